This design comes from an exercise in tuning for small area and few clock cycles per item on the open sky130 flow, not from production work. Function was checked by simulation only, so behaviour that the tests miss may differ from the original. Runs are listed by start time; runs that overlapped did not see each other's results, and the first one shown may already differ from the original design. Some runs may be left out. An edit can pass the tests and still lose a function that they never use.

**design/flow/run.sh**
```bash
#!/bin/bash
# synth_recipe.tcl (not shown) runs the flow's synth.tcl, then flattens the netlist and writes it again
# the make line also repeats each setting of config.mk as NAME=value (left out here)
make -C /OpenROAD-flow-scripts/flow DESIGN_CONFIG=/design/flow/config.mk WORK_HOME=/design/flow/orfs CLKGATE_MAP_FILE= SYNTH_SCRIPT=/design/flow/synth_recipe.tcl finish
```
**design/flow/config.mk**
```make
export PLATFORM = sky130hd
export DESIGN_NAME = desApbTop
export DESIGN_NICKNAME = desApbTop
export VERILOG_FILES = /design/flow/design.v
export SDC_FILE = /design/flow/constraint.sdc
export NUM_CORES = 4
export LEC_CHECK = 0
export CAP_MARGIN = 20
export CORE_MARGIN = 2
export CORE_UTILIZATION = 40
export SLEW_MARGIN = 20
```
**design/flow/constraint.sdc**
```tcl
create_clock -name core_clock -period 10.0 [get_ports {clk}]
set_input_delay 2.0000 -clock core_clock [delete_from_list [all_inputs] [get_ports {clk}]]
set_output_delay 2.0000 -clock core_clock [all_outputs]
set_load 0.01 [all_outputs]
```
**design/flow/design.v**
```verilog
`default_nettype none
package desPkg;
  typedef logic [63:0] blockT;
  typedef logic [31:0] halfT;
  typedef logic [27:0] cdT;
  typedef logic [47:0] subkeyT;
  typedef logic [5:0]  sboxInT;
  typedef logic [3:0]  sboxOutT;
  typedef logic [3:0]  roundT;
  typedef logic [31:0] apbDataT;
  typedef enum logic {
    idle,
    run
  } coreStateT;
  localparam int numRounds = 16;
  localparam logic [447:0] ipTable = {
    7'd58, 7'd50, 7'd42, 7'd34, 7'd26, 7'd18, 7'd10, 7'd2,
    7'd60, 7'd52, 7'd44, 7'd36, 7'd28, 7'd20, 7'd12, 7'd4,
    7'd62, 7'd54, 7'd46, 7'd38, 7'd30, 7'd22, 7'd14, 7'd6,
    7'd64, 7'd56, 7'd48, 7'd40, 7'd32, 7'd24, 7'd16, 7'd8,
    7'd57, 7'd49, 7'd41, 7'd33, 7'd25, 7'd17, 7'd9, 7'd1,
    7'd59, 7'd51, 7'd43, 7'd35, 7'd27, 7'd19, 7'd11, 7'd3,
    7'd61, 7'd53, 7'd45, 7'd37, 7'd29, 7'd21, 7'd13, 7'd5,
    7'd63, 7'd55, 7'd47, 7'd39, 7'd31, 7'd23, 7'd15, 7'd7
  };
  localparam logic [447:0] fpTable = {
    7'd40, 7'd8, 7'd48, 7'd16, 7'd56, 7'd24, 7'd64, 7'd32,
    7'd39, 7'd7, 7'd47, 7'd15, 7'd55, 7'd23, 7'd63, 7'd31,
    7'd38, 7'd6, 7'd46, 7'd14, 7'd54, 7'd22, 7'd62, 7'd30,
    7'd37, 7'd5, 7'd45, 7'd13, 7'd53, 7'd21, 7'd61, 7'd29,
    7'd36, 7'd4, 7'd44, 7'd12, 7'd52, 7'd20, 7'd60, 7'd28,
    7'd35, 7'd3, 7'd43, 7'd11, 7'd51, 7'd19, 7'd59, 7'd27,
    7'd34, 7'd2, 7'd42, 7'd10, 7'd50, 7'd18, 7'd58, 7'd26,
    7'd33, 7'd1, 7'd41, 7'd9, 7'd49, 7'd17, 7'd57, 7'd25
  };
  localparam logic [335:0] eTable = {
    7'd32, 7'd1, 7'd2, 7'd3, 7'd4, 7'd5, 7'd4, 7'd5,
    7'd6, 7'd7, 7'd8, 7'd9, 7'd8, 7'd9, 7'd10, 7'd11,
    7'd12, 7'd13, 7'd12, 7'd13, 7'd14, 7'd15, 7'd16, 7'd17,
    7'd16, 7'd17, 7'd18, 7'd19, 7'd20, 7'd21, 7'd20, 7'd21,
    7'd22, 7'd23, 7'd24, 7'd25, 7'd24, 7'd25, 7'd26, 7'd27,
    7'd28, 7'd29, 7'd28, 7'd29, 7'd30, 7'd31, 7'd32, 7'd1
  };
  localparam logic [223:0] pTable = {
    7'd16, 7'd7, 7'd20, 7'd21, 7'd29, 7'd12, 7'd28, 7'd17,
    7'd1, 7'd15, 7'd23, 7'd26, 7'd5, 7'd18, 7'd31, 7'd10,
    7'd2, 7'd8, 7'd24, 7'd14, 7'd32, 7'd27, 7'd3, 7'd9,
    7'd19, 7'd13, 7'd30, 7'd6, 7'd22, 7'd11, 7'd4, 7'd25
  };
  localparam logic [391:0] pc1Table = {
    7'd57, 7'd49, 7'd41, 7'd33, 7'd25, 7'd17, 7'd9, 7'd1,
    7'd58, 7'd50, 7'd42, 7'd34, 7'd26, 7'd18, 7'd10, 7'd2,
    7'd59, 7'd51, 7'd43, 7'd35, 7'd27, 7'd19, 7'd11, 7'd3,
    7'd60, 7'd52, 7'd44, 7'd36, 7'd63, 7'd55, 7'd47, 7'd39,
    7'd31, 7'd23, 7'd15, 7'd7, 7'd62, 7'd54, 7'd46, 7'd38,
    7'd30, 7'd22, 7'd14, 7'd6, 7'd61, 7'd53, 7'd45, 7'd37,
    7'd29, 7'd21, 7'd13, 7'd5, 7'd28, 7'd20, 7'd12, 7'd4
  };
  localparam logic [335:0] pc2Table = {
    7'd14, 7'd17, 7'd11, 7'd24, 7'd1, 7'd5, 7'd3, 7'd28,
    7'd15, 7'd6, 7'd21, 7'd10, 7'd23, 7'd19, 7'd12, 7'd4,
    7'd26, 7'd8, 7'd16, 7'd7, 7'd27, 7'd20, 7'd13, 7'd2,
    7'd41, 7'd52, 7'd31, 7'd37, 7'd47, 7'd55, 7'd30, 7'd40,
    7'd51, 7'd45, 7'd33, 7'd48, 7'd44, 7'd49, 7'd39, 7'd56,
    7'd34, 7'd53, 7'd46, 7'd42, 7'd50, 7'd36, 7'd29, 7'd32
  };
  localparam logic [2047:0] sboxTable = {
    256'hE4D12FB83A6C5907_0F74E2D1A6CB9538_41E8D62BFC973A50_FC8249175B3EA06D,
    256'hF18E6B34972DC05A_3D47F28EC01A69B5_0E7BA4D158C6932F_D8A13F42B67C05E9,
    256'hA09E63F51DC7B428_D70934A6285ECBF1_D6498F30B12C5AE7_1AD069874FE3B52C,
    256'h7DE3069A1285BC4F_D8B56F03472C1AE9_A690CB7DF13E5284_3F06A1D8945BC72E,
    256'h2C417AB6853FD0E9_EB2C47D150FA3986_421BAD78F9C5630E_B8C71E2D6F09A453,
    256'hC1AF92680D34E75B_AF427C9561DE0B38_9EF528C3704A1DB6_432C95FABE17608D,
    256'h4B2EF08D3C975A61_D0B7491AE35C2F86_14BDC37EAF680592_6BD814A7950FE23C,
    256'hD2846FB1A93E50C7_1FD8A374C56B0E92_7B419CE206ADF358_21E74A8DFC90356B
  };
  localparam logic [15:0] shiftOneMask = 16'h8103;
  localparam logic [4:0] regKeyHi    = 5'h00;
  localparam logic [4:0] regKeyLo    = 5'h04;
  localparam logic [4:0] regDataHi   = 5'h08;
  localparam logic [4:0] regDataLo   = 5'h0C;
  localparam logic [4:0] regCtrl     = 5'h10;
  localparam logic [4:0] regStatus   = 5'h14;
  localparam logic [4:0] regResultHi = 5'h18;
  localparam logic [4:0] regResultLo = 5'h1C;
endpackage
`default_nettype wire
`timescale 1ns/1ps
`default_nettype none
module desKeySchedule (
  input  logic           clk,
  input  logic           rst,
  input  logic           load,
  input  logic           advance,
  input  logic           decrypt,
  input  desPkg::blockT  key,
  output desPkg::subkeyT subkey
);
  desPkg::cdT    c;
  desPkg::cdT    d;
  desPkg::cdT    cPc1;
  desPkg::cdT    dPc1;
  desPkg::roundT round;
  logic [55:0]   pc1Out;
  logic [55:0]   cd;
  logic          shiftOne;
  function automatic logic [27:0] rotl(logic [27:0] x, logic one);
    rotl = one ? {x[26:0], x[27]} : {x[25:0], x[27:26]};
  endfunction
  function automatic logic [27:0] rotr(logic [27:0] x, logic one);
    rotr = one ? {x[0], x[27:1]} : {x[1:0], x[27:2]};
  endfunction
  always_comb begin
    for (int i = 0; i < 56; i++) begin
      pc1Out[55 - i] = key[64 - desPkg::pc1Table[7 * (55 - i) +: 7]];
    end
  end
  assign cPc1 = pc1Out[55:28];
  assign dPc1 = pc1Out[27:0];
  assign cd   = {c, d};
  always_comb begin
    for (int i = 0; i < 48; i++) begin
      subkey[47 - i] = cd[56 - desPkg::pc2Table[7 * (47 - i) +: 7]];
    end
  end
  assign shiftOne = decrypt ? desPkg::shiftOneMask[~round]
                            : desPkg::shiftOneMask[round + 1'b1];
  always_ff @(posedge clk) begin
    if (rst) begin
      round <= '0;
    end else if (load) begin
      round <= '0;
    end else if (advance) begin
      round <= round + 1'b1;
    end
  end
  always_ff @(posedge clk) begin
    if (load) begin
      if (decrypt) begin
        c <= cPc1;
        d <= dPc1;
      end else begin
        c <= rotl(cPc1, desPkg::shiftOneMask[0]);
        d <= rotl(dPc1, desPkg::shiftOneMask[0]);
      end
    end else if (advance) begin
      if (decrypt) begin
        c <= rotr(c, shiftOne);
        d <= rotr(d, shiftOne);
      end else begin
        c <= rotl(c, shiftOne);
        d <= rotl(d, shiftOne);
      end
    end
  end
endmodule
`default_nettype wire
`timescale 1ns/1ps
`default_nettype none
module desFeistelRound (
  input  desPkg::halfT   left,
  input  desPkg::halfT   right,
  input  desPkg::subkeyT subkey,
  output desPkg::halfT   newLeft,
  output desPkg::halfT   newRight
);
  desPkg::subkeyT  expanded;
  desPkg::subkeyT  mixed;
  desPkg::halfT    sboxOut;
  desPkg::halfT    permuted;
  desPkg::sboxInT  sIn;
  desPkg::sboxOutT sOut;
  always_comb begin
    for (int i = 0; i < 48; i++) begin
      expanded[47 - i] = right[32 - desPkg::eTable[7 * (47 - i) +: 7]];
    end
  end
  assign mixed = expanded ^ subkey;
  always_comb begin
    int entry;
    sIn = '0;
    sOut = '0;
    for (int b = 0; b < 8; b++) begin
      sIn = mixed[47 - 6 * b -: 6];
      entry = {sIn[5], sIn[0], sIn[4:1]};
      sOut = desPkg::sboxTable[256 * (7 - b) + 255 - 4 * entry -: 4];
      sboxOut[31 - 4 * b -: 4] = sOut;
    end
  end
  always_comb begin
    for (int i = 0; i < 32; i++) begin
      permuted[31 - i] = sboxOut[32 - desPkg::pTable[7 * (31 - i) +: 7]];
    end
  end
  assign newLeft  = right;
  assign newRight = left ^ permuted;
endmodule
`default_nettype wire
`timescale 1ns/1ps
`default_nettype none
module desCore (
  input  logic          clk,
  input  logic          rst,
  input  logic          start,
  input  logic          decrypt,
  input  desPkg::blockT key,
  input  desPkg::blockT dataIn,
  output logic          busy,
  output logic          done,
  output desPkg::blockT dataOut
);
  desPkg::coreStateT state;
  desPkg::roundT     roundCnt;
  logic              lastStep;
  logic              dirReg;
  logic              keyDecrypt;
  logic              advance;
  desPkg::blockT     permIn;
  desPkg::blockT     preOut;
  desPkg::halfT      left;
  desPkg::halfT      right;
  desPkg::halfT      newLeft;
  desPkg::halfT      newRight;
  desPkg::subkeyT    subkey;
  always_comb begin
    for (int i = 0; i < 64; i++) begin
      permIn[63 - i] = dataIn[64 - desPkg::ipTable[7 * (63 - i) +: 7]];
    end
  end
  assign preOut = {right, left};
  always_comb begin
    for (int i = 0; i < 64; i++) begin
      dataOut[63 - i] = preOut[64 - desPkg::fpTable[7 * (63 - i) +: 7]];
    end
  end
  assign busy       = state == desPkg::run;
  assign done       = busy & lastStep;
  assign advance    = busy & ~lastStep;
  assign keyDecrypt = start ? decrypt : dirReg;
  desKeySchedule i_desKeySchedule (
    .clk     (clk),
    .rst     (rst),
    .load    (start),
    .advance (advance),
    .decrypt (keyDecrypt),
    .key     (key),
    .subkey  (subkey)
  );
  desFeistelRound i_desFeistelRound (
    .left     (left),
    .right    (right),
    .subkey   (subkey),
    .newLeft  (newLeft),
    .newRight (newRight)
  );
  always_ff @(posedge clk) begin
    if (rst) begin
      state    <= desPkg::idle;
      roundCnt <= '0;
      lastStep <= 1'b0;
      dirReg   <= 1'b0;
    end else begin
      case (state)
        desPkg::idle: begin
          if (start) begin
            state    <= desPkg::run;
            roundCnt <= '0;
            lastStep <= 1'b0;
            dirReg   <= decrypt;
          end
        end
        default: begin
          if (lastStep) begin
            state    <= desPkg::idle;
            lastStep <= 1'b0;
          end else begin
            roundCnt <= roundCnt + 1'b1;
            lastStep <= roundCnt == desPkg::roundT'(desPkg::numRounds - 1);
          end
        end
      endcase
    end
  end
  always_ff @(posedge clk) begin
    if (start) begin
      {left, right} <= permIn;
    end else if (advance) begin
      left  <= newLeft;
      right <= newRight;
    end
  end
endmodule
`default_nettype wire
`timescale 1ns/1ps
`default_nettype none
module desApbRegs #(
  parameter int addrWidth = 8
) (
  input  logic                 clk,
  input  logic                 rst,
  input  logic                 pSel,
  input  logic                 pEnable,
  input  logic                 pWrite,
  input  logic [addrWidth-1:0] pAddr,
  input  desPkg::apbDataT      pWdata,
  output desPkg::apbDataT      pRdata,
  output logic                 pReady,
  output logic                 pSlverr,
  output logic                 start,
  output logic                 decrypt,
  output desPkg::blockT        key,
  output desPkg::blockT        dataIn,
  input  logic                 busy,
  input  logic                 done,
  input  desPkg::blockT        dataOut
);
  logic            access;
  logic            mapped;
  logic            badAccess;
  logic            wrEn;
  logic [4:0]      offset;
  logic            decryptReg;
  logic            doneFlag;
  desPkg::blockT   keyReg;
  desPkg::blockT   dataReg;
  desPkg::blockT   resultReg;
  desPkg::apbDataT readData;
  assign access = pSel & pEnable;
  assign offset = pAddr[4:0];
  assign mapped = (pAddr >> 5) == '0;
  always_comb begin
    readData  = '0;
    badAccess = 1'b0;
    if (!mapped) begin
      badAccess = 1'b1;
    end else begin
      case (offset)
        desPkg::regKeyHi:  readData = keyReg[63:32];
        desPkg::regKeyLo:  readData = keyReg[31:0];
        desPkg::regDataHi: readData = dataReg[63:32];
        desPkg::regDataLo: readData = dataReg[31:0];
        desPkg::regCtrl: begin
          readData  = {30'd0, decryptReg, 1'b0};
          badAccess = pWrite & pWdata[0] & busy;
        end
        desPkg::regStatus: begin
          readData  = {30'd0, doneFlag, busy};
          badAccess = pWrite;
        end
        desPkg::regResultHi: begin
          readData  = resultReg[63:32];
          badAccess = pWrite;
        end
        desPkg::regResultLo: begin
          readData  = resultReg[31:0];
          badAccess = pWrite;
        end
        default: badAccess = 1'b1;
      endcase
    end
  end
  assign pRdata  = readData;
  assign pReady  = 1'b1;
  assign pSlverr = access & badAccess;
  assign wrEn    = access & pWrite & ~badAccess;
  assign start   = wrEn & (offset == desPkg::regCtrl) & pWdata[0];
  assign decrypt = start ? pWdata[1] : decryptReg;
  assign key     = keyReg;
  assign dataIn  = dataReg;
  always_ff @(posedge clk) begin
    if (rst) begin
      keyReg     <= '0;
      dataReg    <= '0;
      resultReg  <= '0;
      decryptReg <= 1'b0;
      doneFlag   <= 1'b0;
    end else begin
      if (wrEn) begin
        case (offset)
          desPkg::regKeyHi:  keyReg[63:32]  <= pWdata;
          desPkg::regKeyLo:  keyReg[31:0]   <= pWdata;
          desPkg::regDataHi: dataReg[63:32] <= pWdata;
          desPkg::regDataLo: dataReg[31:0]  <= pWdata;
          desPkg::regCtrl:   decryptReg     <= pWdata[1];
          default: ;
        endcase
      end
      if (done) begin
        resultReg <= dataOut;
        doneFlag  <= 1'b1;
      end else if (start) begin
        doneFlag  <= 1'b0;
      end
    end
  end
endmodule
`default_nettype wire
`timescale 1ns/1ps
`default_nettype none
module desApbTop #(
  parameter int addrWidth = 8
) (
  input  logic                 clk,
  input  logic                 rst,
  input  logic                 pSel,
  input  logic                 pEnable,
  input  logic                 pWrite,
  input  logic [addrWidth-1:0] pAddr,
  input  desPkg::apbDataT      pWdata,
  output desPkg::apbDataT      pRdata,
  output logic                 pReady,
  output logic                 pSlverr
);
  logic          start;
  logic          decrypt;
  logic          busy;
  logic          done;
  desPkg::blockT key;
  desPkg::blockT dataIn;
  desPkg::blockT dataOut;
  desApbRegs #(
    .addrWidth (addrWidth)
  ) i_desApbRegs (
    .clk     (clk),
    .rst     (rst),
    .pSel    (pSel),
    .pEnable (pEnable),
    .pWrite  (pWrite),
    .pAddr   (pAddr),
    .pWdata  (pWdata),
    .pRdata  (pRdata),
    .pReady  (pReady),
    .pSlverr (pSlverr),
    .start   (start),
    .decrypt (decrypt),
    .key     (key),
    .dataIn  (dataIn),
    .busy    (busy),
    .done    (done),
    .dataOut (dataOut)
  );
  desCore i_desCore (
    .clk     (clk),
    .rst     (rst),
    .start   (start),
    .decrypt (decrypt),
    .key     (key),
    .dataIn  (dataIn),
    .busy    (busy),
    .done    (done),
    .dataOut (dataOut)
  );
endmodule
`default_nettype wire
```
==> results.py, run 1 <==
metrics = {
    "run_status": {
        "run_status": "no timing/DRC/antenna violations",
    },
    "drt": {
        "via_count_of_the_routed_design": 26500,
        "avgViaCountPerCell": 6.56,
        "detailedRoute.firstIterationViolations": 3540,
        "post_drt_wl_per_cell_um": 24.4,
        "drt_pass1_iterations": 9,
        "wl_um": 98600,
        "number_of_drc_violations_after_detailed_routing": 0,
        "final_antenna_net_count": 0,
    },
    "worst_setup_path": {
        "timing.reg2reg.setup_slack_ns": 4.31,
        "rr_startpoint": "i_desCore.right[1]",
        "critical_path.endpoint_type": "primary output",
        "critical_path.max_fanout": 34,
        "cp_data_required_time_ns": 8.00,
        "critical_path_arrival_ns": 5.89,
        "regToRegEndpoint": "i_desCore.right[27]",
        "reg2regPathDepth": 12,
        "critical_path.startpoint_type": "primary input",
        "criticalPathCategory": "in2out",
    },
    "sta": {
        "drv_slew": 0,
        "worst-slew-pin-transition_ns": 1.16,
        "setup_viol": 0,
        "final.setup.worst_slack_ns": 2.11,
        "grt_setup_unrepaired": "no",
        "max_freq_mhz": 127,
        "timing_hold_violations_final": 0,
        "min_period_ns": 7.89,
        "setup-tns-final_ns": 0,
        "slew_headroom": 0.226,
        "timing.clock.skew_ns": 0.0321,
        "post-route-period-util": 0.789,
    },
    "logic_synthesis": {
        "synthArstFlopShare": 0,
        "muxShareOfSynthArea": 0.0559,
        "synth-compound-area-share": 0.278,
        "yosysWarnings": 4,
        "synth_area_leader_cell": "dfxtp_1",
        "yosys.area_share.adder": 0.0385,
        "syn_avg_cell_area_um2": 7.46,
        "synthTopCellsByArea": "dfxtp_1 (17%), edfxtp_1 (15%), nand2_1 (13%)",
        "ys_ff_latch": 325,
        "synthesis.instances": 3307,
        "count_of_flip_flops_with_a_built_in_enable_after_synthesis": 120,
        "combinational_family_with_the_most_area_after_synthesis": "compound AO/OA/AOI/OAI gates",
        "yosys.area.top_type_share": 0.166,
        "synth_cell_types": 86,
        "synth_simple_gate_area_share": 0.214,
        "postSynth.topFlopCell": "dfxtp_1",
        "syn-cell-area_um2": 24700,
        "synth_nets": 3427,
        "yosysSeqAreaShare": 0.313,
        "synth_xor_area_frac": 0.0490,
    },
    "run": {
        "timing.max_cap.violations": 0,
    },
    "grt": {
        "grt_max_degree": 115,
        "grt.overflow.total": 0,
        "grt_use_total": 0.298,
        "first_global_vias": 24300,
        "grt_antenna_before_repair": 1,
        "global_route_wire_length_before_repair_um": 149000,
    },
    "floorplan": {
        "io_pins": 79,
        "die_w_um": 252,
        "floorplan.initialDensity": 0.402,
        "core_um2": 61400,
        "die_h_um": 252,
        "fp.dieArea_um2": 63600,
        "rows": 91,
    },
    "final_layout": {
        "layout.cells.non_filler": 4040,
        "nNetsFinal": 3342,
        "synthToLayoutAreaGrowth_pct": 10.1,
        "multi_input_area_um2": 15800,
        "layout.cells.most_common": "nand2_1",
        "antenna_cells_inserted": 0,
        "layout.cell_area.non_filler_um2": 27100,
        "seqCellArea_um2": 7710,
        "final_cell_mix": "nand2_1 (831), a21oi_1 (402), dfxtp_1 (205)",
        "post_route_cells_drive_above_1_share": 0.0597,
        "fillers": 6165,
    },
    "clock_network": {
        "cts_setup_buffers": 0,
        "clockBufferDepth": 3,
        "cts_inserted_buffers": 36,
        "cts_tree": "built",
        "clock_insertion_delay_at_the_later_pin_of_the_skew_report_ns": 0.55,
        "worst_setup_hold_path_clk_slew_ns": 0.05,
        "cts-hold-fix-buffers": 0,
        "post_cts.resized_instances": 0,
        "clock_tree.root_cell": "clkbuf_16",
        "cts.sinks": 325,
        "htree_num_levels": 2,
    },
    "placement": {
        "detailedPlace.worstSlack_ns": 2.39,
        "number_of_placed_cells_counting_well_taps": 3974,
        "place.port_buffers": 77,
        "dp_hpwl_um": 68600,
        "gp_routability_congestion": 0.973,
        "placement.cell_area_um2": 26000,
    },
    "hold_path": {
        "hold-path-endpoint": "i_desApbRegs.decryptReg",
        "worst_hold_startpoint": "i_desApbRegs.decryptReg",
        "timing.hold.worst_path_depth": 2,
        "worst_hold_path_class": "reg2reg",
    },
}
-- worst max path at each step --
stage	cells past startpoint	start	end	slack (ns)
after CTS	7	pAddr[2]	pRdata[10]	2.36
final	7	pAddr[2]	pRdata[10]	2.11
after floorplan	9	pAddr[4]	i_desCore.roundCnt[3]	3.60
after global placement	7	pAddr[2]	pRdata[10]	2.43
after detailed placement	7	pAddr[2]	pRdata[10]	2.39
after global routing	7	pAddr[2]	pRdata[10]	2.16
-- through the flow --
step | hold WS, ns | util
after floorplan | 0.431 | -
after detailed placement | 0.446 | 0.423
final | 0.452 | 0.442
after global routing | 0.475 | 0.442
after CTS | 0.454 | 0.442
after global placement | 0.438 | 0.423
-- layout make-up --
class | instances | share of cell area
multi-input cells | 2653 | 0.581
flip-flops and latches | 325 | 0.284
repair buffers | 146 | 0.0475
clock buffers | 51 | 0.0383
well taps | 790 | 0.0364
inverters | 60 | 0.00839
clock inverters | 15 | 0.00484
-- sequential cells by signal, indices dropped and copies added, names as in the netlist --
signal,count
i_desApbRegs.dataReg,64
i_desCore.roundCnt,4
i_desCore.dirReg,1
i_desCore.lastStep,1
i_desCore.state,1
i_desApbRegs.keyReg,64
i_desCore.right,32
i_desApbRegs.decryptReg,1
i_desApbRegs.resultReg,64
i_desCore.i_desKeySchedule.c,28
i_desCore.i_desKeySchedule.round,4
i_desCore.i_desKeySchedule.d,28
i_desApbRegs.doneFlag,1
i_desCore.left,32
-- metal layers --
metal,vias up,track usage,wire length [um]
met3,208,0.0480,9830
met5,-,0,7
met2,1561,0.461,43100
li1,11900,-,-
met4,2,0.102,3610
met1,12800,0.421,42100
-- cell usage after synthesis (all sizes together), types with 12 or more instances --
cell type and instances:
a2111oi 16, a211oi 40, a21oi 402, a222oi 33
a311oi 16, a31oi 96, a32o 57, and3 18
buf 30, clkbuf 239, dfxtp 205, edfxtp 120
ha 75, inv 54, mux2i 96, mux4 14
nand2 833, nand3 76, nand4 32, nor2 160
nor2b 13, nor3 62, nor4 27, o211ai 47
o21ai 175, o221ai 12, o22ai 17, o311ai 26
o31ai 27, xnor2 62, xor2 69
-- logic make-up after synthesis --
group                      Yosys count
AOI/OAI and AO/OA                 1063
buffers and inverters              329
muxes                              119
and+or+nand+nor                   1261
DFF                                325
adders and majority gates           76
xor gates and xnor gates           133
other                                1
-- worst max-delay path: stages --
cell	delay, ns
clkdlybuf4s50_1	0.58
nor4_2	0.40
buf_4	0.53
nor2b_4	1.03
a222oi_1	0.33
a21oi_1	0.35
clkdlybuf4s50_1	0.61
Testbench counts, summed over its fixed seeds: cycles 8,192, ops 256.
Power of run 1 is not shown: the default activity estimate is doubtful for this run.
==> run 2, diff against run 1 <==
==> design/flow/design.v (replaced) <==
`default_nettype none
package desPkg;
  typedef logic [63:0] blockT;
  typedef logic [31:0] halfT;
  typedef logic [27:0] cdT;
  typedef logic [47:0] subkeyT;
  typedef logic [5:0]  sboxInT;
  typedef logic [3:0]  sboxOutT;
  typedef logic [3:0]  roundT;
  typedef logic [31:0] apbDataT;
  typedef enum logic {
    idle,
    run
  } coreStateT;
  localparam int numRounds = 16;
  localparam logic [447:0] ipTable = {
    7'd58, 7'd50, 7'd42, 7'd34, 7'd26, 7'd18, 7'd10, 7'd2,
    7'd60, 7'd52, 7'd44, 7'd36, 7'd28, 7'd20, 7'd12, 7'd4,
    7'd62, 7'd54, 7'd46, 7'd38, 7'd30, 7'd22, 7'd14, 7'd6,
    7'd64, 7'd56, 7'd48, 7'd40, 7'd32, 7'd24, 7'd16, 7'd8,
    7'd57, 7'd49, 7'd41, 7'd33, 7'd25, 7'd17, 7'd9, 7'd1,
    7'd59, 7'd51, 7'd43, 7'd35, 7'd27, 7'd19, 7'd11, 7'd3,
    7'd61, 7'd53, 7'd45, 7'd37, 7'd29, 7'd21, 7'd13, 7'd5,
    7'd63, 7'd55, 7'd47, 7'd39, 7'd31, 7'd23, 7'd15, 7'd7
  };
  localparam logic [447:0] fpTable = {
    7'd40, 7'd8, 7'd48, 7'd16, 7'd56, 7'd24, 7'd64, 7'd32,
    7'd39, 7'd7, 7'd47, 7'd15, 7'd55, 7'd23, 7'd63, 7'd31,
    7'd38, 7'd6, 7'd46, 7'd14, 7'd54, 7'd22, 7'd62, 7'd30,
    7'd37, 7'd5, 7'd45, 7'd13, 7'd53, 7'd21, 7'd61, 7'd29,
    7'd36, 7'd4, 7'd44, 7'd12, 7'd52, 7'd20, 7'd60, 7'd28,
    7'd35, 7'd3, 7'd43, 7'd11, 7'd51, 7'd19, 7'd59, 7'd27,
    7'd34, 7'd2, 7'd42, 7'd10, 7'd50, 7'd18, 7'd58, 7'd26,
    7'd33, 7'd1, 7'd41, 7'd9, 7'd49, 7'd17, 7'd57, 7'd25
  };
  localparam logic [335:0] eTable = {
    7'd32, 7'd1, 7'd2, 7'd3, 7'd4, 7'd5, 7'd4, 7'd5,
    7'd6, 7'd7, 7'd8, 7'd9, 7'd8, 7'd9, 7'd10, 7'd11,
    7'd12, 7'd13, 7'd12, 7'd13, 7'd14, 7'd15, 7'd16, 7'd17,
    7'd16, 7'd17, 7'd18, 7'd19, 7'd20, 7'd21, 7'd20, 7'd21,
    7'd22, 7'd23, 7'd24, 7'd25, 7'd24, 7'd25, 7'd26, 7'd27,
    7'd28, 7'd29, 7'd28, 7'd29, 7'd30, 7'd31, 7'd32, 7'd1
  };
  localparam logic [223:0] pTable = {
    7'd16, 7'd7, 7'd20, 7'd21, 7'd29, 7'd12, 7'd28, 7'd17,
    7'd1, 7'd15, 7'd23, 7'd26, 7'd5, 7'd18, 7'd31, 7'd10,
    7'd2, 7'd8, 7'd24, 7'd14, 7'd32, 7'd27, 7'd3, 7'd9,
    7'd19, 7'd13, 7'd30, 7'd6, 7'd22, 7'd11, 7'd4, 7'd25
  };
  localparam logic [391:0] pc1Table = {
    7'd57, 7'd49, 7'd41, 7'd33, 7'd25, 7'd17, 7'd9, 7'd1,
    7'd58, 7'd50, 7'd42, 7'd34, 7'd26, 7'd18, 7'd10, 7'd2,
    7'd59, 7'd51, 7'd43, 7'd35, 7'd27, 7'd19, 7'd11, 7'd3,
    7'd60, 7'd52, 7'd44, 7'd36, 7'd63, 7'd55, 7'd47, 7'd39,
    7'd31, 7'd23, 7'd15, 7'd7, 7'd62, 7'd54, 7'd46, 7'd38,
    7'd30, 7'd22, 7'd14, 7'd6, 7'd61, 7'd53, 7'd45, 7'd37,
    7'd29, 7'd21, 7'd13, 7'd5, 7'd28, 7'd20, 7'd12, 7'd4
  };
  localparam logic [335:0] pc2Table = {
    7'd14, 7'd17, 7'd11, 7'd24, 7'd1, 7'd5, 7'd3, 7'd28,
    7'd15, 7'd6, 7'd21, 7'd10, 7'd23, 7'd19, 7'd12, 7'd4,
    7'd26, 7'd8, 7'd16, 7'd7, 7'd27, 7'd20, 7'd13, 7'd2,
    7'd41, 7'd52, 7'd31, 7'd37, 7'd47, 7'd55, 7'd30, 7'd40,
    7'd51, 7'd45, 7'd33, 7'd48, 7'd44, 7'd49, 7'd39, 7'd56,
    7'd34, 7'd53, 7'd46, 7'd42, 7'd50, 7'd36, 7'd29, 7'd32
  };
  localparam logic [2047:0] sboxTable = {
    256'hE4D12FB83A6C5907_0F74E2D1A6CB9538_41E8D62BFC973A50_FC8249175B3EA06D,
    256'hF18E6B34972DC05A_3D47F28EC01A69B5_0E7BA4D158C6932F_D8A13F42B67C05E9,
    256'hA09E63F51DC7B428_D70934A6285ECBF1_D6498F30B12C5AE7_1AD069874FE3B52C,
    256'h7DE3069A1285BC4F_D8B56F03472C1AE9_A690CB7DF13E5284_3F06A1D8945BC72E,
    256'h2C417AB6853FD0E9_EB2C47D150FA3986_421BAD78F9C5630E_B8C71E2D6F09A453,
    256'hC1AF92680D34E75B_AF427C9561DE0B38_9EF528C3704A1DB6_432C95FABE17608D,
    256'h4B2EF08D3C975A61_D0B7491AE35C2F86_14BDC37EAF680592_6BD814A7950FE23C,
    256'hD2846FB1A93E50C7_1FD8A374C56B0E92_7B419CE206ADF358_21E74A8DFC90356B
  };
  localparam logic [15:0] shiftOneMask = 16'h8103;
  localparam logic [4:0] regKeyHi    = 5'h00;
  localparam logic [4:0] regKeyLo    = 5'h04;
  localparam logic [4:0] regDataHi   = 5'h08;
  localparam logic [4:0] regDataLo   = 5'h0C;
  localparam logic [4:0] regCtrl     = 5'h10;
  localparam logic [4:0] regStatus   = 5'h14;
  localparam logic [4:0] regResultHi = 5'h18;
  localparam logic [4:0] regResultLo = 5'h1C;
endpackage
`default_nettype wire
`timescale 1ns/1ps
`default_nettype none
module desKeySchedule (
  input  logic           clk,
  input  logic           load,
  input  logic           decrypt,
  input  logic [2:0]     pair,
  input  desPkg::blockT  key,
  output desPkg::subkeyT subkeyA,
  output desPkg::subkeyT subkeyB
);
  logic [55:0] pc1Out;
  logic [55:0] cd;
  logic [55:0] x;
  logic [55:0] xB;
  logic [55:0] xNext;
  logic        oneB;
  logic        threeNext;
  function automatic logic [55:0] rot(logic [55:0] v, int n);
    logic [27:0] c;
    logic [27:0] d;
    c = v[55:28];
    d = v[27:0];
    for (int i = 0; i < n; i++) begin
      c = {c[26:0], c[27]};
      d = {d[26:0], d[27]};
    end
    rot = {c, d};
  endfunction
  function automatic logic [48-1:0] pc2(logic [55:0] v);
    for (int i = 0; i < 48; i++) begin
      pc2[47 - i] = v[56 - desPkg::pc2Table[7 * (47 - i) +: 7]];
    end
  endfunction
  for (genvar i = 0; i < 56; i++) begin : g_pc1
    assign pc1Out[55 - i] = key[64 - desPkg::pc1Table[7 * (55 - i) +: 7]];
  end
  assign x = load ? (decrypt ? pc1Out : rot(pc1Out, 1)) : cd;
  assign oneB      = pair == 3'd0 || pair == 3'd7;
  assign threeNext = pair == 3'd0 || pair == 3'd3;
  always_comb begin
    case ({decrypt, oneB})
      2'b00:   xB = rot(x, 2);
      2'b01:   xB = rot(x, 1);
      2'b10:   xB = rot(x, 26);
      default: xB = rot(x, 27);
    endcase
    case ({decrypt, threeNext})
      2'b00:   xNext = rot(x, 4);
      2'b01:   xNext = rot(x, 3);
      2'b10:   xNext = rot(x, 24);
      default: xNext = rot(x, 25);
    endcase
  end
  assign subkeyA = pc2(x);
  assign subkeyB = pc2(xB);
  always_ff @(posedge clk) begin
    cd <= xNext;
  end
endmodule
`default_nettype wire
`timescale 1ns/1ps
`default_nettype none
module desFeistelRound (
  input  desPkg::halfT   left,
  input  desPkg::halfT   right,
  input  desPkg::subkeyT subkey,
  output desPkg::halfT   newLeft,
  output desPkg::halfT   newRight
);
  desPkg::subkeyT expanded;
  desPkg::subkeyT mixed;
  desPkg::halfT   sboxOut;
  desPkg::halfT   permuted;
  for (genvar i = 0; i < 48; i++) begin : g_e
    assign expanded[47 - i] = right[32 - desPkg::eTable[7 * (47 - i) +: 7]];
  end
  assign mixed = expanded ^ subkey;
  for (genvar b = 0; b < 8; b++) begin : g_s
    desSbox #(.box(b)) i_sbox (
      .x (mixed[47 - 6 * b -: 6]),
      .y (sboxOut[31 - 4 * b -: 4])
    );
  end
  for (genvar i = 0; i < 32; i++) begin : g_p
    assign permuted[31 - i] = sboxOut[32 - desPkg::pTable[7 * (31 - i) +: 7]];
  end
  assign newLeft  = right;
  assign newRight = left ^ permuted;
endmodule
module desSbox1(input logic [5:0] x, output logic [3:0] y);
  wire x0 = x[0];
  wire x1 = x[1];
  wire x2 = x[2];
  wire x3 = x[3];
  wire x4 = x[4];
  wire x5 = x[5];
  wire new_n11, new_n12, new_n13, new_n14, new_n15, new_n16, new_n17, new_n18, new_n19, new_n20, new_n21, new_n22, new_n23, new_n24, new_n25, new_n26, new_n27, new_n28, new_n29, new_n30, new_n31, new_n32, new_n33, new_n34, new_n35, new_n36, new_n37, new_n38, new_n39, new_n40, new_n41, new_n42, new_n43, new_n44, new_n45, new_n46, new_n47, new_n48, new_n49, new_n50, new_n51, new_n52, new_n53, new_n54, new_n55, new_n57, new_n58, new_n59, new_n60, new_n61, new_n62, new_n63, new_n64, new_n65, new_n66, new_n67, new_n68, new_n70, new_n71, new_n72, new_n73, new_n74, new_n75, new_n76, new_n77, new_n78, new_n79, new_n81, new_n82, new_n83, new_n84, new_n85, new_n86;
  wire y0; assign y[0] = y0;
  wire y1; assign y[1] = y1;
  wire y2; assign y[2] = y2;
  wire y3; assign y[3] = y3;
  assign new_n11 = (~(x5));
  assign new_n12 = (~(x0) & ~(x1));
  assign new_n13 = (~(x0));
  assign new_n14 = (~(x1));
  assign new_n15 = (~(new_n13) & ~(new_n14));
  assign new_n16 = (~(new_n12) & ~(new_n15));
  assign new_n17 = (~(new_n16));
  assign new_n18 = (~(x2) & ~(new_n17));
  assign new_n19 = (~(x2) & ~(new_n18))  |  (~(new_n12) & ~(new_n18));
  assign new_n20 = (~(new_n18));
  assign new_n21 = (~(x3) & ~(new_n20));
  assign new_n22 = (~(x3) & ~(x4) & ~(new_n21))  |  (~(new_n19) & ~(x4) & ~(new_n21));
  assign new_n23 = (~(x4));
  assign new_n24 = (~(x3));
  assign new_n25 = (~(x1) & ~(new_n13));
  assign new_n26 = (~(x2));
  assign new_n27 = (~(new_n13) & ~(new_n26))  |  (~(x1) & ~(new_n26));
  assign new_n28 = (~(new_n27));
  assign new_n29 = (~(new_n25) & ~(new_n28));
  assign new_n30 = (~(new_n24) & ~(new_n29));
  assign new_n31 = (~(new_n12));
  assign new_n32 = (~(new_n31))  |  (~(new_n24));
  assign new_n33 = (~(new_n15));
  assign new_n34 = (~(new_n33) & ~(new_n28))  |  (~(new_n24) & ~(new_n28));
  assign new_n35 = (~(new_n34));
  assign new_n36 = (~(new_n13) & ~(x3))  |  (~(new_n26) & ~(x3));
  assign new_n37 = (~(new_n35))  |  (~(new_n36));
  assign new_n38 = (~(new_n37));
  assign new_n39 = (~(new_n32) & ~(new_n38));
  assign new_n40 = (~(new_n30) & ~(new_n39))  |  (~(new_n31) & ~(new_n39));
  assign new_n41 = (~(new_n23) & ~(new_n40));
  assign new_n42 = (~(new_n38))  |  (~(new_n20));
  assign new_n43 = (~(new_n24) & ~(new_n25));
  assign new_n44 = (~(x0) & ~(x2))  |  (~(new_n43));
  assign new_n45 = (~(new_n24) & ~(new_n31))  |  (~(new_n44));
  assign new_n46 = (~(new_n30))  |  (~(new_n45));
  assign new_n47 = (~(x0) & ~(new_n14))  |  (~(new_n26));
  assign new_n48 = (~(new_n46))  |  (~(x3))  |  (~(new_n47));
  assign new_n49 = (~(new_n42))  |  (~(new_n23))  |  (~(new_n48));
  assign new_n50 = (~(new_n49))  |  (~(new_n11));
  assign new_n51 = ((x3) & (new_n44))  |  ((new_n19) & (new_n44));
  assign new_n52 = (~(new_n23) & ~(new_n51));
  assign new_n53 = (~(new_n42) & ~(new_n23))  |  (~(new_n46) & ~(new_n23));
  assign new_n54 = (~(new_n52) & ~(new_n53));
  assign new_n55 = (~(new_n30) & ~(new_n54));
  assign y0 = (~(new_n11) & ~(new_n22) & ~(new_n41))  |  (~(new_n50) & ~(new_n55));
  assign new_n57 = (~(x2) & ~(new_n33))  |  (~(new_n36));
  assign new_n58 = (~(new_n33))  |  (~(x2));
  assign new_n59 = (~(new_n12) & ~(new_n58));
  assign new_n60 = (~(new_n43) & ~(x4))  |  (~(new_n47) & ~(x4));
  assign new_n61 = (~(new_n57) & ~(new_n59))  |  (~(new_n60));
  assign new_n62 = (~(new_n61))  |  (~(x5));
  assign new_n63 = (~(new_n25) & ~(new_n26))  |  (~(new_n24) & ~(new_n26));
  assign new_n64 = (~(new_n63) & ~(new_n21))  |  (~(new_n24) & ~(new_n31))  |  (~(new_n23));
  assign new_n65 = (~(new_n59))  |  (~(x3));
  assign new_n66 = (~(new_n12) & ~(new_n58))  |  (~(new_n24));
  assign new_n67 = (~(new_n65))  |  (~(x4))  |  (~(new_n66));
  assign new_n68 = (~(new_n64))  |  (~(new_n11))  |  (~(new_n67));
  assign y1 = (~(new_n52) & ~(new_n62))  |  (~(new_n68));
  assign new_n70 = (~(x2) & ~(new_n33));
  assign new_n71 = (~(new_n58))  |  (~(x3));
  assign new_n72 = (~(new_n66) & ~(new_n39))  |  (~(new_n70) & ~(new_n71));
  assign new_n73 = (~(x3) & ~(new_n15) & ~(new_n27));
  assign new_n74 = (~(new_n73) & ~(new_n34));
  assign new_n75 = (~(new_n23) & ~(new_n74));
  assign new_n76 = (~(new_n72) & ~(new_n75))  |  (~(new_n23) & ~(new_n75));
  assign new_n77 = (~(new_n27) & ~(new_n57));
  assign new_n78 = (~(x4) & ~(new_n45) & ~(new_n77));
  assign new_n79 = (~(new_n78) & ~(new_n53))  |  (~(new_n11));
  assign y2 = (~(new_n11) & ~(new_n76))  |  (~(new_n79));
  assign new_n81 = (~(new_n37))  |  (~(new_n46));
  assign new_n82 = (~(new_n81))  |  (~(x5));
  assign new_n83 = (~(new_n32) & ~(new_n70))  |  (~(new_n11));
  assign new_n84 = (~(new_n18) & ~(new_n71))  |  ((new_n83));
  assign new_n85 = (~(new_n17) & ~(new_n82))  |  (~(new_n24))  |  (~(new_n83));
  assign new_n86 = (~(new_n46) & ~(new_n23))  |  (~(x3) & ~(new_n23))  |  (~(new_n58) & ~(new_n23));
  assign y3 = (~(new_n23) & ~(new_n85))  |  (~(new_n23) & ~(new_n86))  |  (~(new_n82) & ~(new_n85))  |  (~(new_n84) & ~(new_n85))  |  (~(new_n82) & ~(new_n86))  |  (~(new_n84) & ~(new_n86));
endmodule
module desSbox2(input logic [5:0] x, output logic [3:0] y);
  wire x0 = x[0];
  wire x1 = x[1];
  wire x2 = x[2];
  wire x3 = x[3];
  wire x4 = x[4];
  wire x5 = x[5];
  wire new_n11, new_n12, new_n13, new_n14, new_n15, new_n16, new_n17, new_n18, new_n19, new_n20, new_n21, new_n22, new_n23, new_n24, new_n25, new_n26, new_n27, new_n28, new_n29, new_n30, new_n31, new_n32, new_n33, new_n34, new_n35, new_n36, new_n37, new_n38, new_n39, new_n40, new_n41, new_n42, new_n43, new_n44, new_n45, new_n47, new_n48, new_n49, new_n50, new_n51, new_n52, new_n53, new_n54, new_n55, new_n56, new_n57, new_n58, new_n59, new_n60, new_n61, new_n63, new_n64, new_n65, new_n66, new_n67, new_n68, new_n69, new_n70, new_n71, new_n72, new_n73, new_n74, new_n76, new_n77, new_n78, new_n79, new_n80, new_n81, new_n82, new_n83;
  wire y0; assign y[0] = y0;
  wire y1; assign y[1] = y1;
  wire y2; assign y[2] = y2;
  wire y3; assign y[3] = y3;
  assign new_n11 = (~(x5));
  assign new_n12 = (~(x1));
  assign new_n13 = (~(x2));
  assign new_n14 = (~(x0) & ~(new_n12))  |  (~(x3));
  assign new_n15 = (~(new_n12) & ~(new_n14))  |  (~(new_n13) & ~(new_n14));
  assign new_n16 = (~(new_n13) & ~(x3))  |  (~(x0) & ~(x3));
  assign new_n17 = (~(new_n16));
  assign new_n18 = (~(x0) & ~(x1));
  assign new_n19 = (~(x0));
  assign new_n20 = (~(new_n19) & ~(new_n12));
  assign new_n21 = (~(new_n18) & ~(new_n20));
  assign new_n22 = (~(new_n13) & ~(new_n21));
  assign new_n23 = (~(new_n17) & ~(new_n22))  |  (~(x4));
  assign new_n24 = (~(x1) & ~(new_n13));
  assign new_n25 = (~(new_n18));
  assign new_n26 = (~(new_n25))  |  (~(x2));
  assign new_n27 = (~(new_n20) & ~(new_n26));
  assign new_n28 = (~(x4));
  assign new_n29 = (~(x3) & ~(new_n24) & ~(new_n27))  |  (~(new_n28));
  assign new_n30 = (~(new_n26))  |  (~(x3));
  assign new_n31 = (~(x2) & ~(new_n18) & ~(new_n20));
  assign new_n32 = (~(new_n31) & ~(new_n22));
  assign new_n33 = (~(new_n30) & ~(new_n32));
  assign new_n34 = (~(new_n29) & ~(new_n33))  |  (~(new_n15) & ~(new_n23));
  assign new_n35 = (~(x1) & ~(new_n19));
  assign new_n36 = (~(x3));
  assign new_n37 = (~(x1) & ~(x2))  |  (~(new_n36));
  assign new_n38 = (~(x2) & ~(new_n25));
  assign new_n39 = (~(new_n38));
  assign new_n40 = (~(new_n39) & ~(new_n28))  |  (~(new_n12) & ~(new_n28))  |  (~(x3) & ~(new_n28));
  assign new_n41 = (~(new_n35) & ~(new_n37))  |  (~(new_n40));
  assign new_n42 = (~(x3) & ~(new_n12))  |  (~(x0));
  assign new_n43 = (~(new_n42) & ~(x4))  |  (~(new_n13) & ~(x4));
  assign new_n44 = (~(new_n13) & ~(new_n42))  |  (~(new_n43));
  assign new_n45 = (~(new_n41))  |  (~(x5))  |  (~(new_n44));
  assign y0 = (~(new_n11) & (new_n45))  |  (~(new_n34) & (new_n45));
  assign new_n47 = (~(new_n37) & ~(new_n20));
  assign new_n48 = (~(new_n24) & ~(new_n14))  |  (~(x5));
  assign new_n49 = (~(x3) & ~(new_n24));
  assign new_n50 = (~(x2) & ~(new_n12));
  assign new_n51 = (~(new_n50));
  assign new_n52 = (~(new_n49))  |  (~(new_n51));
  assign new_n53 = (~(new_n52))  |  (~(new_n11));
  assign new_n54 = (~(new_n36) & ~(new_n27));
  assign new_n55 = (~(new_n53) & ~(new_n54))  |  (~(new_n47) & ~(new_n48));
  assign new_n56 = (~(x0) & ~(new_n51));
  assign new_n57 = (~(new_n19) & ~(x1))  |  (~(new_n54));
  assign new_n58 = (~(x3) & ~(new_n22) & ~(new_n56))  |  (~(new_n11))  |  (~(new_n57));
  assign new_n59 = (~(new_n17) & ~(new_n27));
  assign new_n60 = (~(new_n48) & ~(new_n59));
  assign new_n61 = (~(new_n28) & ~(new_n60));
  assign y1 = (~(new_n28) & ~(new_n58))  |  (~(new_n28) & ~(new_n61))  |  (~(new_n55) & ~(new_n58))  |  (~(new_n55) & ~(new_n61));
  assign new_n63 = (~(new_n21))  |  (~(new_n49));
  assign new_n64 = (~(new_n54))  |  (~(new_n51));
  assign new_n65 = (~(new_n19) & ~(new_n50));
  assign new_n66 = (~(x3) & ~(new_n38) & ~(new_n22))  |  (~(new_n14) & ~(new_n65));
  assign new_n67 = (~(new_n66))  |  (~(new_n28));
  assign new_n68 = (~(new_n36) & ~(new_n24) & ~(new_n50));
  assign new_n69 = (~(new_n32));
  assign new_n70 = (~(x3) & ~(new_n69));
  assign new_n71 = (~(new_n67) & ~(new_n68) & ~(new_n70))  |  (~(new_n29) & ~(new_n68) & ~(new_n70));
  assign new_n72 = ((x4) & (new_n63) & (new_n64))  |  ((new_n71));
  assign new_n73 = (~(new_n28) & ~(new_n31));
  assign new_n74 = (~(new_n64) & ~(new_n11) & ~(new_n71))  |  (~(new_n73) & ~(new_n11) & ~(new_n71));
  assign y2 = (~(new_n72) & ~(new_n74))  |  (~(new_n11) & ~(new_n74));
  assign new_n76 = (~(new_n36) & ~(new_n69))  |  (~(new_n52));
  assign new_n77 = (~(new_n76) & ~(x5))  |  (~(x4) & ~(x5));
  assign new_n78 = (~(new_n65) & ~(new_n56));
  assign new_n79 = (~(new_n78) & ~(x4))  |  (~(x3) & ~(x4));
  assign new_n80 = (~(x3) & ~(new_n78))  |  (~(new_n79));
  assign new_n81 = (~(new_n38) & ~(new_n30))  |  (~(x4));
  assign new_n82 = (~(new_n81) & ~(new_n70));
  assign new_n83 = (~(new_n11) & ~(new_n82));
  assign y3 = (~(new_n77) & ~(new_n83))  |  (~(new_n77) & ~(new_n67))  |  (~(new_n80) & ~(new_n83))  |  (~(new_n80) & ~(new_n67));
endmodule
module desSbox3(input logic [5:0] x, output logic [3:0] y);
  wire x0 = x[0];
  wire x1 = x[1];
  wire x2 = x[2];
  wire x3 = x[3];
  wire x4 = x[4];
  wire x5 = x[5];
  wire new_n11, new_n12, new_n13, new_n14, new_n15, new_n16, new_n17, new_n18, new_n19, new_n20, new_n21, new_n22, new_n23, new_n24, new_n25, new_n26, new_n27, new_n28, new_n29, new_n30, new_n31, new_n32, new_n33, new_n34, new_n35, new_n36, new_n37, new_n39, new_n40, new_n41, new_n42, new_n43, new_n44, new_n45, new_n46, new_n47, new_n48, new_n49, new_n50, new_n51, new_n52, new_n53, new_n54, new_n55, new_n56, new_n57, new_n58, new_n59, new_n60, new_n61, new_n62, new_n63, new_n65, new_n66, new_n67, new_n68, new_n69, new_n70, new_n71, new_n72, new_n73, new_n74, new_n76, new_n77, new_n78, new_n79, new_n80;
  wire y0; assign y[0] = y0;
  wire y1; assign y[1] = y1;
  wire y2; assign y[2] = y2;
  wire y3; assign y[3] = y3;
  assign new_n11 = (~(x5));
  assign new_n12 = (~(x3));
  assign new_n13 = (~(x1) & ~(x2));
  assign new_n14 = (~(new_n12) & ~(new_n13))  |  (~(x1) & ~(new_n13));
  assign new_n15 = (~(x0) & ~(x4))  |  ((x0) & (x4));
  assign new_n16 = ((new_n14) & ~(new_n15))  |  (~(new_n14) & (new_n15));
  assign new_n17 = (~(x0) & ~(x2));
  assign new_n18 = (~(x2));
  assign new_n19 = (~(x1));
  assign new_n20 = (~(x0) & ~(new_n19));
  assign new_n21 = (~(new_n18) & ~(new_n20));
  assign new_n22 = (~(new_n17) & ~(new_n21));
  assign new_n23 = (~(new_n22));
  assign new_n24 = (~(new_n13));
  assign new_n25 = (~(new_n23))  |  (~(x3))  |  (~(new_n24));
  assign new_n26 = (~(x0));
  assign new_n27 = (~(new_n17));
  assign new_n28 = (~(new_n26) & ~(new_n19))  |  (~(new_n12))  |  (~(new_n27));
  assign new_n29 = (~(new_n25) & ~(new_n11))  |  (~(x4) & ~(new_n11))  |  (~(new_n28) & ~(new_n11));
  assign new_n30 = (~(x1) & ~(new_n26));
  assign new_n31 = (~(new_n30) & ~(new_n20));
  assign new_n32 = (~(new_n18) & ~(new_n31))  |  (~(new_n24));
  assign new_n33 = (~(x4) & ~(new_n12));
  assign new_n34 = (~(x3) & ~(x4));
  assign new_n35 = (~(new_n34));
  assign new_n36 = (~(new_n32))  |  (~(new_n35));
  assign new_n37 = (~(new_n32) & ~(new_n33))  |  (~(new_n36));
  assign y0 = (~(new_n11) & ~(new_n29))  |  (~(new_n11) & ~(new_n37))  |  (~(new_n16) & ~(new_n29))  |  (~(new_n16) & ~(new_n37));
  assign new_n39 = (~(x2) & ~(x3) & ~(new_n19));
  assign new_n40 = (~(x2) & ~(new_n31));
  assign new_n41 = (~(new_n18) & ~(new_n30));
  assign new_n42 = (~(new_n41));
  assign new_n43 = (~(new_n20) & ~(new_n42));
  assign new_n44 = (~(new_n40) & ~(new_n43));
  assign new_n45 = (~(new_n12) & ~(new_n44));
  assign new_n46 = (~(x4));
  assign new_n47 = (~(new_n39) & ~(new_n45))  |  (~(new_n46));
  assign new_n48 = (~(new_n31));
  assign new_n49 = (~(new_n19))  |  (~(x2));
  assign new_n50 = (~(new_n48))  |  (~(new_n12))  |  (~(new_n49));
  assign new_n51 = (~(new_n49))  |  (~(x3));
  assign new_n52 = (~(new_n51));
  assign new_n53 = (~(new_n52))  |  (~(new_n31));
  assign new_n54 = (~(new_n50) & ~(new_n11))  |  (~(x4) & ~(new_n11))  |  (~(new_n53) & ~(new_n11));
  assign new_n55 = (~(new_n13) & ~(new_n23))  |  (~(new_n33));
  assign new_n56 = (~(new_n21) & ~(new_n35) & ~(new_n40))  |  (~(new_n11))  |  (~(new_n55));
  assign new_n57 = (~(x2) & ~(new_n48));
  assign new_n58 = (~(new_n57));
  assign new_n59 = (~(new_n27))  |  (~(new_n49));
  assign new_n60 = (~(new_n59) & ~(new_n57));
  assign new_n61 = (~(x3) & ~(new_n60))  |  (~(x4));
  assign new_n62 = (~(new_n58) & ~(new_n61))  |  (~(new_n52) & ~(new_n61));
  assign new_n63 = (~(new_n56) & ~(new_n62));
  assign y1 = (~(new_n47) & ~(new_n63))  |  (~(new_n54) & ~(new_n63));
  assign new_n65 = (~(new_n58) & ~(new_n12))  |  (~(new_n42) & ~(new_n12));
  assign new_n66 = (~(x3) & ~(new_n20));
  assign new_n67 = (~(new_n65));
  assign new_n68 = (~(new_n46) & ~(new_n67));
  assign new_n69 = (~(new_n18) & ~(new_n68))  |  (~(new_n66) & ~(new_n68));
  assign new_n70 = (~(x4) & ~(new_n65))  |  (~(new_n69));
  assign new_n71 = (~(new_n22) & ~(x5))  |  (~(new_n34) & ~(x5));
  assign new_n72 = (~(x3) & ~(new_n46) & ~(new_n17) & ~(new_n43));
  assign new_n73 = (~(new_n34) & ~(new_n11) & ~(new_n72) & ~(new_n68))  |  (~(new_n59) & ~(new_n11) & ~(new_n72) & ~(new_n68));
  assign new_n74 = ((new_n51) & (new_n73))  |  ((new_n47) & (new_n73));
  assign y2 = (~(new_n70) & ~(new_n74))  |  (~(new_n71) & ~(new_n74));
  assign new_n76 = ((new_n45) & (new_n24))  |  ((new_n12) & (new_n32))  |  ((new_n46));
  assign new_n77 = (~(x3) & ~(new_n13) & ~(new_n41))  |  (~(new_n46))  |  (~(new_n51));
  assign new_n78 = (~(new_n45))  |  (~(x4));
  assign new_n79 = (~(new_n12) & ~(x4) & ~(new_n60));
  assign new_n80 = (~(new_n12) & ~(new_n79) & ~(new_n11))  |  (~(new_n12) & ~(new_n42) & ~(new_n11))  |  (~(new_n44) & ~(new_n79) & ~(new_n11))  |  (~(new_n44) & ~(new_n42) & ~(new_n11));
  assign y3 = (~(new_n76) & ~(new_n78))  |  (~(new_n76) & ~(new_n80))  |  (~(new_n11) & ~(new_n78))  |  (~(new_n77) & ~(new_n78))  |  (~(new_n11) & ~(new_n80))  |  (~(new_n77) & ~(new_n80));
endmodule
module desSbox4(input logic [5:0] x, output logic [3:0] y);
  wire x0 = x[0];
  wire x1 = x[1];
  wire x2 = x[2];
  wire x3 = x[3];
  wire x4 = x[4];
  wire x5 = x[5];
  wire new_n11, new_n12, new_n13, new_n14, new_n15, new_n16, new_n17, new_n18, new_n19, new_n20, new_n21, new_n22, new_n23, new_n24, new_n25, new_n26, new_n27, new_n28, new_n29, new_n30, new_n31, new_n32, new_n33, new_n34, new_n35, new_n36, new_n37, new_n38, new_n39, new_n40, new_n41, new_n42, new_n43, new_n44, new_n45, new_n46, new_n47, new_n48, new_n49, new_n50, new_n51, new_n52, new_n53, new_n54, new_n56, new_n57, new_n58, new_n59, new_n60, new_n61, new_n62, new_n63, new_n64, new_n65, new_n66, new_n67, new_n68, new_n70, new_n71, new_n72, new_n73, new_n74, new_n75, new_n77, new_n78, new_n79, new_n80, new_n81, new_n82, new_n83, new_n84, new_n85;
  wire y0; assign y[0] = y0;
  wire y1; assign y[1] = y1;
  wire y2; assign y[2] = y2;
  wire y3; assign y[3] = y3;
  assign new_n11 = (~(x5));
  assign new_n12 = (~(x1));
  assign new_n13 = (~(x0));
  assign new_n14 = (~(x2) & ~(new_n13));
  assign new_n15 = (~(new_n14));
  assign new_n16 = (~(new_n12) & ~(new_n15));
  assign new_n17 = (~(x3) & ~(new_n16));
  assign new_n18 = (~(x2));
  assign new_n19 = (~(new_n12) & ~(new_n18));
  assign new_n20 = (~(new_n19))  |  (~(new_n13));
  assign new_n21 = (~(new_n18))  |  (~(x3));
  assign new_n22 = (~(x0) & ~(x1));
  assign new_n23 = (~(new_n13) & ~(new_n12));
  assign new_n24 = (~(new_n22) & ~(new_n23));
  assign new_n25 = (~(new_n21) & ~(new_n24))  |  (~(x4));
  assign new_n26 = (~(new_n17) & ~(new_n25))  |  (~(new_n20) & ~(new_n25));
  assign new_n27 = (~(x3));
  assign new_n28 = (~(x1) & ~(x2));
  assign new_n29 = (~(new_n27) & ~(new_n28) & ~(new_n23));
  assign new_n30 = (~(new_n13))  |  (~(x2));
  assign new_n31 = (~(new_n28));
  assign new_n32 = (~(new_n13) & ~(new_n31));
  assign new_n33 = (~(new_n18) & ~(new_n24));
  assign new_n34 = (~(new_n32) & ~(new_n33))  |  (~(x3));
  assign new_n35 = (~(new_n34));
  assign new_n36 = (~(new_n15) & ~(new_n35))  |  (~(x1) & ~(new_n30));
  assign new_n37 = (~(x4) & ~(new_n29) & ~(new_n36));
  assign new_n38 = (~(new_n33));
  assign new_n39 = (~(new_n24))  |  (~(new_n18));
  assign new_n40 = (~(new_n38))  |  (~(new_n39));
  assign new_n41 = (~(new_n29));
  assign new_n42 = (~(new_n19) & ~(new_n41))  |  ((new_n27) & (new_n40));
  assign new_n43 = (~(new_n42))  |  (~(x4));
  assign new_n44 = (~(new_n28) & ~(new_n19));
  assign new_n45 = (~(x3) & ~(new_n14) & ~(new_n44));
  assign new_n46 = (~(x3) & ~(new_n45))  |  (~(new_n31) & ~(new_n45));
  assign new_n47 = (~(x4));
  assign new_n48 = (~(x0) & ~(x1))  |  (~(new_n17));
  assign new_n49 = (~(new_n24) & ~(new_n46))  |  (~(new_n47))  |  (~(new_n48));
  assign new_n50 = (~(new_n14) & ~(new_n19))  |  (~(new_n27));
  assign new_n51 = (~(new_n41))  |  (~(x4))  |  (~(new_n50));
  assign new_n52 = (~(new_n51))  |  (~(new_n11));
  assign new_n53 = (~(x5) & ~(new_n44))  |  (~(new_n52));
  assign new_n54 = (~(new_n43))  |  (~(new_n49))  |  (~(new_n53));
  assign y0 = (~(new_n11) & ~(new_n26) & ~(new_n37))  |  (~(new_n54));
  assign new_n56 = (~(new_n27) & ~(new_n40));
  assign new_n57 = (~(new_n46))  |  (~(new_n30));
  assign new_n58 = (~(new_n28) & ~(new_n57))  |  (~(x4));
  assign new_n59 = (~(x3) & ~(new_n14))  |  (~(new_n12));
  assign new_n60 = (~(new_n30))  |  (~(x1))  |  (~(new_n27));
  assign new_n61 = (~(new_n59))  |  (~(new_n60));
  assign new_n62 = (~(new_n22) & ~(new_n21))  |  (~(new_n47));
  assign new_n63 = (~(new_n62));
  assign new_n64 = (~(new_n61))  |  (~(new_n63));
  assign new_n65 = (~(new_n56) & ~(new_n58))  |  (~(new_n64));
  assign new_n66 = (~(x2) & ~(new_n56))  |  (~(new_n60) & ~(new_n56))  |  (~(new_n59) & ~(new_n56));
  assign new_n67 = (~(new_n66) & ~(new_n11))  |  (~(new_n47) & ~(new_n11));
  assign new_n68 = (~(new_n27) & ~(new_n30))  |  (~(x4))  |  (~(new_n57));
  assign y1 = (~(new_n11) & ~(new_n67))  |  (~(new_n11) & ~(new_n68))  |  (~(new_n65) & ~(new_n67))  |  (~(new_n65) & ~(new_n68));
  assign new_n70 = (~(new_n24))  |  (~(x2));
  assign new_n71 = (~(new_n17) & ~(new_n62))  |  (~(new_n70) & ~(new_n62));
  assign new_n72 = (~(new_n30))  |  (~(x1));
  assign new_n73 = (~(new_n15))  |  (~(x3))  |  (~(new_n72));
  assign new_n74 = (~(new_n73))  |  (~(new_n47))  |  (~(new_n60));
  assign new_n75 = (~(new_n43))  |  (~(x5))  |  (~(new_n74));
  assign y2 = (~(new_n52) & ~(new_n71))  |  (~(new_n75));
  assign new_n77 = (~(new_n35))  |  (~(new_n12));
  assign new_n78 = (~(new_n38))  |  (~(new_n27));
  assign new_n79 = (~(new_n77) & ~(new_n47))  |  (~(new_n78) & ~(new_n47));
  assign new_n80 = (~(x3) & ~(new_n45))  |  (~(new_n30) & ~(new_n45));
  assign new_n81 = (~(x4) & ~(new_n16) & ~(new_n80));
  assign new_n82 = (~(x3) & ~(new_n44))  |  (~(x4));
  assign new_n83 = (~(new_n82) & ~(new_n35))  |  (~(x5));
  assign new_n84 = (~(new_n36))  |  (~(x3));
  assign new_n85 = (~(new_n84) & ~(x4))  |  (~(new_n48) & ~(x4));
  assign y3 = (~(x5) & ~(new_n79) & ~(new_n81))  |  (~(new_n83) & ~(new_n85));
endmodule
module desSbox5(input logic [5:0] x, output logic [3:0] y);
  wire x0 = x[0];
  wire x1 = x[1];
  wire x2 = x[2];
  wire x3 = x[3];
  wire x4 = x[4];
  wire x5 = x[5];
  wire new_n11, new_n12, new_n13, new_n14, new_n15, new_n16, new_n17, new_n18, new_n19, new_n20, new_n21, new_n22, new_n23, new_n24, new_n25, new_n26, new_n27, new_n28, new_n29, new_n30, new_n31, new_n32, new_n33, new_n34, new_n35, new_n36, new_n37, new_n38, new_n39, new_n40, new_n41, new_n42, new_n43, new_n44, new_n45, new_n46, new_n47, new_n48, new_n49, new_n50, new_n51, new_n53, new_n54, new_n55, new_n56, new_n57, new_n58, new_n59, new_n60, new_n61, new_n62, new_n63, new_n64, new_n65, new_n66, new_n68, new_n69, new_n70, new_n71, new_n72, new_n73, new_n74, new_n75, new_n76, new_n77, new_n78, new_n79, new_n80, new_n82, new_n83, new_n84, new_n85, new_n86, new_n87, new_n88, new_n89, new_n90;
  wire y0; assign y[0] = y0;
  wire y1; assign y[1] = y1;
  wire y2; assign y[2] = y2;
  wire y3; assign y[3] = y3;
  assign new_n11 = (~(x5));
  assign new_n12 = (~(x3));
  assign new_n13 = (~(new_n12))  |  (~(x2));
  assign new_n14 = (~(x0));
  assign new_n15 = (~(x1) & ~(new_n14));
  assign new_n16 = (~(x2));
  assign new_n17 = (~(new_n16))  |  (~(new_n12))  |  (~(x0));
  assign new_n18 = (~(x1) & ~(new_n17))  |  (~(new_n13) & ~(new_n15));
  assign new_n19 = (~(x1));
  assign new_n20 = (~(x0) & ~(new_n19));
  assign new_n21 = (~(new_n20) & ~(new_n15));
  assign new_n22 = (~(x2) & ~(new_n21));
  assign new_n23 = (~(new_n21));
  assign new_n24 = (~(new_n16) & ~(new_n23));
  assign new_n25 = (~(new_n22) & ~(new_n24));
  assign new_n26 = (~(new_n12) & ~(new_n25));
  assign new_n27 = (~(new_n11) & ~(new_n18) & ~(new_n26));
  assign new_n28 = (~(x2) & ~(new_n19));
  assign new_n29 = (~(new_n16))  |  (~(x0));
  assign new_n30 = (~(new_n29))  |  (~(x3));
  assign new_n31 = (~(new_n30));
  assign new_n32 = (~(new_n20) & ~(new_n28) & ~(new_n31));
  assign new_n33 = (~(new_n20) & ~(new_n32))  |  (~(new_n13) & ~(new_n32));
  assign new_n34 = (~(x4));
  assign new_n35 = (~(x5) & ~(new_n33))  |  (~(new_n34));
  assign new_n36 = (~(new_n14) & ~(x1))  |  (~(new_n16) & ~(x1));
  assign new_n37 = (~(x2) & ~(new_n20));
  assign new_n38 = (~(new_n37));
  assign new_n39 = (~(new_n14) & ~(new_n12))  |  (~(x2) & ~(new_n12));
  assign new_n40 = (~(new_n38))  |  (~(new_n39));
  assign new_n41 = (~(x3) & ~(new_n36))  |  (~(new_n40));
  assign new_n42 = (~(new_n20));
  assign new_n43 = (~(new_n28) & ~(new_n24));
  assign new_n44 = (~(new_n12) & ~(new_n43));
  assign new_n45 = (~(new_n44))  |  (~(new_n38));
  assign new_n46 = (~(new_n45))  |  (~(new_n40));
  assign new_n47 = (~(new_n24))  |  (~(new_n39));
  assign new_n48 = (~(new_n46) & ~(x5))  |  (~(new_n47) & ~(x5));
  assign new_n49 = (~(new_n48));
  assign new_n50 = (~(new_n42) & ~(new_n49))  |  (~(new_n41) & ~(new_n49));
  assign new_n51 = (~(x5) & ~(new_n50))  |  (~(new_n41) & ~(new_n50));
  assign y0 = (~(new_n34) & ~(new_n51))  |  (~(new_n27) & ~(new_n35));
  assign new_n53 = (~(new_n30))  |  (~(new_n17));
  assign new_n54 = (~(new_n19) & ~(new_n53));
  assign new_n55 = (~(new_n53))  |  (~(new_n19));
  assign new_n56 = (~(new_n55))  |  (~(x5));
  assign new_n57 = (~(x3) & ~(new_n20));
  assign new_n58 = (~(new_n15) & ~(new_n13))  |  (~(new_n57));
  assign new_n59 = (~(new_n14) & ~(new_n28))  |  (~(x3));
  assign new_n60 = (~(new_n58))  |  (~(new_n11))  |  (~(new_n59));
  assign new_n61 = (~(new_n54) & ~(new_n56))  |  (~(new_n60));
  assign new_n62 = (~(x1) & ~(new_n16));
  assign new_n63 = (~(new_n62) & ~(new_n54))  |  (~(x5));
  assign new_n64 = (~(new_n63))  |  (~(x4));
  assign new_n65 = (~(new_n13))  |  (~(new_n11));
  assign new_n66 = (~(new_n26) & ~(new_n65))  |  (~(new_n42) & ~(new_n65));
  assign y1 = (~(new_n64) & ~(new_n66))  |  (~(x4) & ~(new_n61));
  assign new_n68 = (~(new_n26));
  assign new_n69 = (~(new_n14) & ~(x3))  |  (~(x2) & ~(x3));
  assign new_n70 = (~(new_n38) & ~(new_n34))  |  (~(new_n69) & ~(new_n34));
  assign new_n71 = (~(new_n68) & ~(new_n11))  |  (~(new_n70) & ~(new_n11));
  assign new_n72 = (~(new_n28));
  assign new_n73 = (~(x1) & ~(new_n25))  |  (~(new_n72));
  assign new_n74 = (~(new_n73))  |  (~(new_n12));
  assign new_n75 = (~(new_n44) & ~(new_n57))  |  (~(new_n34))  |  (~(new_n74));
  assign new_n76 = (~(new_n25) & ~(x4))  |  (~(new_n12) & ~(x4));
  assign new_n77 = (~(new_n12) & ~(new_n21));
  assign new_n78 = (~(new_n31) & ~(new_n23))  |  (~(x4));
  assign new_n79 = (~(new_n77) & ~(new_n78))  |  (~(new_n11));
  assign new_n80 = (~(new_n45) & ~(new_n79))  |  (~(new_n76) & ~(new_n79));
  assign y2 = (~(new_n71) & ~(new_n80))  |  (~(new_n75) & ~(new_n80));
  assign new_n82 = (~(x5) & ~(new_n22));
  assign new_n83 = (~(new_n23) & ~(x3))  |  (~(new_n72) & ~(x3));
  assign new_n84 = (~(new_n40) & ~(new_n83))  |  (~(new_n77) & ~(new_n83));
  assign new_n85 = (~(new_n11) & ~(new_n84));
  assign new_n86 = (~(new_n74) & ~(new_n85))  |  (~(new_n47) & ~(new_n85))  |  (~(new_n82) & ~(new_n85));
  assign new_n87 = (~(x3) & ~(new_n83))  |  (~(x3) & ~(new_n29))  |  (~(new_n36) & ~(new_n83))  |  (~(new_n36) & ~(new_n29));
  assign new_n88 = (~(new_n11) & ~(new_n87))  |  (~(new_n34));
  assign new_n89 = (~(new_n29))  |  (~(new_n19));
  assign new_n90 = (~(new_n69) & ~(new_n49))  |  (~(new_n89) & ~(new_n49));
  assign y3 = (~(new_n88) & ~(new_n90))  |  (~(new_n34) & ~(new_n86));
endmodule
module desSbox6(input logic [5:0] x, output logic [3:0] y);
  wire x0 = x[0];
  wire x1 = x[1];
  wire x2 = x[2];
  wire x3 = x[3];
  wire x4 = x[4];
  wire x5 = x[5];
  wire new_n11, new_n12, new_n13, new_n14, new_n15, new_n16, new_n17, new_n18, new_n19, new_n20, new_n21, new_n22, new_n23, new_n24, new_n25, new_n26, new_n27, new_n28, new_n29, new_n30, new_n31, new_n32, new_n33, new_n34, new_n35, new_n36, new_n37, new_n38, new_n39, new_n40, new_n41, new_n42, new_n43, new_n45, new_n46, new_n47, new_n48, new_n49, new_n50, new_n51, new_n52, new_n53, new_n54, new_n55, new_n56, new_n57, new_n58, new_n59, new_n60, new_n61, new_n62, new_n63, new_n64, new_n65, new_n66, new_n68, new_n69, new_n70, new_n71, new_n72, new_n73, new_n74, new_n75, new_n76, new_n77, new_n78, new_n79, new_n80, new_n81, new_n82, new_n84, new_n85, new_n86, new_n87, new_n88, new_n89, new_n90, new_n91;
  wire y0; assign y[0] = y0;
  wire y1; assign y[1] = y1;
  wire y2; assign y[2] = y2;
  wire y3; assign y[3] = y3;
  assign new_n11 = (~(x4));
  assign new_n12 = (~(x1));
  assign new_n13 = (~(x2) & ~(new_n12));
  assign new_n14 = (~(x2));
  assign new_n15 = (~(x1) & ~(new_n14));
  assign new_n16 = (~(new_n13) & ~(new_n15));
  assign new_n17 = (~(new_n16));
  assign new_n18 = (~(x0) & ~(new_n14));
  assign new_n19 = (~(new_n18) & ~(new_n13));
  assign new_n20 = (~(x0));
  assign new_n21 = (~(new_n20))  |  (~(new_n12));
  assign new_n22 = (~(x3));
  assign new_n23 = (~(new_n21))  |  (~(new_n22));
  assign new_n24 = (~(new_n23));
  assign new_n25 = (~(new_n19) & ~(new_n24));
  assign new_n26 = (~(new_n11) & ~(new_n17) & ~(new_n25));
  assign new_n27 = (~(new_n13));
  assign new_n28 = (~(x3) & ~(new_n18));
  assign new_n29 = (~(new_n27) & ~(new_n25))  |  (~(new_n28) & ~(new_n25));
  assign new_n30 = (~(x5));
  assign new_n31 = (~(x4) & ~(new_n29))  |  (~(new_n30));
  assign new_n32 = (~(x0) & ~(x2));
  assign new_n33 = (~(x0))  |  (~(x1));
  assign new_n34 = (~(new_n21))  |  (~(new_n33));
  assign new_n35 = (~(new_n34));
  assign new_n36 = (~(new_n14) & ~(new_n35));
  assign new_n37 = (~(new_n32) & ~(new_n36))  |  (~(x3));
  assign new_n38 = (~(new_n34))  |  (~(new_n14));
  assign new_n39 = (~(new_n38))  |  (~(new_n28));
  assign new_n40 = (~(new_n37) & ~(x4))  |  (~(new_n39) & ~(x4));
  assign new_n41 = (~(new_n28) & ~(new_n11))  |  (~(new_n27) & ~(new_n11));
  assign new_n42 = (~(new_n37))  |  (~(new_n41));
  assign new_n43 = (~(new_n42))  |  (~(x5));
  assign y0 = (~(new_n40) & ~(new_n43))  |  (~(new_n26) & ~(new_n31));
  assign new_n45 = (~(new_n11) & ~(new_n17));
  assign new_n46 = (~(x2) & ~(new_n20));
  assign new_n47 = (~(new_n11) & ~(new_n46));
  assign new_n48 = (~(new_n47) & ~(new_n16))  |  (~(new_n22));
  assign new_n49 = (~(new_n18) & ~(new_n46));
  assign new_n50 = (~(new_n49));
  assign new_n51 = (~(new_n50))  |  (~(x4));
  assign new_n52 = (~(x1) & ~(new_n49))  |  (~(new_n11));
  assign new_n53 = (~(new_n51) & ~(new_n13))  |  (~(new_n52) & ~(new_n13));
  assign new_n54 = (~(new_n22) & ~(new_n53))  |  (~(new_n45) & ~(new_n48));
  assign new_n55 = (~(new_n36));
  assign new_n56 = (~(new_n35))  |  (~(new_n14));
  assign new_n57 = (~(new_n55))  |  (~(new_n56));
  assign new_n58 = (~(new_n57))  |  (~(x3));
  assign new_n59 = (~(x0) & ~(x2))  |  (~(new_n57));
  assign new_n60 = (~(new_n59) & ~(new_n11))  |  (~(new_n22) & ~(new_n11));
  assign new_n61 = (~(new_n32) & ~(new_n58))  |  (~(new_n60));
  assign new_n62 = (~(new_n50) & ~(new_n36));
  assign new_n63 = (~(new_n19) & ~(new_n24))  |  (~(new_n62));
  assign new_n64 = (~(new_n15));
  assign new_n65 = (~(new_n56))  |  (~(x3))  |  (~(new_n64));
  assign new_n66 = (~(new_n63) & ~(x5))  |  (~(new_n11) & ~(x5))  |  (~(new_n65) & ~(x5));
  assign y1 = (~(x5) & ~(new_n61))  |  (~(x5) & ~(new_n66))  |  (~(new_n54) & ~(new_n61))  |  (~(new_n54) & ~(new_n66));
  assign new_n68 = (~(new_n38) & ~(new_n22))  |  (~(new_n64) & ~(new_n22));
  assign new_n69 = (~(new_n57) & ~(new_n68))  |  (~(x3) & ~(new_n68));
  assign new_n70 = (~(new_n69));
  assign new_n71 = (~(new_n29) & ~(new_n70));
  assign new_n72 = (~(new_n62) & ~(new_n71));
  assign new_n73 = (~(x4) & ~(new_n72));
  assign new_n74 = (~(new_n71))  |  (~(new_n62));
  assign new_n75 = (~(new_n73))  |  (~(new_n74));
  assign new_n76 = (~(x0) & ~(new_n71))  |  (~(x4))  |  (~(new_n39));
  assign new_n77 = (~(x3) & ~(new_n34));
  assign new_n78 = (~(new_n77) & ~(new_n68))  |  (~(x4));
  assign new_n79 = (~(new_n32) & ~(new_n16));
  assign new_n80 = (~(new_n79))  |  (~(new_n23));
  assign new_n81 = (~(new_n32) & ~(new_n16))  |  (~(new_n24));
  assign new_n82 = (~(new_n80) & ~(new_n30))  |  (~(new_n11) & ~(new_n30))  |  (~(new_n81) & ~(new_n30));
  assign y2 = ((new_n75) & (new_n76) & (new_n30))  |  ((new_n78) & (new_n82));
  assign new_n84 = (~(new_n24))  |  (~(new_n49));
  assign new_n85 = (~(new_n58) & ~(x4))  |  (~(new_n84) & ~(x4));
  assign new_n86 = (~(new_n65))  |  (~(x4))  |  (~(new_n84));
  assign new_n87 = (~(new_n86))  |  (~(new_n30));
  assign new_n88 = (~(new_n50))  |  (~(x4))  |  (~(new_n64));
  assign new_n89 = (~(new_n32) & ~(new_n36))  |  (~(new_n11));
  assign new_n90 = (~(new_n89) & ~(x3))  |  (~(new_n88) & ~(x3));
  assign new_n91 = (~(new_n70) & ~(new_n90))  |  (~(new_n38) & ~(new_n90))  |  (~(new_n88) & ~(new_n90));
  assign y3 = (~(new_n30) & ~(new_n91))  |  (~(new_n85) & ~(new_n87));
endmodule
module desSbox7(input logic [5:0] x, output logic [3:0] y);
  wire x0 = x[0];
  wire x1 = x[1];
  wire x2 = x[2];
  wire x3 = x[3];
  wire x4 = x[4];
  wire x5 = x[5];
  wire new_n11, new_n12, new_n13, new_n14, new_n15, new_n16, new_n17, new_n18, new_n19, new_n20, new_n21, new_n22, new_n23, new_n24, new_n25, new_n26, new_n27, new_n28, new_n29, new_n30, new_n31, new_n32, new_n33, new_n34, new_n35, new_n36, new_n37, new_n38, new_n39, new_n40, new_n41, new_n42, new_n43, new_n44, new_n45, new_n46, new_n47, new_n48, new_n49, new_n50, new_n51, new_n52, new_n53, new_n54, new_n55, new_n56, new_n57, new_n58, new_n59, new_n60, new_n61, new_n63, new_n64, new_n65, new_n66, new_n67, new_n68, new_n69, new_n70, new_n71, new_n72, new_n73, new_n75, new_n76, new_n77, new_n78, new_n79, new_n80, new_n81, new_n83, new_n84, new_n85, new_n86;
  wire y0; assign y[0] = y0;
  wire y1; assign y[1] = y1;
  wire y2; assign y[2] = y2;
  wire y3; assign y[3] = y3;
  assign new_n11 = (~(x3));
  assign new_n12 = (~(x1) & ~(new_n11));
  assign new_n13 = (~(new_n12));
  assign new_n14 = (~(x0));
  assign new_n15 = (~(new_n14))  |  (~(x3));
  assign new_n16 = (~(new_n13))  |  (~(new_n15));
  assign new_n17 = (~(x1) & ~(x2));
  assign new_n18 = (~(x1));
  assign new_n19 = (~(x2));
  assign new_n20 = (~(new_n18) & ~(new_n19));
  assign new_n21 = (~(new_n17) & ~(new_n20));
  assign new_n22 = (~(new_n16))  |  (~(new_n21));
  assign new_n23 = (~(new_n22))  |  (~(x4));
  assign new_n24 = (~(x0) & ~(x1));
  assign new_n25 = (~(x3) & ~(new_n24));
  assign new_n26 = (~(new_n25));
  assign new_n27 = (~(x1) & ~(new_n19));
  assign new_n28 = (~(new_n15) & ~(new_n27));
  assign new_n29 = (~(new_n28));
  assign new_n30 = (~(x0) & ~(new_n21));
  assign new_n31 = (~(new_n21));
  assign new_n32 = (~(new_n14) & ~(new_n31));
  assign new_n33 = (~(new_n30) & ~(new_n32));
  assign new_n34 = (~(new_n33));
  assign new_n35 = (~(x3) & ~(new_n34))  |  (~(new_n29) & ~(new_n34));
  assign new_n36 = (~(x2) & ~(new_n35))  |  (~(new_n26));
  assign new_n37 = (~(new_n19))  |  (~(new_n11))  |  (~(x0));
  assign new_n38 = (~(new_n36))  |  (~(new_n37));
  assign new_n39 = (~(new_n24) & ~(new_n34));
  assign new_n40 = (~(new_n38) & ~(new_n39))  |  (~(new_n11) & ~(new_n39));
  assign new_n41 = (~(new_n26) & ~(new_n40));
  assign new_n42 = (~(x3) & ~(new_n35))  |  (~(new_n32) & ~(new_n35));
  assign new_n43 = (~(x3) & ~(new_n18));
  assign new_n44 = (~(new_n12) & ~(new_n43));
  assign new_n45 = (~(x0) & ~(new_n44));
  assign new_n46 = (~(new_n27) & ~(new_n45));
  assign new_n47 = (~(new_n11))  |  (~(x0));
  assign new_n48 = (~(new_n15))  |  (~(new_n47));
  assign new_n49 = (~(new_n48))  |  (~(new_n20));
  assign new_n50 = (~(x2) & ~(new_n46))  |  (~(x2) & ~(new_n49))  |  (~(new_n45) & ~(new_n46))  |  (~(new_n45) & ~(new_n49));
  assign new_n51 = (~(new_n50));
  assign new_n52 = (~(x0) & ~(new_n12) & ~(new_n43));
  assign new_n53 = (~(new_n20));
  assign new_n54 = (~(new_n52) & ~(x4))  |  (~(new_n53) & ~(x4));
  assign new_n55 = (~(new_n42) & (new_n54))  |  (~(new_n51) & (new_n54));
  assign new_n56 = (~(new_n27))  |  (~(new_n11));
  assign new_n57 = (~(x5));
  assign new_n58 = (~(new_n55) & ~(new_n57))  |  (~(new_n56) & ~(new_n57));
  assign new_n59 = (~(new_n23) & ~(new_n41))  |  (~(new_n58));
  assign new_n60 = (~(new_n23) & ~(new_n39));
  assign new_n61 = (~(new_n60) & ~(new_n55))  |  (~(new_n57));
  assign y0 = (~(new_n59))  |  (~(new_n61));
  assign new_n63 = (~(new_n20) & ~(new_n48));
  assign new_n64 = (~(new_n49));
  assign new_n65 = (~(new_n63) & ~(new_n64))  |  (~(x5));
  assign new_n66 = (~(x4));
  assign new_n67 = (~(new_n51) & ~(new_n66))  |  (~(new_n57) & ~(new_n66));
  assign new_n68 = (~(new_n38))  |  (~(x5));
  assign new_n69 = (~(new_n45));
  assign new_n70 = (~(new_n19) & ~(new_n16));
  assign new_n71 = (~(new_n70));
  assign new_n72 = (~(new_n27) & ~(new_n69))  |  (~(new_n71));
  assign new_n73 = (~(new_n72) & ~(x4))  |  (~(new_n57) & ~(x4));
  assign y1 = (~(new_n65) & ~(new_n68))  |  (~(new_n65) & ~(new_n73))  |  (~(new_n67) & ~(new_n68))  |  (~(new_n67) & ~(new_n73));
  assign new_n75 = (~(x1) & ~(new_n37))  |  (~(x4));
  assign new_n76 = ((new_n75))  |  ((new_n40));
  assign new_n77 = (~(new_n14) & ~(new_n44))  |  (~(new_n54));
  assign new_n78 = (~(new_n14) & ~(new_n44));
  assign new_n79 = (~(new_n71) & ~(new_n52))  |  (~(new_n78) & ~(new_n52));
  assign new_n80 = (~(new_n51) & ~(x4) & ~(new_n21))  |  (~(new_n26) & ~(x4) & ~(new_n21))  |  (~(new_n79) & ~(x4) & ~(new_n21));
  assign new_n81 = (~(x4) & ~(x5) & ~(new_n80))  |  (~(new_n79) & ~(x5) & ~(new_n80));
  assign y2 = (~(new_n76) & ~(new_n81))  |  (~(x5) & ~(new_n81))  |  (~(new_n77) & ~(new_n81));
  assign new_n83 = (~(x2) & ~(new_n34))  |  (~(new_n25) & ~(new_n50))  |  (~(new_n66));
  assign new_n84 = (~(new_n14) & ~(new_n31))  |  (~(x4))  |  (~(new_n29))  |  (~(new_n56));
  assign new_n85 = (~(new_n66) & ~(new_n42))  |  (~(new_n77));
  assign new_n86 = (~(x5) & ~(new_n85));
  assign y3 = (~(x5) & ~(new_n86))  |  (~(new_n83) & ~(new_n86))  |  (~(new_n84) & ~(new_n86));
endmodule
module desSbox8(input logic [5:0] x, output logic [3:0] y);
  wire x0 = x[0];
  wire x1 = x[1];
  wire x2 = x[2];
  wire x3 = x[3];
  wire x4 = x[4];
  wire x5 = x[5];
  wire new_n11, new_n12, new_n13, new_n14, new_n15, new_n16, new_n17, new_n18, new_n19, new_n20, new_n21, new_n22, new_n23, new_n24, new_n25, new_n26, new_n27, new_n28, new_n29, new_n30, new_n31, new_n32, new_n33, new_n34, new_n35, new_n36, new_n37, new_n38, new_n39, new_n40, new_n41, new_n42, new_n43, new_n44, new_n45, new_n46, new_n47, new_n48, new_n50, new_n51, new_n52, new_n53, new_n54, new_n55, new_n56, new_n57, new_n58, new_n59, new_n60, new_n61, new_n62, new_n63, new_n64, new_n66, new_n67, new_n68, new_n69, new_n70, new_n71, new_n72, new_n73, new_n74, new_n75, new_n76, new_n78, new_n79, new_n80, new_n81, new_n82;
  wire y0; assign y[0] = y0;
  wire y1; assign y[1] = y1;
  wire y2; assign y[2] = y2;
  wire y3; assign y[3] = y3;
  assign new_n11 = (~(x2));
  assign new_n12 = (~(x0));
  assign new_n13 = (~(x1) & ~(new_n12));
  assign new_n14 = (~(x1));
  assign new_n15 = (~(x0) & ~(new_n14));
  assign new_n16 = (~(new_n13) & ~(new_n15));
  assign new_n17 = (~(new_n16));
  assign new_n18 = (~(new_n11) & ~(new_n17));
  assign new_n19 = (~(x3) & ~(new_n14));
  assign new_n20 = (~(x3));
  assign new_n21 = (~(x1) & ~(new_n20));
  assign new_n22 = (~(new_n19) & ~(new_n21));
  assign new_n23 = (~(new_n22));
  assign new_n24 = (~(new_n11))  |  (~(x0));
  assign new_n25 = (~(new_n14) & ~(new_n24));
  assign new_n26 = (~(new_n14) & ~(new_n25))  |  (~(x2) & ~(new_n25));
  assign new_n27 = (~(new_n26));
  assign new_n28 = (~(new_n17) & ~(new_n27));
  assign new_n29 = (~(new_n19) & ~(new_n28));
  assign new_n30 = (~(x2) & ~(new_n14));
  assign new_n31 = ((new_n21))  |  ((new_n30));
  assign new_n32 = (~(x4));
  assign new_n33 = (~(new_n29) & ~(new_n32))  |  (~(new_n31) & ~(new_n32));
  assign new_n34 = (~(new_n33))  |  (~(new_n14));
  assign new_n35 = (~(new_n18) & ~(new_n23) & ~(new_n34));
  assign new_n36 = (~(new_n20) & ~(new_n26));
  assign new_n37 = (~(x3) & ~(new_n27));
  assign new_n38 = (~(new_n36) & ~(new_n37));
  assign new_n39 = (~(new_n38));
  assign new_n40 = (~(x1) & ~(new_n12))  |  (~(new_n20));
  assign new_n41 = (~(new_n39) & ~(new_n25))  |  (~(new_n40) & ~(new_n25));
  assign new_n42 = (~(new_n18) & ~(new_n23))  |  (~(new_n41));
  assign new_n43 = (~(new_n11) & ~(new_n16))  |  (~(new_n40));
  assign new_n44 = (~(new_n11) & ~(x3) & ~(new_n16))  |  (~(x4))  |  (~(new_n43));
  assign new_n45 = (~(new_n34))  |  (~(new_n44));
  assign new_n46 = (~(new_n42) & ~(new_n45))  |  (~(new_n32) & ~(new_n45));
  assign new_n47 = (~(x4) & ~(new_n19) & ~(new_n28));
  assign new_n48 = (~(new_n44))  |  (~(x5));
  assign y0 = (~(x5) & ~(new_n35) & ~(new_n46))  |  (~(new_n47) & ~(new_n48));
  assign new_n50 = (~(x2) & ~(new_n16));
  assign new_n51 = (~(new_n23) & ~(new_n50))  |  (~(new_n31) & ~(new_n50));
  assign new_n52 = (~(new_n32) & ~(new_n51));
  assign new_n53 = (~(x5));
  assign new_n54 = (~(x4) & ~(new_n31))  |  (~(new_n53));
  assign new_n55 = (~(new_n25));
  assign new_n56 = (~(new_n12))  |  (~(x2));
  assign new_n57 = (~(new_n55) & ~(x3))  |  (~(new_n56) & ~(x3));
  assign new_n58 = (~(new_n55))  |  (~(new_n56));
  assign new_n59 = (~(new_n20) & ~(new_n58));
  assign new_n60 = (~(new_n57) & ~(new_n59))  |  (~(new_n32));
  assign new_n61 = (~(new_n60))  |  (~(x5));
  assign new_n62 = (~(new_n50) & ~(new_n18));
  assign new_n63 = (~(new_n28) & ~(new_n62));
  assign new_n64 = (~(new_n63) & ~(new_n32) & ~(new_n59))  |  (~(new_n20) & ~(new_n32) & ~(new_n59));
  assign y1 = (~(new_n61) & ~(new_n64))  |  (~(new_n52) & ~(new_n54));
  assign new_n66 = (~(new_n14) & ~(new_n30))  |  (~(new_n20) & ~(new_n30));
  assign new_n67 = (~(new_n66) & ~(new_n32))  |  (~(x0) & ~(new_n32));
  assign new_n68 = (~(x0) & ~(new_n66))  |  (~(new_n67));
  assign new_n69 = (~(new_n24))  |  (~(new_n56));
  assign new_n70 = (~(new_n69) & ~(x4))  |  (~(x3) & ~(x4));
  assign new_n71 = (~(x3) & ~(new_n62))  |  (~(new_n70));
  assign new_n72 = (~(x0) & ~(new_n22))  |  (~(new_n41));
  assign new_n73 = (~(new_n72))  |  (~(x4));
  assign new_n74 = (~(new_n37) & ~(x4))  |  (~(new_n17) & ~(x4));
  assign new_n75 = (~(x1) & ~(x3))  |  (~(new_n62));
  assign new_n76 = (~(new_n74) & ~(new_n53))  |  (~(new_n75) & ~(new_n53));
  assign y2 = (~(new_n53) & ~(new_n73))  |  (~(new_n53) & ~(new_n76))  |  (~(new_n68) & ~(new_n73))  |  (~(new_n71) & ~(new_n73))  |  (~(new_n68) & ~(new_n76))  |  (~(new_n71) & ~(new_n76));
  assign new_n78 = (~(new_n40) & ~(new_n69))  |  (~(new_n33));
  assign new_n79 = (~(new_n17) & ~(x4))  |  (~(new_n69) & ~(x4));
  assign new_n80 = (~(x3) & ~(new_n17))  |  (~(new_n79));
  assign new_n81 = (~(new_n20) & ~(new_n63))  |  (~(new_n74));
  assign new_n82 = (~(new_n39) & ~(x5))  |  (~(x4) & ~(x5));
  assign y3 = (~(new_n78) & ~(new_n81))  |  (~(new_n78) & ~(new_n82))  |  (~(x5) & ~(new_n81))  |  (~(new_n80) & ~(new_n81))  |  (~(x5) & ~(new_n82))  |  (~(new_n80) & ~(new_n82));
endmodule
module desSbox #(parameter int box = 0) (input logic [5:0] x, output logic [3:0] y);
  if (box == 0) begin : g0 desSbox1 i (.x(x), .y(y)); end
  else if (box == 1) begin : g1 desSbox2 i (.x(x), .y(y)); end
  else if (box == 2) begin : g2 desSbox3 i (.x(x), .y(y)); end
  else if (box == 3) begin : g3 desSbox4 i (.x(x), .y(y)); end
  else if (box == 4) begin : g4 desSbox5 i (.x(x), .y(y)); end
  else if (box == 5) begin : g5 desSbox6 i (.x(x), .y(y)); end
  else if (box == 6) begin : g6 desSbox7 i (.x(x), .y(y)); end
  else begin : g7 desSbox8 i (.x(x), .y(y)); end
endmodule
`default_nettype wire
`timescale 1ns/1ps
`default_nettype none
module desCore (
  input  logic          clk,
  input  logic          rst,
  input  logic          start,
  input  logic          decrypt,
  input  desPkg::blockT key,
  input  desPkg::blockT dataIn,
  output logic          almostDone,
  output desPkg::blockT dataOut
);
  logic [2:0]     pair;
  logic           running;
  logic           dirReg;
  logic           dir;
  desPkg::blockT  permIn;
  desPkg::blockT  preOut;
  desPkg::halfT   left;
  desPkg::halfT   right;
  desPkg::halfT   inLeft;
  desPkg::halfT   inRight;
  desPkg::halfT   midLeft;
  desPkg::halfT   midRight;
  desPkg::halfT   newLeft;
  desPkg::halfT   newRight;
  desPkg::subkeyT subkeyA;
  desPkg::subkeyT subkeyB;
  for (genvar i = 0; i < 64; i++) begin : g_ip
    assign permIn[63 - i] = dataIn[64 - desPkg::ipTable[7 * (63 - i) +: 7]];
  end
  assign preOut = {right, left};
  for (genvar i = 0; i < 64; i++) begin : g_fp
    assign dataOut[63 - i] = preOut[64 - desPkg::fpTable[7 * (63 - i) +: 7]];
  end
  assign running    = pair != 3'd0;
  assign almostDone = pair == 3'd5;
  assign dir        = start ? decrypt : dirReg;
  desKeySchedule i_desKeySchedule (
    .clk     (clk),
    .load    (start),
    .decrypt (dir),
    .pair    (start ? 3'd0 : pair),
    .key     (key),
    .subkeyA (subkeyA),
    .subkeyB (subkeyB)
  );
  assign {inLeft, inRight} = start ? permIn : {left, right};
  desFeistelRound i_roundA (
    .left     (inLeft),
    .right    (inRight),
    .subkey   (subkeyA),
    .newLeft  (midLeft),
    .newRight (midRight)
  );
  desFeistelRound i_roundB (
    .left     (midLeft),
    .right    (midRight),
    .subkey   (subkeyB),
    .newLeft  (newLeft),
    .newRight (newRight)
  );
  always_ff @(posedge clk) begin
    if (rst) begin
      pair <= 3'd0;
    end else if (start) begin
      pair <= 3'd1;
    end else if (running) begin
      pair <= pair + 3'd1;
    end
  end
  always_ff @(posedge clk) begin
    if (start) begin
      dirReg <= decrypt;
    end
  end
  always_ff @(posedge clk) begin
    if (start | running) begin
      left  <= newLeft;
      right <= newRight;
    end
  end
endmodule
`default_nettype wire
`timescale 1ns/1ps
`default_nettype none
module desApbRegs #(
  parameter int addrWidth = 8
) (
  input  logic                 clk,
  input  logic                 rst,
  input  logic                 pSel,
  input  logic                 pEnable,
  input  logic                 pWrite,
  input  logic [addrWidth-1:0] pAddr,
  input  desPkg::apbDataT      pWdata,
  output desPkg::apbDataT      pRdata,
  output logic                 pReady,
  output logic                 pSlverr,
  output logic                 start,
  output logic                 decrypt,
  output desPkg::blockT        key,
  output desPkg::blockT        dataIn,
  input  logic                 almostDone,
  input  desPkg::blockT        dataOut
);
  logic            access;
  logic            mapped;
  logic            badAccess;
  logic            wrEn;
  logic [2:0]      offset;
  logic            decryptReg;
  logic            busy;
  logic            doneFlag;
  desPkg::blockT   keyReg;
  desPkg::blockT   dataReg;
  desPkg::apbDataT readData;
  assign access = pSel & pEnable;
  assign offset = pAddr[4:2];
  assign mapped = (pAddr >> 5) == '0 && pAddr[1:0] == 2'd0;
  always_comb begin
    case (offset)
      3'd0:    readData = keyReg[63:32];
      3'd1:    readData = keyReg[31:0];
      3'd2:    readData = dataReg[63:32];
      3'd3:    readData = dataReg[31:0];
      3'd4:    readData = {30'd0, decryptReg, 1'b0};
      3'd5:    readData = {30'd0, doneFlag, busy};
      3'd6:    readData = dataOut[63:32];
      default: readData = dataOut[31:0];
    endcase
  end
  always_comb begin
    badAccess = 1'b0;
    if (!mapped) begin
      badAccess = 1'b1;
    end else if (pWrite) begin
      if (offset == 3'd4) badAccess = pWdata[0] & busy;
      else if (offset[2] & (offset[1] | offset[0])) badAccess = 1'b1;
    end
  end
  assign pRdata  = readData;
  assign pReady  = 1'b1;
  assign pSlverr = access & badAccess;
  assign wrEn    = access & pWrite & ~badAccess;
  assign start   = wrEn & (offset == 3'd4) & pWdata[0];
  assign decrypt = pWdata[1];
  assign key     = keyReg;
  assign dataIn  = dataReg;
  always_ff @(posedge clk) begin
    if (rst) begin
      keyReg     <= '0;
      dataReg    <= '0;
      decryptReg <= 1'b0;
      busy       <= 1'b0;
      doneFlag   <= 1'b0;
    end else begin
      if (wrEn) begin
        case (offset)
          3'd0: keyReg[63:32]  <= pWdata;
          3'd1: keyReg[31:0]   <= pWdata;
          3'd2: dataReg[63:32] <= pWdata;
          3'd3: dataReg[31:0]  <= pWdata;
          3'd4: decryptReg     <= pWdata[1];
          default: ;
        endcase
      end
      if (start) begin
        busy     <= 1'b1;
        doneFlag <= 1'b0;
      end else if (busy & almostDone) begin
        busy     <= 1'b0;
        doneFlag <= 1'b1;
      end
    end
  end
endmodule
`default_nettype wire
`timescale 1ns/1ps
`default_nettype none
module desApbTop #(
  parameter int addrWidth = 8
) (
  input  logic                 clk,
  input  logic                 rst,
  input  logic                 pSel,
  input  logic                 pEnable,
  input  logic                 pWrite,
  input  logic [addrWidth-1:0] pAddr,
  input  desPkg::apbDataT      pWdata,
  output desPkg::apbDataT      pRdata,
  output logic                 pReady,
  output logic                 pSlverr
);
  logic          start;
  logic          decrypt;
  logic          almostDone;
  desPkg::blockT key;
  desPkg::blockT dataIn;
  desPkg::blockT dataOut;
  desApbRegs #(
    .addrWidth (addrWidth)
  ) i_desApbRegs (
    .clk        (clk),
    .rst        (rst),
    .pSel       (pSel),
    .pEnable    (pEnable),
    .pWrite     (pWrite),
    .pAddr      (pAddr),
    .pWdata     (pWdata),
    .pRdata     (pRdata),
    .pReady     (pReady),
    .pSlverr    (pSlverr),
    .start      (start),
    .decrypt    (decrypt),
    .key        (key),
    .dataIn     (dataIn),
    .almostDone (almostDone),
    .dataOut    (dataOut)
  );
  desCore i_desCore (
    .clk        (clk),
    .rst        (rst),
    .start      (start),
    .decrypt    (decrypt),
    .key        (key),
    .dataIn     (dataIn),
    .almostDone (almostDone),
    .dataOut    (dataOut)
  );
endmodule
`default_nettype wire
--- a/design/flow/config.mk
+++ b/design/flow/config.mk
@@ -5,6 +5,7 @@
 export SDC_FILE = /design/flow/constraint.sdc
 export NUM_CORES = 4
 export LEC_CHECK = 0
+export ABC_AREA = 1
 export CAP_MARGIN = 20
 export CORE_MARGIN = 2
 export CORE_UTILIZATION = 40
==> run 2 against run 1 <==
Die area down 2.8%. First-iteration DRC count up 13%. Register-to-register slack worse by 0.87 ns. Area after synthesis down 2.9%. Hold slack better by 0.023 ns. Utilization up 0.32 points. Critical path depth up 28. Cell count up 14%. Via count up 4.6%. Clock skew down 0.017 ns. Sequential share of layout area down 6.6 points. Maximum frequency down 4.6%. Largest cell class unchanged.
==> results.py, run 2 <==
metrics = {
    "worst_setup_path": {
        "cp_data_required_time_ns": 10.37,
        "cpMostUsedCell": "nand2_1",
        "critical_path.endpoint_type": "flip-flop",
        "critical_path.startpoint_type": "primary input",
        "slowest_delay_ns": 0.64,
        "critical_path_arrival_ns": 8.64,
        "critical_path.max_fanout": 21,
        "criticalPathCategory": "in2reg",
        "worst_path_max_delay_cell": "nand2_2",
    },
    "clock_network": {
        "htree_num_levels": 1,
        "worst_setup_hold_path_clk_slew_ns": 0.06,
        "post_cts.resized_instances": 0,
        "clockBufferDepth": 3,
        "cts_setup_buffers": 0,
        "clock_insertion_delay_at_the_later_pin_of_the_skew_report_ns": 0.62,
        "cts.sinks": 255,
        "cts_inserted_buffers": 31,
        "cts-hold-fix-buffers": 0,
        "clock_tree.root_cell": "clkbuf_16",
        "cts_tree": "built",
    },
    "final_layout": {
        "fillers": 6297,
        "reg_top3": "i_desApbRegs.dataReg: 64 flops, i_desApbRegs.keyReg: 64 flops, i_desCore.i_desKeySchedule.cd: 56 flops",
        "nNetsFinal": 3957,
        "final_cell_mix": "nand2_1 (1,031), inv_1 (416), nand3_1 (387)",
        "layout.cell_area.non_filler_um2": 26300,
        "synthToLayoutAreaGrowth_pct": 9.99,
        "multi_input_area_um2": 15600,
        "post_route_cells_drive_above_1_share": 0.110,
        "layout.cells.most_common": "nand2_1",
        "seqCellArea_um2": 5750,
    },
    "sta": {
        "setup-tns-final_ns": 0,
        "slew_headroom": 0.255,
        "min_period_ns": 8.27,
        "post-route-period-util": 0.827,
        "grt_setup_unrepaired": "no",
        "max_freq_mhz": 121,
        "setup_viol": 0,
        "worst-slew-pin-transition_ns": 1.11,
        "drv_slew": 0,
        "timing_hold_violations_final": 0,
        "timing.clock.skew_ns": 0.0147,
    },
    "drt": {
        "post_drt_wl_per_cell_um": 25.0,
        "final_antenna_net_count": 0,
        "avgViaCountPerCell": 6.00,
        "drt_pass1_iterations": 23,
        "via_count_of_the_routed_design": 27700,
        "detailedRoute.firstIterationViolations": 3990,
        "number_of_drc_violations_after_detailed_routing": 0,
        "wl_um": 115000,
    },
    "grt": {
        "grt_max_degree": 131,
        "first_global_vias": 24900,
        "grt_antenna_before_repair": 1,
        "grt.overflow.total": 0,
        "global_route_wire_length_before_repair_um": 168000,
        "grt_use_total": 0.358,
    },
    "logic_synthesis": {
        "postSynth.topFlopCell": "dfxtp_1",
        "synth_top_cells_by_count": "nand2_1 (1,032), inv_1 (417), nand3_1 (387)",
        "count_of_flip_flops_with_a_built_in_enable_after_synthesis": 64,
        "syn_avg_cell_area_um2": 6.30,
        "syn-cell-area_um2": 24000,
        "yosysWarnings": 3,
        "yosysSeqAreaShare": 0.240,
        "synthArstFlopShare": 0,
        "synth_nets": 3941,
        "ys_ff_latch": 255,
        "yosys.cell_count.top_type": "nand2_1",
        "synth_cell_types": 69,
        "synthesis.instances": 3801,
        "synthTopCellsByArea": "nand2_1 (16%), dfxtp_1 (16%), nand3_1 (8.1%)",
        "synth_area_leader_cell": "nand2_1",
        "yosys.area.top_type_share": 0.162,
    },
    "run_status": {
        "run_status": "no timing/DRC/antenna violations",
    },
    "floorplan": {
        "rows": 89,
        "die_w_um": 249,
        "die_h_um": 249,
        "fp.dieArea_um2": 61900,
        "floorplan.initialDensity": 0.405,
        "io_pins": 79,
        "core_um2": 59100,
    },
    "placement": {
        "placement.cell_area_um2": 25300,
        "place.port_buffers": 77,
        "dp_hpwl_um": 89300,
        "gp_routability_congestion": 1.07,
    },
    "hold_path": {
        "worst_hold_path_class": "reg2reg",
    },
    "run": {
        "timing.max_cap.violations": 0,
    },
}
-- run 2: cell types whose count changed after synthesis, moves of 124 or more --
cell	delta
a21oi_1	-198
nor2_1	+124
inv_1	+369
nand2_1	+199
clkbuf_1	-153
nand3_1	+311
-- run 2: worst paths after layout --
path                    startpoint                    end  slack (ns)  depth (start not counted)
max reg2reg      i_desApbRegs.busy    i_desCore.right[13]        3.44                         34
max                      pWdata[0]    i_desCore.right[13]        1.73                         35
min reg2reg  i_desApbRegs.doneFlag  i_desApbRegs.doneFlag        0.48                          2
min          i_desApbRegs.doneFlag  i_desApbRegs.doneFlag        0.48                          2
-- run 2: layout make-up --
class                   count  area share
repair buffers            126      0.0444
well taps                 773      0.0367
inverters                 492      0.0702
diodes                      2    0.000190
flip-flops and latches    255       0.218
clock inverters            14     0.00546
clock buffers              43      0.0335
multi-input cells        2911       0.591
-- run 2: kinds of logic after synthesis --
kind of cell / share of synthesized area
other: 0.000157
AND/OR/NAND/NOR: 0.355
flip-flops: 0.240
AO/OA/AOI/OAI: 0.216
buffers and inverters: 0.112
XOR/XNOR: 0.0272
adder cells (fa/ha/maj): 0.0496
multiplexers: 0.000418
-- run 2: per-stage QoR --
stage               utilization  setup WS [ns]  hold WS (ns)  instances
finish                    0.446           1.73         0.475       4616
global route              0.445           1.26         0.521       4614
CTS                       0.445           1.88         0.478       4612
detailed placement        0.427           1.27         0.466       4555
global placement          0.427           1.17         0.469       4555
floorplan                     -           3.35         0.431       3801
-- run 2: metal layers --
layer	up-vias	global-route usage	routed length [um]
met5	-	0.00232	0
met3	381	0.0931	14100
li1	12700	-	-
met1	12900	0.479	46300
met2	1743	0.509	45900
met4	0	0.229	9150
-- run 2: worst max-delay path, delay by kind of cell --
kind / cells / cell delay [ns]
AND/OR/NAND/NOR: 22 / 3.55
buffers and inverters: 6 / 1.29
AO/OA/AOI/OAI: 4 / 0.97
adder cells (fa/ha/maj): 3 / 0.80
Testbench counts for the RTL of run 2, summed over its fixed seeds: cycles 5,120, ops 256.
Power of run 2 is not shown: default switching activity piles up to over one toggle a cycle in this logic, so the estimate is an artifact.
==> run 3, diff against run 2 <==
--- a/design/flow/design.v
+++ b/design/flow/design.v
@@ -1018,6 +1018,8 @@
   desPkg::blockT   keyReg;
   desPkg::blockT   dataReg;
   desPkg::apbDataT readData;
+  desPkg::apbDataT wrData;
+  logic [3:0]      wrSel;
   assign access = pSel & pEnable;
   assign offset = pAddr[4:2];
   assign mapped = (pAddr >> 5) == '0 && pAddr[1:0] == 2'd0;
@@ -1050,23 +1052,22 @@
   assign decrypt = pWdata[1];
   assign key     = keyReg;
   assign dataIn  = dataReg;
+  assign wrData = rst ? '0 : pWdata;
+  assign wrSel  = {4{wrEn}} & {offset == 3'd3, offset == 3'd2, offset == 3'd1, offset == 3'd0};
+  always_ff @(posedge clk) begin
+    if (rst | wrSel[0]) keyReg[63:32]  <= wrData;
+    if (rst | wrSel[1]) keyReg[31:0]   <= wrData;
+    if (rst | wrSel[2]) dataReg[63:32] <= wrData;
+    if (rst | wrSel[3]) dataReg[31:0]  <= wrData;
+  end
   always_ff @(posedge clk) begin
     if (rst) begin
-      keyReg     <= '0;
-      dataReg    <= '0;
       decryptReg <= 1'b0;
       busy       <= 1'b0;
       doneFlag   <= 1'b0;
     end else begin
-      if (wrEn) begin
-        case (offset)
-          3'd0: keyReg[63:32]  <= pWdata;
-          3'd1: keyReg[31:0]   <= pWdata;
-          3'd2: dataReg[63:32] <= pWdata;
-          3'd3: dataReg[31:0]  <= pWdata;
-          3'd4: decryptReg     <= pWdata[1];
-          default: ;
-        endcase
+      if (wrEn && offset == 3'd4) begin
+        decryptReg <= pWdata[1];
       end
       if (start) begin
         busy     <= 1'b1;
==> design/flow/flow/run.sh (new file) <==
#!/bin/bash
# The standard synthesis, then its combinational logic re-mapped for area
# (flow/remap.tcl), then the standard layout steps on the re-mapped netlist.
set -euo pipefail
W=$(pwd)
R=$W/orfs/results/$FLOW_PLATFORM/desApbTop/base
bash standard.sh synth > std_synth.log 2>&1
cp "$R/1_2_yosys.v" "$W/std_1_2_yosys.v"
REMAP_LIB=$FLOW_HOME/platforms/$FLOW_PLATFORM/lib/sky130_fd_sc_hd__tt_025C_1v80.lib \
REMAP_IN=$W/std_1_2_yosys.v REMAP_OUT=$R/1_2_yosys.v REMAP_ABC=$W/flow/remap.abc \
REMAP_TOP=$FLOW_TOP REMAP_STAT=$W/remap_stat.txt \
  yosys -c "$W/flow/remap.tcl" > remap.log 2>&1
rm -f "$R/1_synth.odb" "$R/1_synth.sdc"
bash standard.sh synth > remap_synth.log 2>&1
bash standard.sh finish > finish.log 2>&1
test -f out/final.def
==> design/flow/flow/remap.abc (new file) <==
strash
ifraig
dc2
&get -n
&dch -f
&nf -R 1000
&put
strash
&get -n
&dch -f
&nf -R 1000
&put
topo
stime -c
==> design/flow/flow/remap.tcl (new file) <==
# Re-map the combinational logic of the standard synthesis netlist with an
# area-oriented ABC script. Every flip-flop (and tie cell) instance is kept as
# it is, so the registers keep the standard synthesis's names and cell types.
yosys -import
set lib $::env(REMAP_LIB)
set top $::env(REMAP_TOP)
read_liberty -ignore_miss_func -setattr liberty_cell $lib
read_verilog $::env(REMAP_IN)
hierarchy -top $top
setattr -mod -set keep_hierarchy 1 sky130_fd_sc_hd__df* sky130_fd_sc_hd__edf* sky130_fd_sc_hd__sdf* sky130_fd_sc_hd__dl* sky130_fd_sc_hd__conb_1
flatten
select -module $top
opt -purge
# the platform's don't-use cells
set dont {}
set fp [open $lib r]
set text [read $fp]
close $fp
foreach {all name} [regexp -all -inline {cell \(\"?(sky130_fd_sc_hd__[a-z0-9_]+)\"?\)} $text] {
  if {[string match *lpflow* $name] || [string match *probe* $name]} { lappend dont -dont_use $name }
}
abc -liberty $lib {*}$dont -script $::env(REMAP_ABC)
splitnets
opt_clean -purge
hilomap -singleton -hicell sky130_fd_sc_hd__conb_1 HI -locell sky130_fd_sc_hd__conb_1 LO
insbuf -buf sky130_fd_sc_hd__buf_4 A X
select -clear
tee -o $::env(REMAP_STAT) stat -liberty $lib $top
yosys delete A:liberty_cell
yosys write_verilog -noattr -nohex -nodec $::env(REMAP_OUT)
==> design/flow/standard.sh (new file) <==
#!/bin/bash
# synth_recipe.tcl (not shown) runs the flow's synth.tcl, then flattens the netlist and writes it again
# the make line also repeats each setting of config.mk as NAME=value (left out here)
make -C /OpenROAD-flow-scripts/flow DESIGN_CONFIG=/design/flow/config.mk WORK_HOME=/design/flow/orfs CLKGATE_MAP_FILE= SYNTH_SCRIPT=/design/flow/synth_recipe.tcl "${@:-finish}"
removed: design/flow/run.sh
==> run 3 against run 2 <==
Still clean. Maximum frequency fell by 14%. Routed wire length fell by 26%. Critical path depth fell by 7. Critical path type unchanged.
==> results.py, run 3 <==
metrics = {
    "worst_setup_path": {
        "crit_family": "simple AND/OR/NAND/NOR gates",
        "path_buf_inv": 4,
        "worst_path_max_delay_cell": "o21ai_0",
        "critical_path.max_fanout": 21,
        "criticalPathCategory": "in2reg",
        "cp_data_required_time_ns": 10.29,
        "slowest_delay_ns": 0.88,
        "critical_path_arrival_ns": 9.88,
        "critical_path.startpoint_type": "primary input",
        "critical_path.endpoint_type": "flip-flop",
        "timing.reg2reg.setup_slack_ns": 2.27,
    },
    "clock_network": {
        "clockBufferDepth": 3,
        "htree_num_levels": 1,
        "cts.sinks": 255,
        "worst_setup_hold_path_clk_slew_ns": 0.06,
        "cts_inserted_buffers": 29,
        "clock_tree.root_cell": "clkbuf_16",
        "cts_tree": "built",
        "clock_insertion_delay_at_the_later_pin_of_the_skew_report_ns": 0.58,
    },
    "floorplan": {
        "die_h_um": 221,
        "io_pins": 79,
        "floorplan.initialDensity": 0.405,
        "core_um2": 46700,
        "die_w_um": 221,
        "rows": 79,
        "fp.dieArea_um2": 49000,
    },
    "final_layout": {
        "synthToLayoutAreaGrowth_pct": 20.3,
        "post_route_cells_drive_above_1_share": 0.0915,
        "layout.cells.most_common": "nand2_1",
        "antenna_cells_inserted": 0,
        "final_cell_mix": "nand2_1 (384), nor2_1 (251), edfxtp_1 (192)",
        "reg_top3": "i_desApbRegs.dataReg: 64 flops, i_desApbRegs.keyReg: 64 flops, i_desCore.i_desKeySchedule.cd: 56 flops",
        "nNetsFinal": 2557,
    },
    "sta": {
        "worst-slew-pin-transition_ns": 1.15,
        "slew_headroom": 0.229,
        "setup_viol": 0,
        "max_freq_mhz": 104,
        "post-route-period-util": 0.959,
        "timing.clock.skew_ns": 0.0211,
        "drv_slew": 0,
        "grt_setup_unrepaired": "no",
        "finalHoldWorstSlack_ns": 0.499,
        "min_period_ns": 9.59,
        "timing_hold_violations_final": 0,
    },
    "drt": {
        "via_count_of_the_routed_design": 20800,
        "drt_pass1_iterations": 20,
        "detailedRoute.firstIterationViolations": 3656,
        "avgViaCountPerCell": 6.61,
        "wl_um": 85100,
        "final_antenna_net_count": 0,
        "number_of_drc_violations_after_detailed_routing": 0,
        "post_drt_wl_per_cell_um": 27.1,
    },
    "grt": {
        "grt.overflow.total": 0,
        "grt_antenna_before_repair": 0,
        "first_global_vias": 19100,
        "grt_max_degree": 65,
        "grt_use_total": 0.334,
        "global_route_wire_length_before_repair_um": 125000,
    },
    "logic_synthesis": {
        "syn_avg_cell_area_um2": 8.42,
        "yosysWarnings": 3,
        "synthesis.instances": 2246,
        "synth_nets": 2291,
        "syn-cell-area_um2": 18900,
    },
    "hold_path": {
        "worst_hold_path_class": "reg2reg",
    },
    "placement": {
        "dp_hpwl_um": 61400,
        "gp_routability_congestion": 1.00,
        "place.port_buffers": 77,
    },
    "run": {
        "timing.max_cap.violations": 0,
    },
    "run_status": {
        "run_status": "no timing/DRC/antenna violations",
    },
}
run 3: cell types whose count changed in the layout (fill, tap and decap cells not counted), moves of 109 or more:
cell and change:
nand3_1 -353, inv_1 -416, edfxtp_1 +128, xnor2_1 +134, buf_4 +109, nand2_1 -647, dfxtp_1 -128
run 3: worst register-to-register path, stage by stage (launching register included):
cell and delay (ns):
dfxtp_1 0.37, nand2_1 0.09, a21oi_1 0.09, nor3_1 0.26
nand2_1 0.11, nor3_1 0.29, buf_4 0.20, and2_4 0.38
buf_12 0.25, o22ai_1 0.10, nor2_1 0.58, xnor2_1 0.24
buf_4 0.21, or2_0 0.27, nand2_1 0.14, nor2_1 0.07
a21oi_1 0.15, o21ai_0 0.09, o21ai_0 0.88, xor2_1 0.40
xor2_1 0.85, nand2_1 0.16, nor2b_1 0.21, or2_0 0.25
a21oi_1 0.21, nor3_1 0.08, a31oi_1 0.42, xnor2_1 0.11
run 3: worst paths after layout:
kind	startpoint	end	cells past startpoint
setup / recovery	pAddr[2]	i_desCore.right[2]	28
hold / removal	i_desApbRegs.doneFlag	i_desApbRegs.doneFlag	2
setup reg to reg	i_desApbRegs.busy	i_desCore.right[2]	27
hold reg to reg	i_desApbRegs.doneFlag	i_desApbRegs.doneFlag	2
run 3: final cells by class:
type,count,area (um2)
fillers,4545,23900
multi-input cells,1948,11900
flip-flops and latches,255,7030
repair buffers,235,1990
clock buffers,36,762
well taps,607,759
inverters,43,161
clock inverters,18,154
run 3: stage by stage:
| stage | std cells | utilization | setup TNS (ns) | worst slack [ns] | instance area (um2) |
|---|---|---|---|---|---|
| 5_1_grt | 3142 | 0.487 | 0 | 0.0119 | 22700 |
| 3_5_place_dp | 3088 | 0.466 | -0.260 | -0.161 | 21800 |
| 3_3_place_gp | 3088 | 0.466 | -0.225 | -0.162 | 21800 |
| 2_1_floorplan | 2246 | - | 0 | 0.0669 | 18900 |
| 4_1_cts | 3142 | 0.486 | 0 | 0.429 | 22700 |
| 6_report | 3142 | 0.487 | 0 | 0.413 | 22700 |
run 3: layer usage:
| layer | global-route usage | part of all wire |
|---|---|---|
| met1 | 0.454 | 0.40 |
| met2 | 0.515 | 0.43 |
| met3 | 0.0583 | 0.11 |
| met4 | 0.166 | 0.062 |
| met5 | 0 | 0 |
run 3: repair_timing:
item | in CTS | in global routing
hold buffers | 0 | 0
endpoints found under the setup margin | 0 | 8
setup buffers | 0 | 0
resized for setup | 0 | 8
Testbench counts for the RTL of run 3, summed over its fixed seeds: cycles 5,120, ops 256.
Power of run 3 is left out for the same reason.
==> run 4, diff against run 3 <==
--- a/design/flow/design.v
+++ b/design/flow/design.v
@@ -917,6 +917,9 @@
   logic           running;
   logic           dirReg;
   logic           dir;
+  logic           pending;
+  logic           fromData;
+  logic           load;
   desPkg::blockT  permIn;
   desPkg::blockT  preOut;
   desPkg::halfT   left;
@@ -938,17 +941,19 @@
   end
   assign running    = pair != 3'd0;
   assign almostDone = pair == 3'd5;
-  assign dir        = start ? decrypt : dirReg;
+  assign fromData   = ~running | pending;
+  assign load       = pending | (start & ~running);
+  assign dir        = fromData & ~pending ? decrypt : dirReg;
   desKeySchedule i_desKeySchedule (
     .clk     (clk),
-    .load    (start),
+    .load    (fromData),
     .decrypt (dir),
-    .pair    (start ? 3'd0 : pair),
+    .pair    (fromData ? 3'd0 : pair),
     .key     (key),
     .subkeyA (subkeyA),
     .subkeyB (subkeyB)
   );
-  assign {inLeft, inRight} = start ? permIn : {left, right};
+  assign {inLeft, inRight} = fromData ? permIn : {left, right};
   desFeistelRound i_roundA (
     .left     (inLeft),
     .right    (inRight),
@@ -965,11 +970,15 @@
   );
   always_ff @(posedge clk) begin
     if (rst) begin
-      pair <= 3'd0;
-    end else if (start) begin
-      pair <= 3'd1;
-    end else if (running) begin
-      pair <= pair + 3'd1;
+      pair    <= 3'd0;
+      pending <= 1'b0;
+    end else begin
+      pending <= start & running;
+      if (load) begin
+        pair <= 3'd1;
+      end else if (running) begin
+        pair <= pair + 3'd1;
+      end
     end
   end
   always_ff @(posedge clk) begin
@@ -978,7 +987,7 @@
     end
   end
   always_ff @(posedge clk) begin
-    if (start | running) begin
+    if (load | running) begin
       left  <= newLeft;
       right <= newRight;
     end
--- a/design/flow/config.mk
+++ b/design/flow/config.mk
@@ -6,7 +6,10 @@
 export NUM_CORES = 4
 export LEC_CHECK = 0
 export ABC_AREA = 1
-export CAP_MARGIN = 20
+export CAP_MARGIN = 10
 export CORE_MARGIN = 2
-export CORE_UTILIZATION = 40
-export SLEW_MARGIN = 20
+export CORE_UTILIZATION = 55
+export CTS_BUF_LIST = sky130_fd_sc_hd__clkbuf_4 sky130_fd_sc_hd__clkbuf_8
+export CTS_CLUSTER_SIZE = 25
+export GPL_TIMING_DRIVEN = 0
+export SLEW_MARGIN = 10
==> run 4 against run 3 <==
Clock skew is 0.030 ns higher. Area after synthesis is 0.69% higher. Final area fell by 2.3%. Routed wire length fell by 13%. Critical endpoint is now i_desCore.right[4].
==> results.py, run 4 <==
metrics = {
    "worst_setup_path": {
        "timing.reg2reg.setup_slack_ns": 1.13,
        "critical_path_arrival_ns": 9.85,
        "critical_path.max_fanout": 65,
        "criticalPathCategory": "in2reg",
        "rr_startpoint": "i_desCore.pair[2]",
        "cp_data_required_time_ns": 10.34,
        "critical_path.startpoint_type": "primary input",
        "reg2regPathDepth": 29,
        "regToRegEndpoint": "i_desCore.right[4]",
        "critical_path.endpoint_type": "flip-flop",
    },
    "placement": {
        "placement.cell_area_um2": 21100,
        "detailedPlace.worstSlack_ns": -0.341,
        "gp_routability_congestion": 0.970,
        "dp_hpwl_um": 53900,
        "place.port_buffers": 77,
    },
    "hold_path": {
        "hold-path-endpoint": "i_desApbRegs.decryptReg",
        "worst_hold_path_class": "reg2reg",
        "worst_hold_startpoint": "i_desApbRegs.decryptReg",
        "timing.hold.worst_path_depth": 2,
    },
    "floorplan": {
        "io_pins": 79,
        "rows": 68,
        "floorplan.initialDensity": 0.555,
        "die_w_um": 190,
        "fp.dieArea_um2": 36100,
        "core_um2": 34300,
        "die_h_um": 190,
    },
    "sta": {
        "min_period_ns": 9.51,
        "drv_slew": 0,
        "worst-slew-pin-transition_ns": 1.38,
        "final.setup.worst_slack_ns": 0.492,
        "grt_setup_unrepaired": "no",
        "slew_headroom": 0.0767,
        "finalHoldWorstSlack_ns": 0.477,
        "setup_viol": 0,
        "timing_hold_violations_final": 0,
        "timing.clock.skew_ns": 0.0515,
        "max_freq_mhz": 105,
        "post-route-period-util": 0.951,
    },
    "grt": {
        "global_route_wire_length_before_repair_um": 112000,
        "first_global_vias": 18600,
        "grt_max_degree": 68,
        "grt_use_total": 0.401,
        "grt_antenna_before_repair": 0,
        "grt.overflow.total": 0,
    },
    "final_layout": {
        "layout.cell_area.non_filler_um2": 22200,
        "seqCellArea_um2": 7060,
        "fillers": 2934,
        "layout.core_utilization": 0.648,
        "synthToLayoutAreaGrowth_pct": 16.6,
        "multi_input_area_um2": 12000,
        "final_cell_mix": "nand2_1 (405), nor2_1 (222), o21ai_0 (196)",
        "antenna_cells_inserted": 0,
        "layout.cells.most_common": "nand2_1",
        "post_route_cells_drive_above_1_share": 0.0587,
        "nNetsFinal": 2460,
        "reg_top3": "i_desApbRegs.dataReg: 64 flops, i_desApbRegs.keyReg: 64 flops, i_desCore.i_desKeySchedule.cd: 56 flops",
    },
    "run_status": {
        "run_status": "no timing/DRC/antenna violations",
    },
    "drt": {
        "number_of_drc_violations_after_detailed_routing": 0,
        "detailedRoute.firstIterationViolations": 4343,
        "drt_pass1_iterations": 14,
        "avgViaCountPerCell": 7.05,
        "via_count_of_the_routed_design": 20500,
        "final_antenna_net_count": 0,
        "wl_um": 74200,
        "post_drt_wl_per_cell_um": 25.5,
    },
    "logic_synthesis": {
        "synth_nets": 2301,
        "syn_avg_cell_area_um2": 8.44,
        "synthesis.instances": 2256,
        "syn-cell-area_um2": 19000,
        "yosysWarnings": 3,
    },
    "clock_network": {
        "worst_setup_hold_path_clk_slew_ns": 0.06,
        "clock_tree.root_cell": "clkbuf_8",
        "cts_inserted_buffers": 48,
        "cts_tree": "built",
        "cts.sinks": 256,
        "htree_num_levels": 2,
        "clock_insertion_delay_at_the_later_pin_of_the_skew_report_ns": 0.65,
        "clockBufferDepth": 3,
    },
    "run": {
        "timing.max_cap.violations": 0,
    },
}
==> run 4: through the flow <==
| step | std cells | TNS (ns) |
|---|---|---|
| finish | 2908 | 0 |
| detailed placement | 2820 | -0.619 |
| CTS | 2908 | 0 |
| floorplan | 2256 | 0 |
| global route | 2908 | 0 |
| global placement | 2788 | -219.04 |
==> run 4: per-layer routing <==
layer | GRT usage | up-vias | wire [um]
li1 | - | 9057 | -
met1 | 0.534 | 9575 | 27800
met2 | 0.605 | 1612 | 32100
met3 | 0.107 | 265 | 10400
met4 | 0.195 | 0 | 3920
met5 | 0 | - | 0
==> run 4: worst max-delay path, stage by stage <==
cell and delay (ns):
clkdlybuf4s50_1 0.61, mux2_4 0.38, buf_16 0.31, nand2_1 0.10, a31oi_1 1.05, xnor2_1 0.38
nor2_1 0.55, nand2_1 0.11, a21oi_1 0.37, clkinv_1 0.10, a21boi_0 0.23, a211oi_1 0.11
o22ai_1 0.17, nand2_1 0.18, xnor2_1 0.25, xnor2_1 0.81, clkinv_1 0.21, nand2_1 0.13
nand2b_1 0.11, nand2_1 0.09, and2_0 0.25, nand2_1 0.08, a21oi_1 0.18, o32ai_1 0.11
a21oi_1 0.21, a21oi_1 0.06, o22ai_1 0.49, xnor2_1 0.12
==> run 4: how the worst max path moves through the flow <==
stage               startpoint             endpoint  cells after the start
finish               pWdata[1]   i_desCore.right[4]                     28
global route         pWdata[1]  i_desCore.right[17]                     24
CTS                  pWdata[1]  i_desCore.right[17]                     24
detailed placement   pWdata[1]  i_desCore.right[17]                     24
global placement     pWdata[1]  i_desCore.right[17]                     15
floorplan            pWdata[1]  i_desCore.right[29]                     20
==> run 4: cell type report <==
class                   count  area share
clock inverters            30      0.0131
clock buffers              58      0.0334
repair buffers            109      0.0615
flip-flops and latches    256       0.318
multi-input cells        1949       0.540
inverters                  51     0.00862
well taps                 455      0.0256
==> run 4: what timing repair did <==
item,CTS,global route
setup buffers,0,0
setup endpoints to repair,0,5
hold buffers,0,0
resized for setup,0,7
Testbench counts for the RTL of run 4, summed over its fixed seeds: cycles 5,120, ops 256.
Power of run 4 is not shown: the default activity estimate is doubtful for this run.
==> run 5, diff against run 4 <==
==> design/flow/design.v (replaced) <==
`default_nettype none
package desPkg;
  typedef logic [63:0] blockT;
  typedef logic [31:0] halfT;
  typedef logic [27:0] cdT;
  typedef logic [47:0] subkeyT;
  typedef logic [5:0]  sboxInT;
  typedef logic [3:0]  sboxOutT;
  typedef logic [3:0]  roundT;
  typedef logic [31:0] apbDataT;
  typedef enum logic {
    idle,
    run
  } coreStateT;
  localparam int numRounds = 16;
  localparam logic [447:0] ipTable = {
    7'd58, 7'd50, 7'd42, 7'd34, 7'd26, 7'd18, 7'd10, 7'd2,
    7'd60, 7'd52, 7'd44, 7'd36, 7'd28, 7'd20, 7'd12, 7'd4,
    7'd62, 7'd54, 7'd46, 7'd38, 7'd30, 7'd22, 7'd14, 7'd6,
    7'd64, 7'd56, 7'd48, 7'd40, 7'd32, 7'd24, 7'd16, 7'd8,
    7'd57, 7'd49, 7'd41, 7'd33, 7'd25, 7'd17, 7'd9, 7'd1,
    7'd59, 7'd51, 7'd43, 7'd35, 7'd27, 7'd19, 7'd11, 7'd3,
    7'd61, 7'd53, 7'd45, 7'd37, 7'd29, 7'd21, 7'd13, 7'd5,
    7'd63, 7'd55, 7'd47, 7'd39, 7'd31, 7'd23, 7'd15, 7'd7
  };
  localparam logic [447:0] fpTable = {
    7'd40, 7'd8, 7'd48, 7'd16, 7'd56, 7'd24, 7'd64, 7'd32,
    7'd39, 7'd7, 7'd47, 7'd15, 7'd55, 7'd23, 7'd63, 7'd31,
    7'd38, 7'd6, 7'd46, 7'd14, 7'd54, 7'd22, 7'd62, 7'd30,
    7'd37, 7'd5, 7'd45, 7'd13, 7'd53, 7'd21, 7'd61, 7'd29,
    7'd36, 7'd4, 7'd44, 7'd12, 7'd52, 7'd20, 7'd60, 7'd28,
    7'd35, 7'd3, 7'd43, 7'd11, 7'd51, 7'd19, 7'd59, 7'd27,
    7'd34, 7'd2, 7'd42, 7'd10, 7'd50, 7'd18, 7'd58, 7'd26,
    7'd33, 7'd1, 7'd41, 7'd9, 7'd49, 7'd17, 7'd57, 7'd25
  };
  localparam logic [335:0] eTable = {
    7'd32, 7'd1, 7'd2, 7'd3, 7'd4, 7'd5, 7'd4, 7'd5,
    7'd6, 7'd7, 7'd8, 7'd9, 7'd8, 7'd9, 7'd10, 7'd11,
    7'd12, 7'd13, 7'd12, 7'd13, 7'd14, 7'd15, 7'd16, 7'd17,
    7'd16, 7'd17, 7'd18, 7'd19, 7'd20, 7'd21, 7'd20, 7'd21,
    7'd22, 7'd23, 7'd24, 7'd25, 7'd24, 7'd25, 7'd26, 7'd27,
    7'd28, 7'd29, 7'd28, 7'd29, 7'd30, 7'd31, 7'd32, 7'd1
  };
  localparam logic [223:0] pTable = {
    7'd16, 7'd7, 7'd20, 7'd21, 7'd29, 7'd12, 7'd28, 7'd17,
    7'd1, 7'd15, 7'd23, 7'd26, 7'd5, 7'd18, 7'd31, 7'd10,
    7'd2, 7'd8, 7'd24, 7'd14, 7'd32, 7'd27, 7'd3, 7'd9,
    7'd19, 7'd13, 7'd30, 7'd6, 7'd22, 7'd11, 7'd4, 7'd25
  };
  localparam logic [391:0] pc1Table = {
    7'd57, 7'd49, 7'd41, 7'd33, 7'd25, 7'd17, 7'd9, 7'd1,
    7'd58, 7'd50, 7'd42, 7'd34, 7'd26, 7'd18, 7'd10, 7'd2,
    7'd59, 7'd51, 7'd43, 7'd35, 7'd27, 7'd19, 7'd11, 7'd3,
    7'd60, 7'd52, 7'd44, 7'd36, 7'd63, 7'd55, 7'd47, 7'd39,
    7'd31, 7'd23, 7'd15, 7'd7, 7'd62, 7'd54, 7'd46, 7'd38,
    7'd30, 7'd22, 7'd14, 7'd6, 7'd61, 7'd53, 7'd45, 7'd37,
    7'd29, 7'd21, 7'd13, 7'd5, 7'd28, 7'd20, 7'd12, 7'd4
  };
  localparam logic [335:0] pc2Table = {
    7'd14, 7'd17, 7'd11, 7'd24, 7'd1, 7'd5, 7'd3, 7'd28,
    7'd15, 7'd6, 7'd21, 7'd10, 7'd23, 7'd19, 7'd12, 7'd4,
    7'd26, 7'd8, 7'd16, 7'd7, 7'd27, 7'd20, 7'd13, 7'd2,
    7'd41, 7'd52, 7'd31, 7'd37, 7'd47, 7'd55, 7'd30, 7'd40,
    7'd51, 7'd45, 7'd33, 7'd48, 7'd44, 7'd49, 7'd39, 7'd56,
    7'd34, 7'd53, 7'd46, 7'd42, 7'd50, 7'd36, 7'd29, 7'd32
  };
  localparam logic [2047:0] sboxTable = {
    256'hE4D12FB83A6C5907_0F74E2D1A6CB9538_41E8D62BFC973A50_FC8249175B3EA06D,
    256'hF18E6B34972DC05A_3D47F28EC01A69B5_0E7BA4D158C6932F_D8A13F42B67C05E9,
    256'hA09E63F51DC7B428_D70934A6285ECBF1_D6498F30B12C5AE7_1AD069874FE3B52C,
    256'h7DE3069A1285BC4F_D8B56F03472C1AE9_A690CB7DF13E5284_3F06A1D8945BC72E,
    256'h2C417AB6853FD0E9_EB2C47D150FA3986_421BAD78F9C5630E_B8C71E2D6F09A453,
    256'hC1AF92680D34E75B_AF427C9561DE0B38_9EF528C3704A1DB6_432C95FABE17608D,
    256'h4B2EF08D3C975A61_D0B7491AE35C2F86_14BDC37EAF680592_6BD814A7950FE23C,
    256'hD2846FB1A93E50C7_1FD8A374C56B0E92_7B419CE206ADF358_21E74A8DFC90356B
  };
  localparam logic [15:0] shiftOneMask = 16'h8103;
  localparam logic [4:0] regKeyHi    = 5'h00;
  localparam logic [4:0] regKeyLo    = 5'h04;
  localparam logic [4:0] regDataHi   = 5'h08;
  localparam logic [4:0] regDataLo   = 5'h0C;
  localparam logic [4:0] regCtrl     = 5'h10;
  localparam logic [4:0] regStatus   = 5'h14;
  localparam logic [4:0] regResultHi = 5'h18;
  localparam logic [4:0] regResultLo = 5'h1C;
endpackage
`default_nettype wire
`timescale 1ns/1ps
`default_nettype none
module desKeySchedule (
  input  logic           clk,
  input  logic           load,
  input  logic           decrypt,
  input  logic [2:0]     pair,
  input  desPkg::blockT  key,
  output desPkg::subkeyT subkeyA,
  output desPkg::subkeyT subkeyB
);
  logic [55:0] pc1Out;
  logic [55:0] cd;
  logic [55:0] x;
  logic [55:0] xB;
  logic [55:0] xNext;
  logic        oneB;
  logic        threeNext;
  function automatic logic [55:0] rot(logic [55:0] v, int n);
    logic [27:0] c;
    logic [27:0] d;
    c = v[55:28];
    d = v[27:0];
    for (int i = 0; i < n; i++) begin
      c = {c[26:0], c[27]};
      d = {d[26:0], d[27]};
    end
    rot = {c, d};
  endfunction
  function automatic logic [48-1:0] pc2(logic [55:0] v);
    for (int i = 0; i < 48; i++) begin
      pc2[47 - i] = v[56 - desPkg::pc2Table[7 * (47 - i) +: 7]];
    end
  endfunction
  for (genvar i = 0; i < 56; i++) begin : g_pc1
    assign pc1Out[55 - i] = key[64 - desPkg::pc1Table[7 * (55 - i) +: 7]];
  end
  assign x = load ? (decrypt ? pc1Out : rot(pc1Out, 1)) : cd;
  assign oneB      = pair == 3'd0 || pair == 3'd7;
  assign threeNext = pair == 3'd0 || pair == 3'd3;
  always_comb begin
    case ({decrypt, oneB})
      2'b00:   xB = rot(x, 2);
      2'b01:   xB = rot(x, 1);
      2'b10:   xB = rot(x, 26);
      default: xB = rot(x, 27);
    endcase
    case ({decrypt, threeNext})
      2'b00:   xNext = rot(x, 4);
      2'b01:   xNext = rot(x, 3);
      2'b10:   xNext = rot(x, 24);
      default: xNext = rot(x, 25);
    endcase
  end
  assign subkeyA = pc2(x);
  assign subkeyB = pc2(xB);
  always_ff @(posedge clk) begin
    cd <= xNext;
  end
endmodule
`default_nettype wire
`timescale 1ns/1ps
`default_nettype none
module desFeistelRound (
  input  desPkg::halfT   left,
  input  desPkg::halfT   right,
  input  desPkg::subkeyT subkey,
  output desPkg::halfT   newLeft,
  output desPkg::halfT   newRight
);
  desPkg::subkeyT expanded;
  desPkg::subkeyT mixed;
  desPkg::halfT   sboxOut;
  desPkg::halfT   permuted;
  for (genvar i = 0; i < 48; i++) begin : g_e
    assign expanded[47 - i] = right[32 - desPkg::eTable[7 * (47 - i) +: 7]];
  end
  assign mixed = expanded ^ subkey;
  for (genvar b = 0; b < 8; b++) begin : g_s
    desSbox #(.box(b)) i_sbox (
      .x (mixed[47 - 6 * b -: 6]),
      .y (sboxOut[31 - 4 * b -: 4])
    );
  end
  for (genvar i = 0; i < 32; i++) begin : g_p
    assign permuted[31 - i] = sboxOut[32 - desPkg::pTable[7 * (31 - i) +: 7]];
  end
  assign newLeft  = right;
  assign newRight = left ^ permuted;
endmodule
module desSbox1(input logic [5:0] x, output logic [3:0] y);
  wire x0 = x[0];
  wire x1 = x[1];
  wire x2 = x[2];
  wire x3 = x[3];
  wire x4 = x[4];
  wire x5 = x[5];
  wire new_n11, new_n12, new_n13, new_n14, new_n15, new_n16, new_n17, new_n18, new_n19, new_n20, new_n21, new_n22, new_n23, new_n24, new_n25, new_n26, new_n27, new_n28, new_n29, new_n30, new_n31, new_n32, new_n33, new_n34, new_n35, new_n36, new_n37, new_n38, new_n39, new_n40, new_n41, new_n42, new_n43, new_n44, new_n45, new_n46, new_n47, new_n48, new_n49, new_n50, new_n51, new_n53, new_n54, new_n55, new_n56, new_n57, new_n58, new_n59, new_n60, new_n61, new_n62, new_n63, new_n64, new_n65, new_n66, new_n67, new_n69, new_n70, new_n71, new_n72, new_n73, new_n74, new_n76, new_n77, new_n78, new_n79, new_n80, new_n81, new_n82, new_n83, new_n84;
  wire y0; assign y[0] = y0;
  wire y1; assign y[1] = y1;
  wire y2; assign y[2] = y2;
  wire y3; assign y[3] = y3;
  assign new_n11 = (~(x5));
  assign new_n12 = (~(x4));
  assign new_n13 = (~(x0));
  assign new_n14 = (~(new_n13))  |  (~(x1));
  assign new_n15 = (~(new_n14))  |  (~(x2));
  assign new_n16 = (~(new_n15));
  assign new_n17 = (~(x1) & ~(new_n13));
  assign new_n18 = (~(new_n17));
  assign new_n19 = (~(x3));
  assign new_n20 = (~(new_n16) & ~(new_n19))  |  (~(new_n18) & ~(new_n19));
  assign new_n21 = (~(x0) & ~(x1));
  assign new_n22 = (~(new_n21));
  assign new_n23 = (~(new_n22))  |  (~(new_n19));
  assign new_n24 = (~(x0) & ~(x2));
  assign new_n25 = (~(x0))  |  (~(x1));
  assign new_n26 = (~(new_n19) & ~(new_n15))  |  (~(new_n25) & ~(new_n15));
  assign new_n27 = (~(x3) & ~(new_n24) & ~(new_n26));
  assign new_n28 = (~(new_n23) & ~(new_n27));
  assign new_n29 = (~(new_n20) & ~(new_n28))  |  (~(new_n22) & ~(new_n28));
  assign new_n30 = (~(new_n12) & ~(new_n29));
  assign new_n31 = (~(new_n25));
  assign new_n32 = (~(new_n21) & ~(new_n31));
  assign new_n33 = (~(x2));
  assign new_n34 = (~(new_n32))  |  (~(new_n33));
  assign new_n35 = (~(x3) & ~(new_n34));
  assign new_n36 = (~(new_n33) & ~(new_n22))  |  (~(new_n34));
  assign new_n37 = (~(new_n19) & ~(new_n36));
  assign new_n38 = (~(x4) & ~(new_n35) & ~(new_n37));
  assign new_n39 = (~(new_n37))  |  (~(new_n15));
  assign new_n40 = (~(new_n14) & ~(new_n19))  |  (~(new_n33) & ~(new_n19));
  assign new_n41 = (~(new_n39))  |  (~(new_n40));
  assign new_n42 = (~(new_n27))  |  (~(new_n34));
  assign new_n43 = (~(new_n41))  |  (~(new_n12))  |  (~(new_n42));
  assign new_n44 = (~(new_n43))  |  (~(new_n11));
  assign new_n45 = (~(new_n36))  |  (~(new_n19));
  assign new_n46 = (~(new_n19) & ~(new_n24));
  assign new_n47 = (~(new_n18))  |  (~(new_n46));
  assign new_n48 = (~(new_n45) & ~(new_n12))  |  (~(new_n47) & ~(new_n12));
  assign new_n49 = (~(new_n39) & ~(new_n12))  |  (~(new_n42) & ~(new_n12));
  assign new_n50 = (~(new_n48) & ~(new_n49));
  assign new_n51 = (~(new_n20) & ~(new_n50));
  assign y0 = (~(new_n11) & ~(new_n30) & ~(new_n38))  |  (~(new_n44) & ~(new_n51));
  assign new_n53 = (~(new_n25))  |  (~(x2));
  assign new_n54 = (~(new_n21) & ~(new_n53));
  assign new_n55 = (~(new_n54));
  assign new_n56 = (~(x2) & ~(new_n25));
  assign new_n57 = (~(x3) & ~(new_n24) & ~(new_n56));
  assign new_n58 = (~(new_n18) & ~(new_n55))  |  (~(new_n18) & ~(new_n57))  |  (~(new_n40) & ~(new_n55))  |  (~(new_n40) & ~(new_n57));
  assign new_n59 = (~(new_n58))  |  (~(new_n12));
  assign new_n60 = (~(new_n59))  |  (~(x5));
  assign new_n61 = (~(new_n17) & ~(new_n33))  |  (~(new_n19) & ~(new_n33));
  assign new_n62 = (~(new_n21) & ~(x4))  |  (~(x3) & ~(x4));
  assign new_n63 = (~(new_n61) & ~(new_n35))  |  (~(new_n62));
  assign new_n64 = (~(new_n55))  |  (~(new_n19));
  assign new_n65 = (~(new_n54) & ~(new_n12))  |  (~(x3) & ~(new_n12));
  assign new_n66 = (~(new_n64))  |  (~(new_n65));
  assign new_n67 = (~(new_n63))  |  (~(new_n11))  |  (~(new_n66));
  assign y1 = (~(new_n60) & ~(new_n48))  |  (~(new_n67));
  assign new_n69 = (~(new_n53))  |  (~(x3));
  assign new_n70 = ((new_n56) & (new_n64) & (new_n12))  |  ((new_n69) & (new_n64) & (new_n12))  |  ((new_n56) & (new_n28) & (new_n12))  |  ((new_n69) & (new_n28) & (new_n12));
  assign new_n71 = (~(x3) & ~(new_n31) & ~(new_n16));
  assign new_n72 = (~(new_n12) & ~(new_n26) & ~(new_n71))  |  (~(x5));
  assign new_n73 = (~(new_n57))  |  (~(new_n15));
  assign new_n74 = (~(new_n47) & ~(new_n49))  |  (~(new_n62) & ~(new_n49))  |  (~(new_n73) & ~(new_n49));
  assign y2 = (~(x5) & ~(new_n74))  |  (~(new_n70) & ~(new_n72));
  assign new_n76 = (~(new_n27));
  assign new_n77 = (~(new_n39) & ~(new_n11))  |  (~(new_n76) & ~(new_n11));
  assign new_n78 = (~(new_n77))  |  (~(new_n32));
  assign new_n79 = (~(new_n56) & ~(new_n23))  |  (~(new_n11));
  assign new_n80 = (~(new_n78))  |  (~(new_n19))  |  (~(new_n79));
  assign new_n81 = (~(new_n69));
  assign new_n82 = (~(new_n39) & ~(new_n12))  |  (~(new_n81) & ~(new_n12));
  assign new_n83 = (~(new_n34) & ~(new_n79))  |  (~(new_n81) & ~(new_n79));
  assign new_n84 = (~(x4) & ~(new_n83) & ~(new_n77));
  assign y3 = (~(new_n80) & ~(new_n84))  |  (~(new_n82) & ~(new_n84));
endmodule
module desSbox2(input logic [5:0] x, output logic [3:0] y);
  wire x0 = x[0];
  wire x1 = x[1];
  wire x2 = x[2];
  wire x3 = x[3];
  wire x4 = x[4];
  wire x5 = x[5];
  wire new_n11, new_n12, new_n13, new_n14, new_n15, new_n16, new_n17, new_n18, new_n19, new_n20, new_n21, new_n22, new_n23, new_n24, new_n25, new_n26, new_n27, new_n28, new_n29, new_n30, new_n31, new_n32, new_n33, new_n34, new_n35, new_n36, new_n37, new_n38, new_n39, new_n40, new_n42, new_n43, new_n44, new_n45, new_n46, new_n47, new_n48, new_n49, new_n50, new_n51, new_n52, new_n53, new_n54, new_n55, new_n56, new_n58, new_n59, new_n60, new_n61, new_n62, new_n63, new_n64, new_n65, new_n66, new_n68, new_n69, new_n70, new_n71, new_n72, new_n73, new_n74, new_n75, new_n76, new_n77, new_n78, new_n79;
  wire y0; assign y[0] = y0;
  wire y1; assign y[1] = y1;
  wire y2; assign y[2] = y2;
  wire y3; assign y[3] = y3;
  assign new_n11 = (~(x4));
  assign new_n12 = (~(x0));
  assign new_n13 = (~(x1) & ~(new_n12));
  assign new_n14 = (~(x1));
  assign new_n15 = (~(x0) & ~(new_n14));
  assign new_n16 = (~(new_n13) & ~(new_n15));
  assign new_n17 = (~(x3));
  assign new_n18 = (~(x2) & ~(new_n12))  |  (~(new_n17));
  assign new_n19 = (~(new_n16) & ~(new_n18))  |  (~(x2) & ~(new_n18));
  assign new_n20 = (~(x2));
  assign new_n21 = (~(new_n14) & ~(new_n17) & ~(new_n15))  |  (~(new_n20) & ~(new_n17) & ~(new_n15));
  assign new_n22 = (~(x5));
  assign new_n23 = (~(x0) & ~(new_n20));
  assign new_n24 = (~(x1) & ~(new_n20));
  assign new_n25 = (~(new_n24));
  assign new_n26 = (~(new_n25))  |  (~(new_n17));
  assign new_n27 = (~(new_n12) & ~(new_n20))  |  (~(new_n14) & ~(new_n20));
  assign new_n28 = (~(new_n27));
  assign new_n29 = (~(new_n28))  |  (~(x3));
  assign new_n30 = (~(new_n16));
  assign new_n31 = (~(x2) & ~(new_n30));
  assign new_n32 = (~(new_n29) & ~(new_n31))  |  (~(new_n23) & ~(new_n26))  |  (~(new_n11));
  assign new_n33 = (~(new_n11) & ~(new_n19) & ~(new_n21))  |  (~(new_n22))  |  (~(new_n32));
  assign new_n34 = (~(x0))  |  (~(x3));
  assign new_n35 = (~(x1) & ~(new_n12))  |  (~(new_n34));
  assign new_n36 = (~(new_n35) & ~(x4))  |  (~(new_n20) & ~(x4));
  assign new_n37 = (~(new_n20) & ~(new_n35))  |  (~(new_n36));
  assign new_n38 = (~(new_n34))  |  (~(new_n14));
  assign new_n39 = (~(new_n38) & ~(new_n23))  |  (~(new_n14) & ~(new_n17))  |  (~(x4));
  assign new_n40 = (~(new_n37))  |  (~(x5))  |  (~(new_n39));
  assign y0 = (~(new_n33))  |  (~(new_n40));
  assign new_n42 = (~(new_n20) & ~(new_n30))  |  (~(new_n17));
  assign new_n43 = (~(new_n15));
  assign new_n44 = (~(x2) & ~(new_n43));
  assign new_n45 = (~(new_n20) & ~(new_n16));
  assign new_n46 = (~(new_n17) & ~(new_n45));
  assign new_n47 = (~(new_n12) & ~(x1))  |  (~(new_n46));
  assign new_n48 = (~(new_n42) & ~(new_n44))  |  (~(x4))  |  (~(new_n47));
  assign new_n49 = (~(x2) & ~(new_n14));
  assign new_n50 = (~(new_n49) & ~(new_n26));
  assign new_n51 = (~(new_n50) & ~(new_n46))  |  (~(new_n11));
  assign new_n52 = (~(new_n43))  |  (~(new_n25))  |  (~(x3));
  assign new_n53 = (~(new_n18) & ~(new_n45))  |  (~(x4))  |  (~(new_n52));
  assign new_n54 = (~(new_n15) & ~(new_n24))  |  (~(new_n17));
  assign new_n55 = (~(new_n52))  |  (~(new_n54));
  assign new_n56 = (~(new_n55) & ~(new_n22))  |  (~(new_n11) & ~(new_n22));
  assign y1 = (~(new_n48) & ~(new_n53))  |  (~(new_n48) & ~(new_n56))  |  (~(new_n22) & ~(new_n53))  |  (~(new_n51) & ~(new_n53))  |  (~(new_n22) & ~(new_n56))  |  (~(new_n51) & ~(new_n56));
  assign new_n58 = (~(new_n49));
  assign new_n59 = (~(new_n27) & ~(new_n31));
  assign new_n60 = (~(x3) & ~(new_n59));
  assign new_n61 = (~(x3) & ~(x4) & ~(new_n60))  |  (~(new_n25) & ~(x4) & ~(new_n60))  |  (~(new_n58) & ~(x4) & ~(new_n60));
  assign new_n62 = (~(new_n46) & ~(new_n11))  |  (~(new_n58) & ~(new_n11));
  assign new_n63 = (~(new_n62));
  assign new_n64 = (~(new_n17) & ~(new_n63))  |  (~(new_n30) & ~(new_n63))  |  (~(new_n25) & ~(new_n63));
  assign new_n65 = (~(new_n20) & ~(new_n63))  |  (~(new_n30) & ~(new_n63));
  assign new_n66 = (~(new_n65) & ~(new_n61))  |  (~(x5));
  assign y2 = (~(x5) & ~(new_n61) & ~(new_n64))  |  (~(new_n66));
  assign new_n68 = (~(x0) & ~(x1) & ~(x2));
  assign new_n69 = (~(new_n45) & ~(new_n31));
  assign new_n70 = (~(x3) & ~(new_n69))  |  (~(new_n29) & ~(new_n68))  |  (~(x4));
  assign new_n71 = (~(new_n68) & ~(new_n42))  |  (~(new_n30) & ~(new_n29));
  assign new_n72 = (~(new_n71) & ~(new_n22))  |  (~(new_n11) & ~(new_n22));
  assign new_n73 = (~(new_n17) & ~(new_n69));
  assign new_n74 = (~(new_n50) & ~(new_n73))  |  (~(x4));
  assign new_n75 = (~(new_n12))  |  (~(new_n17));
  assign new_n76 = (~(new_n75))  |  (~(new_n34));
  assign new_n77 = (~(new_n76) & ~(x4))  |  (~(new_n49) & ~(x4));
  assign new_n78 = (~(new_n58))  |  (~(new_n34))  |  (~(new_n75));
  assign new_n79 = (~(new_n77) & ~(x5))  |  (~(new_n78) & ~(x5));
  assign y3 = (~(new_n70) & ~(new_n74))  |  (~(new_n70) & ~(new_n79))  |  (~(new_n72) & ~(new_n74))  |  (~(new_n72) & ~(new_n79));
endmodule
module desSbox3(input logic [5:0] x, output logic [3:0] y);
  wire x0 = x[0];
  wire x1 = x[1];
  wire x2 = x[2];
  wire x3 = x[3];
  wire x4 = x[4];
  wire x5 = x[5];
  wire new_n11, new_n12, new_n13, new_n14, new_n15, new_n16, new_n17, new_n18, new_n19, new_n20, new_n21, new_n22, new_n23, new_n24, new_n25, new_n26, new_n27, new_n28, new_n29, new_n30, new_n31, new_n32, new_n33, new_n34, new_n35, new_n36, new_n37, new_n38, new_n39, new_n40, new_n41, new_n42, new_n43, new_n44, new_n45, new_n46, new_n47, new_n49, new_n50, new_n51, new_n52, new_n53, new_n54, new_n55, new_n56, new_n57, new_n58, new_n59, new_n60, new_n62, new_n63, new_n64, new_n65, new_n66, new_n67, new_n68, new_n69, new_n70, new_n71, new_n72, new_n74, new_n75, new_n76, new_n77, new_n78, new_n79;
  wire y0; assign y[0] = y0;
  wire y1; assign y[1] = y1;
  wire y2; assign y[2] = y2;
  wire y3; assign y[3] = y3;
  assign new_n11 = (~(x0));
  assign new_n12 = (~(new_n11))  |  (~(x1));
  assign new_n13 = (~(x2));
  assign new_n14 = (~(x5));
  assign new_n15 = (~(new_n13) & ~(new_n14));
  assign new_n16 = (~(new_n11) & ~(new_n13) & ~(new_n14));
  assign new_n17 = (~(new_n16));
  assign new_n18 = (~(new_n12) & ~(new_n15))  |  (~(new_n17));
  assign new_n19 = (~(x4));
  assign new_n20 = (~(x1));
  assign new_n21 = (~(x3) & ~(new_n20));
  assign new_n22 = (~(new_n19) & ~(new_n21));
  assign new_n23 = (~(x3));
  assign new_n24 = (~(x1) & ~(new_n23));
  assign new_n25 = (~(new_n21) & ~(new_n24));
  assign new_n26 = (~(new_n11))  |  (~(x2));
  assign new_n27 = (~(x4) & ~(x5))  |  ((x4) & (x5));
  assign new_n28 = (~(new_n26) & ~(new_n27));
  assign new_n29 = (~(new_n25) & ~(new_n28));
  assign new_n30 = (~(new_n26) & ~(new_n14))  |  (~(x4) & ~(new_n14));
  assign new_n31 = (~(x4) & ~(new_n20));
  assign new_n32 = (~(new_n31));
  assign new_n33 = (~(new_n14))  |  (~(x0));
  assign new_n34 = (~(x0) & ~(new_n14));
  assign new_n35 = (~(new_n34));
  assign new_n36 = (~(new_n25));
  assign new_n37 = (~(new_n32) & ~(new_n36))  |  (~(new_n33) & ~(new_n36))  |  (~(new_n35) & ~(new_n36));
  assign new_n38 = (~(x1) & ~(new_n19));
  assign new_n39 = (~(new_n38));
  assign new_n40 = (~(x3) & ~(new_n39));
  assign new_n41 = (~(new_n14) & ~(new_n40));
  assign new_n42 = (~(new_n20) & ~(new_n21))  |  (~(new_n13) & ~(new_n21));
  assign new_n43 = (~(x0) & ~(x4));
  assign new_n44 = (~(new_n11) & ~(new_n19));
  assign new_n45 = (~(new_n43) & ~(new_n44));
  assign new_n46 = ((new_n42) & ~(new_n45))  |  (~(new_n42) & (new_n45));
  assign new_n47 = (~(new_n41) & ~(new_n46))  |  ((new_n28) & (new_n37));
  assign y0 = (~(new_n18) & ~(new_n29) & ~(new_n47))  |  (~(new_n18) & ~(new_n30) & ~(new_n47))  |  (~(new_n22) & ~(new_n29) & ~(new_n47))  |  (~(new_n22) & ~(new_n30) & ~(new_n47));
  assign new_n49 = (~(x2) & ~(x3) & ~(new_n11));
  assign new_n50 = (~(new_n11) & ~(new_n13) & ~(new_n23));
  assign new_n51 = (~(x2) & ~(new_n35));
  assign new_n52 = (~(new_n49) & ~(new_n50) & ~(new_n51));
  assign new_n53 = (~(new_n16) & ~(new_n51));
  assign new_n54 = (~(new_n11) & ~(new_n19))  |  (~(new_n24))  |  (~(new_n53));
  assign new_n55 = (~(new_n19) & ~(new_n35));
  assign new_n56 = (~(x2) & ~(x5) & ~(new_n45));
  assign new_n57 = (~(new_n55) & ~(new_n56))  |  (~(new_n25));
  assign new_n58 = (~(x2) & ~(x5));
  assign new_n59 = (~(x0) & ~(new_n34) & ~(new_n58) & ~(new_n25))  |  (~(new_n19) & ~(new_n34) & ~(new_n58) & ~(new_n25));
  assign new_n60 = (~(new_n15) & ~(new_n59))  |  (~(new_n38) & ~(new_n59));
  assign y1 = (~(new_n32) & ~(new_n52))  |  (~(new_n54))  |  (~(new_n57))  |  (~(new_n60));
  assign new_n62 = (~(new_n27));
  assign new_n63 = (~(new_n24))  |  (~(new_n11));
  assign new_n64 = (~(new_n13) & ~(new_n12))  |  (~(new_n63));
  assign new_n65 = (~(x2) & ~(new_n12))  |  (~(new_n62));
  assign new_n66 = (~(x2) & ~(new_n51))  |  (~(new_n32) & ~(new_n51));
  assign new_n67 = (~(x3) & ~(new_n66));
  assign new_n68 = (~(new_n49) & ~(new_n62) & ~(new_n64))  |  (~(new_n65) & ~(new_n67));
  assign new_n69 = (~(new_n32) & ~(new_n33))  |  (~(new_n39) & ~(new_n33));
  assign new_n70 = (~(new_n32))  |  (~(x0))  |  (~(new_n13))  |  (~(x5));
  assign new_n71 = (~(new_n59) & ~(new_n70));
  assign new_n72 = (~(new_n69) & ~(new_n71))  |  (~(x3));
  assign y2 = (~(new_n17) & ~(new_n36))  |  (~(new_n68))  |  (~(new_n72));
  assign new_n74 = (~(x2) & ~(new_n71))  |  (~(new_n37) & ~(new_n71));
  assign new_n75 = (~(new_n23) & ~(new_n38) & ~(new_n44));
  assign new_n76 = (~(new_n31) & ~(new_n75) & ~(new_n40))  |  (~(new_n58));
  assign new_n77 = (~(new_n75) & ~(new_n53));
  assign new_n78 = (~(new_n77))  |  (~(new_n29));
  assign new_n79 = (~(new_n74))  |  (~(new_n76))  |  (~(new_n78));
  assign y3 = (~(y1) & ~(new_n79))  |  (~(new_n28) & ~(new_n79));
endmodule
module desSbox4(input logic [5:0] x, output logic [3:0] y);
  wire x0 = x[0];
  wire x1 = x[1];
  wire x2 = x[2];
  wire x3 = x[3];
  wire x4 = x[4];
  wire x5 = x[5];
  wire new_n11, new_n12, new_n13, new_n14, new_n15, new_n16, new_n17, new_n18, new_n19, new_n20, new_n21, new_n22, new_n23, new_n24, new_n25, new_n26, new_n27, new_n28, new_n29, new_n30, new_n31, new_n32, new_n33, new_n34, new_n35, new_n36, new_n37, new_n38, new_n39, new_n40, new_n41, new_n42, new_n43, new_n44, new_n45, new_n46, new_n48, new_n49, new_n50, new_n51, new_n52, new_n53, new_n54, new_n55, new_n56, new_n57, new_n58, new_n59, new_n60, new_n61, new_n62, new_n63, new_n64, new_n66, new_n67, new_n68, new_n69, new_n70, new_n71, new_n72, new_n73, new_n75, new_n76, new_n77, new_n78, new_n79, new_n80;
  wire y0; assign y[0] = y0;
  wire y1; assign y[1] = y1;
  wire y2; assign y[2] = y2;
  wire y3; assign y[3] = y3;
  assign new_n11 = (~(x4));
  assign new_n12 = (~(x5));
  assign new_n13 = (~(new_n11) & ~(new_n12));
  assign new_n14 = (~(x1));
  assign new_n15 = (~(x5) & ~(new_n14));
  assign new_n16 = (~(x1) & ~(new_n12));
  assign new_n17 = (~(new_n15) & ~(new_n16));
  assign new_n18 = (~(x3) & ~(new_n17))  |  (~(new_n13) & ~(new_n17));
  assign new_n19 = (~(x3));
  assign new_n20 = (~(x0) & ~(new_n19));
  assign new_n21 = (~(new_n20));
  assign new_n22 = (~(x0));
  assign new_n23 = (~(x3) & ~(new_n22));
  assign new_n24 = (~(new_n23));
  assign new_n25 = (~(x4) & ~(new_n21))  |  (~(x2))  |  (~(new_n24));
  assign new_n26 = (~(x2) & ~(x3));
  assign new_n27 = (~(new_n26));
  assign new_n28 = (~(new_n22) & ~(new_n27));
  assign new_n29 = (~(x4) & ~(x5));
  assign new_n30 = (~(new_n29) & ~(new_n13));
  assign new_n31 = (~(new_n30));
  assign new_n32 = (~(new_n20) & ~(new_n28))  |  (~(x1))  |  (~(new_n31));
  assign new_n33 = (~(new_n18) & ~(new_n25))  |  (~(new_n32));
  assign new_n34 = (~(x2));
  assign new_n35 = (~(x2) & ~(new_n14));
  assign new_n36 = (~(new_n34) & ~(new_n23) & ~(new_n35))  |  (~(x5) & ~(new_n23) & ~(new_n35));
  assign new_n37 = (~(x5) & ~(new_n11));
  assign new_n38 = (~(new_n19))  |  (~(new_n11));
  assign new_n39 = (~(new_n12) & ~(new_n38));
  assign new_n40 = (~(new_n37) & ~(new_n39));
  assign new_n41 = (~(new_n28));
  assign new_n42 = (~(new_n14) & ~(new_n41))  |  (~(new_n12) & ~(new_n41));
  assign new_n43 = (~(new_n36) & ~(new_n40) & ~(new_n42));
  assign new_n44 = (~(x2) & ~(x4));
  assign new_n45 = (~(new_n31) & ~(new_n44))  |  (~(x0) & ~(new_n44));
  assign new_n46 = (~(x1) & ~(new_n19) & ~(new_n45));
  assign y0 = (~(new_n33) & ~(new_n43) & ~(new_n46));
  assign new_n48 = (~(new_n34) & ~(new_n19));
  assign new_n49 = (~(new_n26) & ~(new_n15) & ~(new_n16) & ~(new_n48));
  assign new_n50 = (~(new_n49));
  assign new_n51 = (~(new_n29) & ~(new_n21));
  assign new_n52 = (~(new_n23) & ~(new_n13) & ~(new_n51));
  assign new_n53 = (~(new_n34) & ~(new_n11));
  assign new_n54 = (~(new_n15))  |  (~(new_n38));
  assign new_n55 = ((new_n53))  |  ((new_n54))  |  ((new_n51));
  assign new_n56 = (~(x0) & ~(x3) & ~(new_n35));
  assign new_n57 = (~(new_n34) & ~(new_n21));
  assign new_n58 = (~(new_n31) & ~(new_n18))  |  (~(new_n31) & ~(new_n57))  |  (~(new_n56) & ~(new_n18))  |  (~(new_n56) & ~(new_n57));
  assign new_n59 = (~(new_n22) & ~(new_n19) & ~(new_n30));
  assign new_n60 = (~(x1) & ~(new_n31));
  assign new_n61 = (~(new_n60));
  assign new_n62 = (~(new_n39));
  assign new_n63 = (~(new_n22) & ~(new_n61))  |  (~(new_n62));
  assign new_n64 = (~(new_n59) & ~(new_n63))  |  (~(new_n44) & ~(new_n53));
  assign y1 = (~(new_n50) & ~(new_n52))  |  (~(new_n55))  |  (~(new_n58))  |  (~(new_n64));
  assign new_n66 = (~(new_n14) & ~(x3) & ~(new_n44) & ~(new_n53));
  assign new_n67 = (~(new_n26) & ~(new_n66))  |  (~(new_n37) & ~(new_n66));
  assign new_n68 = (~(new_n53) & ~(new_n29))  |  (~(new_n53) & ~(new_n48))  |  (~(new_n16) & ~(new_n29))  |  (~(new_n16) & ~(new_n48));
  assign new_n69 = (~(x1) & ~(new_n34))  |  (~(x0))  |  (~(new_n30));
  assign new_n70 = (~(new_n67))  |  (~(new_n68))  |  (~(new_n69));
  assign new_n71 = (~(new_n37) & ~(new_n41));
  assign new_n72 = (~(new_n23) & ~(new_n20))  |  (~(new_n62));
  assign new_n73 = (~(new_n62) & ~(new_n61))  |  (~(new_n62) & ~(new_n72))  |  (~(new_n50) & ~(new_n61))  |  (~(new_n50) & ~(new_n72));
  assign y2 = (~(new_n24) & ~(new_n18) & ~(new_n73))  |  (~(new_n24) & ~(new_n71) & ~(new_n73))  |  (~(new_n70) & ~(new_n18) & ~(new_n73))  |  (~(new_n70) & ~(new_n71) & ~(new_n73));
  assign new_n75 = (~(new_n17))  |  (~(new_n34))  |  (~(new_n24));
  assign new_n76 = (~(new_n75) & ~(new_n20))  |  (~(new_n68) & ~(new_n20));
  assign new_n77 = (~(new_n23) & ~(new_n57))  |  (~(new_n60));
  assign new_n78 = (~(new_n56))  |  (~(new_n15));
  assign new_n79 = (~(new_n31))  |  (~(new_n20))  |  (~(new_n68));
  assign new_n80 = (~(new_n77))  |  (~(new_n67))  |  (~(new_n78))  |  (~(new_n79));
  assign y3 = (~(new_n76) & ~(new_n80));
endmodule
module desSbox5(input logic [5:0] x, output logic [3:0] y);
  wire x0 = x[0];
  wire x1 = x[1];
  wire x2 = x[2];
  wire x3 = x[3];
  wire x4 = x[4];
  wire x5 = x[5];
  wire new_n11, new_n12, new_n13, new_n14, new_n15, new_n16, new_n17, new_n18, new_n19, new_n20, new_n21, new_n22, new_n23, new_n24, new_n25, new_n26, new_n27, new_n28, new_n29, new_n30, new_n31, new_n32, new_n33, new_n34, new_n35, new_n36, new_n37, new_n38, new_n39, new_n40, new_n41, new_n42, new_n43, new_n44, new_n45, new_n46, new_n47, new_n48, new_n49, new_n50, new_n51, new_n52, new_n54, new_n55, new_n56, new_n57, new_n58, new_n59, new_n60, new_n61, new_n62, new_n63, new_n65, new_n66, new_n67, new_n68, new_n69, new_n70, new_n71, new_n72, new_n73, new_n74, new_n75, new_n76, new_n78, new_n79, new_n80, new_n81, new_n82, new_n83, new_n84, new_n85, new_n86, new_n87, new_n88;
  wire y0; assign y[0] = y0;
  wire y1; assign y[1] = y1;
  wire y2; assign y[2] = y2;
  wire y3; assign y[3] = y3;
  assign new_n11 = (~(x5));
  assign new_n12 = (~(x0));
  assign new_n13 = (~(x2) & ~(new_n12));
  assign new_n14 = (~(x3));
  assign new_n15 = (~(new_n13))  |  (~(new_n14));
  assign new_n16 = (~(x1) & ~(new_n15));
  assign new_n17 = (~(x2));
  assign new_n18 = (~(x1) & ~(new_n12));
  assign new_n19 = (~(new_n17) & ~(x3) & ~(new_n18));
  assign new_n20 = (~(x1));
  assign new_n21 = (~(x0) & ~(new_n20));
  assign new_n22 = (~(new_n21) & ~(new_n18));
  assign new_n23 = (~(x2) & ~(new_n22));
  assign new_n24 = (~(new_n22));
  assign new_n25 = (~(new_n17) & ~(new_n24));
  assign new_n26 = (~(new_n23) & ~(new_n25));
  assign new_n27 = (~(new_n14) & ~(new_n26));
  assign new_n28 = (~(new_n11) & ~(new_n16) & ~(new_n19) & ~(new_n27));
  assign new_n29 = (~(new_n14) & ~(new_n13));
  assign new_n30 = (~(new_n29));
  assign new_n31 = (~(new_n21));
  assign new_n32 = (~(x2) & ~(new_n20));
  assign new_n33 = (~(new_n32));
  assign new_n34 = (~(x2) & ~(new_n31))  |  (~(new_n14) & ~(new_n31));
  assign new_n35 = (~(new_n30) & ~(new_n34))  |  (~(new_n31) & ~(new_n34))  |  (~(new_n33) & ~(new_n34));
  assign new_n36 = (~(x4));
  assign new_n37 = (~(x5) & ~(new_n35))  |  (~(new_n36));
  assign new_n38 = (~(new_n12) & ~(x1))  |  (~(new_n17) & ~(x1));
  assign new_n39 = (~(x2) & ~(new_n21));
  assign new_n40 = (~(new_n39));
  assign new_n41 = (~(new_n12) & ~(new_n14))  |  (~(x2) & ~(new_n14));
  assign new_n42 = (~(new_n40))  |  (~(new_n41));
  assign new_n43 = (~(x3) & ~(new_n38))  |  (~(new_n42));
  assign new_n44 = (~(new_n32) & ~(new_n25));
  assign new_n45 = (~(new_n14) & ~(new_n44));
  assign new_n46 = (~(new_n45))  |  (~(new_n40));
  assign new_n47 = (~(new_n46))  |  (~(new_n42));
  assign new_n48 = (~(new_n25))  |  (~(new_n41));
  assign new_n49 = (~(new_n47) & ~(x5))  |  (~(new_n48) & ~(x5));
  assign new_n50 = (~(new_n49));
  assign new_n51 = (~(new_n31) & ~(new_n50))  |  (~(new_n43) & ~(new_n50));
  assign new_n52 = (~(x5) & ~(new_n51))  |  (~(new_n43) & ~(new_n51));
  assign y0 = (~(new_n36) & ~(new_n52))  |  (~(new_n28) & ~(new_n37));
  assign new_n54 = (~(new_n33) & ~(new_n14))  |  (~(x0) & ~(new_n14));
  assign new_n55 = (~(x3) & ~(new_n21) & ~(new_n19));
  assign new_n56 = (~(x4) & ~(new_n54) & ~(new_n55));
  assign new_n57 = (~(x2) & ~(new_n27) & ~(new_n36))  |  (~(x2) & ~(new_n31) & ~(new_n36))  |  (~(new_n14) & ~(new_n27) & ~(new_n36))  |  (~(new_n14) & ~(new_n31) & ~(new_n36));
  assign new_n58 = (~(new_n30))  |  (~(x1))  |  (~(new_n15));
  assign new_n59 = (~(new_n20))  |  (~(x2));
  assign new_n60 = (~(new_n58) & ~(new_n36))  |  (~(new_n59) & ~(new_n36));
  assign new_n61 = (~(new_n30) & ~(x1))  |  (~(new_n15) & ~(x1));
  assign new_n62 = (~(new_n58))  |  (~(new_n36));
  assign new_n63 = (~(new_n61) & ~(new_n62))  |  (~(x5));
  assign y1 = (~(x5) & ~(new_n56) & ~(new_n57))  |  (~(new_n60) & ~(new_n63));
  assign new_n65 = (~(x1) & ~(new_n26))  |  (~(new_n33));
  assign new_n66 = (~(x3) & ~(new_n21) & ~(new_n65));
  assign new_n67 = (~(new_n45) & ~(new_n66))  |  (~(new_n36));
  assign new_n68 = (~(new_n27));
  assign new_n69 = (~(new_n12) & ~(x3))  |  (~(x2) & ~(x3));
  assign new_n70 = (~(new_n40) & ~(new_n36))  |  (~(new_n69) & ~(new_n36));
  assign new_n71 = (~(new_n68) & ~(new_n11))  |  (~(new_n70) & ~(new_n11));
  assign new_n72 = (~(new_n26) & ~(x4))  |  (~(new_n14) & ~(x4));
  assign new_n73 = (~(new_n14) & ~(new_n22));
  assign new_n74 = (~(new_n29) & ~(new_n24))  |  (~(x4));
  assign new_n75 = (~(new_n73) & ~(new_n74))  |  (~(new_n11));
  assign new_n76 = (~(new_n46) & ~(new_n75))  |  (~(new_n72) & ~(new_n75));
  assign y2 = (~(new_n67) & ~(new_n76))  |  (~(new_n71) & ~(new_n76));
  assign new_n78 = (~(new_n65))  |  (~(new_n14));
  assign new_n79 = (~(x5) & ~(new_n23));
  assign new_n80 = (~(new_n24) & ~(x3))  |  (~(new_n33) & ~(x3));
  assign new_n81 = (~(new_n42) & ~(new_n80))  |  (~(new_n73) & ~(new_n80));
  assign new_n82 = (~(new_n11) & ~(new_n81));
  assign new_n83 = (~(new_n78) & ~(new_n82))  |  (~(new_n48) & ~(new_n82))  |  (~(new_n79) & ~(new_n82));
  assign new_n84 = (~(new_n13));
  assign new_n85 = (~(x3) & ~(new_n80))  |  (~(x3) & ~(new_n84))  |  (~(new_n38) & ~(new_n80))  |  (~(new_n38) & ~(new_n84));
  assign new_n86 = (~(new_n11) & ~(new_n85))  |  (~(new_n36));
  assign new_n87 = (~(new_n84))  |  (~(new_n20));
  assign new_n88 = (~(new_n69) & ~(new_n50))  |  (~(new_n87) & ~(new_n50));
  assign y3 = (~(new_n86) & ~(new_n88))  |  (~(new_n36) & ~(new_n83));
endmodule
module desSbox6(input logic [5:0] x, output logic [3:0] y);
  wire x0 = x[0];
  wire x1 = x[1];
  wire x2 = x[2];
  wire x3 = x[3];
  wire x4 = x[4];
  wire x5 = x[5];
  wire new_n11, new_n12, new_n13, new_n14, new_n15, new_n16, new_n17, new_n18, new_n19, new_n20, new_n21, new_n22, new_n23, new_n24, new_n25, new_n26, new_n27, new_n28, new_n29, new_n30, new_n31, new_n32, new_n33, new_n34, new_n35, new_n36, new_n37, new_n38, new_n39, new_n40, new_n41, new_n42, new_n44, new_n45, new_n46, new_n47, new_n48, new_n49, new_n50, new_n51, new_n52, new_n53, new_n54, new_n55, new_n56, new_n57, new_n58, new_n59, new_n60, new_n61, new_n62, new_n63, new_n64, new_n65, new_n67, new_n68, new_n69, new_n70, new_n71, new_n72, new_n73, new_n74, new_n75, new_n76, new_n77, new_n78, new_n79, new_n80, new_n82, new_n83, new_n84, new_n85, new_n86, new_n87, new_n88, new_n89;
  wire y0; assign y[0] = y0;
  wire y1; assign y[1] = y1;
  wire y2; assign y[2] = y2;
  wire y3; assign y[3] = y3;
  assign new_n11 = (~(x0) & ~(x2));
  assign new_n12 = (~(x2));
  assign new_n13 = (~(x1));
  assign new_n14 = (~(x0) & ~(new_n13));
  assign new_n15 = (~(x0));
  assign new_n16 = (~(x1) & ~(new_n15));
  assign new_n17 = (~(new_n12) & ~(new_n14) & ~(new_n16));
  assign new_n18 = (~(new_n11) & ~(new_n17))  |  (~(x3));
  assign new_n19 = (~(new_n14) & ~(new_n16));
  assign new_n20 = (~(new_n19))  |  (~(new_n12));
  assign new_n21 = (~(new_n15) & ~(x3))  |  (~(x2) & ~(x3));
  assign new_n22 = (~(new_n20))  |  (~(new_n21));
  assign new_n23 = (~(new_n18) & ~(x4))  |  (~(new_n22) & ~(x4));
  assign new_n24 = (~(x2) & ~(new_n13));
  assign new_n25 = (~(new_n15) & ~(new_n24))  |  (~(x2) & ~(new_n24));
  assign new_n26 = (~(x3));
  assign new_n27 = (~(new_n25))  |  (~(new_n26));
  assign new_n28 = (~(new_n18))  |  (~(x4))  |  (~(new_n27));
  assign new_n29 = (~(new_n28))  |  (~(x5));
  assign new_n30 = (~(x1) & ~(new_n12));
  assign new_n31 = (~(new_n24) & ~(new_n30));
  assign new_n32 = (~(new_n31))  |  (~(x4));
  assign new_n33 = (~(new_n15))  |  (~(new_n13));
  assign new_n34 = (~(new_n33))  |  (~(new_n26));
  assign new_n35 = (~(new_n34));
  assign new_n36 = (~(new_n25) & ~(new_n35));
  assign new_n37 = (~(x5));
  assign new_n38 = (~(new_n32) & ~(new_n36))  |  (~(new_n37));
  assign new_n39 = (~(new_n36));
  assign new_n40 = (~(new_n39))  |  (~(new_n27));
  assign new_n41 = (~(new_n40));
  assign new_n42 = (~(x4) & ~(new_n41));
  assign y0 = (~(new_n38) & ~(new_n42))  |  (~(new_n23) & ~(new_n29));
  assign new_n44 = (~(new_n15) & ~(new_n12));
  assign new_n45 = (~(new_n11) & ~(new_n44));
  assign new_n46 = (~(new_n45) & ~(new_n17));
  assign new_n47 = (~(x2) & ~(new_n19));
  assign new_n48 = (~(new_n26) & ~(new_n30) & ~(new_n47));
  assign new_n49 = (~(new_n39) & ~(new_n48))  |  (~(new_n46) & ~(new_n48));
  assign new_n50 = (~(x4));
  assign new_n51 = (~(new_n49) & ~(x5))  |  (~(new_n50) & ~(x5));
  assign new_n52 = (~(new_n17) & ~(new_n47));
  assign new_n53 = (~(new_n26) & ~(new_n52));
  assign new_n54 = (~(new_n11));
  assign new_n55 = (~(new_n53))  |  (~(new_n54));
  assign new_n56 = (~(new_n11) & ~(new_n52))  |  (~(new_n26));
  assign new_n57 = (~(new_n55))  |  (~(x4))  |  (~(new_n56));
  assign new_n58 = (~(new_n45) & ~(x4))  |  (~(new_n13) & ~(x4));
  assign new_n59 = (~(x4) & ~(new_n58))  |  (~(new_n45) & ~(new_n58));
  assign new_n60 = (~(new_n24) & ~(new_n59))  |  (~(x3));
  assign new_n61 = (~(x2) & ~(new_n14));
  assign new_n62 = (~(new_n31));
  assign new_n63 = (~(new_n50) & ~(new_n61))  |  (~(new_n62));
  assign new_n64 = (~(new_n63))  |  (~(new_n26))  |  (~(new_n32));
  assign new_n65 = (~(new_n60) & ~(new_n37))  |  (~(new_n64) & ~(new_n37));
  assign y1 = (~(new_n51) & ~(new_n65))  |  (~(new_n57) & ~(new_n65));
  assign new_n67 = (~(x1) & ~(new_n26) & ~(new_n47))  |  (~(x2) & ~(new_n26) & ~(new_n47));
  assign new_n68 = (~(new_n67) & ~(new_n53));
  assign new_n69 = (~(new_n68));
  assign new_n70 = (~(new_n41) & ~(new_n69));
  assign new_n71 = (~(x0) & ~(new_n70))  |  (~(x4))  |  (~(new_n22));
  assign new_n72 = (~(new_n71))  |  (~(new_n37));
  assign new_n73 = (~(new_n46) & ~(new_n70))  |  (~(new_n50));
  assign new_n74 = (~(new_n46) & ~(new_n73))  |  (~(new_n70) & ~(new_n73));
  assign new_n75 = (~(x3) & ~(new_n19));
  assign new_n76 = (~(new_n75) & ~(new_n67))  |  (~(x4));
  assign new_n77 = (~(new_n62))  |  (~(new_n34))  |  (~(new_n54));
  assign new_n78 = (~(new_n11) & ~(new_n31))  |  (~(new_n35));
  assign new_n79 = (~(new_n77) & ~(new_n37))  |  (~(new_n50) & ~(new_n37))  |  (~(new_n78) & ~(new_n37));
  assign new_n80 = (~(new_n76))  |  (~(new_n79));
  assign y2 = (~(new_n72) & ~(new_n74))  |  (~(new_n80));
  assign new_n82 = (~(new_n45))  |  (~(x4))  |  (~(new_n33));
  assign new_n83 = (~(new_n11) & ~(new_n17))  |  (~(new_n50));
  assign new_n84 = (~(new_n83) & ~(x3))  |  (~(new_n82) & ~(x3));
  assign new_n85 = (~(new_n69) & ~(new_n84))  |  (~(new_n20) & ~(new_n84))  |  (~(new_n82) & ~(new_n84));
  assign new_n86 = (~(new_n21));
  assign new_n87 = (~(new_n61) & ~(new_n86));
  assign new_n88 = (~(new_n87) & ~(new_n53))  |  (~(new_n50));
  assign new_n89 = (~(new_n50) & ~(new_n48) & ~(new_n87))  |  (~(new_n37))  |  (~(new_n88));
  assign y3 = (~(new_n37) & ~(new_n85))  |  (~(new_n89));
endmodule
module desSbox7(input logic [5:0] x, output logic [3:0] y);
  wire x0 = x[0];
  wire x1 = x[1];
  wire x2 = x[2];
  wire x3 = x[3];
  wire x4 = x[4];
  wire x5 = x[5];
  wire new_n11, new_n12, new_n13, new_n14, new_n15, new_n16, new_n17, new_n18, new_n19, new_n20, new_n21, new_n22, new_n23, new_n24, new_n25, new_n26, new_n27, new_n28, new_n29, new_n30, new_n31, new_n32, new_n33, new_n34, new_n35, new_n36, new_n37, new_n38, new_n39, new_n40, new_n41, new_n43, new_n44, new_n45, new_n46, new_n47, new_n48, new_n49, new_n50, new_n51, new_n52, new_n53, new_n54, new_n55, new_n56, new_n57, new_n58, new_n59, new_n61, new_n62, new_n63, new_n64, new_n65, new_n66, new_n67, new_n68, new_n70, new_n71, new_n72, new_n73, new_n74, new_n75;
  wire y0; assign y[0] = y0;
  wire y1; assign y[1] = y1;
  wire y2; assign y[2] = y2;
  wire y3; assign y[3] = y3;
  assign new_n11 = (~(x0));
  assign new_n12 = (~(x1) & ~(new_n11));
  assign new_n13 = (~(x1));
  assign new_n14 = (~(x0) & ~(new_n13));
  assign new_n15 = (~(new_n12) & ~(new_n14));
  assign new_n16 = (~(x2));
  assign new_n17 = (~(new_n11) & ~(new_n13) & ~(new_n16));
  assign new_n18 = (~(new_n17));
  assign new_n19 = ((x2) & (new_n18))  |  ((new_n15) & (new_n18));
  assign new_n20 = (~(new_n19));
  assign new_n21 = (~(x3) & ~(x4) & ~(new_n12) & ~(new_n20));
  assign new_n22 = (~(x3));
  assign new_n23 = (~(new_n20))  |  (~(new_n22));
  assign new_n24 = (~(x1) & ~(new_n16));
  assign new_n25 = (~(new_n24));
  assign new_n26 = (~(x0) & ~(new_n25));
  assign new_n27 = (~(new_n26));
  assign new_n28 = (~(new_n19))  |  (~(new_n27))  |  (~(x3));
  assign new_n29 = (~(new_n23))  |  (~(new_n28));
  assign new_n30 = (~(x4));
  assign new_n31 = (~(x3) & ~(new_n20))  |  (~(new_n24) & ~(new_n20));
  assign new_n32 = (~(new_n29) & ~(new_n31))  |  (~(new_n30) & ~(new_n31));
  assign new_n33 = (~(new_n23))  |  (~(x4));
  assign new_n34 = (~(x3) & ~(new_n11));
  assign new_n35 = (~(new_n34));
  assign new_n36 = (~(x2) & ~(new_n35));
  assign new_n37 = (~(x2) & ~(new_n13));
  assign new_n38 = (~(new_n24) & ~(new_n37));
  assign new_n39 = (~(new_n38) & ~(new_n31));
  assign new_n40 = (~(new_n29))  |  (~(new_n30));
  assign new_n41 = (~(new_n33) & ~(new_n36) & ~(new_n39))  |  (~(x5))  |  (~(new_n40));
  assign y0 = (~(x5) & ~(new_n21) & ~(new_n32))  |  (~(new_n41));
  assign new_n43 = (~(x0) & ~(new_n22));
  assign new_n44 = (~(x1) & ~(new_n34) & ~(new_n43))  |  (~(x2) & ~(new_n34) & ~(new_n43));
  assign new_n45 = (~(new_n34) & ~(new_n43));
  assign new_n46 = (~(new_n13) & ~(new_n16) & ~(new_n45));
  assign new_n47 = (~(new_n30) & ~(new_n44) & ~(new_n46));
  assign new_n48 = (~(new_n37) & ~(x4))  |  (~(new_n43) & ~(x4));
  assign new_n49 = (~(new_n16) & ~(new_n22))  |  (~(new_n48));
  assign new_n50 = (~(new_n26) & ~(new_n36) & ~(new_n49))  |  (~(x5));
  assign new_n51 = ((x1) & ~(new_n45))  |  (~(x1) & (new_n45));
  assign new_n52 = (~(x0) & ~(new_n51));
  assign new_n53 = (~(new_n52))  |  (~(new_n25));
  assign new_n54 = (~(new_n22) & ~(x4))  |  (~(x2) & ~(x4));
  assign new_n55 = ((new_n53) & (new_n18) & (new_n54))  |  ((x5));
  assign new_n56 = (~(x2) & ~(new_n52))  |  (~(x4));
  assign new_n57 = (~(new_n13) & ~(new_n38))  |  (~(new_n43) & ~(new_n38));
  assign new_n58 = (~(new_n57) & ~(new_n29));
  assign new_n59 = (~(new_n56) & ~(new_n58));
  assign y1 = (~(new_n55) & ~(new_n59))  |  (~(new_n47) & ~(new_n50));
  assign new_n61 = (~(new_n27))  |  (~(new_n13))  |  (~(new_n22));
  assign new_n62 = (~(new_n14))  |  (~(x2))  |  (~(new_n22));
  assign new_n63 = (~(new_n22) & ~(new_n20))  |  (~(x4))  |  (~(new_n61))  |  (~(new_n62));
  assign new_n64 = (~(x0) & ~(new_n13))  |  (~(new_n51));
  assign new_n65 = (~(new_n64))  |  (~(new_n48));
  assign new_n66 = (~(x0))  |  (~(x2))  |  (~(x3));
  assign new_n67 = (~(new_n51) & ~(new_n30))  |  (~(new_n18) & ~(new_n30));
  assign new_n68 = (~(new_n30) & ~(x5) & ~(new_n67))  |  (~(new_n38) & ~(x5) & ~(new_n67))  |  (~(new_n66) & ~(x5) & ~(new_n67));
  assign y2 = (~(x5) & ~(new_n68))  |  (~(new_n63) & ~(new_n68))  |  (~(new_n65) & ~(new_n68));
  assign new_n70 = (~(new_n22) & ~(new_n57))  |  (~(x4));
  assign new_n71 = (~(x3) & ~(new_n26) & ~(new_n20));
  assign new_n72 = ((new_n70) & (new_n65))  |  ((new_n71) & (new_n65));
  assign new_n73 = (~(new_n37) & ~(new_n28))  |  (~(new_n13) & ~(new_n35))  |  (~(new_n54));
  assign new_n74 = (~(new_n73))  |  (~(x5));
  assign new_n75 = (~(new_n33) & ~(new_n58));
  assign y3 = (~(new_n74) & ~(new_n75))  |  (~(x5) & ~(new_n72));
endmodule
module desSbox8(input logic [5:0] x, output logic [3:0] y);
  wire x0 = x[0];
  wire x1 = x[1];
  wire x2 = x[2];
  wire x3 = x[3];
  wire x4 = x[4];
  wire x5 = x[5];
  wire new_n11, new_n12, new_n13, new_n14, new_n15, new_n16, new_n17, new_n18, new_n19, new_n20, new_n21, new_n22, new_n23, new_n24, new_n25, new_n26, new_n27, new_n28, new_n29, new_n30, new_n31, new_n32, new_n33, new_n34, new_n35, new_n36, new_n37, new_n38, new_n39, new_n40, new_n41, new_n42, new_n43, new_n44, new_n45, new_n46, new_n47, new_n48, new_n49, new_n50, new_n51, new_n53, new_n54, new_n55, new_n56, new_n57, new_n58, new_n60, new_n61, new_n62, new_n63, new_n64, new_n65, new_n66, new_n67, new_n68, new_n70, new_n71, new_n72, new_n73, new_n74, new_n75, new_n76, new_n77, new_n78;
  wire y0; assign y[0] = y0;
  wire y1; assign y[1] = y1;
  wire y2; assign y[2] = y2;
  wire y3; assign y[3] = y3;
  assign new_n11 = (~(x5));
  assign new_n12 = (~(x0) & ~(x1));
  assign new_n13 = (~(x0));
  assign new_n14 = (~(x1));
  assign new_n15 = (~(new_n13) & ~(new_n14));
  assign new_n16 = (~(new_n12) & ~(new_n15));
  assign new_n17 = (~(x3));
  assign new_n18 = (~(x4));
  assign new_n19 = (~(new_n17) & ~(new_n18));
  assign new_n20 = (~(x2));
  assign new_n21 = (~(new_n15));
  assign new_n22 = (~(new_n20) & ~(new_n21));
  assign new_n23 = (~(new_n20) & ~(new_n22))  |  (~(new_n12) & ~(new_n22));
  assign new_n24 = (~(new_n17) & ~(x4))  |  (~(x1) & ~(x4));
  assign new_n25 = (~(x2) & ~(new_n23))  |  (~(x2) & ~(new_n24))  |  (~(new_n16) & ~(new_n23))  |  (~(new_n19) & ~(new_n23))  |  (~(new_n16) & ~(new_n24))  |  (~(new_n19) & ~(new_n24));
  assign new_n26 = (~(x0) & ~(x2));
  assign new_n27 = (~(new_n16));
  assign new_n28 = (~(x3) & ~(new_n18));
  assign new_n29 = (~(new_n26) & ~(new_n27))  |  (~(new_n28));
  assign new_n30 = (~(new_n25))  |  (~(new_n29));
  assign new_n31 = (~(x4) & ~(new_n17));
  assign new_n32 = (~(new_n31));
  assign new_n33 = (~(x1) & ~(x2));
  assign new_n34 = (~(new_n13) & ~(new_n20));
  assign new_n35 = (~(new_n26) & ~(new_n34));
  assign new_n36 = (~(new_n35));
  assign new_n37 = (~(new_n33) & ~(new_n36));
  assign new_n38 = (~(new_n32) & ~(new_n37));
  assign new_n39 = (~(x2) & ~(new_n12));
  assign new_n40 = (~(new_n28));
  assign new_n41 = (~(new_n39) & ~(new_n40));
  assign new_n42 = (~(new_n41));
  assign new_n43 = (~(x1) & ~(new_n36))  |  (~(new_n32) & ~(new_n36));
  assign new_n44 = (~(new_n42) & ~(new_n43));
  assign new_n45 = (~(new_n38) & ~(new_n44));
  assign new_n46 = (~(new_n37))  |  (~(new_n32))  |  (~(new_n42));
  assign new_n47 = (~(new_n45) & (new_n33))  |  (~(new_n46) & (new_n33));
  assign new_n48 = (~(new_n28) & ~(x5))  |  (~(x0) & ~(x5))  |  (~(new_n14) & ~(x5));
  assign new_n49 = (~(x0) & ~(x3) & ~(x4) & ~(new_n33));
  assign new_n50 = (~(new_n19) & ~(new_n49))  |  (~(new_n39) & ~(new_n49));
  assign new_n51 = (~(new_n20) & ~(new_n30))  |  (~(new_n48))  |  (~(new_n50));
  assign y0 = (~(new_n47) & ~(new_n51))  |  (~(new_n11) & ~(new_n30));
  assign new_n53 = (~(x3) & ~(new_n15))  |  (~(new_n20))  |  (~(x4));
  assign new_n54 = (~(x3) & ~(new_n53))  |  (~(new_n15) & ~(new_n53));
  assign new_n55 = (~(x1) & ~(new_n28) & ~(new_n31));
  assign new_n56 = (~(new_n39));
  assign new_n57 = (~(new_n14) & ~(new_n20) & ~(x4))  |  (~(new_n40) & ~(new_n56));
  assign new_n58 = (~(new_n45))  |  (~(x5))  |  (~(new_n46));
  assign y1 = (~(x5) & ~(new_n54) & ~(new_n55) & ~(new_n57))  |  (~(new_n58));
  assign new_n60 = (~(new_n15) & ~(new_n56));
  assign new_n61 = (~(new_n60))  |  (~(new_n32));
  assign new_n62 = (~(new_n55) & ~(new_n60))  |  (~(new_n61));
  assign new_n63 = (~(new_n15) & ~(new_n11))  |  (~(new_n20) & ~(new_n11))  |  (~(x4) & ~(new_n11));
  assign new_n64 = (~(new_n12) & ~(new_n34) & ~(new_n40));
  assign new_n65 = (~(new_n27) & ~(new_n64))  |  (~(x2) & ~(new_n64))  |  (~(new_n18) & ~(new_n64));
  assign new_n66 = (~(new_n24) & ~(new_n35));
  assign new_n67 = (~(new_n66) & ~(new_n43))  |  (~(new_n48));
  assign new_n68 = (~(new_n12) & ~(new_n67))  |  (~(new_n19) & ~(new_n67));
  assign y2 = (~(new_n62) & ~(new_n68))  |  (~(new_n63) & ~(new_n68))  |  (~(new_n65) & ~(new_n68));
  assign new_n70 = (~(new_n62))  |  (~(x0))  |  (~(new_n24));
  assign new_n71 = (~(new_n26) & ~(new_n40) & ~(new_n22));
  assign new_n72 = (~(new_n49) & ~(new_n71))  |  (~(new_n65));
  assign new_n73 = (~(new_n14) & ~(new_n39))  |  (~(x2) & ~(new_n39));
  assign new_n74 = (~(x3) & ~(new_n54))  |  (~(new_n73) & ~(new_n54));
  assign new_n75 = (~(new_n70))  |  (~(new_n72))  |  (~(new_n74));
  assign new_n76 = (~(new_n32) & ~(new_n16))  |  (~(x5));
  assign new_n77 = (~(x4) & ~(new_n35) & ~(new_n27));
  assign new_n78 = (~(new_n19) & ~(new_n76) & ~(new_n71) & ~(new_n77))  |  (~(new_n73) & ~(new_n76) & ~(new_n71) & ~(new_n77));
  assign y3 = (~(new_n75) & ~(new_n78))  |  (~(new_n11) & ~(new_n78));
endmodule
module desSbox #(parameter int box = 0) (input logic [5:0] x, output logic [3:0] y);
  if (box == 0) begin : g0 desSbox1 i (.x(x), .y(y)); end
  else if (box == 1) begin : g1 desSbox2 i (.x(x), .y(y)); end
  else if (box == 2) begin : g2 desSbox3 i (.x(x), .y(y)); end
  else if (box == 3) begin : g3 desSbox4 i (.x(x), .y(y)); end
  else if (box == 4) begin : g4 desSbox5 i (.x(x), .y(y)); end
  else if (box == 5) begin : g5 desSbox6 i (.x(x), .y(y)); end
  else if (box == 6) begin : g6 desSbox7 i (.x(x), .y(y)); end
  else begin : g7 desSbox8 i (.x(x), .y(y)); end
endmodule
`default_nettype wire
`timescale 1ns/1ps
`default_nettype none
module desCore (
  input  logic          clk,
  input  logic          rst,
  input  logic          start,
  input  logic          decrypt,
  input  logic          dirSetup,
  input  desPkg::blockT key,
  input  desPkg::blockT dataIn,
  output logic          almostDone,
  output desPkg::blockT dataOut
);
  logic [2:0]     pair;
  logic           running;
  logic           dirReg;
  logic           dir;
  logic           pending;
  logic           fromData;
  logic           load;
  desPkg::blockT  permIn;
  desPkg::blockT  preOut;
  desPkg::halfT   left;
  desPkg::halfT   right;
  desPkg::halfT   inLeft;
  desPkg::halfT   inRight;
  desPkg::halfT   midLeft;
  desPkg::halfT   midRight;
  desPkg::halfT   newLeft;
  desPkg::halfT   newRight;
  desPkg::subkeyT subkeyA;
  desPkg::subkeyT subkeyB;
  for (genvar i = 0; i < 64; i++) begin : g_ip
    assign permIn[63 - i] = dataIn[64 - desPkg::ipTable[7 * (63 - i) +: 7]];
  end
  assign preOut = {right, left};
  for (genvar i = 0; i < 64; i++) begin : g_fp
    assign dataOut[63 - i] = preOut[64 - desPkg::fpTable[7 * (63 - i) +: 7]];
  end
  assign running    = pair != 3'd0;
  assign almostDone = pair == 3'd5;
  assign fromData   = ~running | pending;
  assign load       = pending | (start & ~running);
  assign dir        = fromData ? dirSetup : dirReg;
  desKeySchedule i_desKeySchedule (
    .clk     (clk),
    .load    (fromData),
    .decrypt (dir),
    .pair    (fromData ? 3'd0 : pair),
    .key     (key),
    .subkeyA (subkeyA),
    .subkeyB (subkeyB)
  );
  assign {inLeft, inRight} = fromData ? permIn : {left, right};
  desFeistelRound i_roundA (
    .left     (inLeft),
    .right    (inRight),
    .subkey   (subkeyA),
    .newLeft  (midLeft),
    .newRight (midRight)
  );
  desFeistelRound i_roundB (
    .left     (midLeft),
    .right    (midRight),
    .subkey   (subkeyB),
    .newLeft  (newLeft),
    .newRight (newRight)
  );
  always_ff @(posedge clk) begin
    if (rst) begin
      pair    <= 3'd0;
      pending <= 1'b0;
    end else begin
      pending <= start & running;
      if (load) begin
        pair <= 3'd1;
      end else if (running) begin
        pair <= pair + 3'd1;
      end
    end
  end
  always_ff @(posedge clk) begin
    if (start) begin
      dirReg <= decrypt;
    end
  end
  always_ff @(posedge clk) begin
    if (load | running) begin
      left  <= newLeft;
      right <= newRight;
    end
  end
endmodule
`default_nettype wire
`timescale 1ns/1ps
`default_nettype none
module desApbRegs #(
  parameter int addrWidth = 8
) (
  input  logic                 clk,
  input  logic                 rst,
  input  logic                 pSel,
  input  logic                 pEnable,
  input  logic                 pWrite,
  input  logic [addrWidth-1:0] pAddr,
  input  desPkg::apbDataT      pWdata,
  output desPkg::apbDataT      pRdata,
  output logic                 pReady,
  output logic                 pSlverr,
  output logic                 start,
  output logic                 decrypt,
  output logic                 dirSetup,
  output desPkg::blockT        key,
  output desPkg::blockT        dataIn,
  input  logic                 almostDone,
  input  desPkg::blockT        dataOut
);
  logic            access;
  logic            mapped;
  logic            badAccess;
  logic            wrEn;
  logic [2:0]      offset;
  logic            decryptReg;
  logic            busy;
  logic            doneFlag;
  desPkg::blockT   keyReg;
  desPkg::blockT   dataReg;
  desPkg::apbDataT readData;
  desPkg::apbDataT wrData;
  logic [3:0]      wrSel;
  assign access = pSel & pEnable;
  assign offset = pAddr[4:2];
  assign mapped = (pAddr >> 5) == '0 && pAddr[1:0] == 2'd0;
  always_comb begin
    case (offset)
      3'd0:    readData = keyReg[63:32];
      3'd1:    readData = keyReg[31:0];
      3'd2:    readData = dataReg[63:32];
      3'd3:    readData = dataReg[31:0];
      3'd4:    readData = {30'd0, decryptReg, 1'b0};
      3'd5:    readData = {30'd0, doneFlag, busy};
      3'd6:    readData = dataOut[63:32];
      default: readData = dataOut[31:0];
    endcase
  end
  always_comb begin
    badAccess = 1'b0;
    if (!mapped) begin
      badAccess = 1'b1;
    end else if (pWrite) begin
      if (offset == 3'd4) badAccess = pWdata[0] & busy;
      else if (offset[2] & (offset[1] | offset[0])) badAccess = 1'b1;
    end
  end
  assign pRdata  = readData;
  assign pReady  = 1'b1;
  assign pSlverr = access & badAccess;
  assign wrEn    = access & pWrite & ~badAccess;
  assign start   = wrEn & (offset == 3'd4) & pWdata[0];
  assign decrypt = pWdata[1];
  assign key     = keyReg;
  assign dataIn  = dataReg;
  assign wrData = rst ? '0 : pWdata;
  assign wrSel  = {4{wrEn}} & {offset == 3'd3, offset == 3'd2, offset == 3'd1, offset == 3'd0};
  always_ff @(posedge clk) begin
    if (pSel & ~pEnable) begin
      dirSetup <= pWdata[1];
    end
  end
  always_ff @(posedge clk) begin
    if (rst | wrSel[0]) keyReg[63:32]  <= wrData;
    if (rst | wrSel[1]) keyReg[31:0]   <= wrData;
    if (rst | wrSel[2]) dataReg[63:32] <= wrData;
    if (rst | wrSel[3]) dataReg[31:0]  <= wrData;
  end
  always_ff @(posedge clk) begin
    if (rst) begin
      decryptReg <= 1'b0;
      busy       <= 1'b0;
      doneFlag   <= 1'b0;
    end else begin
      if (wrEn && offset == 3'd4) begin
        decryptReg <= pWdata[1];
      end
      if (start) begin
        busy     <= 1'b1;
        doneFlag <= 1'b0;
      end else if (busy & almostDone) begin
        busy     <= 1'b0;
        doneFlag <= 1'b1;
      end
    end
  end
endmodule
`default_nettype wire
`timescale 1ns/1ps
`default_nettype none
module desApbTop #(
  parameter int addrWidth = 8
) (
  input  logic                 clk,
  input  logic                 rst,
  input  logic                 pSel,
  input  logic                 pEnable,
  input  logic                 pWrite,
  input  logic [addrWidth-1:0] pAddr,
  input  desPkg::apbDataT      pWdata,
  output desPkg::apbDataT      pRdata,
  output logic                 pReady,
  output logic                 pSlverr
);
  logic          start;
  logic          decrypt;
  logic          dirSetup;
  logic          almostDone;
  desPkg::blockT key;
  desPkg::blockT dataIn;
  desPkg::blockT dataOut;
  desApbRegs #(
    .addrWidth (addrWidth)
  ) i_desApbRegs (
    .clk        (clk),
    .rst        (rst),
    .pSel       (pSel),
    .pEnable    (pEnable),
    .pWrite     (pWrite),
    .pAddr      (pAddr),
    .pWdata     (pWdata),
    .pRdata     (pRdata),
    .pReady     (pReady),
    .pSlverr    (pSlverr),
    .start      (start),
    .decrypt    (decrypt),
    .dirSetup   (dirSetup),
    .key        (key),
    .dataIn     (dataIn),
    .almostDone (almostDone),
    .dataOut    (dataOut)
  );
  desCore i_desCore (
    .clk        (clk),
    .rst        (rst),
    .start      (start),
    .decrypt    (decrypt),
    .dirSetup   (dirSetup),
    .key        (key),
    .dataIn     (dataIn),
    .almostDone (almostDone),
    .dataOut    (dataOut)
  );
endmodule
`default_nettype wire
--- a/design/flow/config.mk
+++ b/design/flow/config.mk
@@ -8,7 +8,7 @@
 export ABC_AREA = 1
 export CAP_MARGIN = 10
 export CORE_MARGIN = 2
-export CORE_UTILIZATION = 55
+export CORE_UTILIZATION = 45
 export CTS_BUF_LIST = sky130_fd_sc_hd__clkbuf_4 sky130_fd_sc_hd__clkbuf_8
 export CTS_CLUSTER_SIZE = 25
 export GPL_TIMING_DRIVEN = 0
==> run 5 against run 4 <==
Still clean on timing, DRC and antenna. Routed wire length up 7.0%. Global-route usage fell by 4.7 points. Critical path depth unchanged. Cell count is 1.7% higher. First-iteration DRC count down 14%. Flip-flop and latch count grew 1. Non-clock buffer count up 2. Utilization is 12 points lower. Register-to-register slack got worse by 0.75 ns. Hold slack better by 0.033 ns. Final area decreased by 0.58%. Clock skew down 0.013 ns.
==> results.py, run 5 <==
metrics = {
    "worst_setup_path": {
        "cp_data_required_time_ns": 10.33,
        "critical_path.endpoint_type": "flip-flop",
        "critical_path.max_fanout": 63,
        "criticalPathCategory": "reg2reg",
        "reg2regPathDepth": 28,
        "critical_path_arrival_ns": 9.95,
        "path_buf_inv": 4,
        "crit_family": "simple AND/OR/NAND/NOR gates",
        "timing.reg2reg.setup_slack_ns": 0.38,
        "worst_path_max_delay_cell": "xor2_1",
        "regToRegEndpoint": "i_desCore.right[8]",
        "critical_path.startpoint_type": "flip-flop",
        "cpMostUsedCell": "xor2_1",
        "rr_startpoint": "i_desCore.pair[2]",
        "slowest_delay_ns": 0.85,
    },
    "logic_synthesis": {
        "syn_avg_cell_area_um2": 8.49,
        "syn-cell-area_um2": 18900,
        "synth_nets": 2269,
        "yosysWarnings": 3,
        "synthesis.instances": 2224,
    },
    "placement": {
        "dp_hpwl_um": 58300,
        "place.port_buffers": 77,
        "gp_routability_congestion": 0.935,
    },
    "clock_network": {
        "cts_tree": "built",
        "cts_setup_buffers": 0,
        "clock_tree.root_cell": "clkbuf_8",
        "cts_inserted_buffers": 45,
        "clock_insertion_delay_at_the_later_pin_of_the_skew_report_ns": 0.62,
        "htree_num_levels": 2,
        "worst_setup_hold_path_clk_slew_ns": 0.07,
        "cts.sinks": 257,
        "clockBufferDepth": 3,
        "cts-hold-fix-buffers": 0,
    },
    "final_layout": {
        "final_cell_mix": "nand2_1 (380), nor2_1 (226), edfxtp_1 (194)",
        "nNetsFinal": 2427,
        "synthToLayoutAreaGrowth_pct": 16.9,
        "multi_input_area_um2": 11800,
        "post_route_cells_drive_above_1_share": 0.0579,
        "fillers": 3944,
        "layout.cells.most_common": "nand2_1",
        "seqCellArea_um2": 7090,
        "antenna_cells_inserted": 0,
        "reg_top3": "i_desApbRegs.dataReg: 64 flops, i_desApbRegs.keyReg: 64 flops, i_desCore.i_desKeySchedule.cd: 56 flops",
    },
    "drt": {
        "detailedRoute.firstIterationViolations": 3750,
        "drt_pass1_iterations": 11,
        "number_of_drc_violations_after_detailed_routing": 0,
        "post_drt_wl_per_cell_um": 26.9,
        "wl_um": 79400,
        "via_count_of_the_routed_design": 20200,
        "avgViaCountPerCell": 6.84,
        "final_antenna_net_count": 0,
    },
    "floorplan": {
        "io_pins": 79,
        "die_h_um": 209,
        "fp.dieArea_um2": 43600,
        "rows": 75,
        "die_w_um": 209,
        "core_um2": 41700,
        "floorplan.initialDensity": 0.453,
    },
    "sta": {
        "grt_setup_unrepaired": "no",
        "finalHoldWorstSlack_ns": 0.509,
        "post-route-period-util": 0.962,
        "timing.clock.skew_ns": 0.0384,
        "timing_hold_violations_final": 0,
        "max_freq_mhz": 104,
        "setup_viol": 0,
        "min_period_ns": 9.62,
        "drv_slew": 0,
        "slew_headroom": 0.0696,
        "worst-slew-pin-transition_ns": 1.38,
    },
    "grt": {
        "global_route_wire_length_before_repair_um": 118000,
        "grt_max_degree": 64,
        "grt_use_total": 0.353,
        "first_global_vias": 18600,
        "grt_antenna_before_repair": 3,
        "grt.overflow.total": 0,
    },
    "hold_path": {
        "hold-path-endpoint": "i_desApbRegs.doneFlag",
        "worst_hold_path_class": "reg2reg",
        "worst_hold_startpoint": "i_desApbRegs.doneFlag",
        "timing.hold.worst_path_depth": 2,
    },
    "run_status": {
        "run_status": "no timing/DRC/antenna violations",
    },
    "run": {
        "timing.max_cap.violations": 0,
    },
}
## run 5: layer usage
| layer | wire, um | global-route usage | vias to the layer above | part of all wire |
|---|---|---|---|---|
| met2 | 34800 | 0.546 | 1384 | 0.44 |
| li1 | - | - | 8950 | - |
| met1 | 32300 | 0.491 | 9672 | 0.41 |
| met4 | 3320 | 0.137 | 2 | 0.042 |
| met5 | 14 | 0 | - | 0.00018 |
| met3 | 8990 | 0.0663 | 206 | 0.11 |
## run 5: worst max path at each step
stage                                  from                   to  slack (ns)  cells past startpoint
final                     i_desCore.pair[2]   i_desCore.right[8]        0.38                     28
after global routing      i_desCore.pair[2]   i_desCore.right[8]        0.03                     28
after CTS                 i_desCore.pair[0]   i_desCore.right[8]        0.05                     27
after detailed placement  i_desCore.pair[0]  i_desCore.right[28]       -0.13                     30
after global placement    i_desCore.pair[0]  i_desCore.right[28]       -5.19                     29
after floorplan           i_desCore.pair[0]  i_desCore.right[27]        1.21                     23
## run 5: cell type report
type,count,share of cell area
Timing Repair Buffer,111,0.0632
Tap cell,539,0.0305
Multi-Input combinational cell,1926,0.535
Inverter,41,0.00697
Sequential cell,257,0.321
Clock buffer,57,0.0330
Clock inverter,26,0.0100
## run 5: worst reg2reg max path, delay by kind of cell, from the launching register on
| kind | cells | cell delay [ns] |
|---|---|---|
| AO/OA/AOI/OAI | 8 | 2.66 |
| XOR/XNOR | 5 | 1.97 |
| buffers and inverters | 4 | 0.93 |
| flip-flops | 1 | 0.45 |
| AND/OR/NAND/NOR | 11 | 3.35 |
## run 5: what timing repair did
| item | CTS | global route |
|---|---|---|
| hold endpoints to repair | 0 | 0 |
| resized for setup | 1 | 6 |
| endpoints found under the setup margin | 1 | 13 |
## run 5: through the flow
step           std cells  setup WS, ns  TNS [ns]  cell area, um2  utilization
2_1_floorplan       2224          1.21         0           18900            -
3_3_place_gp        2840         -5.19   -233.07           20300        0.488
3_5_place_dp        2872        -0.126    -0.126           21100        0.506
4_1_cts             2955        0.0530         0           22000        0.529
5_1_grt             2957        0.0282         0           22100        0.530
6_report            2957         0.380         0           22100        0.530
Testbench counts for the RTL of run 5, summed over its fixed seeds: cycles 5,120, ops 256.
Power of run 5 is left out: the tool's default activity adds up to more than one toggle a clock period on the data nets, which glitch-free logic cannot reach.
==> run 6, diff against run 5 <==
--- a/design/flow/config.mk
+++ b/design/flow/config.mk
@@ -10,6 +10,7 @@
 export CORE_MARGIN = 2
 export CORE_UTILIZATION = 45
 export CTS_BUF_LIST = sky130_fd_sc_hd__clkbuf_4 sky130_fd_sc_hd__clkbuf_8
-export CTS_CLUSTER_SIZE = 25
+export CTS_CLUSTER_DIAMETER = 60
+export CTS_CLUSTER_SIZE = 16
 export GPL_TIMING_DRIVEN = 0
 export SLEW_MARGIN = 10
==> run 6 against run 5 <==
Global-route usage fell by 0.37 points. Final area shrank 1.6%. Routed wire length shrank 0.66%. Die area is the same. Sequential share of layout area increased by 0.53 points. Clock-buffer cell count is 27 lower. Via count is 0.78% lower. Setup slack improved by 0.024 ns. Flip-flop and latch count is the same. Critical path type unchanged. Largest cell class unchanged. Highest routed layer unchanged.
==> results.py, run 6 <==
metrics = {
    "logic_synthesis": {
        "yosysWarnings": 3,
        "syn-cell-area_um2": 18900,
        "syn_avg_cell_area_um2": 8.49,
        "synthesis.instances": 2224,
        "synth_nets": 2269,
    },
    "sta": {
        "grt_setup_unrepaired": "no",
        "post-route-period-util": 0.960,
        "min_period_ns": 9.60,
        "max_freq_mhz": 104,
        "slew_headroom": 0.0803,
        "setup_viol": 0,
        "timing_hold_violations_final": 0,
        "timing.clock.skew_ns": 0.0365,
        "worst-slew-pin-transition_ns": 1.37,
        "drv_slew": 0,
    },
    "floorplan": {
        "die_w_um": 209,
        "fp.dieArea_um2": 43600,
        "floorplan.initialDensity": 0.453,
        "die_h_um": 209,
        "rows": 75,
        "core_um2": 41700,
        "io_pins": 79,
    },
    "drt": {
        "post_drt_wl_per_cell_um": 27.0,
        "via_count_of_the_routed_design": 20100,
        "wl_um": 78900,
        "drt_pass1_iterations": 9,
        "met2_wirelength_um": 34600,
        "number_of_drc_violations_after_detailed_routing": 0,
        "maxUsedRoutingLayer": "met5",
        "met3RoutedLength_um": 9740,
        "routedLengthMet1_um": 31500,
        "avgViaCountPerCell": 6.86,
        "final_antenna_net_count": 0,
        "detailedRoute.firstIterationViolations": 3931,
    },
    "worst_setup_path": {
        "critical_path.endpoint_type": "flip-flop",
        "criticalPathCategory": "reg2reg",
        "cp_data_required_time_ns": 10.37,
        "rr_startpoint": "i_desCore.pair[0]",
        "critical_path.startpoint_type": "flip-flop",
        "reg2regPathDepth": 28,
        "slowest_delay_ns": 0.84,
        "timing.reg2reg.setup_slack_ns": 0.40,
        "worst_path_max_delay_cell": "xor2_1",
        "critical_path_arrival_ns": 9.97,
        "regToRegEndpoint": "i_desCore.right[8]",
        "cpMostUsedCell": "xor2_1",
        "critical_path.max_fanout": 63,
    },
    "clock_network": {
        "clock_insertion_delay_at_the_later_pin_of_the_skew_report_ns": 0.66,
        "cts_tree": "built",
        "cts_setup_buffers": 0,
        "worst_setup_hold_path_clk_slew_ns": 0.09,
        "cts.sinks": 257,
        "cts-hold-fix-buffers": 0,
        "htree_num_levels": 1,
        "clock_tree.root_cell": "clkbuf_8",
        "clockBufferDepth": 3,
        "cts_inserted_buffers": 27,
    },
    "final_layout": {
        "final_cell_mix": "nand2_1 (380), nor2_1 (226), edfxtp_1 (194)",
        "layout.cells.most_common": "nand2_1",
        "reg_top3": "i_desApbRegs.dataReg: 64 flops, i_desApbRegs.keyReg: 64 flops, i_desCore.i_desKeySchedule.cd: 56 flops",
        "post_route_cells_drive_above_1_share": 0.0495,
        "seqCellArea_um2": 7090,
        "antenna_cells_inserted": 0,
        "nNetsFinal": 2410,
        "multi_input_area_um2": 11800,
        "synthToLayoutAreaGrowth_pct": 15.0,
        "layout.cells.non_filler": 2924,
        "fillers": 3960,
    },
    "placement": {
        "dp_hpwl_um": 58300,
        "place.port_buffers": 77,
        "gp_routability_congestion": 0.935,
        "number_of_placed_cells_counting_well_taps": 2872,
    },
    "hold_path": {
        "worst_hold_path_class": "reg2reg",
        "timing.hold.worst_path_depth": 2,
        "hold-path-endpoint": "i_desApbRegs.doneFlag",
        "worst_hold_startpoint": "i_desApbRegs.doneFlag",
    },
    "grt": {
        "grt_max_degree": 64,
        "first_global_vias": 18400,
        "grt_use_total": 0.350,
        "grt_antenna_before_repair": 3,
        "global_route_wire_length_before_repair_um": 117000,
        "grt.overflow.total": 0,
    },
    "run_status": {
        "run_status": "no timing/DRC/antenna violations",
    },
    "run": {
        "timing.max_cap.violations": 0,
    },
}
run 6: area by class of cell:
cell class	count	area share
timing repair buffer	112	0.0646
inverter	41	0.00709
tap	539	0.0311
clock buffer	30	0.0184
clock inverter	19	0.00841
multi-input combinational	1926	0.544
sequential	257	0.326
run 6: metal layers:
| layer | up-vias | global-route usage |
|---|---|---|
| met5 | - | 0 |
| met1 | 9599 | 0.478 |
| met2 | 1358 | 0.542 |
| met3 | 191 | 0.0789 |
| met4 | 4 | 0.131 |
| li1 | 8904 | - |
run 6: how the worst max path moves through the flow:
stage	startpoint	to	slack, ns	cells past startpoint
finish	i_desCore.pair[0]	i_desCore.right[8]	0.40	28
global route	i_desCore.pair[0]	i_desCore.right[8]	0.0001	28
CTS	i_desCore.pair[0]	i_desCore.right[8]	0.08	27
detailed placement	i_desCore.pair[0]	i_desCore.right[28]	-0.13	30
global placement	i_desCore.pair[0]	i_desCore.right[28]	-5.19	29
floorplan	i_desCore.pair[0]	i_desCore.right[27]	1.21	23
run 6: repair_timing:
item | in CTS | in global routing
setup endpoints to repair | 1 | 13
resized for setup | 1 | 7
cloned | 0 | 0
run 6: critical path, delay by kind of cell, from the launching register on:
kind	cells	cell delay, ns
AOI/OAI and AO/OA	8	1.81
xor gates and xnor gates	5	1.97
buffers and inverters	4	0.96
DFF	1	0.37
and+or+nand+nor	11	4.13
run 6: metrics by stage:
| stage | setup TNS (ns) | instance area, um2 | hold slack [ns] | utilization | setup WS, ns |
|---|---|---|---|---|---|
| global placement | -233.07 | 20300 | 0.477 | 0.488 | -5.19 |
| floorplan | 0 | 18900 | 0.457 | - | 1.21 |
| detailed placement | -0.126 | 21100 | 0.495 | 0.506 | -0.126 |
| finish | 0 | 21700 | 0.513 | 0.521 | 0.404 |
| global route | 0 | 21700 | 0.543 | 0.521 | 0.000128 |
| CTS | 0 | 21700 | 0.512 | 0.520 | 0.0795 |
Power of run 6 is left out for the same reason.

afterwards: timing with drivers on the ports:
The flow's constraints put no driver on any port. The routed layouts listed below were extracted and timed again, unchanged, in two steps. Step 1 assumes that a clkbuf_16 drives the clock port and a buf_2 every other input. Step 2 times the ports against the registers' clock, not the clock port: input delays grow and output delays shrink by t, the midpoint of the rising clock arrivals with the driver on. Three values: ideal ports, drivers, drivers and shift; two values: the first two.
run | t, ns | setup slack, ns | worst setup path at the end | worst register clock-pin slew, ns
run 1 | 0.591 | 2.109 / 2.038 / 2.038 | input to output | 0.07 / 0.07
run 2 | 0.665 | 1.726 / 1.756 / 1.091 | input to register | 0.07 / 0.07
run 3 | 0.623 | 0.413 / 0.444 / -0.180 | input to register | 0.07 / 0.07
run 4 | 0.674 | 0.492 / 0.511 / -0.163 | input to register | 0.07 / 0.07
run 5 | 0.654 | 0.380 / 0.380 / 0.380 | register to register | 0.08 / 0.08
run 6 | 0.696 | 0.404 / 0.404 / 0.404 | register to register | 0.12 / 0.12
With both steps, setup timing fails in run 3 and run 4, where it was met with ideal ports. For run 4, which loses most, drivers alone change the setup slack by +0.019 ns; drivers and shift together by -0.655 ns.
